Background: an optimization exercise with open tools, aiming at small area. Do not read the settings as production practice. RTL that was checked went through simulation tests only; none was proved equivalent to the original. Order is by start time. A run may have started before the one above it ended, and the first run may already hold edits. Not every run is shown, and edits may drop behaviour that the tests do not exercise. No functional check of the RTL was part of runs 4 to 7. Power figures rest on the tool's default switching activity, not on a simulated workload.

<file path="design.v">
`default_nettype none
package bsr_format_pkg;
    typedef enum logic [1:0] {
        META_ROW_PTR = 2'd0,   
        META_COL_IDX = 2'd1    
    } meta_kind_e;
    parameter int META_ADDR_W = 8;    
    parameter int BLK_IDX_W   = 16;   
    parameter int BLK_POS_W   = 16;   
    typedef struct packed {
        meta_kind_e             kind;   
        logic [META_ADDR_W-1:0] addr;   
    } meta_req_t;
endpackage
`default_nettype wire
`default_nettype none
package bsr_sched_pkg;
    typedef enum logic [3:0] {
        IDLE        = 4'd0,    
        ROW_PTR_LO  = 4'd1,    
        ROW_PTR_HI  = 4'd2,    
        CHECK_EMPTY = 4'd3,    
        COL_IDX     = 4'd4,    
        LOAD        = 4'd5,    
        OFFER       = 4'd6,    
        WAIT_DONE   = 4'd7,    
        NEXT_BLOCK  = 4'd8,    
        NEXT_ROW    = 4'd9,    
        FINISH      = 4'd10    
    } sched_state_e;
    typedef struct packed {
        logic [15:0] row;   
        logic [15:0] col;   
    } block_pos_t;
endpackage
`default_nettype wire
`default_nettype none
import bsr_format_pkg::*;
module bsr_meta_reader
(
    input  wire logic        clk_gated,
    input  wire logic        rst_n,
    input  wire logic        meta_go,         
    input  bsr_format_pkg::meta_req_t req,             
    input  wire logic [31:0] meta_rd_data,
    input  wire logic        meta_rd_valid,   
    output logic             meta_rd_en,      
    output bsr_format_pkg::meta_req_t meta_req,        
    output logic [31:0]      meta_word,       
    output logic             meta_ack         
);
    logic pending;   
    assign meta_ack = pending & meta_rd_valid;
    always_ff @(posedge clk_gated or negedge rst_n) begin
        if (!rst_n) begin
            meta_rd_en <= 1'b0;
            pending    <= 1'b0;
        end else begin
            meta_rd_en <= meta_go;   
            if (meta_go) begin
                pending <= 1'b1;
            end else if (meta_ack) begin
                pending <= 1'b0;    
            end
        end
    end
    always_ff @(posedge clk_gated) begin
        if (meta_go) begin
            meta_req <= req;   
        end
        if (meta_ack) begin
            meta_word <= meta_rd_data;   
        end
    end
endmodule
`default_nettype wire
`default_nettype none
import bsr_format_pkg::*;
module bsr_block_loader
#(
    parameter int BLOCK_DIM = 8
) (
    input  wire logic                 clk_gated,
    input  wire logic                 rst_n,
    input  wire logic                 load_go,         
    input  wire logic [BLK_IDX_W-1:0] load_idx,        
    input  wire logic [7:0]           block_rd_data,   
    output logic                      block_rd_en,
    output logic [31:0]               block_rd_addr,
    output logic [8*BLOCK_DIM*BLOCK_DIM-1:0] block_data,   
    output logic                      load_done
);
    localparam int NBYTES = BLOCK_DIM * BLOCK_DIM;
    localparam int CNT_W  = (NBYTES > 1) ? $clog2(NBYTES) : 1;
    logic             active;     
    logic [CNT_W-1:0] cnt;        
    logic [31:0]      base;       
    logic             vld_d;      
    logic [CNT_W-1:0] cnt_d;      
    assign block_rd_en   = active;
    assign block_rd_addr = base + 32'(cnt);
    assign load_done     = vld_d & (cnt_d == CNT_W'(NBYTES - 1));   
    always_ff @(posedge clk_gated or negedge rst_n) begin
        if (!rst_n) begin
            active <= 1'b0;
            cnt    <= '0;
            vld_d  <= 1'b0;
        end else begin
            vld_d <= active;   
            if (load_go) begin
                active <= 1'b1;
                cnt    <= '0;
            end else if (active) begin
                cnt <= cnt + 1'b1;
                if (cnt == CNT_W'(NBYTES - 1)) begin
                    active <= 1'b0;   
                end
            end
        end
    end
    always_ff @(posedge clk_gated) begin
        if (load_go) begin
            base <= 32'(load_idx) * 32'(NBYTES);   
        end
        cnt_d <= cnt;
        if (vld_d) begin
            block_data[8*cnt_d +: 8] <= block_rd_data;   
        end
    end
endmodule
`default_nettype wire
`default_nettype none
import bsr_format_pkg::*;
import bsr_sched_pkg::*;
module bsr_sched_fsm
(
    input  wire logic                 clk_gated,
    input  wire logic                 rst_n,
    input  wire logic                 start,
    input  wire logic [15:0]          cfg_num_block_rows,
    input  wire logic [31:0]          meta_word,
    input  wire logic                 meta_ack,
    input  wire logic                 load_done,
    input  wire logic                 systolic_ready,
    input  wire logic                 systolic_done,
    output logic                      meta_go,
    output bsr_format_pkg::meta_req_t req,
    output logic                      load_go,
    output logic [BLK_IDX_W-1:0]      load_idx,
    output logic                      systolic_valid,
    output bsr_sched_pkg::block_pos_t systolic_pos,
    output logic                      busy,
    output logic                      done,
    output logic [31:0]               blocks_processed
);
    bsr_sched_pkg::sched_state_e state;
    logic [15:0]          num_rows;    
    logic [BLK_POS_W-1:0] row;         
    logic [BLK_IDX_W-1:0] row_start;   
    logic [BLK_IDX_W-1:0] row_end;     
    logic [BLK_IDX_W-1:0] blk_idx;     
    always_ff @(posedge clk_gated or negedge rst_n) begin
        if (!rst_n) begin
            state            <= IDLE;
            num_rows         <= '0;
            row              <= '0;
            row_start        <= '0;
            row_end          <= '0;
            blk_idx          <= '0;
            meta_go          <= 1'b0;
            req              <= '0;
            load_go          <= 1'b0;
            load_idx         <= '0;
            systolic_valid   <= 1'b0;
            systolic_pos     <= '0;
            busy             <= 1'b0;
            done             <= 1'b0;
            blocks_processed <= '0;
        end else begin
            meta_go <= 1'b0;   
            load_go <= 1'b0;
            case (state)
                IDLE: begin
                    if (start) begin
                        num_rows         <= cfg_num_block_rows;
                        row              <= '0;
                        blocks_processed <= '0;
                        done             <= 1'b0;
                        if (cfg_num_block_rows == 16'd0) begin
                            state <= FINISH;   
                            done  <= 1'b1;
                        end else begin
                            busy     <= 1'b1;
                            meta_go  <= 1'b1;
                            req.kind <= META_ROW_PTR;
                            req.addr <= '0;
                            state    <= ROW_PTR_LO;
                        end
                    end
                end
                ROW_PTR_LO: begin
                    if (meta_ack) begin
                        meta_go  <= 1'b1;   
                        req.kind <= META_ROW_PTR;
                        req.addr <= META_ADDR_W'(row + 1'b1);
                        state    <= ROW_PTR_HI;
                    end
                end
                ROW_PTR_HI: begin
                    if (meta_ack) begin
                        row_start <= meta_word[BLK_IDX_W-1:0];   
                        state     <= CHECK_EMPTY;
                    end
                end
                CHECK_EMPTY: begin
                    row_end <= meta_word[BLK_IDX_W-1:0];   
                    blk_idx <= row_start;
                    if (meta_word[BLK_IDX_W-1:0] == row_start) begin
                        state <= NEXT_ROW;   
                    end else begin
                        meta_go  <= 1'b1;
                        req.kind <= META_COL_IDX;
                        req.addr <= row_start[META_ADDR_W-1:0];
                        state    <= COL_IDX;
                    end
                end
                COL_IDX: begin
                    if (meta_ack) begin
                        load_go  <= 1'b1;
                        load_idx <= blk_idx;
                        state    <= LOAD;
                    end
                end
                LOAD: begin
                    if (load_done) begin
                        systolic_valid   <= 1'b1;
                        systolic_pos.row <= row;
                        systolic_pos.col <= meta_word[BLK_POS_W-1:0];   
                        state            <= OFFER;
                    end
                end
                OFFER: begin
                    if (systolic_ready) begin   
                        systolic_valid <= 1'b0;
                        state          <= WAIT_DONE;
                    end
                end
                WAIT_DONE: begin
                    if (systolic_done) begin
                        blocks_processed <= blocks_processed + 32'd1;
                        state            <= NEXT_BLOCK;
                    end
                end
                NEXT_BLOCK: begin
                    if (blk_idx + 1'b1 == row_end) begin
                        state <= NEXT_ROW;   
                    end else begin
                        blk_idx  <= blk_idx + 1'b1;
                        meta_go  <= 1'b1;
                        req.kind <= META_COL_IDX;
                        req.addr <= META_ADDR_W'(blk_idx + 1'b1);
                        state    <= COL_IDX;
                    end
                end
                NEXT_ROW: begin
                    if (row + 1'b1 == num_rows) begin
                        state <= FINISH;
                        busy  <= 1'b0;
                        done  <= 1'b1;   
                    end else begin
                        row      <= row + 1'b1;
                        meta_go  <= 1'b1;   
                        req.kind <= META_ROW_PTR;
                        req.addr <= META_ADDR_W'(row + 1'b1);
                        state    <= ROW_PTR_LO;
                    end
                end
                FINISH: begin
                    state <= IDLE;   
                end
                default: begin
                    state <= IDLE;
                end
            endcase
        end
    end
endmodule
`default_nettype wire
`default_nettype none
import bsr_format_pkg::*;
import bsr_sched_pkg::*;
module bsr_scheduler
#(
    parameter int BLOCK_DIM = 8   
) (
    input  wire logic        clk_gated,
    input  wire logic        rst_n,
    input  wire logic        start,
    input  wire logic [15:0] cfg_num_block_rows,
    output logic             meta_rd_en,
    output bsr_format_pkg::meta_req_t meta_req,
    input  wire logic [31:0] meta_rd_data,
    input  wire logic        meta_rd_valid,
    output logic             block_rd_en,
    output logic [31:0]      block_rd_addr,
    input  wire logic [7:0]  block_rd_data,
    output logic             systolic_valid,
    output logic [8*BLOCK_DIM*BLOCK_DIM-1:0] systolic_block,
    output bsr_sched_pkg::block_pos_t systolic_pos,
    input  wire logic        systolic_ready,
    input  wire logic        systolic_done,
    output logic             busy,
    output logic             done,
    output logic [31:0]      blocks_processed
);
    logic                 meta_go;     
    bsr_format_pkg::meta_req_t fsm_req;
    logic [31:0]          meta_word;   
    logic                 meta_ack;
    logic                 load_go;     
    logic [BLK_IDX_W-1:0] load_idx;
    logic                 load_done;   
    bsr_meta_reader i_bsr_meta_reader (
        .clk_gated     (clk_gated),
        .rst_n         (rst_n),
        .meta_go       (meta_go),
        .req           (fsm_req),
        .meta_rd_data  (meta_rd_data),
        .meta_rd_valid (meta_rd_valid),
        .meta_rd_en    (meta_rd_en),
        .meta_req      (meta_req),
        .meta_word     (meta_word),
        .meta_ack      (meta_ack)
    );
    bsr_block_loader #(
        .BLOCK_DIM (BLOCK_DIM)
    ) i_bsr_block_loader (
        .clk_gated     (clk_gated),
        .rst_n         (rst_n),
        .load_go       (load_go),
        .load_idx      (load_idx),
        .block_rd_data (block_rd_data),
        .block_rd_en   (block_rd_en),
        .block_rd_addr (block_rd_addr),
        .block_data    (systolic_block),   
        .load_done     (load_done)
    );
    bsr_sched_fsm i_bsr_sched_fsm (
        .clk_gated          (clk_gated),
        .rst_n              (rst_n),
        .start              (start),
        .cfg_num_block_rows (cfg_num_block_rows),
        .meta_word          (meta_word),
        .meta_ack           (meta_ack),
        .load_done          (load_done),
        .systolic_ready     (systolic_ready),
        .systolic_done      (systolic_done),
        .meta_go            (meta_go),
        .req                (fsm_req),
        .load_go            (load_go),
        .load_idx           (load_idx),
        .systolic_valid     (systolic_valid),
        .systolic_pos       (systolic_pos),
        .busy               (busy),
        .done               (done),
        .blocks_processed   (blocks_processed)
    );
endmodule
`default_nettype wire
</file>
<file path="run.sh">
#!/bin/bash
# synth_recipe.tcl (not shown) runs the flow's synth.tcl, then flattens the netlist and writes it again
# the make line also repeats each setting of config.mk as NAME=value (left out here)
make -C /OpenROAD-flow-scripts/flow DESIGN_CONFIG=/design/flow/config.mk WORK_HOME=/design/flow/orfs CLKGATE_MAP_FILE= SYNTH_SCRIPT=/design/flow/synth_recipe.tcl finish
</file>
<file path="config.mk">
export PLATFORM = sky130hd
export DESIGN_NAME = bsr_scheduler
export DESIGN_NICKNAME = bsr_scheduler
export VERILOG_FILES = /design/flow/design.v
export SDC_FILE = /design/flow/constraint.sdc
export NUM_CORES = 4
export LEC_CHECK = 0
export CAP_MARGIN = 20
export CORE_MARGIN = 2
export CORE_UTILIZATION = 40
export PLACE_DENSITY = 0.6
export SLEW_MARGIN = 20
</file>
<file path="constraint.sdc">
create_clock -name core_clock -period 4.0 [get_ports {clk_gated}]
set_input_delay 0.8000 -clock core_clock [delete_from_list [all_inputs] [get_ports {clk_gated}]]
set_output_delay 0.8000 -clock core_clock [all_outputs]
set_load 0.01 [all_outputs]
</file>
==> results of run 1 <==
worst max-delay path: cells and delay by family (launching register included):
family | cells | cell delay (ps)
fa+ha+maj | 1 | 360
compound gates | 3 | 930
mux | 1 | 240
simple gates | 4 | 1210
buf+inv | 1 | 190
flops | 1 | 540
worst paths after layout:
check	startpoint	to	slack [ps]	depth (start not counted)
worst max register to register	i_bsr_sched_fsm.blk_idx[0]	i_bsr_sched_fsm.blk_idx[4]	420	10
worst min-delay path	rst_n	i_bsr_sched_fsm.systolic_pos[2]	230	1
worst min register to register	i_bsr_sched_fsm.load_idx[3]	i_bsr_block_loader.base[9]	450	0
max in group asynchronous	rst_n	i_bsr_sched_fsm.systolic_pos[6]	2840	2
min in group core_clock	i_bsr_sched_fsm.load_idx[3]	i_bsr_block_loader.base[9]	450	0
worst max-delay path	i_bsr_sched_fsm.blk_idx[0]	i_bsr_sched_fsm.blk_idx[4]	420	10
cell type report:
type                    count  area share, %
clock inverters            41           1.04
inverters                  20          0.172
well taps                1070           3.07
multi-input cells        1389           25.4
flip-flops and latches    747           49.2
diodes                      2         0.0115
clock buffers             108           5.05
repair buffers            712           16.1
state kept, by name (all words and copies together) (netlist names), 4 cells and up:
register	count
i_bsr_block_loader.block_data	512
i_bsr_sched_fsm.blocks_processed	32
i_bsr_sched_fsm.systolic_pos	32
i_bsr_block_loader.base	16
i_bsr_meta_reader.meta_word	16
i_bsr_sched_fsm.blk_idx	16
i_bsr_sched_fsm.load_idx	16
i_bsr_sched_fsm.num_rows	16
i_bsr_sched_fsm.row	16
i_bsr_sched_fsm.row_end	16
i_bsr_sched_fsm.row_start	16
i_bsr_meta_reader.meta_req	9
i_bsr_sched_fsm.req	9
i_bsr_block_loader.cnt	6
i_bsr_block_loader.cnt_d	6
i_bsr_sched_fsm.state	4
placed cells by master (no fill, tap or decap), types with 6 or more instances in the layout:
master / count
or3_1: 12
buf_4: 49
nand2b_1: 9
and3_1: 11
clkinv_2: 15
nor3_1: 23
nand2_1: 239
edfxtp_1: 553
clkinv_1: 11
nand3_1: 35
and2_1: 11
conb_1: 11
and4_1: 12
a21o_1: 6
nor2_1: 126
o22ai_1: 6
xor2_1: 57
a21oi_1: 28
nand4_1: 23
buf_12: 6
bufinv_16: 7
xnor2_1: 46
ha_1: 7
dfrtp_1: 187
inv_1: 20
clkbuf_16: 83
nor4_1: 16
buf_2: 8
clkbuf_1: 22
clkdlybuf4s50_1: 648
dfxtp_1: 6
o21ai_0: 46
mux2_2: 566
power by group through the flow:
stage	clock, mW	combinational (mW)	sequential [mW]
2_1_floorplan	0	5.04	17.2
3_3_place_gp	0	14.6	15.4
3_5_place_dp	0	14.9	15.6
4_1_cts	7.69	14.9	15.5
5_1_grt	8.02	15.5	15.9
6_report	7.51	14.7	15.5
per-layer routing:
metal / wire [µm] / GRT usage, %
met1: 41000 / 28.6
met2: 50400 / 40.2
met3: 7110 / 5.67
met4: 2870 / 7.20
met5: 0 / 0
cell families after synthesis:
group | count (synthesis)
adder cells (fa/ha/maj) | 7
buffers and inverters | 161
other | 1
multiplexers | 572
AO/OA/AOI/OAI | 140
flip-flops | 747
AND/OR/NAND/NOR | 555
XOR/XNOR | 104
==> impl_metrics.env, run 1 <==
export IMPL_relSlewSlack_pct=27.0
export IMPL_p_total_mw=37.7
export IMPL_async_reset_ff_share_pct=25.2
export IMPL_synth_mux_area_share_pct=19.5
export IMPL_cts_resized=0
export IMPL_synthAdderAreaFrac_pct=0.265
export IMPL_fin_area_mm2=0.0436
export IMPL_die_width_um=292
export IMPL_period_share_pct=89.5
export IMPL_syn_avg_cell_area_um2=14.5
export IMPL_rsz0062_at_grt="no"
export IMPL_cts_tree="done"
export IMPL_ir_drop_v=0.000421
export IMPL_synthFlopType="edfxtp_1"
export IMPL_p_int_mw=25.3
export IMPL_p_per_area_mw_per_mm2=866
export IMPL_skew_ps=19.3
export IMPL_setup_viol=0
export IMPL_numCtsBuffers=83
export IMPL_syn_inst=2287
export IMPL_post_cts_buffers=0
export IMPL_whs_ps=234
export IMPL_fin_nets=3022
export IMPL_rows=105
export IMPL_fp_dieH_um=292
export IMPL_comb_power_share_pct=39.0
export IMPL_sw_frac_of_total_pct=33.0
export IMPL_antenna_found_initial=3
export IMPL_status="timing/DRC/antenna clean"
export IMPL_finalWorstSetupSlack_ps=419
export IMPL_synth_comb_area_leader="multiplexers"
export IMPL_fin_setup_tns_ps=0
export IMPL_clock_sinks=747
export IMPL_tightest_slew_ps=1100
export IMPL_synth_most_common_cell="mux2_2"
export IMPL_numPortBuffers=657
export IMPL_yosys_warnings=3
export IMPL_synth_edf_count=553
export IMPL_netlist_top_cells_count="566 x mux2_2, 553 x edfxtp_1, 239 x nand2_1"
export IMPL_slew_violations=0
export IMPL_p_leak_nw=16.1
export IMPL_cts_root_buf="clkbuf_16"
export IMPL_period_minus_slack_ps=3580
export IMPL_cp_arrival_ps=4080
export IMPL_cp_end_kind="flip-flop"
export IMPL_multi_input_area_mm2=0.0110
export IMPL_power_switching_mw=12.5
export IMPL_synth_seq_cells=747
export IMPL_drc=0
export IMPL_initial_core_util_pct=40.3
export IMPL_h_tree_depth=3
export IMPL_grt_usage_pct=23.2
export IMPL_antenna_left=0
export IMPL_worstHoldPathType="in2async"
export IMPL_dieArea_mm2=0.0850
export IMPL_post_route_util_pct=53.2
export IMPL_start_kind="flip-flop"
export IMPL_place_inst=3938
export IMPL_vias_per_cell=5.33
export IMPL_syn_area_mm2=0.0331
export IMPL_n_fill_cell=6885
export IMPL_synth_top_area_cell="edfxtp_1"
export IMPL_required_ps=4500
export IMPL_drt_total_wl_um=101000
export IMPL_path_clk_slew_ps=60
export IMPL_post_dp_hpwl_um=71600
export IMPL_yosysSeqAreaShare_pct=64.8
export IMPL_grt_pass1_wl_um=149000
export IMPL_cp_max_fo=10
export IMPL_first_pass_iters=5
export IMPL_slowest_stage="nor4_2"
export IMPL_drive_above_1_share_pct=25.6
export IMPL_coreArea_mm2=0.0820
export IMPL_synthDistinctLibCells=72
export IMPL_synth_simple_area_share_pct=7.94
export IMPL_wl_per_cell_um=24.8
export IMPL_grt_pass1_vias=21700
export IMPL_seqCellArea_mm2=0.0214
export IMPL_syn_to_final_growth_pct=31.8
export IMPL_drtIter0Drc=1343
export IMPL_timing_fmax_mhz=279
export IMPL_cts_hold_fix_buffers=0
export IMPL_final_hold_violation_count=0
export IMPL_crit_type="reg2reg"
export IMPL_io_pins=685
export IMPL_globalplace_congestion=0.856
export IMPL_clk_latency_ps=630
export IMPL_place_ws_ps=279
export IMPL_maxCapViolations=0
export IMPL_power_frac_seq_pct=41.1
export IMPL_synth_area_leaders="edfxtp_1 50%, mux2_2 19%, dfrtp_1 14%"
export IMPL_overflow=0
export IMPL_via_count=21800
export IMPL_grt_start_max_net_pins=162
export IMPL_path_cells="ha_1, nand4_1, nor4_2, mux2i_1, o211ai_1, and4bb_2, buf_4, o21ai_2, nor2_1, a2111oi_0"
export IMPL_synth_xor_xnor_area_share_pct=2.80
export IMPL_clkPwrFrac_pct=19.9
export IMPL_critPathMaxStageDelay_ps=560
export IMPL_synth_top_cell_area_share_pct=50.2
export IMPL_place_area_mm2=0.0409
export IMPL_synth_compound_area_share_pct=2.75
export IMPL_max_clock_path_buffers=3
export IMPL_final_cells=4089
==> run 2, diff against run 1 <==
==> design.v (replaced) <==
`default_nettype none
package bsr_format_pkg;
    typedef enum logic [1:0] {
        META_ROW_PTR = 2'd0,   
        META_COL_IDX = 2'd1    
    } meta_kind_e;
    parameter int META_ADDR_W = 8;    
    parameter int BLK_IDX_W   = 16;   
    parameter int BLK_POS_W   = 16;   
    typedef struct packed {
        meta_kind_e             kind;   
        logic [META_ADDR_W-1:0] addr;   
    } meta_req_t;
endpackage
`default_nettype wire
`default_nettype none
package bsr_sched_pkg;
    typedef enum logic [3:0] {
        IDLE        = 4'd0,    
        ROW_PTR_LO  = 4'd1,    
        ROW_PTR_HI  = 4'd2,    
        CHECK_EMPTY = 4'd3,    
        COL_IDX     = 4'd4,    
        LOAD        = 4'd5,    
        OFFER       = 4'd6,    
        WAIT_DONE   = 4'd7,    
        NEXT_BLOCK  = 4'd8,    
        NEXT_ROW    = 4'd9,    
        FINISH      = 4'd10    
    } sched_state_e;
    typedef struct packed {
        logic [15:0] row;   
        logic [15:0] col;   
    } block_pos_t;
endpackage
`default_nettype wire
`default_nettype none
module bsr_scheduler
#(
    parameter int BLOCK_DIM = 8   
) (
    input  wire logic        clk_gated,
    input  wire logic        rst_n,
    input  wire logic        start,
    input  wire logic [15:0] cfg_num_block_rows,
    output logic             meta_rd_en,
    output logic [9:0]       meta_req,
    input  wire logic [31:0] meta_rd_data,
    input  wire logic        meta_rd_valid,
    output logic             block_rd_en,
    output logic [31:0]      block_rd_addr,
    input  wire logic [7:0]  block_rd_data,
    output logic             systolic_valid,
    output logic [8*BLOCK_DIM*BLOCK_DIM-1:0] systolic_block,
    output logic [31:0]      systolic_pos,
    input  wire logic        systolic_ready,
    input  wire logic        systolic_done,
    output logic             busy,
    output logic             done,
    output logic [31:0]      blocks_processed
);
    localparam int NB = 8 * BLOCK_DIM * BLOCK_DIM;
    localparam logic [2:0] S_IDLE = 3'd0,   
                           S_DONE = 3'd1,   
                           S_P0   = 3'd2,   
                           S_P1   = 3'd3,   
                           S_C    = 3'd4,   
                           S_B    = 3'd5,   
                           S_W    = 3'd6,   
                           S_F    = 3'd7;   
    logic [2:0]    st;
    logic          pend;      
    logic [5:0]    k;         
    logic [7:0]    j;         
    logic [7:0]    row;       
    logic [7:0]    nrows;     
    logic [15:0]   col;       
    logic [NB-1:0] sr;        
    logic       rd_st;
    logic       ack;
    logic [7:0] row_p1;
    logic [7:0] d;
    logic       k_wrap;
    assign rd_st   = (st == S_P0) | (st == S_P1) | (st == S_C) | (st == S_F);
    assign ack     = pend & meta_rd_valid;
    assign row_p1  = row + 8'd1;
    assign d       = meta_rd_data[7:0];
    assign k_wrap  = (k == 6'd1);   
    assign busy           = (st != S_IDLE) & (st != S_DONE);
    assign done           = (st == S_DONE);
    assign meta_rd_en     = rd_st & ~pend;
    assign meta_req[9]    = 1'b0;
    assign meta_req[8]    = (st == S_C);
    assign meta_req[7:0]  = (st == S_C) ? j : (st == S_P1) ? row_p1 : 8'd0;
    assign block_rd_en    = busy;
    assign block_rd_addr  = {18'd0, j, k};
    assign systolic_valid = (st == S_B) & pend & k_wrap & systolic_ready;
    assign systolic_pos   = {8'd0, row, col};
    assign systolic_block = sr;
    assign blocks_processed = {24'd0, j};
    always_ff @(posedge clk_gated or negedge rst_n) begin
        if (!rst_n) begin
            st   <= S_IDLE;
            pend <= 1'b0;
            k    <= 6'd0;
        end else begin
            k <= k + 6'd1;
            if (rd_st) begin
                if (!pend) begin
                    pend <= 1'b1;
                end else if (meta_rd_valid) begin
                    pend <= 1'b0;
                    case (st)
                        S_P0: st <= S_P1;
                        S_P1: begin
                            if (d != j)           st <= S_C;
                            else if (row_p1 == nrows) st <= S_F;
                        end
                        S_C:  st <= S_B;
                        default: st <= S_DONE;   
                    endcase
                end
            end else begin
                case (st)
                    S_B: begin
                        if (k_wrap) begin
                            if (!pend) pend <= 1'b1;
                            else if (systolic_ready) begin
                                pend <= 1'b0;
                                st   <= S_W;
                            end
                        end
                    end
                    S_W: if (systolic_done) st <= S_P1;
                    default: if (start) st <= S_P0;   
                endcase
            end
        end
    end
    always_ff @(posedge clk_gated) begin
        sr <= {block_rd_data, sr[NB-1:8]};
        if (!busy && start) begin
            nrows <= cfg_num_block_rows[7:0];
            row   <= 8'hFF;
        end
        if (ack) begin
            if (st == S_P0) begin
                j   <= d;
                row <= row_p1;
            end
            if (st == S_P1 && d == j && row_p1 != nrows) row <= row_p1;
            if (st == S_C) col <= meta_rd_data[15:0];
            if (st == S_F) j <= j - d;
        end
        if (st == S_W && systolic_done) j <= j + 8'd1;
    end
endmodule
`default_nettype wire
==> impl_metrics.env, run 2 <==
export IMPL_error="[ERROR PPL-0024] Number of IO pins (685) exceeds maximum number of available positions (676). Increase the die perimeter from 754.60um to 931.60um."
export IMPL_status="stopped before the end"
export IMPL_lastStage="I/O pin placement"
export IMPL_syn_avg_cell_area_um2=16.0
export IMPL_netlist_top_cells_count="520 x dfxtp_1, 62 x buf_4, 32 x edfxtp_1"
export IMPL_async_reset_ff_share_pct=1.78
export IMPL_initial_core_util_pct=40.7
export IMPL_fp_dieH_um=189
export IMPL_yosysSeqAreaShare_pct=85.2
export IMPL_synth_compound_area_share_pct=3.11
export IMPL_synth_comb_area_leader="buffers and inverters"
export IMPL_syn_area_mm2=0.0136
export IMPL_synth_most_common_cell="dfxtp_1"
export IMPL_synth_simple_area_share_pct=3.13
export IMPL_synth_area_leaders="dfxtp_1 76%, edfxtp_1 7.0%, buf_4 3.4%"
export IMPL_rows=67
export IMPL_syn_inst=855
export IMPL_yosys_warnings=1
export IMPL_synth_mux_area_share_pct=0.670
export IMPL_synth_seq_cells=562
export IMPL_synth_xor_xnor_area_share_pct=1.86
export IMPL_synthFlopType="dfxtp_1"
export IMPL_synthDistinctLibCells=55
export IMPL_synthAdderAreaFrac_pct=1.16
export IMPL_synth_top_cell_area_share_pct=76.3
export IMPL_synth_edf_count=32
export IMPL_synth_top_area_cell="dfxtp_1"
export IMPL_die_width_um=189
run 2: logic make-up after synthesis:
family	count (synthesis)
AOI/OAI and AO/OA	66
xor gates and xnor gates	29
adders and majority gates	12
buffers and inverters	96
DFF	562
muxes	9
other	1
and+or+nand+nor	80
==> run 3, diff against run 2 <==
--- a/config.mk
+++ b/config.mk
@@ -6,7 +6,7 @@
 export NUM_CORES = 4
 export LEC_CHECK = 0
 export CAP_MARGIN = 20
-export CORE_MARGIN = 2
-export CORE_UTILIZATION = 40
+export CORE_AREA = 4 4 236 236
+export DIE_AREA = 0 0 240 240
 export PLACE_DENSITY = 0.6
 export SLEW_MARGIN = 20
==> impl_metrics.env, run 3 <==
export IMPL_status="timing/DRC/antenna clean"
export IMPL_fin_nets=1572
export IMPL_h_tree_depth=2
export IMPL_mostFrequentLayoutCells="609 x clkdlybuf4s50_1, 520 x dfxtp_1, 56 x clkbuf_16"
export IMPL_syn_inst=855
export IMPL_syn_area_mm2=0.0136
export IMPL_post_dp_hpwl_um=32500
export IMPL_drive_above_1_share_pct=6.80
export IMPL_fp_dieH_um=240
export IMPL_syn_to_final_growth_pct=62.8
export IMPL_synth_area_leaders="dfxtp_1 76%, edfxtp_1 7.0%, buf_4 3.4%"
export IMPL_required_ps=3200
export IMPL_via_count=8520
export IMPL_vias_per_cell=3.82
export IMPL_rows=84
export IMPL_first_pass_iters=5
export IMPL_synthFlopType="dfxtp_1"
export IMPL_slew_violations=0
export IMPL_synthDistinctLibCells=55
export IMPL_final_hold_violation_count=0
export IMPL_synth_edf_count=32
export IMPL_wl_per_cell_um=18.6
export IMPL_antenna_found_initial=0
export IMPL_slowest_stage="nor4_1"
export IMPL_synth_seq_cells=562
export IMPL_fin_area_mm2=0.0222
export IMPL_p_per_area_mw_per_mm2=620
export IMPL_worstHoldPathType="reg2reg"
export IMPL_dieArea_mm2=0.0576
export IMPL_coreArea_mm2=0.0530
export IMPL_cts_tree="done"
export IMPL_tightest_slew_ps=776
export IMPL_drt_total_wl_um=41500
export IMPL_initial_core_util_pct=25.7
export IMPL_startpoint="k[2]"
export IMPL_antenna_left=0
export IMPL_timing_fmax_mhz=273
export IMPL_max_clock_path_buffers=3
export IMPL_globalplace_congestion=0.807
export IMPL_ir_drop_v=0.000513
export IMPL_cp_max_fo=5
export IMPL_overflow=0
export IMPL_p_leak_nw=8.85
export IMPL_top_register="sr"
export IMPL_cp_end_kind="output pin"
export IMPL_reg_largest_list="sr (512), col (16)"
export IMPL_final_common_cell="clkdlybuf4s50_1"
export IMPL_period_minus_slack_ps=3660
export IMPL_die_width_um=240
export IMPL_min_from="sr[237]"
export IMPL_fin_setup_tns_ps=0
export IMPL_post_cts_buffers=0
export IMPL_synth_top_cell_area_share_pct=76.3
export IMPL_cts_hold_fix_buffers=0
export IMPL_setup_viol=0
export IMPL_grt_start_max_net_pins=17
export IMPL_syn_avg_cell_area_um2=16.0
export IMPL_finalWorstSetupSlack_ps=343
export IMPL_largest_reg_flops=512
export IMPL_path_clk_slew_ps=60
export IMPL_relSlewSlack_pct=48.3
export IMPL_grt_pass1_wl_um=57800
export IMPL_clock_sinks=562
export IMPL_synth_most_common_cell="dfxtp_1"
export IMPL_place_ws_ps=543
export IMPL_async_reset_ff_share_pct=1.78
export IMPL_n_fill_cell=4896
export IMPL_critPathMaxStageDelay_ps=670
export IMPL_rsz0062_at_grt="no"
export IMPL_drc=0
export IMPL_place_area_mm2=0.0202
export IMPL_clk_latency_ps=570
export IMPL_yosysSeqAreaShare_pct=85.2
export IMPL_synth_top_area_cell="dfxtp_1"
export IMPL_cts_root_buf="clkbuf_16"
export IMPL_numPortBuffers=609
export IMPL_grt_pass1_vias=8831
export IMPL_cts_resized=0
export IMPL_io_pins=685
export IMPL_maxCapViolations=0
export IMPL_drtIter0Drc=334
export IMPL_netlist_top_cells_count="520 x dfxtp_1, 62 x buf_4, 32 x edfxtp_1"
export IMPL_cp_arrival_ps=2860
export IMPL_crit_type="reg2out"
export IMPL_start_kind="flip-flop"
export IMPL_reg2reg_from="row[0]"
export IMPL_yosys_warnings=1
export IMPL_period_share_pct=91.4
export IMPL_numCtsBuffers=55
export IMPL_path_cells="nor4_1, nand2_1, nor3_1, and3_1, clkdlybuf4s50_1"
export IMPL_grt_usage_pct=13.4
export IMPL_skew_ps=6.68
run 3: cell counts after synthesis:
No cell type changed its count.
run 3: kinds of logic (layout without fill, tap and decap cells):
| group | count (synthesis) | in the layout | synth area share, % |
|---|---|---|---|
| multiplexers | 9 | 9 | 0.670 |
| buffers and inverters | 96 | 734 | 4.83 |
| adder cells (fa/ha/maj) | 12 | 12 | 1.16 |
| flip-flops | 562 | 562 | 85.2 |
| AO/OA/AOI/OAI | 66 | 66 | 3.11 |
| XOR/XNOR | 29 | 29 | 1.86 |
| other | 1 | 52 | 0.0275 |
| AND/OR/NAND/NOR | 80 | 80 | 3.13 |
run 3: critical path: cells and delay by family, from the launching register on:
kind / cells / cell delay, ps
and+or+nand+nor: 4 / 1310
DFF: 1 / 420
buffers and inverters: 1 / 560
run 3: worst paths after layout:
check / end / slack (ps) / cells past startpoint
setup / recovery: systolic_valid / 340 / 5
hold / removal: sr[229] / 340 / 0
setup reg to reg: row[0] / 1220 / 9
hold reg to reg: sr[229] / 340 / 0
max in group asynchronous: st[1] / 3010 / 1
min in group asynchronous: pend / 600 / 1
run 3: layer usage:
| layer | wire length (µm) | vias to the layer above | GRT usage [%] |
|---|---|---|---|
| met5 | 0 | - | 0 |
| met4 | 847 | 0 | 3.92 |
| met3 | 5070 | 61 | 7.03 |
| met2 | 21500 | 454 | 24.3 |
| met1 | 14100 | 4013 | 13.2 |
| li1 | - | 3992 | - |
run 3: through the flow:
step	utilization, %	total power [mW]	std cells	hold WS, ps
finish	41.9	13.8	2232	342
global route	41.9	14.4	2231	349
global placement	38.2	8.36	2129	333
detailed placement	38.2	8.38	2129	334
CTS	41.9	14.0	2231	343
floorplan	-	7.43	905	382
run 3: area by class of cell:
| class | count | area [µm²] | area share [%] |
|---|---|---|---|
| diodes | 1 | 2.50 | 0.0113 |
| well taps | 688 | 861 | 3.88 |
| flip-flops and latches | 562 | 11600 | 52.3 |
| repair buffers | 610 | 6100 | 27.5 |
| clock buffers | 72 | 1540 | 6.94 |
| clock inverters | 30 | 445 | 2.01 |
| inverters | 22 | 87.6 | 0.394 |
| multi-input cells | 247 | 1550 | 6.96 |
run 3: report_power, final:
group / switching (mW) / internal, mW / total [mW]
Combinational: 0.911 / 1.00 / 1.91
Clock: 2.14 / 3.38 / 5.52
Sequential: 0.336 / 6.00 / 6.34
Total: 3.39 / 10.4 / 13.8
==> run 4, diff against run 3 <==
--- a/design.v
+++ b/design.v
@@ -75,7 +75,7 @@
     logic [7:0]    row;       
     logic [7:0]    nrows;     
     logic [15:0]   col;       
-    logic [NB-1:0] sr;        
+    logic [NB-9:0] sr;        
     logic       rd_st;
     logic       ack;
     logic [7:0] row_p1;
@@ -85,7 +85,7 @@
     assign ack     = pend & meta_rd_valid;
     assign row_p1  = row + 8'd1;
     assign d       = meta_rd_data[7:0];
-    assign k_wrap  = (k == 6'd1);   
+    assign k_wrap  = (k == 6'd0);   
     assign busy           = (st != S_IDLE) & (st != S_DONE);
     assign done           = (st == S_DONE);
     assign meta_rd_en     = rd_st & ~pend;
@@ -96,7 +96,7 @@
     assign block_rd_addr  = {18'd0, j, k};
     assign systolic_valid = (st == S_B) & pend & k_wrap & systolic_ready;
     assign systolic_pos   = {8'd0, row, col};
-    assign systolic_block = sr;
+    assign systolic_block = {block_rd_data, sr};
     assign blocks_processed = {24'd0, j};
     always_ff @(posedge clk_gated or negedge rst_n) begin
         if (!rst_n) begin
@@ -138,7 +138,7 @@
         end
     end
     always_ff @(posedge clk_gated) begin
-        sr <= {block_rd_data, sr[NB-1:8]};
+        sr <= {block_rd_data, sr[NB-9:8]};
         if (!busy && start) begin
             nrows <= cfg_num_block_rows[7:0];
             row   <= 8'hFF;
==> flow/run.sh (new file) <==
#!/bin/bash
# Standard ORFS layout, with small port buffers (buf_1) instead of the
# default pick, and the clock tree settings below.
set -euo pipefail
cp config.mk my_config.mk
cat >> my_config.mk <<'MK'
export BUFFER_PORTS_ARGS = -buffer_cell sky130_fd_sc_hd__buf_1
MK
if [[ -f flow/extra.mk ]]; then cat flow/extra.mk >> my_config.mk; fi
sed "s#DESIGN_CONFIG=[^ ]*#DESIGN_CONFIG=$PWD/my_config.mk#" standard.sh > my_standard.sh
bash my_standard.sh > standard_flow.log 2>&1
==> standard.sh (new file) <==
#!/bin/bash
# synth_recipe.tcl (not shown) runs the flow's synth.tcl, then flattens the netlist and writes it again
# the make line also repeats each setting of config.mk as NAME=value (left out here)
make -C /OpenROAD-flow-scripts/flow DESIGN_CONFIG=/design/flow/config.mk WORK_HOME=/design/flow/orfs CLKGATE_MAP_FILE= SYNTH_SCRIPT=/design/flow/synth_recipe.tcl "${@:-finish}"
removed: run.sh
==> impl_metrics.env, run 4 <==
export IMPL_fp_dieH_um=240
export IMPL_cts_hold_fix_buffers=0
export IMPL_syn_to_final_growth_pct=33.5
export IMPL_cp_arrival_ps=2450
export IMPL_drt_total_wl_um=37600
export IMPL_period_share_pct=81.2
export IMPL_grt_pass1_vias=8483
export IMPL_post_cts_buffers=0
export IMPL_finalWorstSetupSlack_ps=752
export IMPL_synth_top_cell_area_share_pct=75.9
export IMPL_fin_setup_tns_ps=0
export IMPL_fin_nets=1560
export IMPL_numPortBuffers=609
export IMPL_p_leak_nw=7.11
export IMPL_initial_core_util_pct=25.5
export IMPL_crit_type="reg2out"
export IMPL_post_dp_hpwl_um=29700
export IMPL_yosys_warnings=1
export IMPL_grt_pass1_wl_um=52300
export IMPL_h_tree_depth=2
export IMPL_p_per_area_mw_per_mm2=693
export IMPL_top_register="sr"
export IMPL_async_reset_ff_share_pct=1.81
export IMPL_dieArea_mm2=0.0576
export IMPL_netlist_top_cells_count="512 x dfxtp_1, 69 x buf_4, 32 x edfxtp_1"
export IMPL_synthDistinctLibCells=54
export IMPL_reg_largest_list="sr (504), col (16)"
export IMPL_p_total_mw=12.5
export IMPL_io_pins=685
export IMPL_wl_per_cell_um=16.9
export IMPL_via_count=8319
export IMPL_globalplace_congestion=0.880
export IMPL_required_ps=3200
export IMPL_worstHoldPathType="in2async"
export IMPL_synth_most_common_cell="dfxtp_1"
export IMPL_slew_violations=0
export IMPL_critPathMaxStageDelay_ps=580
export IMPL_tightest_slew_ps=760
export IMPL_maxCapViolations=0
export IMPL_setup_viol=0
export IMPL_post_route_util_pct=34.0
export IMPL_clock_sinks=554
export IMPL_numCtsBuffers=52
export IMPL_place_area_mm2=0.0163
export IMPL_rows=84
export IMPL_cts_resized=0
export IMPL_cp_max_fo=17
export IMPL_max_clock_path_buffers=3
export IMPL_first_pass_iters=4
export IMPL_clk_latency_ps=570
export IMPL_grt_usage_pct=12.0
export IMPL_skew_ps=21.0
export IMPL_place_ws_ps=747
export IMPL_die_width_um=240
export IMPL_cts_root_buf="clkbuf_16"
export IMPL_relSlewSlack_pct=49.2
export IMPL_synth_seq_cells=554
export IMPL_cp_end_kind="output pin"
export IMPL_whs_ps=197
export IMPL_syn_area_mm2=0.0135
export IMPL_ir_drop_v=0.000469
export IMPL_final_cells=2216
export IMPL_drc=0
export IMPL_syn_avg_cell_area_um2=15.9
export IMPL_largest_reg_flops=504
export IMPL_antenna_found_initial=3
export IMPL_final_common_cell="buf_1"
export IMPL_overflow=0
export IMPL_place_inst=2120
export IMPL_status="timing/DRC/antenna clean"
export IMPL_fin_area_mm2=0.0180
export IMPL_path_clk_slew_ps=60
export IMPL_syn_inst=850
export IMPL_rsz0062_at_grt="no"
export IMPL_period_minus_slack_ps=3250
export IMPL_synth_top_area_cell="dfxtp_1"
export IMPL_path_cells="nand2b_1, nor2_1, a22o_1, buf_1"
export IMPL_timing_fmax_mhz=308
export IMPL_vias_per_cell=3.75
export IMPL_cts_tree="done"
export IMPL_slowest_stage="nor2_1"
export IMPL_drtIter0Drc=231
export IMPL_yosysSeqAreaShare_pct=84.8
export IMPL_synth_area_leaders="dfxtp_1 76%, edfxtp_1 7.1%, buf_4 3.8%"
export IMPL_final_hold_violation_count=0
export IMPL_grt_start_max_net_pins=18
export IMPL_start_kind="flip-flop"
export IMPL_mostFrequentLayoutCells="609 x buf_1, 512 x dfxtp_1, 55 x clkbuf_16"
export IMPL_synthFlopType="dfxtp_1"
export IMPL_antenna_left=0
export IMPL_synth_edf_count=32
export IMPL_coreArea_mm2=0.0530
export IMPL_drive_above_1_share_pct=6.55
## run 4: kinds of logic (layout without fill, tap and decap cells)
family | after synthesis | after routing | share of synthesized area (%)
AO/OA/AOI/OAI | 62 | 62 | 2.75
XOR/XNOR | 30 | 30 | 2.49
adder cells (fa/ha/maj) | 12 | 12 | 1.17
buffers and inverters | 97 | 724 | 4.84
flip-flops | 554 | 554 | 84.8
multiplexers | 6 | 6 | 0.463
other | 1 | 52 | 0.0278
AND/OR/NAND/NOR | 88 | 88 | 3.43
## run 4: final timing paths
kind / startpoint / cells after the start / slack (ps) / end
max in group asynchronous: rst_n / 1 / 3430 / st[2]
min: rst_n / 1 / 200 / k[3]
min in group core_clock: sr[327] / 0 / 350 / sr[319]
max: st[1] / 4 / 750 / meta_req[1]
max reg2reg: row[0] / 9 / 1150 / row[6]
min reg2reg: sr[327] / 0 / 350 / sr[319]
## run 4: area by class of cell
cell class	instances	area, µm²
clock buffer	77	1570
antenna	1	2.50
multi-input combinational	249	1590
inverter	17	63.8
sequential	554	11500
timing repair buffer	612	2310
clock inverter	18	183
tap	688	861
fill	5212	34900
## run 4: critical path: cells and delay by family, from the launching register on
family	cells	cell delay (ps)
buf+inv	1	160
compound gates	1	280
simple gates	2	890
flops	1	550
## run 4: routing by layer
metal / share of wire (%) / wire length (µm) / vias up / global-route usage [%]
li1: - / - / 3932 / -
met1: 33 / 12500 / 3844 / 11.6
met2: 52 / 19700 / 465 / 22.4
met3: 10 / 3920 / 78 / 4.77
met4: 3.7 / 1390 / 0 / 5.23
met5: 0 / 0 / - / 0
## run 4: power by group
part           total (mW)  switching, mW  internal [mW]  leakage [nW]
Clock                4.94           2.03           2.91         0.863
Sequential           6.20          0.297           5.90          4.69
Combinational        1.36          0.826          0.531          1.55
Total                12.5           3.15           9.34          7.11
==> run 5, diff against run 4 <==
--- a/design.v
+++ b/design.v
@@ -60,14 +60,14 @@
     output logic [31:0]      blocks_processed
 );
     localparam int NB = 8 * BLOCK_DIM * BLOCK_DIM;
-    localparam logic [2:0] S_IDLE = 3'd0,   
-                           S_DONE = 3'd1,   
-                           S_P0   = 3'd2,   
-                           S_P1   = 3'd3,   
-                           S_C    = 3'd4,   
-                           S_B    = 3'd5,   
-                           S_W    = 3'd6,   
-                           S_F    = 3'd7;   
+    localparam logic [2:0] S_IDLE = 3'b000,   
+                           S_DONE = 3'b001,   
+                           S_B    = 3'b100,   
+                           S_W    = 3'b101,   
+                           S_P0   = 3'b010,   
+                           S_P1   = 3'b011,   
+                           S_C    = 3'b110,   
+                           S_F    = 3'b111;   
     logic [2:0]    st;
     logic          pend;      
     logic [5:0]    k;         
@@ -81,17 +81,21 @@
     logic [7:0] row_p1;
     logic [7:0] d;
     logic       k_wrap;
-    assign rd_st   = (st == S_P0) | (st == S_P1) | (st == S_C) | (st == S_F);
+    logic       same;
+    logic       last;
+    assign rd_st   = st[1];
     assign ack     = pend & meta_rd_valid;
     assign row_p1  = row + 8'd1;
     assign d       = meta_rd_data[7:0];
     assign k_wrap  = (k == 6'd0);   
-    assign busy           = (st != S_IDLE) & (st != S_DONE);
+    assign same    = (d == j);
+    assign last    = (row_p1 == nrows);
+    assign busy           = st[2] | st[1];
     assign done           = (st == S_DONE);
     assign meta_rd_en     = rd_st & ~pend;
     assign meta_req[9]    = 1'b0;
     assign meta_req[8]    = (st == S_C);
-    assign meta_req[7:0]  = (st == S_C) ? j : (st == S_P1) ? row_p1 : 8'd0;
+    assign meta_req[7:0]  = (st == S_C) ? j : row_p1;
     assign block_rd_en    = busy;
     assign block_rd_addr  = {18'd0, j, k};
     assign systolic_valid = (st == S_B) & pend & k_wrap & systolic_ready;
@@ -113,8 +117,8 @@
                     case (st)
                         S_P0: st <= S_P1;
                         S_P1: begin
-                            if (d != j)           st <= S_C;
-                            else if (row_p1 == nrows) st <= S_F;
+                            if (!same)     st <= S_C;
+                            else if (last) st <= S_F;
                         end
                         S_C:  st <= S_B;
                         default: st <= S_DONE;   
@@ -144,11 +148,8 @@
             row   <= 8'hFF;
         end
         if (ack) begin
-            if (st == S_P0) begin
-                j   <= d;
-                row <= row_p1;
-            end
-            if (st == S_P1 && d == j && row_p1 != nrows) row <= row_p1;
+            if (st == S_P0 || (st == S_P1 && same)) row <= last ? 8'hFF : row_p1;
+            if (st == S_P0) j <= d;
             if (st == S_C) col <= meta_rd_data[15:0];
             if (st == S_F) j <= j - d;
         end
--- a/config.mk
+++ b/config.mk
@@ -7,6 +7,9 @@
 export LEC_CHECK = 0
 export CAP_MARGIN = 20
 export CORE_AREA = 4 4 236 236
+export CTS_BUF_LIST = sky130_fd_sc_hd__clkbuf_8
+export CTS_CLUSTER_DIAMETER = 60
+export CTS_CLUSTER_SIZE = 20
 export DIE_AREA = 0 0 240 240
 export PLACE_DENSITY = 0.6
 export SLEW_MARGIN = 20
==> impl_metrics.env, run 5 <==
export IMPL_status="timing/DRC/antenna clean"
export IMPL_antenna_found_initial=4
export IMPL_synth_area_leaders="dfxtp_1 76%, edfxtp_1 7.1%, buf_4 3.8%"
export IMPL_synth_edf_count=32
export IMPL_p_leak_nw=6.58
export IMPL_cts_root_buf="clkbuf_8"
export IMPL_async_reset_ff_share_pct=1.81
export IMPL_first_pass_iters=5
export IMPL_maxCapViolations=0
export IMPL_io_pins=685
export IMPL_post_route_util_pct=32.2
export IMPL_path_clk_slew_ps=110
export IMPL_grt_pass1_wl_um=51800
export IMPL_whs_ps=134
export IMPL_p_total_mw=10.5
export IMPL_dieArea_mm2=0.0576
export IMPL_final_cells=2194
export IMPL_initial_core_util_pct=25.5
export IMPL_coreArea_mm2=0.0530
export IMPL_synthFlopType="dfxtp_1"
export IMPL_place_area_mm2=0.0162
export IMPL_cp_arrival_ps=2490
export IMPL_cts_resized=0
export IMPL_grt_start_max_net_pins=22
export IMPL_timing_fmax_mhz=304
export IMPL_syn_area_mm2=0.0135
export IMPL_rows=84
export IMPL_reg_largest_list="sr (504), col (16)"
export IMPL_clock_sinks=554
export IMPL_cp_max_fo=5
export IMPL_netlist_top_cells_count="512 x dfxtp_1, 69 x buf_4, 32 x edfxtp_1"
export IMPL_worstHoldPathType="in2async"
export IMPL_cp_end_kind="output pin"
export IMPL_finalWorstSetupSlack_ps=710
export IMPL_overflow=0
export IMPL_synth_top_area_cell="dfxtp_1"
export IMPL_largest_reg_flops=504
export IMPL_cts_hold_fix_buffers=0
export IMPL_fin_setup_tns_ps=0
export IMPL_syn_inst=861
export IMPL_synth_top_cell_area_share_pct=76.0
export IMPL_synth_seq_cells=554
export IMPL_die_width_um=240
export IMPL_drt_total_wl_um=37600
export IMPL_place_inst=2130
export IMPL_mostFrequentLayoutCells="609 x buf_1, 512 x dfxtp_1, 51 x conb_1"
export IMPL_syn_avg_cell_area_um2=15.7
export IMPL_vias_per_cell=3.78
export IMPL_final_common_cell="buf_1"
export IMPL_h_tree_depth=2
export IMPL_post_cts_buffers=0
export IMPL_period_share_pct=82.2
export IMPL_antenna_left=0
export IMPL_post_dp_hpwl_um=30000
export IMPL_via_count=8287
export IMPL_relSlewSlack_pct=44.1
export IMPL_final_hold_violation_count=0
export IMPL_skew_ps=18.8
export IMPL_p_per_area_mw_per_mm2=618
export IMPL_top_register="sr"
export IMPL_clk_latency_ps=590
export IMPL_yosys_warnings=1
export IMPL_tightest_slew_ps=836
export IMPL_synthDistinctLibCells=51
export IMPL_fin_nets=1557
export IMPL_fp_dieH_um=240
export IMPL_yosysSeqAreaShare_pct=85.0
export IMPL_rsz0062_at_grt="no"
export IMPL_drtIter0Drc=259
export IMPL_place_ws_ps=846
export IMPL_numCtsBuffers=39
export IMPL_crit_type="reg2out"
export IMPL_syn_to_final_growth_pct=26.4
export IMPL_numPortBuffers=609
export IMPL_required_ps=3200
export IMPL_grt_pass1_vias=8425
export IMPL_n_fill_cell=5341
export IMPL_setup_viol=0
export IMPL_max_clock_path_buffers=3
export IMPL_grt_usage_pct=11.8
export IMPL_slew_violations=0
export IMPL_fin_area_mm2=0.0171
export IMPL_period_minus_slack_ps=3290
export IMPL_r2r_cells=8
export IMPL_drive_above_1_share_pct=4.46
export IMPL_wl_per_cell_um=17.1
export IMPL_globalplace_congestion=0.891
export IMPL_start_kind="flip-flop"
export IMPL_drc=0
export IMPL_ir_drop_v=0.000409
export IMPL_synth_most_common_cell="dfxtp_1"
export IMPL_cts_tree="done"
==> run 5: cell count changes in the layout (fill, tap and decap cells not counted), sizes merged, moves of 4 or more <==
cell    delta
inv        +6
o21ai      +9
and3       -4
nand3      +8
xnor3      -4
nand2      -9
nor2      +12
a21oi      -5
clkbuf    -35
==> run 5: path summary, 6_finish.rpt <==
check / endpoint / startpoint / slack, ps
setup / recovery: systolic_valid / k[0] / 710
hold / removal: k[0] / rst_n / 130
setup reg to reg: row[2] / row[0] / 1230
hold reg to reg: sr[198] / sr[206] / 340
max in group asynchronous: st[0] / rst_n / 3520
min in group core_clock: sr[499] / block_rd_data[3] / 330
==> run 5: layout make-up <==
cell class	count	area [µm²]	share of cell area, %
antenna	4	10.0	0.0587
clock buffer	42	578	3.39
clock inverter	18	229	1.34
inverter	18	67.6	0.396
multi-input combinational	259	1550	9.07
sequential	554	11500	67.2
tap	688	861	5.05
timing repair buffer	611	2300	13.5
==> run 5: critical path: stages (launching register included) <==
cell and delay, ps:
dfrtp_1 440, inv_1 100, ha_1 150, or4b_2 580
nor3_1 200, nand3_1 140, nor2_1 100, buf_1 170
==> run 5: where the power goes <==
group          internal [mW]  switching (mW)  total, mW
combinational          0.490           0.857       1.35
sequential              5.91           0.335       6.24
clock                   1.17            1.78       2.95
total                   7.57            2.97       10.5
==> run 5: routing by layer <==
metal / vias up / track usage (%) / share of wire (%)
met4: 0 / 4.84 / 3.5
met2: 453 / 22.3 / 52
met5: - / 0 / 0
met1: 3826 / 11.4 / 33
met3: 72 / 4.82 / 11
li1: 3936 / - / -
==> run 5: cell families after synthesis <==
group / Yosys count / share of synthesized area [%]
and+or+nand+nor: 93 / 3.52
DFF: 554 / 85.0
muxes: 3 / 0.232
adders and majority gates: 13 / 1.24
AOI/OAI and AO/OA: 70 / 3.17
xor gates and xnor gates: 29 / 1.88
other: 1 / 0.0278
buffers and inverters: 98 / 4.97
==> run 6, diff against run 5 <==
==> flow/extra.mk (new file) <==
export CTS_ARGS = -sink_clustering_enable -repair_clock_nets -dont_use_dummy_load -buf_list sky130_fd_sc_hd__clkbuf_8 -sink_clustering_size 20 -sink_clustering_max_diameter 60
--- a/config.mk
+++ b/config.mk
@@ -7,9 +7,6 @@
 export LEC_CHECK = 0
 export CAP_MARGIN = 20
 export CORE_AREA = 4 4 236 236
-export CTS_BUF_LIST = sky130_fd_sc_hd__clkbuf_8
-export CTS_CLUSTER_DIAMETER = 60
-export CTS_CLUSTER_SIZE = 20
 export DIE_AREA = 0 0 240 240
 export PLACE_DENSITY = 0.6
 export SLEW_MARGIN = 20
==> impl_metrics.env, run 6 <==
export IMPL_status="timing/DRC/antenna clean"
export IMPL_timing_fmax_mhz=307
export IMPL_coreArea_mm2=0.0530
export IMPL_via_count=8271
export IMPL_fin_nets=1557
export IMPL_required_ps=3200
export IMPL_start_kind="flip-flop"
export IMPL_synthFlopType="dfxtp_1"
export IMPL_numCtsBuffers=39
export IMPL_max_clock_path_buffers=3
export IMPL_clk_latency_ps=600
export IMPL_grt_usage_pct=11.8
export IMPL_syn_inst=861
export IMPL_tightest_slew_ps=877
export IMPL_p_leak_nw=6.44
export IMPL_setup_viol=0
export IMPL_wl_met2_um=19600
export IMPL_drc=0
export IMPL_numPortBuffers=609
export IMPL_h_tree_depth=2
export IMPL_cts_tree="done"
export IMPL_netlist_top_cells_count="512 x dfxtp_1, 69 x buf_4, 32 x edfxtp_1"
export IMPL_synthDistinctLibCells=51
export IMPL_reg_largest_list="sr (504), col (16)"
export IMPL_maxCapViolations=0
export IMPL_cp_arrival_ps=2460
export IMPL_syn_to_final_growth_pct=24.4
export IMPL_drt_total_wl_um=37500
export IMPL_antenna_found_initial=4
export IMPL_overflow=0
export IMPL_reg2reg_from="row[0]"
export IMPL_globalplace_congestion=0.891
export IMPL_synth_area_leaders="dfxtp_1 76%, edfxtp_1 7.1%, buf_4 3.8%"
export IMPL_wl_per_cell_um=17.2
export IMPL_synth_top_area_cell="dfxtp_1"
export IMPL_synth_seq_cells=554
export IMPL_routed_top_layer="met4"
export IMPL_path_clk_slew_ps=100
export IMPL_io_pins=685
export IMPL_rows=84
export IMPL_grt_pass1_vias=8375
export IMPL_yosys_warnings=1
export IMPL_syn_area_mm2=0.0135
export IMPL_period_share_pct=81.4
export IMPL_cts_hold_fix_buffers=0
export IMPL_top_register="sr"
export IMPL_met1Wirelength_um=12500
export IMPL_drive_above_1_share_pct=3.31
export IMPL_ir_drop_v=0.000368
export IMPL_post_dp_hpwl_um=30000
export IMPL_grt_start_max_net_pins=21
export IMPL_fp_dieH_um=240
export IMPL_final_hold_violation_count=0
export IMPL_slew_violations=0
export IMPL_mostFrequentLayoutCells="609 x buf_1, 512 x dfxtp_1, 51 x conb_1"
export IMPL_synth_top_cell_area_share_pct=76.0
export IMPL_skew_ps=61.0
export IMPL_crit_type="reg2out"
export IMPL_startpoint="k[0]"
export IMPL_die_width_um=240
export IMPL_period_minus_slack_ps=3260
export IMPL_cp_max_fo=5
export IMPL_clock_sinks=554
export IMPL_synth_edf_count=32
export IMPL_finalWorstSetupSlack_ps=743
export IMPL_initial_core_util_pct=25.5
export IMPL_antenna_left=0
export IMPL_post_cts_buffers=0
export IMPL_largest_reg_flops=504
export IMPL_fin_setup_tns_ps=0
export IMPL_drtIter0Drc=274
export IMPL_worstHoldPathType="in2async"
export IMPL_final_common_cell="buf_1"
export IMPL_dieArea_mm2=0.0576
export IMPL_place_ws_ps=846
export IMPL_rsz0062_at_grt="no"
export IMPL_grt_pass1_wl_um=51700
export IMPL_met3_length_um=4030
export IMPL_synth_most_common_cell="dfxtp_1"
export IMPL_cts_root_buf="clkbuf_8"
export IMPL_yosysSeqAreaShare_pct=85.0
export IMPL_syn_avg_cell_area_um2=15.7
export IMPL_cts_resized=0
export IMPL_relSlewSlack_pct=41.3
export IMPL_p_per_area_mw_per_mm2=598
export IMPL_cp_end_kind="output pin"
export IMPL_first_pass_iters=5
export IMPL_vias_per_cell=3.81
export IMPL_async_reset_ff_share_pct=1.81
## run 6: cell type report
| cell class | count | area [µm²] |
|---|---|---|
| Tap cell | 688 | 861 |
| Antenna cell | 3 | 7.51 |
| Timing Repair Buffer | 611 | 2300 |
| Inverter | 18 | 67.6 |
| Clock buffer | 39 | 537 |
| Multi-Input combinational cell | 259 | 1550 |
| Fill cell | 5360 | 36200 |
| Sequential cell | 554 | 11500 |
## run 6: where the power goes
part,internal [mW],switching (mW)
logic,0.490,0.854
registers,5.91,0.333
clock network,0.879,1.56
total,7.28,2.75
## run 6: metal layers
layer / vias up / track usage (%)
met1: 3828 / 11.4
met2: 459 / 22.2
met5: - / 0
met3: 69 / 4.82
li1: 3915 / -
met4: 0 / 4.84
## run 6: final timing paths
path	slack, ps	end	cells past startpoint
min	160	k[0]	1
max in group asynchronous	3470	st[0]	1
min in group core_clock	270	sr[198]	0
max	740	systolic_valid	7
max reg2reg	1240	row[2]	8
min reg2reg	270	sr[198]	0
## run 6: cells by family after synthesis
group           after synthesis  synth area share (%)
mux                           3                 0.232
simple gates                 93                  3.52
compound gates               70                  3.17
buf+inv                      98                  4.97
other cells                   1                0.0278
flops                       554                  85.0
xor+xnor                     29                  1.88
fa+ha+maj                    13                  1.24
## run 6: critical path, stage by stage (launching register included)
cell and delay (ps):
dfrtp_1 440, inv_1 100, ha_1 150, or4b_2 580, nor3_1 200, nand3_1 140
nor2_1 100, buf_1 170
## run 6: metrics by stage
step                util, %  hold WS, ps  power [mW]  std cells  instance area [µm²]
floorplan                 -          382        7.25        911                13700
global placement       30.7          331        7.70       2130                16200
detailed placement     30.7          334        7.72       2130                16200
CTS                    31.7          104        10.2       2169                16800
global route           31.7          138        10.5       2170                16800
finish                 31.7          164        10.0       2172                16800
==> run 7, diff against run 6 <==
==> flow/extra.mk (replaced) <==
export CTS_ARGS = -sink_clustering_enable -repair_clock_nets -dont_use_dummy_load -buf_list sky130_fd_sc_hd__clkbuf_4 -sink_clustering_size 10 -sink_clustering_max_diameter 40
==> impl_metrics.env, run 7 <==
export IMPL_status="timing/DRC/antenna clean"
export IMPL_top_register="sr"
export IMPL_min_path_cells=1
export IMPL_p_leak_nw=6.50
export IMPL_syn_to_final_growth_pct=24.6
export IMPL_comb_power_share_pct=13.4
export IMPL_synth_top_area_cell="dfxtp_1"
export IMPL_p_int_mw=7.24
export IMPL_required_ps=3200
export IMPL_reg_largest_list="sr (504), col (16)"
export IMPL_yosys_warnings=1
export IMPL_rsz0062_at_grt="no"
export IMPL_dieArea_mm2=0.0576
export IMPL_first_pass_iters=5
export IMPL_cts_root_buf="clkbuf_4"
export IMPL_synth_most_common_cell="dfxtp_1"
export IMPL_vias_per_cell=3.84
export IMPL_initial_core_util_pct=25.5
export IMPL_syn_area_mm2=0.0135
export IMPL_worstHoldPathType="in2reg"
export IMPL_rows=84
export IMPL_ir_drop_v=0.000350
export IMPL_synth_area_leaders="dfxtp_1 76%, edfxtp_1 7.1%, buf_4 3.8%"
export IMPL_mostFrequentLayoutCells="609 x buf_1, 512 x dfxtp_1, 73 x clkbuf_4"
export IMPL_relSlewSlack_pct=35.4
export IMPL_whs_ps=159
export IMPL_drive_above_1_share_pct=5.47
export IMPL_syn_inst=861
export IMPL_antenna_left=0
export IMPL_skew_ps=65.6
export IMPL_clk_latency_ps=740
export IMPL_path_cells="inv_1, ha_1, or4b_2, nor3_1, nand3_1, nor2_1, buf_1"
export IMPL_sw_frac_of_total_pct=28.1
export IMPL_drc=0
export IMPL_cp_max_fo=5
export IMPL_grt_pass1_wl_um=52800
export IMPL_grt_start_max_net_pins=19
export IMPL_numPortBuffers=609
export IMPL_fin_nets=1592
export IMPL_r2r_cells=8
export IMPL_period_share_pct=85.3
export IMPL_p_per_area_mw_per_mm2=599
export IMPL_cp_end_kind="output pin"
export IMPL_die_width_um=240
export IMPL_antenna_found_initial=6
export IMPL_maxCapViolations=0
export IMPL_drtIter0Drc=285
export IMPL_syn_avg_cell_area_um2=15.7
export IMPL_final_hold_violation_count=0
export IMPL_synth_top_cell_area_share_pct=76.0
export IMPL_numCtsBuffers=73
export IMPL_timing_fmax_mhz=293
export IMPL_netlist_top_cells_count="512 x dfxtp_1, 69 x buf_4, 32 x edfxtp_1"
export IMPL_grt_pass1_vias=8711
export IMPL_async_reset_ff_share_pct=1.81
export IMPL_path_clk_slew_ps=100
export IMPL_fin_setup_tns_ps=0
export IMPL_n_fill_cell=5379
export IMPL_final_common_cell="buf_1"
export IMPL_tightest_slew_ps=965
export IMPL_post_dp_hpwl_um=30000
export IMPL_synth_edf_count=32
export IMPL_synthFlopType="dfxtp_1"
export IMPL_cts_tree="done"
export IMPL_slew_violations=0
export IMPL_setup_viol=0
export IMPL_overflow=0
export IMPL_io_pins=685
export IMPL_yosysSeqAreaShare_pct=85.0
export IMPL_globalplace_congestion=0.891
export IMPL_wl_per_cell_um=17.2
export IMPL_crit_type="reg2out"
export IMPL_synthDistinctLibCells=51
export IMPL_via_count=8484
export IMPL_slowest_stage="or4b_2"
export IMPL_period_minus_slack_ps=3410
export IMPL_drt_total_wl_um=38000
export IMPL_fp_dieH_um=240
export IMPL_coreArea_mm2=0.0530
export IMPL_cp_arrival_ps=2610
export IMPL_critPathMaxStageDelay_ps=580
export IMPL_grt_usage_pct=12.2
export IMPL_clkPwrFrac_pct=24.7
export IMPL_largest_reg_flops=504
export IMPL_max_clock_path_buffers=3
export IMPL_power_frac_seq_pct=62.0
export IMPL_synth_seq_cells=554
export IMPL_power_switching_mw=2.83
export IMPL_clock_sinks=554
export IMPL_h_tree_depth=3
export IMPL_start_kind="flip-flop"
export IMPL_post_cts_buffers=0
run 7: cell count changes in the layout (fill, tap and decap cells not counted), sizes merged:
| cell | before | now |
|---|---|---|
| clkbuf | 39 | 73 |
| diode | 3 | 8 |
| dlygate4sd3 | 0 | 1 |
run 7: path summary, 6_finish.rpt:
path | from | end | slack [ps]
max | k[0] | systolic_valid | 590
min | block_rd_data[6] | sr[502] | 160
max reg2reg | j[3] | row[2] | 1220
min reg2reg | sr[325] | sr[317] | 300
max in group asynchronous | rst_n | k[0] | 3100
min in group asynchronous | rst_n | st[1] | 530
run 7: final cells by class:
class / count / area (µm²) / area share, %
multi-input cells: 259 / 1550 / 9.20
flip-flops and latches: 554 / 11500 / 68.2
inverters: 18 / 67.6 / 0.402
repair buffers: 612 / 2310 / 13.7
clock buffers: 73 / 548 / 3.26
well taps: 688 / 861 / 5.12
diodes: 8 / 20.0 / 0.119
run 7: metrics by stage:
stage | util [%] | area [µm²] | setup WS, ps | std cells | total power [mW]
CTS | 31.7 | 16800 | 410 | 2204 | 10.2
global route | 31.7 | 16800 | 240 | 2210 | 10.6
finish | 31.7 | 16800 | 589 | 2212 | 10.1
detailed placement | 30.7 | 16200 | 846 | 2130 | 7.72
floorplan | - | 13700 | 1390 | 911 | 7.25
global placement | 30.7 | 16200 | 876 | 2130 | 7.70
run 7: worst max-delay path: cells and delay by family, from the launching register on:
family	cells	cell delay, ps
buf+inv	2	280
flops	1	430
simple gates	4	1030
fa+ha+maj	1	150
run 7: repair_timing:
item,in CTS,in global routing
resized for setup,0,0
hold endpoints to repair,10,0
hold buffers,1,0
run 7: logic make-up (layout without fill, tap and decap cells):
group	Yosys count	after routing	share of synthesized area, %
multiplexers	3	3	0.232
AND/OR/NAND/NOR	93	93	3.52
AO/OA/AOI/OAI	70	70	3.17
adder cells (fa/ha/maj)	13	13	1.24
flip-flops	554	554	85.0
XOR/XNOR	29	29	1.88
buffers and inverters	98	703	4.97
other	1	59	0.0278
run 7: power by group through the flow:
stage / Combinational (mW) / Clock [mW] / Sequential [mW]
2_1_floorplan: 0.886 / 0 / 6.36
3_3_place_gp: 1.34 / 0 / 6.36
3_5_place_dp: 1.35 / 0 / 6.37
4_1_cts: 1.36 / 2.62 / 6.25
5_1_grt: 1.47 / 2.84 / 6.29
6_report: 1.34 / 2.48 / 6.24
run 7: metal layers:
layer | routed length, µm | track usage [%] | vias up
met4 | 1430 | 5.54 | 0
met5 | 0 | 0 | -
met2 | 19500 | 22.1 | 482
li1 | - | - | 4016
met1 | 12800 | 11.4 | 3899
met3 | 4300 | 6.17 | 87
==> run 8, diff against run 7 <==
--- a/design.v
+++ b/design.v
@@ -82,13 +82,15 @@
     logic [7:0] d;
     logic       k_wrap;
     logic       same;
+    logic [7:0] diff;      
     logic       last;
     assign rd_st   = st[1];
     assign ack     = pend & meta_rd_valid;
     assign row_p1  = row + 8'd1;
     assign d       = meta_rd_data[7:0];
     assign k_wrap  = (k == 6'd0);   
-    assign same    = (d == j);
+    assign diff    = j - (d | {8{st == S_W}});
+    assign same    = (diff == 8'd0);
     assign last    = (row_p1 == nrows);
     assign busy           = st[2] | st[1];
     assign done           = (st == S_DONE);
@@ -151,9 +153,9 @@
             if (st == S_P0 || (st == S_P1 && same)) row <= last ? 8'hFF : row_p1;
             if (st == S_P0) j <= d;
             if (st == S_C) col <= meta_rd_data[15:0];
-            if (st == S_F) j <= j - d;
+            if (st == S_F) j <= diff;
         end
-        if (st == S_W && systolic_done) j <= j + 8'd1;
+        if (st == S_W && systolic_done) j <= diff;
     end
 endmodule
 `default_nettype wire
==> flow/extra.mk (replaced) <==
export CTS_ARGS = -sink_clustering_enable -repair_clock_nets -dont_use_dummy_load -buf_list sky130_fd_sc_hd__clkbuf_8 -sink_clustering_size 20 -sink_clustering_max_diameter 60
--- a/config.mk
+++ b/config.mk
@@ -8,5 +8,5 @@
 export CAP_MARGIN = 20
 export CORE_AREA = 4 4 236 236
 export DIE_AREA = 0 0 240 240
-export PLACE_DENSITY = 0.6
+export PLACE_DENSITY = 0.85
 export SLEW_MARGIN = 20
==> impl_metrics.env, run 8 <==
export IMPL_numPortBuffers=609
export IMPL_synth_top_area_cell="dfxtp_1"
export IMPL_grtUsageMet1_pct=10.5
export IMPL_required_ps=4420
export IMPL_synth_top_cell_area_share_pct=76.1
export IMPL_p_per_area_mw_per_mm2=610
export IMPL_syn_to_final_growth_pct=24.3
export IMPL_cp_top_family="simple AND/OR/NAND/NOR gates"
export IMPL_maxCapViolations=0
export IMPL_dieArea_mm2=0.0576
export IMPL_die_width_um=240
export IMPL_grt_start_max_net_pins=21
export IMPL_path_clk_slew_ps=100
export IMPL_initial_core_util_pct=25.4
export IMPL_cts_root_buf="clkbuf_8"
export IMPL_first_pass_iters=4
export IMPL_cp_arrival_ps=3730
export IMPL_vias_per_cell=3.85
export IMPL_largest_reg_flops=504
export IMPL_async_reset_ff_share_pct=1.81
export IMPL_skew_ps=48.5
export IMPL_top_register="sr"
export IMPL_critPathMaxStageDelay_ps=560
export IMPL_relSlewSlack_pct=34.2
export IMPL_rsz0062_at_grt="no"
export IMPL_cp_common_cell="a211oi_1"
export IMPL_post_cts_buffers=0
export IMPL_period_share_pct=82.8
export IMPL_yosysSeqAreaShare_pct=85.1
export IMPL_post_dp_hpwl_um=30800
export IMPL_netlist_top_cells_count="512 x dfxtp_1, 68 x buf_4, 32 x edfxtp_1, 32 x nor2_1, 20 x nand2_1"
export IMPL_rows=84
export IMPL_yosys_warnings=1
export IMPL_globalplace_congestion=0.872
export IMPL_seqCellArea_mm2=0.0115
export IMPL_coreArea_mm2=0.0530
export IMPL_grt_usage_pct=12.1
export IMPL_io_pins=685
export IMPL_final_common_cell="buf_1"
export IMPL_r2r_cells=12
export IMPL_clock_sinks=554
export IMPL_mostFrequentLayoutCells="609 x buf_1, 512 x dfxtp_1, 51 x conb_1"
export IMPL_antenna_left=0
export IMPL_final_hold_violation_count=0
export IMPL_fp_dieH_um=240
export IMPL_status="timing/DRC/antenna clean"
export IMPL_slowest_stage="dfrtp_1"
export IMPL_n_fill_cell=5197
export IMPL_drt_total_wl_um=38100
export IMPL_antenna_found_initial=3
export IMPL_period_minus_slack_ps=3310
export IMPL_clk_latency_ps=580
export IMPL_via_count=8299
export IMPL_multi_input_area_mm2=0.00154
export IMPL_worstHoldPathType="in2async"
export IMPL_synth_most_common_cell="dfxtp_1"
export IMPL_p_leak_nw=6.48
export IMPL_cts_resized=0
export IMPL_setup_viol=0
export IMPL_fin_nets=1539
export IMPL_worst_path_buf_inv=1
export IMPL_place_ws_ps=548
export IMPL_drive_above_1_share_pct=3.96
export IMPL_final_cells=2154
export IMPL_synth_edf_count=32
export IMPL_crit_type="reg2reg"
export IMPL_path_cells="and3b_1, or2_2, ha_1, inv_1, fa_1, a211oi_1, nor2_1, a211oi_1, and2_2, a32oi_2, nor3_4, a311oi_1"
export IMPL_syn_area_mm2=0.0135
export IMPL_timing_fmax_mhz=302
export IMPL_tightest_slew_ps=983
export IMPL_numCtsBuffers=37
export IMPL_syn_avg_cell_area_um2=16.0
export IMPL_met3_usage_pct=4.36
export IMPL_ir_drop_v=0.000396
export IMPL_drc=0
export IMPL_wl_per_cell_um=17.7
export IMPL_drtIter0Drc=293
export IMPL_cts_tree="done"
export IMPL_start_kind="flip-flop"
export IMPL_finalWorstSetupSlack_ps=689
export IMPL_cts_hold_fix_buffers=0
export IMPL_grt_pass1_wl_um=51700
export IMPL_grtUsageMet2_pct=23.2
export IMPL_h_tree_depth=2
export IMPL_syn_inst=843
export IMPL_synth_seq_cells=554
export IMPL_place_inst=2115
export IMPL_max_clock_path_buffers=3
export IMPL_cp_num_cells=12
export IMPL_fin_setup_tns_ps=0
export IMPL_slew_violations=0
export IMPL_grt_busiest_layer="met2"
export IMPL_grt_pass1_vias=8097
export IMPL_cp_end_kind="flip-flop"
export IMPL_synthDistinctLibCells=65
export IMPL_overflow=0
export IMPL_synthFlopType="dfxtp_1"
export IMPL_reg_largest_list="sr (504), col (16)"
export IMPL_synth_area_leaders="dfxtp_1 76%, edfxtp_1 7.1%, buf_4 3.8%"
export IMPL_cp_max_fo=13
-- run 8: power breakdown --
part / switching [mW] / internal, mW
clock: 1.55 / 0.837
sequential: 0.292 / 5.92
combinational: 1.03 / 0.587
-- run 8: worst paths after layout --
kind / startpoint / endpoint / slack, ps
max: st[2] / row[6] / 690
min: rst_n / k[5] / 170
max reg2reg: st[2] / row[6] / 690
min reg2reg: sr[78] / sr[70] / 300
max in group asynchronous: rst_n / st[2] / 3440
min in group core_clock: sr[78] / sr[70] / 300
-- run 8: final cells by class --
cell class	count	area share [%]
clock buffers	37	3.04
inverters	17	0.381
repair buffers	611	13.7
diodes	2	0.0299
well taps	688	5.14
flip-flops and latches	554	68.4
multi-input cells	245	9.22
-- run 8: kinds of logic (layout without fill, tap and decap cells) --
| family | count (synthesis) | after routing | share of synthesized area [%] |
|---|---|---|---|
| buf+inv | 94 | 665 | 4.82 |
| simple gates | 95 | 95 | 3.56 |
| mux | 6 | 6 | 0.465 |
| other cells | 1 | 53 | 0.0278 |
| compound gates | 61 | 61 | 3.26 |
| fa+ha+maj | 11 | 11 | 1.08 |
| flops | 554 | 554 | 85.1 |
| xor+xnor | 21 | 21 | 1.68 |
-- run 8: routing by layer --
| metal | vias up | share of wire [%] |
|---|---|---|
| li1 | 3854 | - |
| met1 | 3894 | 31 |
| met2 | 473 | 54 |
| met3 | 78 | 9.6 |
| met4 | 0 | 6.2 |
| met5 | - | 0 |
-- run 8: metrics by stage --
step	hold slack (ps)	total power [mW]	utilization [%]	cell area (µm²)
floorplan	382	7.40	-	13700
global placement	330	7.89	30.6	16200
detailed placement	333	7.95	30.6	16200
CTS	110	10.3	31.6	16700
global route	156	10.7	31.6	16700
finish	172	10.2	31.6	16700
==> run 9, diff against run 8 <==
--- a/config.mk
+++ b/config.mk
@@ -6,7 +6,7 @@
 export NUM_CORES = 4
 export LEC_CHECK = 0
 export CAP_MARGIN = 20
-export CORE_AREA = 4 4 236 236
-export DIE_AREA = 0 0 240 240
-export PLACE_DENSITY = 0.85
+export CORE_AREA = 3 3 231 231
+export DIE_AREA = 0 0 234 234
+export PLACE_DENSITY = 0.6
 export SLEW_MARGIN = 20
==> impl_metrics.env, run 9 <==
export IMPL_status="timing/DRC/antenna clean"
export IMPL_syn_area_mm2=0.0135
export IMPL_vias_per_cell=3.87
export IMPL_first_pass_iters=5
export IMPL_ir_drop_v=0.000394
export IMPL_post_cts_buffers=0
export IMPL_final_common_cell="buf_1"
export IMPL_synthFlopType="dfxtp_1"
export IMPL_syn_inst=843
export IMPL_overflow=0
export IMPL_fp_dieH_um=234
export IMPL_timing_fmax_mhz=297
export IMPL_period_minus_slack_ps=3360
export IMPL_numPortBuffers=609
export IMPL_crit_type="reg2reg"
export IMPL_synth_seq_cells=554
export IMPL_fin_nets=1539
export IMPL_synth_area_leaders="dfxtp_1 76%, edfxtp_1 7.1%, buf_4 3.8%"
export IMPL_synth_top_area_cell="dfxtp_1"
export IMPL_drtIter0Drc=362
export IMPL_grt_start_max_net_pins=21
export IMPL_p_per_area_mw_per_mm2=611
export IMPL_coreArea_mm2=0.0508
export IMPL_cts_root_buf="clkbuf_8"
export IMPL_synth_top_cell_area_share_pct=76.1
export IMPL_wl_per_cell_um=16.9
export IMPL_start_kind="flip-flop"
export IMPL_synth_edf_count=32
export IMPL_yosys_warnings=1
export IMPL_grt_usage_pct=11.9
export IMPL_grt_pass1_vias=8125
export IMPL_place_inst=2100
export IMPL_tightest_slew_ps=962
export IMPL_via_count=8268
export IMPL_max_clock_path_buffers=3
export IMPL_required_ps=4480
export IMPL_antenna_left=0
export IMPL_setup_viol=0
export IMPL_fin_setup_tns_ps=0
export IMPL_cts_tree="done"
export IMPL_antenna_found_initial=0
export IMPL_h_tree_depth=2
export IMPL_drive_above_1_share_pct=3.96
export IMPL_rows=82
export IMPL_synthDistinctLibCells=65
export IMPL_syn_to_final_growth_pct=24.1
export IMPL_cts_resized=0
export IMPL_syn_avg_cell_area_um2=16.0
export IMPL_cp_end_kind="flip-flop"
export IMPL_netlist_top_cells_count="512 x dfxtp_1, 68 x buf_4, 32 x edfxtp_1, 32 x nor2_1, 20 x nand2_1"
export IMPL_largest_reg_flops=504
export IMPL_clock_sinks=554
export IMPL_grt_pass1_wl_um=49700
export IMPL_cts_hold_fix_buffers=0
export IMPL_path_clk_slew_ps=80
export IMPL_top_register="sr"
export IMPL_rsz0062_at_grt="no"
export IMPL_period_share_pct=84.0
export IMPL_die_width_um=234
export IMPL_skew_ps=28.9
export IMPL_post_dp_hpwl_um=29000
export IMPL_synth_most_common_cell="dfxtp_1"
export IMPL_slew_violations=0
export IMPL_drc=0
export IMPL_cp_max_fo=13
export IMPL_whs_ps=188
export IMPL_mostFrequentLayoutCells="609 x buf_1, 512 x dfxtp_1, 51 x conb_1"
export IMPL_initial_core_util_pct=26.5
export IMPL_dieArea_mm2=0.0548
export IMPL_async_reset_ff_share_pct=1.81
export IMPL_p_total_mw=10.2
export IMPL_io_pins=685
export IMPL_final_hold_violation_count=0
export IMPL_final_cells=2136
export IMPL_worstHoldPathType="in2async"
export IMPL_p_leak_nw=6.48
export IMPL_cp_arrival_ps=3840
export IMPL_yosysSeqAreaShare_pct=85.1
export IMPL_globalplace_congestion=0.869
export IMPL_maxCapViolations=0
export IMPL_reg_largest_list="sr (504), col (16)"
export IMPL_n_antenna_cell=0
export IMPL_numCtsBuffers=36
export IMPL_post_route_util_pct=32.9
export IMPL_relSlewSlack_pct=35.8
export IMPL_drt_total_wl_um=36000
export IMPL_clk_latency_ps=580
==> run 9: cell type report <==
type                       instances  area [µm²]
fill                            5135       34100
sequential                       554       11500
timing repair buffer             612        2310
multi-input combinational        245        1540
tap                              672         841
clock buffer                      36         495
inverter                          17        63.8
==> run 9: cells by family after synthesis <==
| family | after synthesis | share of synthesized area [%] |
|---|---|---|
| mux | 6 | 0.465 |
| fa+ha+maj | 11 | 1.08 |
| buf+inv | 94 | 4.82 |
| simple gates | 95 | 3.56 |
| other cells | 1 | 0.0278 |
| flops | 554 | 85.1 |
| xor+xnor | 21 | 1.68 |
| compound gates | 61 | 3.26 |
==> run 9: per-stage QoR <==
| step | instance area (µm²) | setup WS, ps |
|---|---|---|
| final | 16700 | 638 |
| after global routing | 16700 | 369 |
| after CTS | 16700 | 674 |
| after detailed placement | 16200 | 548 |
| after global placement | 16200 | 545 |
| after floorplan | 13700 | 1010 |
==> run 9: path summary, 6_finish.rpt <==
| kind | from | to | slack (ps) | depth (start not counted) |
|---|---|---|---|---|
| min in group core_clock | sr[367] | sr[359] | 320 | 0 |
| setup / recovery | st[2] | row[3] | 640 | 12 |
| max in group asynchronous | rst_n | k[0] | 3440 | 1 |
| hold reg to reg | sr[367] | sr[359] | 320 | 0 |
| setup reg to reg | st[2] | row[3] | 640 | 12 |
| hold / removal | rst_n | k[3] | 190 | 1 |
==> run 9: power breakdown <==
part	leakage [nW]	switching (mW)	internal, mW	total (mW)
Combinational	1.53	1.07	0.593	1.66
Clock	0.259	1.54	0.816	2.35
Sequential	4.69	0.291	5.92	6.21
Total	6.48	2.89	7.33	10.2
==> run 9: critical path, cell delays in order (launching register included) <==
cell      delay [ps]
dfrtp_1          570
and3b_1          250
or2_2            110
ha_1             160
inv_1             60
fa_1             420
a211oi_1         320
nor2_1           110
a211oi_1         250
and2_2           220
and3_1           370
a21oi_4          150
a221oi_2         280
==> run 9: metal layers <==
layer / track usage (%) / wire length, µm / vias up / share of wire [%]
li1: - / - / 3863 / -
met1: 11.8 / 12400 / 3895 / 34
met2: 21.8 / 18500 / 442 / 51
met3: 4.73 / 3740 / 68 / 10
met4: 5.55 / 1360 / 0 / 3.8
met5: 0 / 0 / - / 0
==> run 10, diff against run 9 <==
--- a/design.v
+++ b/design.v
@@ -70,6 +70,7 @@
                            S_F    = 3'b111;   
     logic [2:0]    st;
     logic          pend;      
+    logic          offer;     
     logic [5:0]    k;         
     logic [7:0]    j;         
     logic [7:0]    row;       
@@ -88,7 +89,7 @@
     assign ack     = pend & meta_rd_valid;
     assign row_p1  = row + 8'd1;
     assign d       = meta_rd_data[7:0];
-    assign k_wrap  = (k == 6'd0);   
+    assign k_wrap  = (k == 6'd63);   
     assign diff    = j - (d | {8{st == S_W}});
     assign same    = (diff == 8'd0);
     assign last    = (row_p1 == nrows);
@@ -99,16 +100,17 @@
     assign meta_req[8]    = (st == S_C);
     assign meta_req[7:0]  = (st == S_C) ? j : row_p1;
     assign block_rd_en    = busy;
-    assign block_rd_addr  = {18'd0, j, k};
-    assign systolic_valid = (st == S_B) & pend & k_wrap & systolic_ready;
+    assign block_rd_addr  = {18'd0, j, k | {6{offer}}};
+    assign systolic_valid = offer;
     assign systolic_pos   = {8'd0, row, col};
     assign systolic_block = {block_rd_data, sr};
     assign blocks_processed = {24'd0, j};
     always_ff @(posedge clk_gated or negedge rst_n) begin
         if (!rst_n) begin
             st   <= S_IDLE;
-            pend <= 1'b0;
-            k    <= 6'd0;
+            pend  <= 1'b0;
+            offer <= 1'b0;
+            k     <= 6'd0;
         end else begin
             k <= k + 6'd1;
             if (rd_st) begin
@@ -129,12 +131,15 @@
             end else begin
                 case (st)
                     S_B: begin
-                        if (k_wrap) begin
+                        if (offer) begin
+                            if (systolic_ready) begin
+                                offer <= 1'b0;
+                                pend  <= 1'b0;
+                                st    <= S_W;
+                            end
+                        end else if (k_wrap) begin
                             if (!pend) pend <= 1'b1;
-                            else if (systolic_ready) begin
-                                pend <= 1'b0;
-                                st   <= S_W;
-                            end
+                            else offer <= 1'b1;
                         end
                     end
                     S_W: if (systolic_done) st <= S_P1;
@@ -144,7 +149,7 @@
         end
     end
     always_ff @(posedge clk_gated) begin
-        sr <= {block_rd_data, sr[NB-9:8]};
+        if (!offer) sr <= {block_rd_data, sr[NB-9:8]};
         if (!busy && start) begin
             nrows <= cfg_num_block_rows[7:0];
             row   <= 8'hFF;
==> impl_metrics.env, run 10 <==
export IMPL_dieArea_mm2=0.0548
export IMPL_p_leak_nw=7.86
export IMPL_routed_top_layer="met4"
export IMPL_post_dp_hpwl_um=34300
export IMPL_wl_per_cell_um=21.1
export IMPL_syn_to_final_growth_pct=18.6
export IMPL_wl_met2_um=23100
export IMPL_cts_root_buf="clkbuf_8"
export IMPL_required_ps=4450
export IMPL_worstHoldPathType="in2async"
export IMPL_timing_fmax_mhz=272
export IMPL_syn_area_mm2=0.0185
export IMPL_grt_start_max_net_pins=173
export IMPL_p_per_area_mw_per_mm2=508
export IMPL_power_switching_mw=2.99
export IMPL_numCtsBuffers=38
export IMPL_final_common_cell="buf_1"
export IMPL_drtIter0Drc=686
export IMPL_fin_area_mm2=0.0220
export IMPL_initial_core_util_pct=36.5
export IMPL_cp_max_fo=11
export IMPL_antenna_found_initial=0
export IMPL_p_total_mw=11.2
export IMPL_synthFlopType="edfxtp_1"
export IMPL_grt_usage_pct=15.4
export IMPL_cts_tree="done"
export IMPL_antenna_left=0
export IMPL_period_minus_slack_ps=3680
export IMPL_p_int_mw=8.17
export IMPL_overflow=0
export IMPL_rows=82
export IMPL_grt_pass1_vias=9621
export IMPL_cts_resized=0
export IMPL_clk_latency_ps=590
export IMPL_via_count=9891
export IMPL_clock_sinks=555
export IMPL_synth_top_cell_area_share_pct=86.9
export IMPL_met3_length_um=4750
export IMPL_place_area_mm2=0.0214
export IMPL_place_inst=2116
export IMPL_post_cts_buffers=0
export IMPL_whs_ps=201
export IMPL_post_route_util_pct=43.3
export IMPL_synth_edf_count=536
export IMPL_rsz0062_at_grt="no"
export IMPL_skew_ps=55.5
export IMPL_drc=0
export IMPL_synth_most_common_cell="edfxtp_1"
export IMPL_finalWorstSetupSlack_ps=324
export IMPL_yosys_warnings=1
export IMPL_reg_largest_list="sr (504), col (16)"
export IMPL_numPortBuffers=609
export IMPL_tightest_slew_ps=1000
export IMPL_fin_setup_tns_ps=0
export IMPL_drive_above_1_share_pct=5.26
export IMPL_relSlewSlack_pct=33.2
export IMPL_synth_seq_cells=555
export IMPL_syn_avg_cell_area_um2=21.8
export IMPL_largest_reg_flops=504
export IMPL_mostFrequentLayoutCells="609 x buf_1, 536 x edfxtp_1, 51 x conb_1"
export IMPL_clkPwrFrac_pct=22.1
export IMPL_syn_inst=850
export IMPL_grt_pass1_wl_um=63200
export IMPL_cts_hold_fix_buffers=0
export IMPL_cp_end_kind="flip-flop"
export IMPL_comb_power_share_pct=15.4
export IMPL_max_clock_path_buffers=3
export IMPL_io_pins=685
export IMPL_drt_total_wl_um=45500
export IMPL_ir_drop_v=0.000341
export IMPL_top_register="sr"
export IMPL_final_hold_violation_count=0
export IMPL_die_width_um=234
export IMPL_power_frac_seq_pct=62.5
export IMPL_async_reset_ff_share_pct=1.98
export IMPL_vias_per_cell=4.59
export IMPL_globalplace_congestion=0.821
export IMPL_synthDistinctLibCells=67
export IMPL_netlist_top_cells_count="536 x edfxtp_1, 68 x buf_4, 28 x nor2_1"
export IMPL_period_share_pct=91.9
export IMPL_place_ws_ps=119
export IMPL_h_tree_depth=2
export IMPL_final_cells=2155
export IMPL_fp_dieH_um=234
export IMPL_first_pass_iters=5
export IMPL_status="timing/DRC/antenna clean"
export IMPL_yosysSeqAreaShare_pct=89.2
export IMPL_crit_type="reg2reg"
export IMPL_synth_top_area_cell="edfxtp_1"
export IMPL_maxCapViolations=0
export IMPL_slew_violations=0
export IMPL_synth_area_leaders="edfxtp_1 87%, buf_4 2.8%, dfrtp_1 1.5%"
export IMPL_setup_viol=0
export IMPL_start_kind="flip-flop"
export IMPL_ff2ff_setup_slack_ps=320
export IMPL_fin_nets=1556
export IMPL_coreArea_mm2=0.0508
export IMPL_path_clk_slew_ps=90
export IMPL_sw_frac_of_total_pct=26.8
export IMPL_cp_arrival_ps=4130
export IMPL_met1Wirelength_um=16600
run 10: changes by cell type after synthesis, sizes merged, moves of 4 or more:
| cell | previous run | this run |
|---|---|---|
| and3 | 6 | 2 |
| edfxtp | 32 | 536 |
| mux2 | 2 | 6 |
| xor2 | 3 | 7 |
| nor2 | 34 | 28 |
| buf | 75 | 69 |
| clkbuf | 2 | 9 |
| a21oi | 17 | 13 |
| nand2b | 0 | 5 |
| dfxtp | 512 | 8 |
| xnor2 | 16 | 10 |
| or2 | 2 | 8 |
run 10: kinds of logic (layout without fill, tap and decap cells):
group                    after synthesis  count (layout)  share of synthesized area, %
flip-flops                           555             555                          89.2
AND/OR/NAND/NOR                      102             102                          2.92
buffers and inverters                 93             675                          3.27
AO/OA/AOI/OAI                         65              65                          2.61
XOR/XNOR                              17              17                         0.844
adder cells (fa/ha/maj)               10              10                         0.716
multiplexers                           7               7                         0.419
other                                  1              52                        0.0202
run 10: path summary, 6_finish.rpt:
check / startpoint / to / depth (start not counted)
setup / recovery: st[0] / row[6] / 12
hold / removal: rst_n / k[4] / 1
setup reg to reg: st[0] / row[6] / 12
hold reg to reg: sr[353] / sr[345] / 0
max in group asynchronous: rst_n / st[2] / 1
min in group core_clock: cfg_num_block_rows[0] / nrows[0] / 1
run 10: final cells by class:
type / instances / area, µm²
fillers: 4544 / 28800
flip-flops and latches: 555 / 16500
repair buffers: 622 / 2430
multi-input cells: 252 / 1580
well taps: 672 / 841
clock buffers: 38 / 523
inverters: 15 / 60.1
diodes: 1 / 2.50
run 10: routing by layer:
layer | vias to the layer above | track usage (%)
met5 | - | 0
met4 | 0 | 4.74
met3 | 58 | 5.69
met2 | 480 | 26.5
met1 | 4948 | 18.2
li1 | 4405 | -
run 10: power by group through the flow:
stage	logic [mW]	clock network [mW]	registers (mW)
finish	1.72	2.47	6.97
global route	1.89	2.79	7.02
CTS	1.72	2.59	6.98
detailed placement	1.71	0	7.11
global placement	1.69	0	7.09
floorplan	1.06	0	7.14
run 10: worst max-delay path, cell delays in order (launching register included):
cell	delay, ps
dfrtp_1	540
and3b_1	240
or2_2	110
ha_1	170
inv_1	70
fa_1	430
a211oi_1	360
nor2_1	130
a211oi_1	320
nand2_1	200
o31a_1	420
nor3_2	440
a221oi_2	130
==> run 11, diff against run 10 <==
==> design.v: back to that of run 8 <==
==> flow/extra.mk (replaced) <==
export CTS_ARGS = -sink_clustering_enable -repair_clock_nets -dont_use_dummy_load -buf_list sky130_fd_sc_hd__clkbuf_8 -sink_clustering_size 20 -sink_clustering_max_diameter 60
export SKIP_REPAIR_TIE_FANOUT = 1
==> impl_metrics.env, run 11 <==
export IMPL_top_register="sr"
export IMPL_grtUsageMet1_pct=12.6
export IMPL_period_minus_slack_ps=3490
export IMPL_largest_reg_flops=504
export IMPL_synthFlopType="dfxtp_1"
export IMPL_fp_dieH_um=234
export IMPL_io_pins=685
export IMPL_numCtsBuffers=37
export IMPL_synth_top_area_cell="dfxtp_1"
export IMPL_syn_area_mm2=0.0135
export IMPL_relSlewSlack_pct=38.7
export IMPL_final_hold_violation_count=0
export IMPL_status="timing/DRC/antenna clean"
export IMPL_rows=82
export IMPL_yosysSeqAreaShare_pct=85.1
export IMPL_required_ps=4480
export IMPL_drc=0
export IMPL_dieArea_mm2=0.0548
export IMPL_numPortBuffers=609
export IMPL_cp_arrival_ps=3960
export IMPL_first_pass_iters=4
export IMPL_initial_core_util_pct=26.5
export IMPL_met3_usage_pct=4.52
export IMPL_async_reset_ff_share_pct=1.81
export IMPL_via_count=8167
export IMPL_clock_sinks=554
export IMPL_setup_viol=0
export IMPL_cp_end_kind="flip-flop"
export IMPL_cts_root_buf="clkbuf_8"
export IMPL_cts_resized=0
export IMPL_syn_avg_cell_area_um2=16.0
export IMPL_path_clk_slew_ps=70
export IMPL_yosys_warnings=1
export IMPL_timing_fmax_mhz=287
export IMPL_fin_nets=1490
export IMPL_syn_to_final_growth_pct=22.8
export IMPL_synth_top_cell_area_share_pct=76.1
export IMPL_worstHoldPathType="in2async"
export IMPL_ir_drop_v=0.000336
export IMPL_grt_start_max_net_pins=52
export IMPL_coreArea_mm2=0.0508
export IMPL_vias_per_cell=3.91
export IMPL_synth_edf_count=32
export IMPL_clk_latency_ps=570
export IMPL_synth_seq_cells=554
export IMPL_p_leak_nw=6.32
export IMPL_antenna_left=0
export IMPL_max_clock_path_buffers=3
export IMPL_skew_ps=54.2
export IMPL_synthDistinctLibCells=65
export IMPL_cp_max_fo=13
export IMPL_globalplace_congestion=0.995
export IMPL_mostFrequentLayoutCells="609 x buf_1, 512 x dfxtp_1, 37 x clkbuf_8"
export IMPL_fin_setup_tns_ps=0
export IMPL_slew_violations=0
export IMPL_netlist_top_cells_count="512 x dfxtp_1, 68 x buf_4, 32 x edfxtp_1, 32 x nor2_1, 20 x nand2_1"
export IMPL_grt_busiest_layer="met2"
export IMPL_cts_tree="done"
export IMPL_crit_type="reg2reg"
export IMPL_syn_inst=843
export IMPL_grtUsageMet2_pct=22.4
export IMPL_n_fill_cell=5119
export IMPL_synth_most_common_cell="dfxtp_1"
export IMPL_post_cts_buffers=0
export IMPL_cts_hold_fix_buffers=0
export IMPL_antenna_found_initial=1
export IMPL_wl_per_cell_um=17.4
export IMPL_grt_usage_pct=12.3
export IMPL_die_width_um=234
export IMPL_post_dp_hpwl_um=29000
export IMPL_overflow=0
export IMPL_start_kind="flip-flop"
export IMPL_rsz0062_at_grt="no"
export IMPL_h_tree_depth=2
export IMPL_drtIter0Drc=385
export IMPL_synth_area_leaders="dfxtp_1 76%, edfxtp_1 7.1%, buf_4 3.8%"
export IMPL_drt_total_wl_um=36300
export IMPL_n_antenna_cell=0
export IMPL_grt_pass1_wl_um=50600
export IMPL_drive_above_1_share_pct=4.17
export IMPL_maxCapViolations=0
export IMPL_grt_pass1_vias=8180
export IMPL_reg_largest_list="sr (504), col (16)"
export IMPL_p_total_mw=10.3
export IMPL_p_per_area_mw_per_mm2=621
export IMPL_final_common_cell="buf_1"
export IMPL_period_share_pct=87.1
export IMPL_tightest_slew_ps=919
==> run 11: layer usage <==
| metal | part of all wire, % | vias up | wire [µm] |
|---|---|---|---|
| met3 | 9.9 | 62 | 3600 |
| met2 | 52 | 431 | 18700 |
| met5 | 0 | - | 0 |
| met4 | 3.2 | 0 | 1170 |
| li1 | - | 3807 | - |
| met1 | 35 | 3867 | 12800 |
==> run 11: cell families (layout without fill, tap and decap cells) <==
kind of cell / count (synthesis) / after routing / synth area share [%]
AOI/OAI and AO/OA: 61 / 61 / 3.26
xor gates and xnor gates: 21 / 21 / 1.68
adders and majority gates: 11 / 11 / 1.08
buffers and inverters: 94 / 666 / 4.82
DFF: 554 / 554 / 85.1
muxes: 6 / 6 / 0.465
other: 1 / 1 / 0.0278
and+or+nand+nor: 95 / 95 / 3.56
==> run 11: final cells by class <==
type / count / area, µm² / share of cell area (%)
sequential: 554 / 11500 / 69.3
timing repair buffer: 612 / 2310 / 14.0
multi-input combinational: 195 / 1360 / 8.20
inverter: 17 / 63.8 / 0.386
clock buffer: 37 / 509 / 3.08
tap: 672 / 841 / 5.08
==> run 11: power by group <==
part | internal [mW] | switching, mW
combinational | 0.593 | 1.06
clock | 0.837 | 1.56
sequential | 5.92 | 0.299
total | 7.35 | 2.92
==> run 11: metrics by stage <==
| step | instance area (µm²) | instances | hold slack, ps | utilization, % | setup WS, ps |
|---|---|---|---|---|---|
| after floorplan | 13500 | 843 | 382 | - | 1010 |
| after global placement | 16000 | 2050 | 331 | 31.6 | 522 |
| after detailed placement | 16000 | 2050 | 333 | 31.6 | 419 |
| after CTS | 16500 | 2087 | 130 | 32.6 | 589 |
| after global routing | 16500 | 2087 | 186 | 32.6 | 227 |
| final | 16500 | 2087 | 193 | 32.6 | 514 |
==> run 11: path summary, 6_finish.rpt <==
path                       startpoint      end  slack, ps  cells past startpoint
max                             st[2]   row[2]        510                     12
min                             rst_n    st[2]        190                      1
max reg2reg                     st[2]   row[2]        510                     12
min reg2reg                   sr[457]  sr[449]        310                      0
max in group asynchronous       rst_n    st[1]       3450                      1
min in group core_clock       sr[457]  sr[449]        310                      0
==> run 11: worst max-delay path, stage by stage, from the launching register on <==
cell and delay [ps]:
dfrtp_1 560, and3b_1 250, or2_2 120, ha_1 160, inv_1 60, fa_1 420, a211oi_1 360, nor2_1 130
a211oi_1 310, and2_2 240, and3_1 360, a21oi_4 140, a221oi_2 280
==> run 12, diff against run 11 <==
==> flow/extra.mk (replaced) <==
export CTS_ARGS = -sink_clustering_enable -repair_clock_nets -dont_use_dummy_load -buf_list "sky130_fd_sc_hd__clkbuf_4 sky130_fd_sc_hd__clkbuf_8" -sink_clustering_size 20 -sink_clustering_max_diameter 60
export SKIP_REPAIR_TIE_FANOUT = 1
==> impl_metrics.env, run 12 <==
export IMPL_status="timing/DRC/antenna clean"
export IMPL_cts_hold_fix_buffers=0
export IMPL_setup_viol=0
export IMPL_max_clock_path_buffers=3
export IMPL_vias_per_cell=3.91
export IMPL_syn_inst=843
export IMPL_synth_top_area_cell="dfxtp_1"
export IMPL_slew_violations=0
export IMPL_startpoint="st[2]"
export IMPL_p_per_area_mw_per_mm2=621
export IMPL_grt_usage_pct=12.3
export IMPL_globalplace_congestion=0.995
export IMPL_maxCapViolations=0
export IMPL_numPortBuffers=609
export IMPL_synth_compound_area_share_pct=3.26
export IMPL_synth_edf_count=32
export IMPL_fp_dieH_um=234
export IMPL_clock_sinks=554
export IMPL_cts_tree="done"
export IMPL_relSlewSlack_pct=38.7
export IMPL_crit_type="reg2reg"
export IMPL_syn_avg_cell_area_um2=16.0
export IMPL_reg_largest_list="sr (504), col (16)"
export IMPL_ir_drop_v=0.000336
export IMPL_h_tree_depth=2
export IMPL_initial_core_util_pct=26.5
export IMPL_worst_path_buf_inv=1
export IMPL_coreArea_mm2=0.0508
export IMPL_worstHoldPathType="in2async"
export IMPL_first_pass_iters=4
export IMPL_synthDistinctLibCells=65
export IMPL_final_common_cell="buf_1"
export IMPL_fin_nets=1490
export IMPL_yosys_warnings=1
export IMPL_cp_common_cell="a211oi_1"
export IMPL_fin_setup_tns_ps=0
export IMPL_synth_xor_xnor_area_share_pct=1.68
export IMPL_rows=82
export IMPL_synthFlopType="dfxtp_1"
export IMPL_drc=0
export IMPL_post_dp_hpwl_um=29000
export IMPL_slowest_stage="dfrtp_1"
export IMPL_tightest_slew_ps=919
export IMPL_synth_seq_cells=554
export IMPL_antenna_found_initial=1
export IMPL_post_cts_buffers=0
export IMPL_cp_end_kind="flip-flop"
export IMPL_r2r_cells=12
export IMPL_final_hold_violation_count=0
export IMPL_synthAdderAreaFrac_pct=1.08
export IMPL_cts_resized=0
export IMPL_p_leak_nw=6.32
export IMPL_drtIter0Drc=385
export IMPL_numCtsBuffers=37
export IMPL_rr_endpoint="row[2]"
export IMPL_path_cells="and3b_1, or2_2, ha_1, inv_1, fa_1, a211oi_1, nor2_1, a211oi_1, and2_2, and3_1, a21oi_4, a221oi_2"
export IMPL_die_width_um=234
export IMPL_critPathMaxStageDelay_ps=560
export IMPL_cp_top_family="simple AND/OR/NAND/NOR gates"
export IMPL_dieArea_mm2=0.0548
export IMPL_syn_area_mm2=0.0135
export IMPL_synth_top_cell_area_share_pct=76.1
export IMPL_n_fill_cell=5119
export IMPL_netlist_top_cells_count="512 x dfxtp_1, 68 x buf_4, 32 x edfxtp_1, 32 x nor2_1, 20 x nand2_1"
export IMPL_synth_simple_area_share_pct=3.56
export IMPL_drive_above_1_share_pct=4.17
export IMPL_mostFrequentLayoutCells="609 x buf_1, 512 x dfxtp_1, 37 x clkbuf_8"
export IMPL_top_register="sr"
export IMPL_grt_pass1_wl_um=50600
export IMPL_path_clk_slew_ps=70
export IMPL_largest_reg_flops=504
export IMPL_synth_area_leaders="dfxtp_1 76%, edfxtp_1 7.1%, buf_4 3.8%"
export IMPL_clk_latency_ps=570
export IMPL_cts_root_buf="clkbuf_8"
export IMPL_cp_max_fo=13
export IMPL_synth_mux_area_share_pct=0.465
export IMPL_wl_per_cell_um=17.4
export IMPL_reg2reg_from="st[2]"
export IMPL_grt_start_max_net_pins=52
export IMPL_syn_to_final_growth_pct=22.8
export IMPL_drt_total_wl_um=36300
export IMPL_timing_fmax_mhz=287
export IMPL_skew_ps=54.2
export IMPL_yosysSeqAreaShare_pct=85.1
export IMPL_start_kind="flip-flop"
export IMPL_period_share_pct=87.1
export IMPL_cp_arrival_ps=3960
export IMPL_rsz0062_at_grt="no"
export IMPL_async_reset_ff_share_pct=1.81
export IMPL_fin_area_mm2=0.0165
export IMPL_period_minus_slack_ps=3490
export IMPL_place_area_mm2=0.0160
export IMPL_grt_pass1_vias=8180
export IMPL_synth_comb_area_leader="buffers and inverters"
export IMPL_antenna_left=0
export IMPL_n_antenna_cell=0
export IMPL_via_count=8167
export IMPL_required_ps=4480
export IMPL_synth_most_common_cell="dfxtp_1"
export IMPL_overflow=0
export IMPL_io_pins=685
export IMPL_ff2ff_setup_slack_ps=510
-- run 12: cell counts in the layout (fill, tap and decap cells not counted) --
No cell type changed its count.
-- run 12: logic make-up after synthesis --
family,after synthesis
AOI/OAI and AO/OA,61
xor gates and xnor gates,21
adders and majority gates,11
buffers and inverters,94
DFF,554
muxes,6
other,1
and+or+nand+nor,95
-- run 12: per-stage QoR --
| step | power (mW) | hold WS, ps | worst slack, ps | utilization (%) | instances |
|---|---|---|---|---|---|
| 6_report | 10.3 | 193 | 514 | 32.6 | 2087 |
| 3_3_place_gp | 7.96 | 331 | 522 | 31.6 | 2050 |
| 5_1_grt | 10.8 | 186 | 227 | 32.6 | 2087 |
| 2_1_floorplan | 7.40 | 382 | 1010 | - | 843 |
| 3_5_place_dp | 7.99 | 333 | 419 | 31.6 | 2050 |
| 4_1_cts | 10.4 | 130 | 589 | 32.6 | 2087 |
-- run 12: final cells by class --
cell class	count	area [µm²]	share of cell area (%)
sequential	554	11500	69.3
multi-input combinational	195	1360	8.20
tap	672	841	5.08
clock buffer	37	509	3.08
timing repair buffer	612	2310	14.0
inverter	17	63.8	0.386
-- run 12: per-layer routing --
metal | vias up | GRT usage (%) | part of all wire (%)
met2 | 431 | 22.4 | 52
met3 | 62 | 4.52 | 9.9
met4 | 0 | 4.92 | 3.2
li1 | 3807 | - | -
met5 | - | 0 | 0
met1 | 3867 | 12.6 | 35
-- run 12: how the worst max path moves through the flow --
stage	slack (ps)	depth (start not counted)	end
after detailed placement	420	12	row[6]
after CTS	590	12	row[3]
after global routing	230	12	row[7]
after global placement	520	12	row[3]
after floorplan	1010	14	row[6]
final	510	12	row[2]
-- run 12: power by group --
part | switching, mW | internal (mW)
sequential | 0.299 | 5.92
combinational | 1.06 | 0.593
clock | 1.56 | 0.837
==> run 13, diff against run 12 <==
==> flow/extra.mk (replaced) <==
export CTS_ARGS = -sink_clustering_enable -repair_clock_nets -dont_use_dummy_load -buf_list sky130_fd_sc_hd__clkbuf_16 -sink_clustering_size 32 -sink_clustering_max_diameter 60
export SKIP_REPAIR_TIE_FANOUT = 1
==> impl_metrics.env, run 13 <==
export IMPL_reg2reg_from="st[2]"
export IMPL_synth_area_leaders="dfxtp_1 76%, edfxtp_1 7.1%, buf_4 3.8%"
export IMPL_maxCapViolations=0
export IMPL_grt_usage_pct=12.1
export IMPL_clock_sinks=554
export IMPL_cp_top_family="simple AND/OR/NAND/NOR gates"
export IMPL_rr_endpoint="row[2]"
export IMPL_synthDistinctLibCells=65
export IMPL_cp_num_cells=12
export IMPL_ir_drop_v=0.000431
export IMPL_cp_end_kind="flip-flop"
export IMPL_fin_setup_tns_ps=0
export IMPL_dieArea_mm2=0.0548
export IMPL_mostFrequentLayoutCells="609 x buf_1, 512 x dfxtp_1, 32 x nor2_1, 32 x edfxtp_1, 29 x clkbuf_16"
export IMPL_wl_per_cell_um=17.4
export IMPL_tightest_slew_ps=914
export IMPL_async_reset_ff_share_pct=1.81
export IMPL_ff2ff_setup_slack_ps=500
export IMPL_n_antenna_cell=0
export IMPL_rows=82
export IMPL_top_register="sr"
export IMPL_worst_path_buf_inv=1
export IMPL_crit_type="reg2reg"
export IMPL_io_pins=685
export IMPL_grt_start_max_net_pins=52
export IMPL_yosys_warnings=1
export IMPL_p_leak_nw=6.41
export IMPL_critPathMaxStageDelay_ps=550
export IMPL_fin_area_mm2=0.0168
export IMPL_seqCellArea_mm2=0.0115
export IMPL_drc=0
export IMPL_status="timing/DRC/antenna clean"
export IMPL_final_hold_violation_count=0
export IMPL_grt_pass1_vias=8037
export IMPL_antenna_left=0
export IMPL_antenna_found_initial=1
export IMPL_worstHoldPathType="in2async"
export IMPL_n_fill_cell=5085
export IMPL_numCtsBuffers=29
export IMPL_setup_viol=0
export IMPL_via_count=8098
export IMPL_cts_root_buf="clkbuf_16"
export IMPL_multi_input_area_mm2=0.00136
export IMPL_initial_core_util_pct=26.5
export IMPL_vias_per_cell=3.90
export IMPL_post_cts_buffers=0
export IMPL_startpoint="st[2]"
export IMPL_post_dp_hpwl_um=29000
export IMPL_coreArea_mm2=0.0508
export IMPL_syn_area_mm2=0.0135
export IMPL_drtIter0Drc=383
export IMPL_grt_pass1_wl_um=50400
export IMPL_clk_latency_ps=590
export IMPL_syn_inst=843
export IMPL_whs_ps=203
export IMPL_synth_seq_cells=554
export IMPL_fin_nets=1482
export IMPL_synth_top_area_cell="dfxtp_1"
export IMPL_synth_edf_count=32
export IMPL_cp_common_cell="a211oi_1"
export IMPL_required_ps=4470
export IMPL_cts_tree="done"
export IMPL_p_per_area_mw_per_mm2=641
export IMPL_max_clock_path_buffers=3
export IMPL_syn_avg_cell_area_um2=16.0
export IMPL_skew_ps=67.2
export IMPL_synth_most_common_cell="dfxtp_1"
export IMPL_slowest_stage="dfrtp_1"
export IMPL_period_minus_slack_ps=3500
export IMPL_synth_top_cell_area_share_pct=76.1
export IMPL_h_tree_depth=1
export IMPL_path_clk_slew_ps=60
export IMPL_slew_violations=0
export IMPL_reg_largest_list="sr (504), col (16)"
export IMPL_drt_total_wl_um=36200
export IMPL_path_cells="and3b_1, or2_2, ha_1, inv_1, fa_1, a211oi_1, nor2_1, a211oi_1, and2_2, and3_1, a21oi_4, a221oi_2"
export IMPL_drive_above_1_share_pct=3.62
export IMPL_crit_end="row[2]"
export IMPL_syn_to_final_growth_pct=24.4
export IMPL_fp_dieH_um=234
export IMPL_start_kind="flip-flop"
export IMPL_synthFlopType="dfxtp_1"
export IMPL_netlist_top_cells_count="512 x dfxtp_1, 68 x buf_4, 32 x edfxtp_1, 32 x nor2_1, 20 x nand2_1"
export IMPL_timing_fmax_mhz=286
export IMPL_cts_resized=0
export IMPL_cp_max_fo=13
export IMPL_relSlewSlack_pct=39.0
export IMPL_place_ws_ps=419
export IMPL_p_total_mw=10.7
export IMPL_globalplace_congestion=0.995
export IMPL_yosysSeqAreaShare_pct=85.1
export IMPL_cp_arrival_ps=3960
export IMPL_cts_hold_fix_buffers=0
export IMPL_overflow=0
export IMPL_largest_reg_flops=504
export IMPL_final_common_cell="buf_1"
export IMPL_die_width_um=234
export IMPL_rsz0062_at_grt="no"
export IMPL_period_share_pct=87.4
export IMPL_place_area_mm2=0.0160
export IMPL_finalWorstSetupSlack_ps=504
export IMPL_numPortBuffers=609
export IMPL_first_pass_iters=4
export IMPL_r2r_cells=12
## run 13: area by class of cell
cell class                      instances  share of cell area, %
Sequential cell                       554                   68.4
Timing Repair Buffer                  612                   13.8
Multi-Input combinational cell        195                   8.09
Tap cell                              672                   5.02
Clock buffer                           29                   4.33
Inverter                               17                  0.381
## run 13: how the worst min path moves through the flow
stage | end | slack, ps | depth (start not counted)
after CTS | k[4] | 180 | 1
after detailed placement | sr[28] | 330 | 0
after global routing | k[4] | 230 | 1
after floorplan | sr[0] | 380 | 0
final | st[2] | 200 | 1
after global placement | sr[252] | 330 | 0
## run 13: cells by family after synthesis
kind of cell             Yosys count  synth area share [%]
flip-flops                       554                  85.1
buffers and inverters             94                  4.82
other                              1                0.0278
adder cells (fa/ha/maj)           11                  1.08
multiplexers                       6                 0.465
AO/OA/AOI/OAI                     61                  3.26
AND/OR/NAND/NOR                   95                  3.56
XOR/XNOR                          21                  1.68
## run 13: per-layer routing
| metal | global-route usage (%) | vias up | routed length (µm) |
|---|---|---|---|
| met2 | 22.6 | 417 | 18800 |
| met1 | 12.6 | 3837 | 12800 |
| met5 | 0 | - | 0 |
| met3 | 4.40 | 51 | 3620 |
| met4 | 3.19 | 0 | 947 |
| li1 | - | 3793 | - |
## run 13: metrics by stage
stage               utilization [%]  std cells
global route                   33.0       2079
detailed placement             31.6       2050
global placement               31.6       2050
floorplan                         -        843
CTS                            33.0       2079
finish                         33.0       2079
## run 13: worst register-to-register path: stages, from the launching register on
cell      delay (ps)
dfrtp_1          550
and3b_1          250
or2_2            120
ha_1             160
inv_1             60
fa_1             420
a211oi_1         370
nor2_1           130
a211oi_1         320
and2_2           240
and3_1           370
a21oi_4          140
a221oi_2         280
## run 13: where the power goes
| part | internal, mW | switching, mW |
|---|---|---|
| combinational | 0.593 | 1.06 |
| clock | 1.28 | 1.60 |
| sequential | 5.92 | 0.299 |
| total | 7.79 | 2.95 |
==> run 14, diff against run 13 <==
--- a/design.v
+++ b/design.v
@@ -60,6 +60,7 @@
     output logic [31:0]      blocks_processed
 );
     localparam int NB = 8 * BLOCK_DIM * BLOCK_DIM;
+    localparam logic [383:0] SLOT = 384'h830e3cfbf7ef5eb56ad5a366cd9b36eddbb76ed58b952264cb970e1e3468d3af5e3e74e950a162c583060e1408102040;
     localparam logic [2:0] S_IDLE = 3'b000,   
                            S_DONE = 3'b001,   
                            S_B    = 3'b100,   
@@ -102,7 +103,10 @@
     assign block_rd_addr  = {18'd0, j, k};
     assign systolic_valid = (st == S_B) & pend & k_wrap & systolic_ready;
     assign systolic_pos   = {8'd0, row, col};
-    assign systolic_block = {block_rd_data, sr};
+    for (genvar gi = 0; gi < 63; gi++) begin : g_slot
+        assign systolic_block[8*SLOT[6*gi +: 6] +: 8] = sr[8*gi +: 8];
+    end
+    assign systolic_block[8*SLOT[6*63 +: 6] +: 8] = block_rd_data;
     assign blocks_processed = {24'd0, j};
     always_ff @(posedge clk_gated or negedge rst_n) begin
         if (!rst_n) begin
@@ -110,7 +114,7 @@
             pend <= 1'b0;
             k    <= 6'd0;
         end else begin
-            k <= k + 6'd1;
+            k <= {k[4:0], k[5] ^ (k[4] | ~|k[3:0])};
             if (rd_st) begin
                 if (!pend) begin
                     pend <= 1'b1;
==> flow/extra.mk (replaced) <==
export CTS_ARGS = -sink_clustering_enable -repair_clock_nets -dont_use_dummy_load -buf_list sky130_fd_sc_hd__clkbuf_8 -sink_clustering_size 20 -sink_clustering_max_diameter 60
export SKIP_REPAIR_TIE_FANOUT = 1
==> impl_metrics.env, run 14 <==
export IMPL_status="timing/DRC/antenna clean"
export IMPL_reg2reg_from="st[2]"
export IMPL_grt_pass1_vias=8052
export IMPL_cp_max_fo=13
export IMPL_io_pins=685
export IMPL_fp_dieH_um=234
export IMPL_wl_per_cell_um=19.7
export IMPL_relSlewSlack_pct=48.9
export IMPL_yosysSeqAreaShare_pct=86.5
export IMPL_drt_total_wl_um=40800
export IMPL_n_fill_cell=5152
export IMPL_final_common_cell="buf_1"
export IMPL_synth_most_common_cell="dfxtp_1"
export IMPL_syn_to_final_growth_pct=23.7
export IMPL_grt_pass1_wl_um=54400
export IMPL_reg_largest_list="sr (504), col (16)"
export IMPL_overflow=0
export IMPL_rsz0062_at_grt="no"
export IMPL_first_pass_iters=4
export IMPL_tightest_slew_ps=760
export IMPL_final_hold_violation_count=0
export IMPL_largest_reg_flops=504
export IMPL_vias_per_cell=3.89
export IMPL_synth_edf_count=32
export IMPL_multi_input_area_mm2=0.00122
export IMPL_ir_drop_v=0.000417
export IMPL_drtIter0Drc=311
export IMPL_synthDistinctLibCells=60
export IMPL_coreArea_mm2=0.0508
export IMPL_numPortBuffers=609
export IMPL_seqCellArea_mm2=0.0115
export IMPL_required_ps=4510
export IMPL_timing_fmax_mhz=296
export IMPL_grt_start_max_net_pins=52
export IMPL_mostFrequentLayoutCells="609 x buf_1, 512 x dfxtp_1, 39 x clkbuf_8"
export IMPL_crit_type="reg2reg"
export IMPL_clock_sinks=554
export IMPL_rows=82
export IMPL_max_clock_path_buffers=3
export IMPL_fin_setup_tns_ps=0
export IMPL_synth_top_area_cell="dfxtp_1"
export IMPL_synthFlopType="dfxtp_1"
export IMPL_via_count=8049
export IMPL_synth_top_cell_area_share_pct=77.3
export IMPL_syn_area_mm2=0.0133
export IMPL_h_tree_depth=2
export IMPL_cts_hold_fix_buffers=0
export IMPL_n_antenna_cell=0
export IMPL_cts_root_buf="clkbuf_8"
export IMPL_start_kind="flip-flop"
export IMPL_finalWorstSetupSlack_ps=618
export IMPL_cts_resized=0
export IMPL_path_clk_slew_ps=110
export IMPL_netlist_top_cells_count="512 x dfxtp_1, 68 x buf_4, 33 x nor2_1"
export IMPL_cp_end_kind="flip-flop"
export IMPL_startpoint="st[2]"
export IMPL_whs_ps=151
export IMPL_drive_above_1_share_pct=3.73
export IMPL_synth_seq_cells=554
export IMPL_p_leak_nw=6.22
export IMPL_antenna_found_initial=0
export IMPL_yosys_warnings=1
export IMPL_async_reset_ff_share_pct=1.81
export IMPL_drc=0
export IMPL_globalplace_congestion=0.893
export IMPL_post_dp_hpwl_um=33500
export IMPL_post_route_util_pct=32.3
export IMPL_p_per_area_mw_per_mm2=621
export IMPL_skew_ps=73.8
export IMPL_antenna_left=0
export IMPL_setup_viol=0
export IMPL_worstHoldPathType="in2async"
export IMPL_place_ws_ps=319
export IMPL_cp_arrival_ps=3890
export IMPL_top_register="sr"
export IMPL_clk_latency_ps=600
export IMPL_post_cts_buffers=0
export IMPL_fin_nets=1468
export IMPL_numCtsBuffers=39
export IMPL_period_minus_slack_ps=3380
export IMPL_die_width_um=234
export IMPL_grt_usage_pct=13.8
export IMPL_slew_violations=0
export IMPL_initial_core_util_pct=26.1
export IMPL_synth_area_leaders="dfxtp_1 77%, edfxtp_1 7.2%, buf_4 3.9%"
export IMPL_syn_avg_cell_area_um2=16.2
export IMPL_cts_tree="done"
export IMPL_dieArea_mm2=0.0548
export IMPL_syn_inst=820
export IMPL_maxCapViolations=0
export IMPL_period_share_pct=84.5
run 14: cell count changes in the layout (fill, tap and decap cells not counted), moves of 4 or more:
| cell | before | now |
|---|---|---|
| a211oi_1 | 6 | 1 |
| a21oi_1 | 16 | 10 |
| and2_1 | 1 | 6 |
| clkbuf_16 | 29 | 0 |
| clkbuf_8 | 0 | 39 |
| inv_1 | 16 | 7 |
| nor3_1 | 7 | 2 |
| o221ai_1 | 0 | 6 |
| o31a_1 | 0 | 7 |
| xor2_1 | 3 | 7 |
run 14: path summary, 6_finish.rpt:
path	to	slack (ps)	cells after the start
setup / recovery	row[0]	620	12
hold / removal	k[4]	150	1
setup reg to reg	row[0]	620	12
hold reg to reg	sr[328]	310	0
max in group asynchronous	st[0]	3440	1
min in group core_clock	sr[328]	310	0
run 14: routing by layer:
layer | vias up | GRT usage [%] | routed length, µm
met1 | 3786 | 13.3 | 13500
met5 | - | 0 | 0
met3 | 78 | 4.40 | 3810
li1 | 3740 | - | -
met2 | 445 | 26.1 | 21300
met4 | 0 | 7.48 | 2180
run 14: logic make-up (layout without fill, tap and decap cells):
logic type / after synthesis / after routing / synth area share [%]
flops: 554 / 554 / 86.5
simple gates: 91 / 91 / 3.47
buf+inv: 84 / 659 / 4.38
compound gates: 57 / 57 / 3.05
xor+xnor: 19 / 19 / 1.31
fa+ha+maj: 9 / 9 / 0.906
mux: 5 / 5 / 0.396
other cells: 1 / 1 / 0.0283
run 14: final cells by class:
cell class | count | area share, %
sequential | 554 | 69.9
timing repair buffer | 613 | 14.1
multi-input combinational | 182 | 7.42
inverter | 7 | 0.160
clock buffer | 39 | 3.27
tap | 672 | 5.13
run 14: worst max-delay path, cell delays in order, from the launching register on:
cell	delay [ps]
dfrtp_1	530
and3b_1	220
or2_2	100
ha_1	160
inv_1	60
fa_1	420
a21o_1	190
a21oi_1	170
xor2_1	210
o2111ai_1	180
and4bb_4	430
or2_0	430
mux2i_1	230
run 14: stage by stage:
stage / instances / power (mW) / area [µm²]
floorplan: 820 / 7.28 / 13300
global placement: 2027 / 7.82 / 15900
detailed placement: 2027 / 7.85 / 15900
CTS: 2066 / 10.3 / 16400
global route: 2067 / 10.7 / 16400
finish: 2067 / 10.2 / 16400
run 14: report_power, final:
| part | internal [mW] | switching [mW] |
|---|---|---|
| clock | 0.879 | 1.58 |
| combinational | 0.556 | 0.980 |
| sequential | 5.91 | 0.282 |
==> run 15, diff against run 14 <==
==> design.v: back to that of run 10 <==
==> impl_metrics.env, run 15 <==
export IMPL_final_common_cell="buf_1"
export IMPL_max_clock_path_buffers=3
export IMPL_status="timing/DRC/antenna clean"
export IMPL_die_width_um=234
export IMPL_globalplace_congestion=0.852
export IMPL_tightest_slew_ps=975
export IMPL_n_fill_cell=4572
export IMPL_timing_fmax_mhz=271
export IMPL_p_leak_nw=7.69
export IMPL_finalWorstSetupSlack_ps=307
export IMPL_place_area_mm2=0.0212
export IMPL_via_count=9797
export IMPL_multi_input_area_mm2=0.00140
export IMPL_place_inst=2063
export IMPL_post_route_util_pct=42.9
export IMPL_numCtsBuffers=39
export IMPL_yosys_warnings=1
export IMPL_p_total_mw=11.1
export IMPL_grt_usage_pct=15.0
export IMPL_syn_avg_cell_area_um2=21.8
export IMPL_seqCellArea_mm2=0.0165
export IMPL_critPathMaxStageDelay_ps=580
export IMPL_whs_ps=213
export IMPL_dieArea_mm2=0.0548
export IMPL_grt_start_max_net_pins=166
export IMPL_top_register="sr"
export IMPL_reg2reg_from="st[0]"
export IMPL_synth_area_leaders="edfxtp_1 87%, buf_4 2.8%, dfrtp_1 1.5%"
export IMPL_antenna_found_initial=1
export IMPL_numPortBuffers=609
export IMPL_reg_largest_list="sr (504), col (16)"
export IMPL_cts_hold_fix_buffers=0
export IMPL_mostFrequentLayoutCells="609 x buf_1, 536 x edfxtp_1, 39 x clkbuf_8"
export IMPL_skew_ps=59.8
export IMPL_slowest_stage="or4b_4"
export IMPL_wl_per_cell_um=21.0
export IMPL_cts_tree="done"
export IMPL_synth_top_area_cell="edfxtp_1"
export IMPL_rsz0062_at_grt="no"
export IMPL_grt_pass1_wl_um=61500
export IMPL_post_cts_buffers=0
export IMPL_ir_drop_v=0.000325
export IMPL_final_cells=2103
export IMPL_syn_inst=850
export IMPL_fin_area_mm2=0.0218
export IMPL_drtIter0Drc=719
export IMPL_clk_latency_ps=580
export IMPL_async_reset_ff_share_pct=1.98
export IMPL_cp_max_fo=11
export IMPL_io_pins=685
export IMPL_synthFlopType="edfxtp_1"
export IMPL_post_dp_hpwl_um=33100
export IMPL_fp_dieH_um=234
export IMPL_worstHoldPathType="in2async"
export IMPL_largest_reg_flops=504
export IMPL_syn_area_mm2=0.0185
export IMPL_drt_total_wl_um=44100
export IMPL_path_clk_slew_ps=90
export IMPL_netlist_top_cells_count="536 x edfxtp_1, 68 x buf_4, 28 x nor2_1"
export IMPL_ff2ff_setup_slack_ps=310
export IMPL_synth_most_common_cell="edfxtp_1"
export IMPL_period_share_pct=92.3
export IMPL_h_tree_depth=2
export IMPL_final_hold_violation_count=0
export IMPL_overflow=0
export IMPL_rows=82
export IMPL_cp_end_kind="flip-flop"
export IMPL_drc=0
export IMPL_r2r_cells=12
export IMPL_cp_arrival_ps=4100
export IMPL_synthDistinctLibCells=67
export IMPL_synth_top_cell_area_share_pct=86.9
export IMPL_fin_setup_tns_ps=0
export IMPL_coreArea_mm2=0.0508
export IMPL_maxCapViolations=0
export IMPL_required_ps=4410
export IMPL_crit_type="reg2reg"
export IMPL_fin_nets=1504
export IMPL_cts_root_buf="clkbuf_8"
export IMPL_period_minus_slack_ps=3690
export IMPL_setup_viol=0
export IMPL_grt_pass1_vias=9476
export IMPL_path_cells="and3b_1, or2_2, ha_1, inv_1, fa_1, a21o_1, a211oi_2, nor2_1, or4b_4, o31a_1, nor3_2, mux2i_1"
export IMPL_drive_above_1_share_pct=5.31
export IMPL_antenna_left=0
export IMPL_p_per_area_mw_per_mm2=512
export IMPL_yosysSeqAreaShare_pct=89.2
export IMPL_first_pass_iters=5
export IMPL_synth_seq_cells=555
export IMPL_synth_edf_count=536
export IMPL_vias_per_cell=4.66
export IMPL_start_kind="flip-flop"
export IMPL_syn_to_final_growth_pct=17.4
export IMPL_relSlewSlack_pct=35.0
export IMPL_clock_sinks=555
export IMPL_initial_core_util_pct=36.5
export IMPL_cts_resized=0
export IMPL_rr_endpoint="row[0]"
export IMPL_slew_violations=0
export IMPL_place_ws_ps=138
[run 15: cell types whose count changed in the layout (fill, tap and decap cells not counted), moves of 6 or more]
cell / before / now
dfxtp_1: 512 / 8
o31a_1: 7 / 1
edfxtp_1: 32 / 536
o221ai_1: 6 / 0
nand3_1: 4 / 10
inv_1: 7 / 13
or2_2: 2 / 8
[run 15: power breakdown]
part	total, mW	internal (mW)	switching [mW]
combinational	1.71	0.617	1.09
clock	2.46	0.880	1.58
sequential	6.97	6.69	0.279
[run 15: layout make-up]
type	instances	area share, %
flip-flops and latches	555	76.0
repair buffers	619	11.0
multi-input cells	202	6.41
well taps	672	3.86
clock buffers	39	2.47
inverters	15	0.276
diodes	1	0.0115
[run 15: worst max-delay path by stage]
stage / startpoint / end / slack [ps] / cells after the start
after floorplan: offer / sr[0] / -4530 / 2
after global placement: meta_rd_data[0] / row[1] / 220 / 12
after detailed placement: meta_rd_data[0] / row[0] / 140 / 12
after CTS: st[0] / row[0] / 330 / 12
after global routing: st[0] / row[0] / 110 / 12
final: st[0] / row[0] / 310 / 12
[run 15: per-layer routing]
metal  global-route usage (%)  share of wire (%)  up-vias
met5                        0                  0        -
met4                     4.40                2.0        0
met3                     5.32                 11       52
li1                         -                  -     4352
met1                     17.8                 37     4892
met2                     25.8                 50      501
[run 15: critical path: cells and delay by family (launching register included)]
family,cells,cell delay (ps)
mux,1,140
buf+inv,1,60
compound gates,3,770
simple gates,5,1410
fa+ha+maj,2,600
flops,1,540
[run 15: kinds of logic (layout without fill, tap and decap cells)]
family	after synthesis	count (layout)	share of synthesized area, %
AO/OA/AOI/OAI	65	65	2.61
buffers and inverters	93	673	3.27
XOR/XNOR	17	17	0.844
AND/OR/NAND/NOR	102	102	2.92
flip-flops	555	555	89.2
multiplexers	7	7	0.419
other	1	2	0.0202
adder cells (fa/ha/maj)	10	10	0.716
==> run 16, diff against run 15 <==
--- a/design.v
+++ b/design.v
@@ -60,6 +60,7 @@
     output logic [31:0]      blocks_processed
 );
     localparam int NB = 8 * BLOCK_DIM * BLOCK_DIM;
+    localparam logic [383:0] SLOT = 384'h830e3cfbf7ef5eb56ad5a366cd9b36eddbb76ed58b952264cb970e1e3468d3af5e3e74e950a162c583060e1408102040;
     localparam logic [2:0] S_IDLE = 3'b000,   
                            S_DONE = 3'b001,   
                            S_B    = 3'b100,   
@@ -70,7 +71,6 @@
                            S_F    = 3'b111;   
     logic [2:0]    st;
     logic          pend;      
-    logic          offer;     
     logic [5:0]    k;         
     logic [7:0]    j;         
     logic [7:0]    row;       
@@ -89,7 +89,7 @@
     assign ack     = pend & meta_rd_valid;
     assign row_p1  = row + 8'd1;
     assign d       = meta_rd_data[7:0];
-    assign k_wrap  = (k == 6'd63);   
+    assign k_wrap  = (k == 6'd0);   
     assign diff    = j - (d | {8{st == S_W}});
     assign same    = (diff == 8'd0);
     assign last    = (row_p1 == nrows);
@@ -100,19 +100,21 @@
     assign meta_req[8]    = (st == S_C);
     assign meta_req[7:0]  = (st == S_C) ? j : row_p1;
     assign block_rd_en    = busy;
-    assign block_rd_addr  = {18'd0, j, k | {6{offer}}};
-    assign systolic_valid = offer;
+    assign block_rd_addr  = {18'd0, j, k};
+    assign systolic_valid = (st == S_B) & pend & k_wrap & systolic_ready;
     assign systolic_pos   = {8'd0, row, col};
-    assign systolic_block = {block_rd_data, sr};
+    for (genvar gi = 0; gi < 63; gi++) begin : g_slot
+        assign systolic_block[8*SLOT[6*gi +: 6] +: 8] = sr[8*gi +: 8];
+    end
+    assign systolic_block[8*SLOT[6*63 +: 6] +: 8] = block_rd_data;
     assign blocks_processed = {24'd0, j};
     always_ff @(posedge clk_gated or negedge rst_n) begin
         if (!rst_n) begin
             st   <= S_IDLE;
-            pend  <= 1'b0;
-            offer <= 1'b0;
-            k     <= 6'd0;
+            pend <= 1'b0;
+            k    <= 6'd0;
         end else begin
-            k <= k + 6'd1;
+            k <= {k[4:0], k[5] ^ (k[4] | ~|k[3:0])};
             if (rd_st) begin
                 if (!pend) begin
                     pend <= 1'b1;
@@ -131,15 +133,12 @@
             end else begin
                 case (st)
                     S_B: begin
-                        if (offer) begin
-                            if (systolic_ready) begin
-                                offer <= 1'b0;
-                                pend  <= 1'b0;
-                                st    <= S_W;
+                        if (k_wrap) begin
+                            if (!pend) pend <= 1'b1;
+                            else if (systolic_ready) begin
+                                pend <= 1'b0;
+                                st   <= S_W;
                             end
-                        end else if (k_wrap) begin
-                            if (!pend) pend <= 1'b1;
-                            else offer <= 1'b1;
                         end
                     end
                     S_W: if (systolic_done) st <= S_P1;
@@ -149,8 +148,8 @@
         end
     end
     always_ff @(posedge clk_gated) begin
-        if (!offer) sr <= {block_rd_data, sr[NB-9:8]};
-        if (!busy && start) begin
+        sr <= {block_rd_data, sr[NB-9:8]};
+        if (!busy) begin   
             nrows <= cfg_num_block_rows[7:0];
             row   <= 8'hFF;
         end
==> impl_metrics.env, run 16 <==
export IMPL_numCtsBuffers=36
export IMPL_period_minus_slack_ps=3570
export IMPL_clock_sinks=554
export IMPL_clkPwrFrac_pct=23.5
export IMPL_via_count=7960
export IMPL_synth_most_common_cell="dfxtp_1"
export IMPL_grt_pass1_wl_um=52400
export IMPL_antenna_found_initial=0
export IMPL_coreArea_mm2=0.0508
export IMPL_power_frac_seq_pct=61.3
export IMPL_final_common_cell="buf_1"
export IMPL_yosys_warnings=1
export IMPL_initial_core_util_pct=26.0
export IMPL_seqCellArea_mm2=0.0115
export IMPL_post_dp_hpwl_um=31600
export IMPL_syn_avg_cell_area_um2=16.2
export IMPL_p_per_area_mw_per_mm2=623
export IMPL_power_switching_mw=2.85
export IMPL_fin_area_mm2=0.0163
export IMPL_crit_type="reg2reg"
export IMPL_p_leak_nw=6.21
export IMPL_sw_frac_of_total_pct=28.0
export IMPL_required_ps=4520
export IMPL_synth_area_leaders="dfxtp_1 78%, edfxtp_1 7.3%, buf_4 4.0%"
export IMPL_worstHoldPathType="in2async"
export IMPL_drc=0
export IMPL_synthFlopType="dfxtp_1"
export IMPL_max_clock_path_buffers=3
export IMPL_n_antenna_cell=0
export IMPL_drive_above_1_share_pct=3.90
export IMPL_cts_root_buf="clkbuf_8"
export IMPL_syn_area_mm2=0.0132
export IMPL_comb_power_share_pct=15.2
export IMPL_drt_total_wl_um=38900
export IMPL_synth_seq_cells=554
export IMPL_yosysSeqAreaShare_pct=86.7
export IMPL_period_share_pct=89.3
export IMPL_place_area_mm2=0.0158
export IMPL_grt_pass1_vias=8033
export IMPL_antenna_left=0
export IMPL_cp_max_fo=16
export IMPL_post_cts_buffers=0
export IMPL_globalplace_congestion=0.892
export IMPL_tightest_slew_ps=548
export IMPL_final_hold_violation_count=0
export IMPL_path_clk_slew_ps=110
export IMPL_multi_input_area_mm2=0.00117
export IMPL_timing_fmax_mhz=280
export IMPL_synth_top_area_cell="dfxtp_1"
export IMPL_grt_usage_pct=13.2
export IMPL_ir_drop_v=0.000392
export IMPL_drtIter0Drc=294
export IMPL_fin_setup_tns_ps=0
export IMPL_syn_to_final_growth_pct=23.4
export IMPL_synth_edf_count=32
export IMPL_fin_nets=1459
export IMPL_die_width_um=234
export IMPL_vias_per_cell=3.87
export IMPL_numPortBuffers=609
export IMPL_top_register="sr"
export IMPL_dieArea_mm2=0.0548
export IMPL_h_tree_depth=2
export IMPL_cp_end_kind="flip-flop"
export IMPL_start_kind="flip-flop"
export IMPL_first_pass_iters=5
export IMPL_rsz0062_at_grt="no"
export IMPL_skew_ps=39.3
export IMPL_n_fill_cell=5129
export IMPL_slew_violations=0
export IMPL_wl_per_cell_um=18.9
export IMPL_largest_reg_flops=504
export IMPL_cts_hold_fix_buffers=0
export IMPL_cts_resized=0
export IMPL_relSlewSlack_pct=63.5
export IMPL_synth_top_cell_area_share_pct=77.5
export IMPL_reg_largest_list="sr (504), col (16)"
export IMPL_synthDistinctLibCells=54
export IMPL_clk_latency_ps=620
export IMPL_setup_viol=0
export IMPL_grt_start_max_net_pins=52
export IMPL_syn_inst=815
export IMPL_maxCapViolations=0
export IMPL_fp_dieH_um=234
export IMPL_finalWorstSetupSlack_ps=426
export IMPL_place_ws_ps=288
export IMPL_place_inst=2022
export IMPL_cts_tree="done"
export IMPL_io_pins=685
export IMPL_mostFrequentLayoutCells="609 x buf_1, 512 x dfxtp_1, 36 x clkbuf_8"
export IMPL_async_reset_ff_share_pct=1.81
export IMPL_p_int_mw=7.32
export IMPL_ff2ff_setup_slack_ps=430
export IMPL_netlist_top_cells_count="512 x dfxtp_1, 70 x buf_4, 32 x edfxtp_1"
export IMPL_cp_arrival_ps=4100
export IMPL_overflow=0
export IMPL_status="timing/DRC/antenna clean"
export IMPL_rows=82
export IMPL_final_cells=2058
==> run 16: cell families (layout without fill, tap and decap cells) <==
| logic type | Yosys count | after routing | synth area share, % |
|---|---|---|---|
| other | 1 | 1 | 0.0284 |
| buffers and inverters | 87 | 658 | 4.50 |
| xor gates and xnor gates | 20 | 20 | 1.49 |
| adders and majority gates | 9 | 9 | 0.909 |
| AOI/OAI and AO/OA | 56 | 56 | 2.93 |
| and+or+nand+nor | 85 | 85 | 3.21 |
| DFF | 554 | 554 | 86.7 |
| muxes | 3 | 3 | 0.255 |
==> run 16: layer usage <==
metal  global-route usage [%]  vias to the layer above  routed length (µm)
li1                         -                     3712                   -
met1                     12.9                     3745               13500
met2                     24.5                      433               20000
met3                     4.69                       70                3820
met4                     6.22                        0                1650
met5                        0                        -                   0
==> run 16: final cells by class <==
class / count / area share [%]
Multi-Input combinational cell: 174 / 7.15
Sequential cell: 554 / 70.2
Timing Repair Buffer: 614 / 14.2
Clock buffer: 36 / 3.04
Tap cell: 672 / 5.15
Inverter: 8 / 0.184
==> run 16: worst paths after layout <==
kind / from / to / depth (start not counted)
max in group asynchronous: rst_n / st[2] / 1
worst min-delay path: rst_n / k[3] / 1
worst max register to register: st[1] / row[4] / 11
min in group core_clock: sr[246] / sr[238] / 0
worst min register to register: sr[246] / sr[238] / 0
worst max-delay path: st[1] / row[4] / 11
==> run 16: power groups by stage <==
stage / Clock [mW] / Sequential (mW) / Combinational, mW
after floorplan: 0 / 6.37 / 0.961
final: 2.39 / 6.23 / 1.55
after global placement: 0 / 6.34 / 1.54
after CTS: 2.49 / 6.24 / 1.56
after detailed placement: 0 / 6.36 / 1.55
after global routing: 2.66 / 6.28 / 1.69
==> run 16: worst max-delay path: stages, from the launching register on <==
cell and delay, ps:
dfrtp_1 540, and3b_1 230, or2_2 270, ha_1 200, inv_1 70, fa_1 440, nor4b_1 450, o2111ai_1 190
and4bb_2 400, a21o_2 320, nand2b_2 250, o211a_1 150
==> run 16: per-stage QoR <==
| step | utilization [%] | hold WS, ps | power [mW] |
|---|---|---|---|
| 3_5_place_dp | 31.2 | 334 | 7.92 |
| 2_1_floorplan | - | 382 | 7.33 |
| 5_1_grt | 32.1 | 151 | 10.6 |
| 3_3_place_gp | 31.2 | 332 | 7.89 |
| 4_1_cts | 32.1 | 107 | 10.3 |
| 6_report | 32.1 | 157 | 10.2 |
==> run 17, diff against run 16 <==
==> flow/extra.mk (replaced) <==
export CTS_ARGS = -sink_clustering_enable -repair_clock_nets -dont_use_dummy_load -buf_list sky130_fd_sc_hd__clkbuf_4 -root_buf sky130_fd_sc_hd__clkbuf_8 -sink_clustering_size 11 -sink_clustering_max_diameter 40
export SKIP_REPAIR_TIE_FANOUT = 1
==> impl_metrics.env, run 17 <==
export IMPL_status="timing/DRC/antenna clean"
export IMPL_wl_per_cell_um=18.8
export IMPL_cts_tree="done"
export IMPL_n_fill_cell=5129
export IMPL_grt_start_max_net_pins=52
export IMPL_clock_sinks=554
export IMPL_required_ps=4500
export IMPL_p_leak_nw=6.29
export IMPL_globalplace_congestion=0.892
export IMPL_top_register="sr"
export IMPL_coreArea_mm2=0.0508
export IMPL_cp_end_kind="flip-flop"
export IMPL_power_switching_mw=2.91
export IMPL_grt_usage_pct=13.4
export IMPL_antenna_left=0
export IMPL_cp_max_fo=16
export IMPL_timing_fmax_mhz=281
export IMPL_comb_power_share_pct=15.0
export IMPL_die_width_um=234
export IMPL_ir_drop_v=0.000316
export IMPL_tightest_slew_ps=563
export IMPL_clkPwrFrac_pct=24.6
export IMPL_post_dp_hpwl_um=31600
export IMPL_mostFrequentLayoutCells="609 x buf_1, 512 x dfxtp_1, 60 x clkbuf_4"
export IMPL_syn_inst=815
export IMPL_crit_type="reg2reg"
export IMPL_synthFlopType="dfxtp_1"
export IMPL_numPortBuffers=609
export IMPL_h_tree_depth=3
export IMPL_first_pass_iters=4
export IMPL_initial_core_util_pct=26.0
export IMPL_worstHoldPathType="in2async"
export IMPL_fp_dieH_um=234
export IMPL_drc=0
export IMPL_drt_total_wl_um=39400
export IMPL_start_kind="flip-flop"
export IMPL_fin_nets=1492
export IMPL_antenna_found_initial=0
export IMPL_dieArea_mm2=0.0548
export IMPL_drtIter0Drc=204
export IMPL_met3_usage_pct=5.59
export IMPL_cts_resized=0
export IMPL_synth_most_common_cell="dfxtp_1"
export IMPL_vias_per_cell=3.90
export IMPL_setup_viol=0
export IMPL_maxCapViolations=0
export IMPL_sw_frac_of_total_pct=28.2
export IMPL_cts_hold_fix_buffers=0
export IMPL_p_int_mw=7.40
export IMPL_syn_avg_cell_area_um2=16.2
export IMPL_cts_root_buf="clkbuf_8"
export IMPL_overflow=0
export IMPL_async_reset_ff_share_pct=1.81
export IMPL_drive_above_1_share_pct=6.13
export IMPL_grtUsageMet2_pct=24.3
export IMPL_rsz0062_at_grt="no"
export IMPL_cp_arrival_ps=4060
export IMPL_numCtsBuffers=69
export IMPL_fin_setup_tns_ps=0
export IMPL_rows=82
export IMPL_synthDistinctLibCells=54
export IMPL_via_count=8155
export IMPL_yosysSeqAreaShare_pct=86.7
export IMPL_post_cts_buffers=0
export IMPL_path_clk_slew_ps=110
export IMPL_yosys_warnings=1
export IMPL_grt_pass1_vias=8353
export IMPL_netlist_top_cells_count="512 x dfxtp_1, 70 x buf_4, 32 x edfxtp_1"
export IMPL_max_clock_path_buffers=3
export IMPL_clk_latency_ps=610
export IMPL_finalWorstSetupSlack_ps=448
export IMPL_synth_top_cell_area_share_pct=77.5
export IMPL_final_hold_violation_count=0
export IMPL_grtUsageMet1_pct=12.9
export IMPL_reg_largest_list="sr (504), col (16)"
export IMPL_slew_violations=0
export IMPL_skew_ps=62.0
export IMPL_place_ws_ps=288
export IMPL_syn_to_final_growth_pct=24.0
export IMPL_p_per_area_mw_per_mm2=629
export IMPL_relSlewSlack_pct=62.6
export IMPL_n_antenna_cell=0
export IMPL_period_share_pct=88.8
export IMPL_p_total_mw=10.3
export IMPL_syn_area_mm2=0.0132
export IMPL_synth_edf_count=32
export IMPL_io_pins=685
export IMPL_synth_area_leaders="dfxtp_1 78%, edfxtp_1 7.3%, buf_4 4.0%"
export IMPL_grt_pass1_wl_um=53200
export IMPL_period_minus_slack_ps=3550
export IMPL_final_common_cell="buf_1"
export IMPL_synth_seq_cells=554
export IMPL_power_frac_seq_pct=60.4
export IMPL_grt_busiest_layer="met2"
export IMPL_largest_reg_flops=504
export IMPL_synth_top_area_cell="dfxtp_1"
-- run 17: power groups by stage --
stage	combinational (mW)	clock, mW	sequential, mW
2_1_floorplan	0.961	0	6.37
3_3_place_gp	1.54	0	6.34
3_5_place_dp	1.55	0	6.36
4_1_cts	1.56	2.67	6.24
5_1_grt	1.69	2.85	6.28
6_report	1.55	2.53	6.23
-- run 17: critical path: stages (launching register included) --
cell and delay, ps:
dfrtp_1 520, and3b_1 230, or2_2 270, ha_1 200, inv_1 70, fa_1 440, nor4b_1 450, o2111ai_1 190
and4bb_2 400, a21o_2 320, nand2b_2 260, o211a_1 150
-- run 17: cell families (layout without fill, tap and decap cells) --
kind of cell | Yosys count | in the layout | synth area share (%)
AND/OR/NAND/NOR | 85 | 85 | 3.21
AO/OA/AOI/OAI | 56 | 56 | 2.93
flip-flops | 554 | 554 | 86.7
other | 1 | 1 | 0.0284
buffers and inverters | 87 | 691 | 4.50
adder cells (fa/ha/maj) | 9 | 9 | 0.909
XOR/XNOR | 20 | 20 | 1.49
multiplexers | 3 | 3 | 0.255
-- run 17: path summary, 6_finish.rpt --
check	startpoint	to	slack [ps]	cells after the start
max in group asynchronous	rst_n	st[2]	3440	1
worst max register to register	st[1]	row[7]	450	11
min in group core_clock	sr[241]	sr[233]	300	0
worst max-delay path	st[1]	row[7]	450	11
worst min-delay path	rst_n	k[5]	160	1
worst min register to register	sr[241]	sr[233]	300	0
-- run 17: layer usage --
layer | wire (µm) | up-vias
met5 | 0 | -
met4 | 1810 | 0
met3 | 4080 | 79
met2 | 20100 | 452
met1 | 13400 | 3822
li1 | - | 3802
-- run 17: cell type report --
type / count / area [µm²] / share of cell area, %
clock buffers: 69 / 574 / 3.50
well taps: 672 / 841 / 5.13
multi-input cells: 174 / 1170 / 7.11
repair buffers: 614 / 2320 / 14.2
inverters: 8 / 30.0 / 0.183
flip-flops and latches: 554 / 11500 / 69.9
-- run 17: stage by stage --
step,hold WS [ps],cell area (µm²),cells,util [%]
floorplan,382,13200,815,-
global placement,332,15800,2022,31.2
detailed placement,334,15800,2022,31.2
CTS,80.6,16400,2091,32.3
global route,125,16400,2091,32.3
finish,164,16400,2091,32.3
==> run 18, diff against run 17 <==
==> flow/extra.mk (replaced) <==
export CTS_ARGS = -sink_clustering_enable -repair_clock_nets -dont_use_dummy_load -buf_list sky130_fd_sc_hd__clkbuf_8 -sink_clustering_size 18 -sink_clustering_max_diameter 100
export SKIP_REPAIR_TIE_FANOUT = 1
==> impl_metrics.env, run 18 <==
export IMPL_status="timing/DRC/antenna clean"
export IMPL_final_hold_violation_count=0
export IMPL_yosysSeqAreaShare_pct=86.7
export IMPL_synth_edf_count=32
export IMPL_place_ws_ps=288
export IMPL_mostFrequentLayoutCells="609 x buf_1, 512 x dfxtp_1, 36 x clkbuf_8"
export IMPL_cts_root_buf="clkbuf_8"
export IMPL_crit_type="reg2reg"
export IMPL_top_register="sr"
export IMPL_clock_sinks=554
export IMPL_fin_nets=1459
export IMPL_synth_seq_cells=554
export IMPL_wl_per_cell_um=18.9
export IMPL_numPortBuffers=609
export IMPL_die_width_um=234
export IMPL_cts_hold_fix_buffers=0
export IMPL_path_clk_slew_ps=120
export IMPL_p_total_mw=10.2
export IMPL_period_minus_slack_ps=3570
export IMPL_post_dp_hpwl_um=31600
export IMPL_synth_area_leaders="dfxtp_1 78%, edfxtp_1 7.3%, buf_4 4.0%"
export IMPL_synthFlopType="dfxtp_1"
export IMPL_synth_top_cell_area_share_pct=77.5
export IMPL_synthDistinctLibCells=54
export IMPL_post_route_util_pct=32.1
export IMPL_post_cts_buffers=0
export IMPL_grt_start_max_net_pins=52
export IMPL_drtIter0Drc=296
export IMPL_ir_drop_v=0.000409
export IMPL_first_pass_iters=4
export IMPL_tightest_slew_ps=555
export IMPL_final_cells=2058
export IMPL_max_clock_path_buffers=3
export IMPL_maxCapViolations=0
export IMPL_place_area_mm2=0.0158
export IMPL_globalplace_congestion=0.892
export IMPL_reg_largest_list="sr (504), col (16)"
export IMPL_vias_per_cell=3.86
export IMPL_syn_inst=815
export IMPL_largest_reg_flops=504
export IMPL_overflow=0
export IMPL_fin_area_mm2=0.0163
export IMPL_skew_ps=35.1
export IMPL_antenna_found_initial=0
export IMPL_period_share_pct=89.3
export IMPL_initial_core_util_pct=26.0
export IMPL_syn_to_final_growth_pct=23.4
export IMPL_cp_arrival_ps=4130
export IMPL_start_kind="flip-flop"
export IMPL_clk_latency_ps=610
export IMPL_numCtsBuffers=36
export IMPL_place_inst=2022
export IMPL_syn_avg_cell_area_um2=16.2
export IMPL_slew_violations=0
export IMPL_drc=0
export IMPL_p_leak_nw=6.21
export IMPL_fin_setup_tns_ps=0
export IMPL_io_pins=685
export IMPL_coreArea_mm2=0.0508
export IMPL_cp_max_fo=16
export IMPL_dieArea_mm2=0.0548
export IMPL_rsz0062_at_grt="no"
export IMPL_cts_tree="done"
export IMPL_grt_usage_pct=13.2
export IMPL_antenna_left=0
export IMPL_syn_area_mm2=0.0132
export IMPL_cp_end_kind="flip-flop"
export IMPL_synth_top_area_cell="dfxtp_1"
export IMPL_grt_pass1_wl_um=52600
export IMPL_drt_total_wl_um=38900
export IMPL_p_per_area_mw_per_mm2=624
export IMPL_rows=82
export IMPL_grt_pass1_vias=8001
export IMPL_finalWorstSetupSlack_ps=429
export IMPL_worstHoldPathType="in2async"
export IMPL_n_fill_cell=5122
export IMPL_via_count=7934
export IMPL_h_tree_depth=2
export IMPL_relSlewSlack_pct=63.0
export IMPL_netlist_top_cells_count="512 x dfxtp_1, 70 x buf_4, 32 x edfxtp_1"
export IMPL_drive_above_1_share_pct=3.90
export IMPL_async_reset_ff_share_pct=1.81
export IMPL_final_common_cell="buf_1"
export IMPL_synth_most_common_cell="dfxtp_1"
export IMPL_cts_resized=0
export IMPL_whs_ps=134
export IMPL_n_antenna_cell=0
export IMPL_yosys_warnings=1
export IMPL_setup_viol=0
export IMPL_timing_fmax_mhz=280
export IMPL_fp_dieH_um=234
export IMPL_required_ps=4560
run 18: report_power, final:
| part | switching [mW] | internal (mW) | leakage (nW) | total (mW) |
|---|---|---|---|---|
| clock network | 1.58 | 0.817 | 0.259 | 2.40 |
| logic | 0.978 | 0.570 | 1.26 | 1.55 |
| registers | 0.301 | 5.93 | 4.69 | 6.23 |
run 18: final cells by class:
cell class	instances	area (µm²)	area share (%)
clock buffer	36	495	3.04
tap	672	841	5.15
timing repair buffer	614	2320	14.2
multi-input combinational	174	1170	7.15
sequential	554	11500	70.2
inverter	8	30.0	0.184
run 18: path summary, 6_finish.rpt:
check	depth (start not counted)	startpoint	endpoint	slack, ps
worst max-delay path	11	st[2]	row[4]	430
worst min-delay path	1	rst_n	k[4]	130
worst max register to register	11	st[2]	row[4]	430
worst min register to register	0	sr[250]	sr[242]	330
max in group asynchronous	1	rst_n	k[1]	3470
min in group core_clock	1	block_rd_data[0]	sr[496]	330
run 18: worst max-delay path, stage by stage (launching register included):
cell and delay, ps:
dfrtp_1 520, and3b_1 250, or2_2 270, ha_1 200, inv_1 70, fa_1 440
nor4b_1 450, o2111ai_1 200, and4bb_2 400, a21o_2 320, nand2b_2 250, o211a_1 150
run 18: cells by family (layout without fill, tap and decap cells):
family                   count (synthesis)  in the layout  synth area share, %
adder cells (fa/ha/maj)                  9              9                0.909
flip-flops                             554            554                 86.7
AO/OA/AOI/OAI                           56             56                 2.93
AND/OR/NAND/NOR                         85             85                 3.21
multiplexers                             3              3                0.255
XOR/XNOR                                20             20                 1.49
other                                    1              1               0.0284
buffers and inverters                   87            658                 4.50
run 18: per-layer routing:
| metal | vias to the layer above | routed length (µm) | GRT usage (%) |
|---|---|---|---|
| met5 | - | 0 | 0 |
| met4 | 0 | 1570 | 5.81 |
| met3 | 63 | 3940 | 4.87 |
| met2 | 427 | 19900 | 24.4 |
| met1 | 3736 | 13500 | 13.2 |
| li1 | 3708 | - | - |
==> run 19, diff against run 18 <==
==> flow/extra.mk (replaced) <==
export CTS_ARGS = -sink_clustering_enable -repair_clock_nets -dont_use_dummy_load -buf_list sky130_fd_sc_hd__clkbuf_8 -sink_clustering_size 20 -sink_clustering_max_diameter 60
export SKIP_REPAIR_TIE_FANOUT = 1
--- a/config.mk
+++ b/config.mk
@@ -8,5 +8,5 @@
 export CAP_MARGIN = 20
 export CORE_AREA = 3 3 231 231
 export DIE_AREA = 0 0 234 234
-export PLACE_DENSITY = 0.6
+export PLACE_DENSITY = 0.35
 export SLEW_MARGIN = 20
==> impl_metrics.env, run 19 <==
export IMPL_yosys_warnings=1
export IMPL_grt_start_max_net_pins=52
export IMPL_syn_inst=815
export IMPL_yosysSeqAreaShare_pct=86.7
export IMPL_required_ps=4490
export IMPL_status="timing/DRC/antenna clean"
export IMPL_start_kind="flip-flop"
export IMPL_startpoint="st[2]"
export IMPL_synth_top_area_cell="dfxtp_1"
export IMPL_mostFrequentLayoutCells="609 x buf_1, 512 x dfxtp_1, 43 x clkbuf_8"
export IMPL_netlist_top_cells_count="512 x dfxtp_1, 70 x buf_4, 32 x edfxtp_1"
export IMPL_synth_area_leaders="dfxtp_1 78%, edfxtp_1 7.3%, buf_4 4.0%"
export IMPL_tightest_slew_ps=849
export IMPL_grt_pass1_wl_um=53600
export IMPL_async_reset_ff_share_pct=1.81
export IMPL_wl_per_cell_um=19.0
export IMPL_synthFlopType="dfxtp_1"
export IMPL_largest_reg_flops=504
export IMPL_reg_largest_list="sr (504), col (16)"
export IMPL_slew_violations=0
export IMPL_r2r_cells=11
export IMPL_rows=82
export IMPL_post_route_util_pct=32.3
export IMPL_p_per_area_mw_per_mm2=636
export IMPL_coreArea_mm2=0.0508
export IMPL_p_int_mw=7.47
export IMPL_period_minus_slack_ps=3510
export IMPL_dieArea_mm2=0.0548
export IMPL_final_hold_violation_count=0
export IMPL_ir_drop_v=0.000311
export IMPL_place_area_mm2=0.0158
export IMPL_crit_type="reg2reg"
export IMPL_synth_top_cell_area_share_pct=77.5
export IMPL_fp_dieH_um=234
export IMPL_p_total_mw=10.4
export IMPL_skew_ps=61.8
export IMPL_ff2ff_setup_slack_ps=490
export IMPL_fin_nets=1466
export IMPL_max_clock_path_buffers=3
export IMPL_top_register="sr"
export IMPL_h_tree_depth=2
export IMPL_io_pins=685
export IMPL_post_cts_buffers=0
export IMPL_syn_area_mm2=0.0132
export IMPL_place_ws_ps=291
export IMPL_n_fill_cell=5243
export IMPL_cp_arrival_ps=4000
export IMPL_synth_edf_count=32
export IMPL_place_inst=2022
export IMPL_synth_most_common_cell="dfxtp_1"
export IMPL_relSlewSlack_pct=43.0
export IMPL_setup_viol=0
export IMPL_final_common_cell="buf_1"
export IMPL_grt_usage_pct=13.4
export IMPL_power_switching_mw=2.97
export IMPL_drive_above_1_share_pct=4.38
export IMPL_first_pass_iters=4
export IMPL_initial_core_util_pct=26.0
export IMPL_numCtsBuffers=43
export IMPL_drc=0
export IMPL_multi_input_area_mm2=0.00117
export IMPL_synth_seq_cells=554
export IMPL_timing_fmax_mhz=285
export IMPL_sw_frac_of_total_pct=28.4
export IMPL_die_width_um=234
export IMPL_numPortBuffers=609
export IMPL_seqCellArea_mm2=0.0115
export IMPL_comb_power_share_pct=15.6
export IMPL_cp_max_fo=16
export IMPL_drt_total_wl_um=39300
export IMPL_drtIter0Drc=217
export IMPL_antenna_found_initial=0
export IMPL_fin_area_mm2=0.0164
export IMPL_cts_resized=0
export IMPL_finalWorstSetupSlack_ps=490
export IMPL_whs_ps=145
export IMPL_power_frac_seq_pct=59.4
export IMPL_antenna_left=0
export IMPL_cp_end_kind="flip-flop"
export IMPL_worstHoldPathType="in2async"
export IMPL_grt_pass1_vias=7864
export IMPL_maxCapViolations=0
export IMPL_cts_root_buf="clkbuf_8"
export IMPL_vias_per_cell=3.78
export IMPL_p_leak_nw=6.26
export IMPL_globalplace_congestion=0.773
export IMPL_cts_tree="done"
export IMPL_syn_to_final_growth_pct=24.1
export IMPL_synthDistinctLibCells=54
export IMPL_clock_sinks=554
export IMPL_rr_endpoint="row[7]"
export IMPL_syn_avg_cell_area_um2=16.2
export IMPL_n_antenna_cell=0
export IMPL_period_share_pct=87.8
export IMPL_fin_setup_tns_ps=0
export IMPL_path_clk_slew_ps=110
export IMPL_via_count=7799
export IMPL_final_cells=2065
export IMPL_clk_latency_ps=610
export IMPL_reg2reg_from="st[2]"
export IMPL_post_dp_hpwl_um=31800
export IMPL_cts_hold_fix_buffers=0
export IMPL_clkPwrFrac_pct=25.0
export IMPL_overflow=0
export IMPL_rsz0062_at_grt="no"
export IMPL_crit_end="row[7]"
-- run 19: cell counts after synthesis --
No cell type changed its count.
-- run 19: power by group through the flow --
stage / Sequential (mW) / Clock, mW / Combinational [mW]
2_1_floorplan: 6.37 / 0 / 0.961
3_3_place_gp: 6.32 / 0 / 1.70
3_5_place_dp: 6.33 / 0 / 1.67
4_1_cts: 6.21 / 2.78 / 1.68
5_1_grt: 6.26 / 2.96 / 1.81
6_report: 6.20 / 2.61 / 1.63
-- run 19: area by class of cell --
cell class              instances  area share (%)
well taps                     672            5.12
inverters                       8           0.183
multi-input cells             174            7.10
flip-flops and latches        554            69.8
clock buffers                  43            3.61
repair buffers                614            14.2
-- run 19: how the worst min path moves through the flow --
stage | end | slack, ps | cells past startpoint
after floorplan | sr[0] | 380 | 0
after global placement | sr[225] | 330 | 0
after detailed placement | sr[298] | 330 | 0
after CTS | k[4] | 60 | 1
after global routing | k[0] | 100 | 1
final | k[4] | 150 | 1
-- run 19: worst max-delay path: stages (launching register included) --
cell,delay (ps)
dfrtp_1,500
and3b_1,260
or2_2,270
ha_1,190
inv_1,70
fa_1,430
nor4b_1,410
o2111ai_1,190
and4bb_2,390
a21o_2,320
nand2b_2,250
o211a_1,150
-- run 19: per-layer routing --
layer	vias to the layer above	global-route usage, %	part of all wire (%)
met1	3614	13.4	35
met2	399	23.6	49
li1	3726	-	-
met3	60	7.30	13
met4	0	4.84	2.8
met5	-	0	0
-- run 19: kinds of logic after synthesis --
logic type,Yosys count,synth area share (%)
fa+ha+maj,9,0.909
compound gates,56,2.93
flops,554,86.7
xor+xnor,20,1.49
other cells,1,0.0284
simple gates,85,3.21
buf+inv,87,4.50
mux,3,0.255
==> run 20, diff against run 19 <==
--- a/config.mk
+++ b/config.mk
@@ -8,5 +8,5 @@
 export CAP_MARGIN = 20
 export CORE_AREA = 3 3 231 231
 export DIE_AREA = 0 0 234 234
-export PLACE_DENSITY = 0.35
+export PLACE_DENSITY = 0.9
 export SLEW_MARGIN = 20
==> impl_metrics.env, run 20 <==
export IMPL_post_route_util_pct=32.2
export IMPL_r2r_cells=11
export IMPL_met3_usage_pct=4.58
export IMPL_cp_arrival_ps=4020
export IMPL_p_total_mw=10.3
export IMPL_top_register="sr"
export IMPL_antenna_left=0
export IMPL_rows=82
export IMPL_vias_per_cell=3.94
export IMPL_relSlewSlack_pct=32.7
export IMPL_multi_input_area_mm2=0.00117
export IMPL_cts_hold_fix_buffers=0
export IMPL_worstHoldPathType="in2async"
export IMPL_yosysSeqAreaShare_pct=86.7
export IMPL_io_pins=685
export IMPL_drt_total_wl_um=44000
export IMPL_crit_type="reg2reg"
export IMPL_wl_per_cell_um=21.4
export IMPL_dieArea_mm2=0.0548
export IMPL_grt_usage_pct=14.9
export IMPL_cts_root_buf="clkbuf_8"
export IMPL_required_ps=4500
export IMPL_p_per_area_mw_per_mm2=628
export IMPL_grtUsageMet2_pct=29.8
export IMPL_path_cells="and3b_1, or2_2, ha_1, inv_1, fa_1, nor4b_1, o2111ai_1, and4bb_2, a21o_2, nand2b_2, o211a_1"
export IMPL_via_count=8125
export IMPL_grt_busiest_layer="met2"
export IMPL_syn_to_final_growth_pct=23.7
export IMPL_syn_avg_cell_area_um2=16.2
export IMPL_fin_area_mm2=0.0164
export IMPL_fp_dieH_um=234
export IMPL_clk_latency_ps=600
export IMPL_first_pass_iters=4
export IMPL_grtUsageMet1_pct=13.7
export IMPL_synth_edf_count=32
export IMPL_synth_most_common_cell="dfxtp_1"
export IMPL_async_reset_ff_share_pct=1.81
export IMPL_syn_area_mm2=0.0132
export IMPL_synth_seq_cells=554
export IMPL_synth_top_cell_area_share_pct=77.5
export IMPL_grt_pass1_vias=7873
export IMPL_slowest_stage="dfrtp_1"
export IMPL_period_share_pct=88.1
export IMPL_synthFlopType="dfxtp_1"
export IMPL_status="timing/DRC/antenna clean"
export IMPL_cp_max_fo=16
export IMPL_maxCapViolations=0
export IMPL_post_cts_buffers=0
export IMPL_start_kind="flip-flop"
export IMPL_drive_above_1_share_pct=4.03
export IMPL_syn_inst=815
export IMPL_overflow=0
export IMPL_numCtsBuffers=39
export IMPL_initial_core_util_pct=26.0
export IMPL_place_ws_ps=431
export IMPL_coreArea_mm2=0.0508
export IMPL_numPortBuffers=609
export IMPL_n_fill_cell=5023
export IMPL_reg_largest_list="sr (504), col (16)"
export IMPL_finalWorstSetupSlack_ps=478
export IMPL_tightest_slew_ps=1010
export IMPL_final_common_cell="buf_1"
export IMPL_timing_fmax_mhz=284
export IMPL_antenna_found_initial=0
export IMPL_slew_violations=0
export IMPL_drtIter0Drc=362
export IMPL_place_area_mm2=0.0158
export IMPL_final_hold_violation_count=0
export IMPL_synth_area_leaders="dfxtp_1 78%, edfxtp_1 7.3%, buf_4 4.0%"
export IMPL_ff2ff_setup_slack_ps=480
export IMPL_cp_end_kind="flip-flop"
export IMPL_period_minus_slack_ps=3520
export IMPL_final_cells=2061
export IMPL_drc=0
export IMPL_largest_reg_flops=504
export IMPL_whs_ps=164
export IMPL_rr_endpoint="row[6]"
export IMPL_h_tree_depth=2
export IMPL_globalplace_congestion=0.913
export IMPL_grt_start_max_net_pins=52
export IMPL_synth_top_area_cell="dfxtp_1"
export IMPL_p_leak_nw=6.23
export IMPL_place_inst=2021
export IMPL_seqCellArea_mm2=0.0115
export IMPL_die_width_um=234
export IMPL_fin_setup_tns_ps=0
export IMPL_yosys_warnings=1
export IMPL_max_clock_path_buffers=3
export IMPL_mostFrequentLayoutCells="609 x buf_1, 512 x dfxtp_1, 39 x clkbuf_8"
export IMPL_grt_pass1_wl_um=57000
export IMPL_synthDistinctLibCells=54
export IMPL_cts_tree="done"
export IMPL_setup_viol=0
export IMPL_fin_nets=1461
export IMPL_critPathMaxStageDelay_ps=530
export IMPL_clock_sinks=554
export IMPL_rsz0062_at_grt="no"
export IMPL_startpoint="st[1]"
export IMPL_skew_ps=65.0
export IMPL_post_dp_hpwl_um=36300
export IMPL_reg2reg_from="st[1]"
export IMPL_netlist_top_cells_count="512 x dfxtp_1, 70 x buf_4, 32 x edfxtp_1"
export IMPL_ir_drop_v=0.000430
export IMPL_path_clk_slew_ps=110
export IMPL_cts_resized=0
-- run 20: cell types whose count changed in the layout (fill, tap and decap cells not counted) --
cell and change:
clkbuf_8 -4, diode_2 +1, buf_4 -1, o21ai_0 +1
o21ai_1 -1
-- run 20: cell families (layout without fill, tap and decap cells) --
group	count (synthesis)	count (layout)	synth area share [%]
flops	554	554	86.7
buf+inv	87	660	4.50
simple gates	85	85	3.21
compound gates	56	56	2.93
xor+xnor	20	20	1.49
fa+ha+maj	9	9	0.909
mux	3	3	0.255
other cells	1	2	0.0284
-- run 20: worst max path at each step --
stage,to,slack [ps],cells after the start
2_1_floorplan,row[0],930,11
3_3_place_gp,row[5],480,11
3_5_place_dp,row[6],430,11
4_1_cts,row[6],570,11
5_1_grt,row[5],220,11
6_report,row[6],480,11
-- run 20: layout make-up --
| type | instances | share of cell area [%] |
|---|---|---|
| repair buffers | 613 | 14.2 |
| multi-input cells | 174 | 7.13 |
| well taps | 672 | 5.14 |
| clock buffers | 39 | 3.28 |
| diodes | 1 | 0.0153 |
| inverters | 8 | 0.184 |
| flip-flops and latches | 554 | 70.1 |
-- run 20: where the power goes --
part | total, mW | switching, mW | internal (mW)
Combinational | 1.53 | 0.965 | 0.565
Clock | 2.49 | 1.61 | 0.880
Sequential | 6.26 | 0.327 | 5.93
Total | 10.3 | 2.90 | 7.38
-- run 20: layer usage --
layer / routed length [µm] / up-vias
met4: 1660 / 0
li1: - / 3720
met2: 24200 / 480
met1: 14300 / 3862
met5: 0 / -
met3: 3820 / 63
-- run 20: critical path: cells and delay by family (launching register included) --
kind	cells	cell delay, ps
and+or+nand+nor	5	1570
AOI/OAI and AO/OA	3	660
adders and majority gates	2	620
DFF	1	530
buffers and inverters	1	60

==> afterwards: timing with drivers on the ports <==
No port has a modelled driver above. Below, the same layouts with a new extraction and two added sets of constraints.
Step 1, drivers: a clkbuf_16 drives clk_gated and a buf_2 each remaining input, both assumed.
Step 2, shift: input delay + t, output delay - t, t = (earliest + latest rising clock arrival at the registers) / 2. This alone moves slack from input paths to output paths.
Slacks: ideal / step 1 / step 2; pairs: ideal / step 1.
run | t (ns) | slack for setup (ns) | worst register clock-pin slew, ns | cell pins on the clock port's net
run 1 | 0.697 | 0.419 / 0.419 / 0.308 | 0.06 / 0.06 | 1
run 3 | 0.629 | 0.343 / 0.285 / 0.494 | 0.06 / 0.06 | 1
run 4 | 0.613 | 0.752 / 0.698 / 0.750 | 0.07 / 0.07 | 1
run 5 | 0.645 | 0.710 / 0.653 / 0.833 | 0.11 / 0.11 | 1
run 6 | 0.625 | 0.743 / 0.685 / 0.816 | 0.11 / 0.11 | 1
run 7 | 0.776 | 0.589 / 0.535 / 0.803 | 0.11 / 0.11 | 1
run 8 | 0.615 | 0.689 / 0.689 / 0.503 | 0.11 / 0.11 | 1
run 9 | 0.611 | 0.638 / 0.638 / 0.483 | 0.11 / 0.11 | 1
run 10 | 0.625 | 0.324 / 0.324 / 0.117 | 0.12 / 0.12 | 1
run 11 | 0.602 | 0.514 / 0.514 / 0.327 | 0.11 / 0.11 | 1
run 12 | 0.602 | 0.514 / 0.514 / 0.327 | 0.11 / 0.11 | 1
run 13 | 0.611 | 0.504 / 0.504 / 0.304 | 0.11 / 0.11 | 1
run 14 | 0.611 | 0.618 / 0.611 / 0.273 | 0.12 / 0.12 | 1
run 15 | 0.612 | 0.307 / 0.307 / 0.109 | 0.12 / 0.12 | 1
run 16 | 0.637 | 0.426 / 0.426 / 0.233 | 0.11 / 0.11 | 1
run 17 | 0.619 | 0.448 / 0.448 / 0.225 | 0.11 / 0.11 | 1
run 18 | 0.629 | 0.429 / 0.429 / 0.270 | 0.12 / 0.12 | 1
run 19 | 0.631 | 0.490 / 0.490 / 0.278 | 0.12 / 0.12 | 1
run 20 | 0.615 | 0.478 / 0.478 / 0.290 | 0.12 / 0.12 | 1
After both steps setup and hold are still met in every run listed. For run 14, which loses most, drivers alone change the setup slack by -0.007 ns; drivers and shift together by -0.345 ns.
